This is an optimization exercise on Yosys and OpenROAD, whose aim is small area, a short achievable clock period and few clock cycles, not a production implementation.
Only simulation tests tie the RTL to the original design; equivalence was not proved.
The runs stand in the order in which they began. Some may have run side by side, so a run need not build on the results above it, and the first need not be the original design.
Some runs may be left out. An edit can pass the tests and still lose a function that they never use.

==> flow/design.v <==
`timescale 1ns / 1ps
package ale_pkg;
    localparam int DEF_CAPACITY = 128;
    localparam int OP_W    = 3;
    localparam int VALUE_W = 32;
    localparam int POS_W   = 7;
    localparam int COUNT_W = 8;
    localparam logic [OP_W-1:0] OP_APPEND     = 3'd0;
    localparam logic [OP_W-1:0] OP_DEL_LAST   = 3'd1;
    localparam logic [OP_W-1:0] OP_DEL_AT     = 3'd2;
    localparam logic [OP_W-1:0] OP_SEARCH     = 3'd3;
    localparam logic [OP_W-1:0] OP_SEARCH_DEL = 3'd4;
    typedef struct packed {
        logic capture;    
        logic append;     
        logic dec;        
        logic set_ok;
        logic ptr_zero;   
        logic ptr_pin;    
        logic hit;        
        logic rd_en;      
        logic shift_wr;   
        logic publish;    
    } ale_cmd_t;
    typedef struct packed {
        logic [OP_W-1:0] op;
        logic            full;
        logic            empty;
        logic            pin_ok;
        logic            ptr_end;
        logic            rv;
        logic            match;
    } ale_status_t;
endpackage
`timescale 1ns / 1ps
module array_list_engine
#(
    parameter int CAPACITY = ale_pkg::DEF_CAPACITY
)
(
    input  logic                                clk,
    input  logic                                rst_n,
    input  logic                                req_valid,
    output logic                                req_ready,
    input  logic [ale_pkg::OP_W-1:0]            req_op,
    input  logic signed [ale_pkg::VALUE_W-1:0]  req_value,
    input  logic [ale_pkg::POS_W-1:0]           req_position_in,
    output logic                                rsp_valid,
    input  logic                                rsp_ready,
    output logic                                rsp_ok,
    output logic [ale_pkg::POS_W-1:0]           rsp_position_out,
    output logic [ale_pkg::COUNT_W-1:0]         rsp_count_out
);
    localparam int N  = CAPACITY;
    localparam int VW = ale_pkg::VALUE_W;
    localparam int PW = ale_pkg::POS_W;
    localparam int CW = ale_pkg::COUNT_W;
    localparam int RW = 1 + PW + CW;
    logic                   r_v;
    logic [ale_pkg::OP_W-1:0] r_op;
    logic [VW-1:0]          r_val;
    logic [PW-1:0]          r_pin;
    logic                   o0_v;
    logic                   o1_v;
    logic [RW-1:0]          o0;
    logic [RW-1:0]          o1;
    logic                   exec;
    logic                   take;
    logic                   pop;
    assign exec      = r_v && !o1_v;
    assign req_ready = !r_v || !o1_v;
    assign take      = req_valid && req_ready;
    assign pop       = o0_v && rsp_ready;
    always_ff @(posedge clk or negedge rst_n)
    begin
        if (!rst_n)
            r_v <= 1'b0;
        else if (req_ready)
            r_v <= req_valid;
    end
    always_ff @(posedge clk)
    begin
        if (take)
        begin
            r_op  <= req_op;
            r_val <= req_value;
            r_pin <= req_position_in;
        end
    end
    logic [VW-1:0]  ent [N];
    logic [N-1:0]   vld;           
    logic [CW-1:0]  cnt;
    logic           is_app;
    logic           is_dlast;
    logic           is_dat;
    logic           is_srch;
    logic           is_sdel;
    logic           full;
    logic           empty;
    logic           pin_ok;
    assign is_app   = (r_op == ale_pkg::OP_APPEND);
    assign is_dlast = (r_op == ale_pkg::OP_DEL_LAST);
    assign is_dat   = (r_op == ale_pkg::OP_DEL_AT);
    assign is_srch  = (r_op == ale_pkg::OP_SEARCH);
    assign is_sdel  = (r_op == ale_pkg::OP_SEARCH_DEL);
    assign full     = vld[N-1];
    assign empty    = !vld[0];
    assign pin_ok   = ({1'b0, r_pin} < cnt);
    logic [N-1:0]   mv;
    always_comb
    begin
        for (int i = 0; i < N; i++)
            mv[i] = vld[i] && (ent[i] == r_val);
    end
    logic [N-1:0]   pm;
    always_comb
    begin
        logic [N-1:0] t;
        t = mv;
        for (int d = 1; d < N; d = d * 2)
            t = t | (t << d);
        pm = t;
    end
    logic           found;
    logic [N-1:0]   first;         
    logic [PW-1:0]  hit_pos;
    assign found = pm[N-1];
    assign first = pm & ~(pm << 1);
    always_comb
    begin
        hit_pos = '0;
        for (int i = 0; i < N; i++)
            if (first[i])
                hit_pos = hit_pos | PW'(i);
    end
    logic [N-1:0]   ge;
    always_comb
    begin
        for (int i = 0; i < N; i++)
            ge[i] = (PW'(i) >= r_pin);
    end
    logic [N-1:0]   at_cnt;
    assign at_cnt = vld ^ {vld[N-2:0], 1'b1};
    logic           do_app;
    logic           do_dec;
    logic           res_ok;
    logic [PW-1:0]  res_pos;
    logic [N-1:0]   shift;
    assign do_app  = exec && is_app && !full;
    assign do_dec  = exec && ((is_dlast && !empty) || (is_dat && pin_ok) || (is_sdel && found));
    assign res_ok  = (is_app && !full) || (is_dlast && !empty) || (is_dat && pin_ok)
                     || ((is_srch || is_sdel) && found);
    assign res_pos = (is_srch || is_sdel) ? hit_pos : '0;
    assign shift   = exec ? (({N{is_dat && pin_ok}} & ge) | ({N{is_sdel}} & pm)) : '0;
    always_ff @(posedge clk)
    begin
        for (int i = 0; i < N - 1; i++)
        begin
            if (do_app && at_cnt[i])
                ent[i] <= r_val;
            else if (shift[i])
                ent[i] <= ent[i + 1];
        end
        if (do_app && at_cnt[N-1])
            ent[N-1] <= r_val;
    end
    logic [CW-1:0]  cnt_next;
    always_comb
    begin
        cnt_next = cnt;
        if (do_app)
            cnt_next = cnt + CW'(1);
        else if (do_dec)
            cnt_next = cnt - CW'(1);
    end
    always_ff @(posedge clk or negedge rst_n)
    begin
        if (!rst_n)
        begin
            vld <= '0;
            cnt <= '0;
        end
        else
        begin
            cnt <= cnt_next;
            if (do_app)
                vld <= {vld[N-2:0], 1'b1};
            else if (do_dec)
                vld <= {1'b0, vld[N-1:1]};
        end
    end
    logic [RW-1:0]  res;
    assign res = {res_ok, res_pos, cnt_next};
    always_ff @(posedge clk or negedge rst_n)
    begin
        if (!rst_n)
        begin
            o0_v <= 1'b0;
            o1_v <= 1'b0;
        end
        else
        begin
            if (pop)
            begin
                o0_v <= o1_v || exec;
                o1_v <= 1'b0;
            end
            else if (exec)
            begin
                o0_v <= 1'b1;
                o1_v <= o0_v;
            end
        end
    end
    always_ff @(posedge clk)
    begin
        if (pop)
        begin
            if (o1_v)
                o0 <= o1;
            else
                o0 <= res;
        end
        else if (exec)
        begin
            if (o0_v)
                o1 <= res;
            else
                o0 <= res;
        end
    end
    assign rsp_valid        = o0_v;
    assign rsp_ok           = o0[RW-1];
    assign rsp_position_out = o0[RW-2 -: PW];
    assign rsp_count_out    = o0[CW-1:0];
endmodule
==> flow/run.sh <==
#!/bin/bash
# synth_recipe.tcl (not shown) runs the flow's synth.tcl, then flattens the netlist and writes it again
# the make line also repeats each setting of config.mk as NAME=value (left out here)
make -C /OpenROAD-flow-scripts/flow DESIGN_CONFIG=/design/flow/config.mk WORK_HOME=/design/flow/orfs CLKGATE_MAP_FILE= SYNTH_SCRIPT=/design/flow/synth_recipe.tcl finish
==> flow/config.mk <==
export PLATFORM = sky130hd
export DESIGN_NAME = array_list_engine
export DESIGN_NICKNAME = array_list_engine
export VERILOG_FILES = /design/flow/design.v
export SDC_FILE = /design/flow/constraint.sdc
export NUM_CORES = 4
export LEC_CHECK = 0
export CAP_MARGIN = 20
export CORE_MARGIN = 2
export CORE_UTILIZATION = 40
export SLEW_MARGIN = 20
==> flow/constraint.sdc <==
create_clock -name core_clock -period 6.0 [get_ports {clk}]
set_input_delay 1.2000 -clock core_clock [delete_from_list [all_inputs] [get_ports {clk}]]
set_output_delay 1.2000 -clock core_clock [all_outputs]
set_load 0.01 [all_outputs]
==> results by group, run 1 <==
Status
  • Status: failed layout checks
  • Layout Check Failures: setup timing

Critical path
  • CP Max Fanout: 19
  • Worst Setup Start Kind: flip-flop
  • Crit path arrival time: 6.83 ns
  • Req. time, crit path: about 6.8 ns
  • R2R setup slack: -0.01 ns
  • Crit path capture type: flip-flop
  • Reg-to-Reg End: o0[14]
  • FF-to-FF path depth: 18
  • Worst R2R Start: r_val[19]
  • Setup CP Type: flip-flop to flip-flop

Die
  • Starting Density: 0.4019
  • Die height: between 700 and 800 µm
  • Die footprint: 0.5951 mm²
  • Core Area: just under 0.6 mm²
  • IO Count: 64
  • Die width: between 700 and 800 µm
  • Rows: ~280

Finish
  • Fin cells: between 20k and 30k
  • Fill count: 53.26k
  • Register area: approximately 0.13 mm²
  • Most frequent cells in the layout: 4170 x edfxtp_1, 3089 x xor2_1, 2513 x nand2_1, 2202 x o21ai_0, 2032 x mux2_2
  • Final Core Density: 0.4551
  • Most common cell after layout, fill and taps aside: edfxtp_1
  • Footprint of the multi-input gates: approximately 0.098 mm²
  • Share of cells above drive strength 1: 0.2166
  • Synth-to-Final Area Change: 13.24%
  • Final nets: around 20k

Synthesis
  • Number of synthesized flops with an enable pin: ~4.2k
  • Prevailing post-synth register cell: edfxtp_1
  • Syn_nets: roughly 20k
  • Post-Syn Area: between 0.2 and 0.25 mm²
  • Seq/Total Area, Yosys: 0.5463
  • YS warnings: 2
  • Post-synth ARST share: 0.03226
  • Mapped Cells: 19.69k
  • Synthesized flop and latch total: 4309
  • Syn Area/Cell: 11.96 µm²
  • Library cells used by synthesis: 95

Placement
  • Count of input and output buffers: 63
  • Inst Count DP: between 20k and 30k
  • Gp weighted congestion: about 1.0
  • HPWL after detailed placement: 631900 µm

Timing
  • Achievable Freq: approximately 0.17 GHz
  • Setup ws final: -0.01207 ns
  • Relative slew margins: 0.1689
  • Slew @ Worst Pin: ~1.2 ns
  • Setup TNS Final: -0.01207 ns
  • Worst Clk Skew: slightly above 0.1 ns
  • Max-slew violations: 0
  • Final hold violation count: 0
  • Hold_ws: 0.1503 ns
  • Tmin final: 6.012 ns
  • Final number of setup-violating endpoints: 1
  • Part of the cycle the worst path needs: 1.002

Flow run
  • Max cap viols: 0

Route
  • Wirelength per Cell: between 30 and 40 µm
  • DR vias: about 170k
  • Initial DRC count: 21.94k
  • Drt first pass iters: 9
  • Vias/cell: 5.885
  • Final wirelength: around 900000 µm
  • Detail Route Antenna Nets: 0
  • Residual DRC: 0

GRT
  • GRT Resource Usage Total: 0.2913
  • Largest net degree at the start of global routing: around 100
  • Antenna violations before repair: 70
  • Vias in the first global route: between 150k and 200k
  • GRT overflow: 0
  • First-pass GRT wire length: around 1200000 µm

Clock tree
  • Clock buffer depth: 4
  • H-tree levels: 5
  • Clock root buffer: clkbuf_16
  • Num CTS Buffers: between 400 and 500
  • CTS tree: built
  • Clk slew on worst S/H paths: 0.06 ns
  • Clock sinks: between 4k and 5k
  • Clock latency (worst-skew pair): 1.11 ns

Worst hold path
  • Hold Crit Class: input port to async pin
worst max path at each step:
stage / startpoint / end / slack (ns) / cells after the start
finish: r_val[19] / o0[14] / -0.01 / 18
floorplan: r_val[17] / ent[95][0] / 0.001 / 16
global route: r_val[24] / o0[13] / -0.04 / 20
global placement: r_val[30] / o0[10] / -0.79 / 19
detailed placement: r_val[30] / o0[10] / -0.74 / 19
CTS: r_val[9] / ent[121][26] / 0.002 / 20
metal layers:
metal,up-vias,GRT usage,share of wire
met5,-,0,0.00020
met4,26,0.1225,0.050
met3,1638,0.05159,0.096
met2,8607,0.4469,0.44
met1,83970,0.4067,0.41
li1,70920,-,-
final cells by class:
class	instances	area share
clock buffers	597	0.04643
flip-flops and latches	4309	0.4825
repair buffers	1476	0.05694
well taps	7782	0.03650
diodes	22	0.0002064
multi-input cells	13560	0.3666
inverters	48	0.001126
clock inverters	268	0.009784
critical path, cell delays in order, from the launching register on:
cell and delay (ns):
edfxtp_1 0.46, clkbuf_16 0.26, buf_8 0.29, xor2_1 0.16
nor4_1 0.08, nand4_1 0.06, or4_1 0.14, nand4bb_1 0.18
buf_4 0.22, or4_1 0.53, buf_12 0.18, or4_4 0.62
or4_4 0.62, mux2_2 0.34, or4_1 0.50, or3_1 0.38
nor4_4 0.28, buf_4 0.17, o31ai_1 0.06
sequential cells by signal (all words and copies together), names as in the netlist:
signal and flops:
cnt 8, ent 4096, o0 16, o0_v 1
o1 16, o1_v 1, r_op 3, r_pin 7
r_v 1, r_val 32, vld 128
through the flow:
step / cell area [µm²] / worst slack, ns
2_1_floorplan: 235600 / 0.001371
3_3_place_gp: 250400 / -0.7923
3_5_place_dp: 250500 / -0.7427
4_1_cts: 265700 / 0.001992
5_1_grt: 266700 / -0.04292
6_report: 266800 / -0.01207
kinds of logic (layout without fill, tap and decap cells):
group,after synthesis,count (layout),synth area share
and+or+nand+nor,4593,4593,0.09314
other,0,22,0
AOI/OAI and AO/OA,2638,2638,0.05858
adders and majority gates,8,8,0.0004249
DFF,4309,4309,0.5463
muxes,2132,2132,0.1014
xor gates and xnor gates,4189,4189,0.1557
buffers and inverters,1824,2389,0.04443
cells in the mapped netlist, drive strengths merged (7+ instances only):
library cell / number / share of area
edfxtp: 4170 / 0.53
xor2: 3093 / 0.11
nand2: 2556 / 0.041
o21ai: 2307 / 0.049
mux2: 2032 / 0.097
clkbuf: 1130 / 0.018
xnor2: 1096 / 0.041
nor4: 767 / 0.021
buf: 646 / 0.026
nand4: 396 / 0.011
nand3: 263 / 0.0057
nor3: 173 / 0.0037
a21oi: 143 / 0.0030
dfrtp: 139 / 0.015
nor2: 137 / 0.0022
mux2i: 100 / 0.0042
or4: 66 / 0.0022
or3: 55 / 0.0015
inv: 48 / 0.00076
nand2b: 31 / 0.00082
and3: 28 / 0.00074
a22oi: 22 / 0.00070
and2: 21 / 0.00056
o22ai: 20 / 0.00053
nor2b: 18 / 0.00048
or2: 18 / 0.00048
and4: 17 / 0.00063
o2111ai: 14 / 0.00055
a21o: 13 / 0.00041
a31oi: 13 / 0.00035
a2111oi: 10 / 0.00040
nand4b: 10 / 0.00040
nor3b: 9 / 0.00029
o2bb2ai: 9 / 0.00033
ha: 8 / 0.00042
nor4b: 8 / 0.00032
a22o: 7 / 0.00026
o211ai: 7 / 0.00022
o22a: 7 / 0.00026
o41ai: 7 / 0.00026
what timing repair did:
action / CTS / global route
gates cloned: 1 / 3
pin swaps: 2 / 2
setup endpoints to repair: 277 / 82
hold buffers: 0 / 0
hold endpoints to repair: 0 / 0
gates resized for setup: 25 / 60
setup buffers: 1 / 49
Testbench counts, summed over its fixed seeds: cycles 4,816.
Power of run 1 is not shown: the default activity estimate is doubtful for this run.
==> inputs of run 2 (changes only) <==
--- a/flow/design.v
+++ b/flow/design.v
@@ -34,4 +34,121 @@
 endpackage
 `timescale 1ns / 1ps
+module ale_g_nor2 (input logic a, input logic b, output logic y);
+    assign y = !(a || b);
+endmodule
+module ale_g_nand2 (input logic a, input logic b, output logic y);
+    assign y = !(a && b);
+endmodule
+module ale_g_inv (input logic a, output logic y);
+    assign y = !a;
+endmodule
+module ale_g_andn (input logic a, input logic b, output logic y);
+    assign y = a && !b;
+endmodule
+module ale_prefix
+#(
+    parameter int LOG = 7
+)
+(
+    input  logic [2**LOG-1:0] x,
+    output logic [2**LOG-1:0] yn
+);
+    localparam int N = 2**LOG;
+    logic [(LOG+1)*N-1:0] s;
+    assign s[N-1:0] = x;
+    for (genvar l = 0; l < LOG; l++)
+    begin : g_lvl
+        for (genvar i = 0; i < N; i++)
+        begin : g_node
+            if (i < (1 << l))
+            begin : g_pass
+                ale_g_inv u_g (.a(s[l*N + i]), .y(s[(l+1)*N + i]));
+            end
+            else if ((l % 2) == 0)
+            begin : g_nor
+                ale_g_nor2 u_g (.a(s[l*N + i]), .b(s[l*N + i - (1 << l)]), .y(s[(l+1)*N + i]));
+            end
+            else
+            begin : g_nand
+                ale_g_nand2 u_g (.a(s[l*N + i]), .b(s[l*N + i - (1 << l)]), .y(s[(l+1)*N + i]));
+            end
+        end
+    end
+    if ((LOG % 2) == 1)
+    begin : g_odd
+        assign yn = s[LOG*N +: N];
+    end
+    else
+    begin : g_even
+        for (genvar i = 0; i < N; i++)
+        begin : g_inv
+            ale_g_inv u_g (.a(s[LOG*N + i]), .y(yn[i]));
+        end
+    end
+endmodule
+module ale_ortree
+#(
+    parameter int LOG = 6
+)
+(
+    input  logic [2**LOG-1:0] x,
+    output logic              y
+);
+    localparam int N = 2**LOG;
+    if (LOG == 0)
+    begin : g_one
+        assign y = x[0];
+    end
+    else
+    begin : g_tree
+        logic [2*N-2:0] s;
+        assign s[N-1:0] = x;
+        for (genvar l = 0; l < LOG; l++)
+        begin : g_lvl
+            localparam int IB = 2*N - (2*N >> l);
+            localparam int OB = 2*N - (N >> l);
+            for (genvar m = 0; m < (N >> (l + 1)); m++)
+            begin : g_node
+                if ((l % 2) == 0)
+                begin : g_nor
+                    ale_g_nor2 u_g (.a(s[IB + 2*m]), .b(s[IB + 2*m + 1]), .y(s[OB + m]));
+                end
+                else
+                begin : g_nand
+                    ale_g_nand2 u_g (.a(s[IB + 2*m]), .b(s[IB + 2*m + 1]), .y(s[OB + m]));
+                end
+            end
+        end
+        if ((LOG % 2) == 1)
+        begin : g_fix
+            ale_g_inv u_g (.a(s[2*N-2]), .y(y));
+        end
+        else
+        begin : g_ok
+            assign y = s[2*N-2];
+        end
+    end
+endmodule
+module ale_enc
+#(
+    parameter int LOG = 7
+)
+(
+    input  logic [2**LOG-1:0] pmn,    
+    output logic [LOG-1:0]    pos
+);
+    for (genvar k = 0; k < LOG; k++)
+    begin : g_bit
+        localparam int T = 1 << (LOG - 1 - k);    
+        logic [T-1:0] term;
+        for (genvar m = 0; m < T; m++)
+        begin : g_term
+            ale_g_andn u_g (.a(pmn[(2*m + 1)*(1 << k) - 1]), .b(pmn[(2*m + 2)*(1 << k) - 1]),
+                            .y(term[m]));
+        end
+        ale_ortree #(.LOG(LOG - 1 - k)) u_or (.x(term), .y(pos[k]));
+    end
+endmodule
+`timescale 1ns / 1ps
 module array_list_engine
 #(
@@ -57,25 +174,64 @@
     localparam int CW = ale_pkg::COUNT_W;
     localparam int RW = 1 + PW + CW;
-    logic                   r_v;
+    logic                     a_v;
+    logic [ale_pkg::OP_W-1:0] a_op;
+    logic [VW-1:0]            a_val;
+    logic [PW-1:0]            a_pin;
+    logic                     r_v;
     logic [ale_pkg::OP_W-1:0] r_op;
-    logic [VW-1:0]          r_val;
-    logic [PW-1:0]          r_pin;
-    logic                   o0_v;
-    logic                   o1_v;
-    logic [RW-1:0]          o0;
-    logic [RW-1:0]          o1;
-    logic                   exec;
-    logic                   take;
-    logic                   pop;
-    assign exec      = r_v && !o1_v;
-    assign req_ready = !r_v || !o1_v;
-    assign take      = req_valid && req_ready;
-    assign pop       = o0_v && rsp_ready;
+    logic [VW-1:0]            r_val;       
+    logic [PW-1:0]            r_pin;
+    logic [N-1:0]             mt;
+    logic                     o0_v;
+    logic                     o1_v;
+    logic [RW-1:0]            o0;
+    logic [RW-1:0]            o1;
+    logic                     exec;
+    logic                     adv;
+    logic                     take;
+    logic                     pop;
+    logic                     a_v_next;
+    logic                     r_v_next;
+    logic                     o0_v_next;
+    logic                     o1_v_next;
+    assign exec = r_v && !o1_v;
+    assign adv  = !r_v || !o1_v;
+    assign take = req_valid && req_ready;
+    assign pop  = o0_v && rsp_ready;
+    always_comb
+    begin
+        a_v_next  = req_ready ? req_valid : a_v;
+        r_v_next  = adv ? a_v : r_v;
+        o0_v_next = o0_v;
+        o1_v_next = o1_v;
+        if (pop)
+        begin
+            o0_v_next = o1_v || exec;
+            o1_v_next = 1'b0;
+        end
+        else if (exec)
+        begin
+            o0_v_next = 1'b1;
+            o1_v_next = o0_v;
+        end
+    end
     always_ff @(posedge clk or negedge rst_n)
     begin
         if (!rst_n)
-            r_v <= 1'b0;
-        else if (req_ready)
-            r_v <= req_valid;
+        begin
+            a_v       <= 1'b0;
+            r_v       <= 1'b0;
+            o0_v      <= 1'b0;
+            o1_v      <= 1'b0;
+            req_ready <= 1'b1;
+        end
+        else
+        begin
+            a_v       <= a_v_next;
+            r_v       <= r_v_next;
+            o0_v      <= o0_v_next;
+            o1_v      <= o1_v_next;
+            req_ready <= !a_v_next || !r_v_next || !o1_v_next;
+        end
     end
     always_ff @(posedge clk)
@@ -83,7 +239,13 @@
         if (take)
         begin
-            r_op  <= req_op;
-            r_val <= req_value;
-            r_pin <= req_position_in;
+            a_op  <= req_op;
+            a_val <= req_value;
+            a_pin <= req_position_in;
+        end
+        if (adv)
+        begin
+            r_op  <= a_op;
+            r_val <= (a_op == ale_pkg::OP_APPEND) ? a_val : '0;
+            r_pin <= a_pin;
         end
     end
@@ -107,31 +269,12 @@
     assign empty    = !vld[0];
     assign pin_ok   = ({1'b0, r_pin} < cnt);
-    logic [N-1:0]   mv;
-    always_comb
-    begin
-        for (int i = 0; i < N; i++)
-            mv[i] = vld[i] && (ent[i] == r_val);
-    end
+    logic [N-1:0]   pmn;
     logic [N-1:0]   pm;
-    always_comb
-    begin
-        logic [N-1:0] t;
-        t = mv;
-        for (int d = 1; d < N; d = d * 2)
-            t = t | (t << d);
-        pm = t;
-    end
     logic           found;
-    logic [N-1:0]   first;         
     logic [PW-1:0]  hit_pos;
+    ale_prefix #(.LOG(PW)) u_prefix (.x(mt), .yn(pmn));
+    ale_enc    #(.LOG(PW)) u_enc    (.pmn(pmn), .pos(hit_pos));
+    assign pm    = ~pmn;
     assign found = pm[N-1];
-    assign first = pm & ~(pm << 1);
-    always_comb
-    begin
-        hit_pos = '0;
-        for (int i = 0; i < N; i++)
-            if (first[i])
-                hit_pos = hit_pos | PW'(i);
-    end
     logic [N-1:0]   ge;
     always_comb
@@ -142,9 +285,16 @@
     logic [N-1:0]   at_cnt;
     assign at_cnt = vld ^ {vld[N-2:0], 1'b1};
+    logic [N-1:0]   shift;
+    always_comb
+    begin
+        for (int i = 0; i < N; i++)
+            shift[i] = exec && ((is_dat && ge[i])
+                                || (is_dlast && ((i == N - 1) || !vld[(i < N - 1) ? i + 1 : i]))
+                                || (is_sdel && pm[i]));
+    end
     logic           do_app;
     logic           do_dec;
     logic           res_ok;
     logic [PW-1:0]  res_pos;
-    logic [N-1:0]   shift;
     assign do_app  = exec && is_app && !full;
     assign do_dec  = exec && ((is_dlast && !empty) || (is_dat && pin_ok) || (is_sdel && found));
@@ -152,13 +302,10 @@
                      || ((is_srch || is_sdel) && found);
     assign res_pos = (is_srch || is_sdel) ? hit_pos : '0;
-    assign shift   = exec ? (({N{is_dat && pin_ok}} & ge) | ({N{is_sdel}} & pm)) : '0;
     always_ff @(posedge clk)
     begin
         for (int i = 0; i < N - 1; i++)
         begin
-            if (do_app && at_cnt[i])
-                ent[i] <= r_val;
-            else if (shift[i])
-                ent[i] <= ent[i + 1];
+            if ((do_app && at_cnt[i]) || shift[i])
+                ent[i] <= (ent[i + 1] & {VW{!is_app}}) | r_val;
         end
         if (do_app && at_cnt[N-1])
@@ -190,29 +337,28 @@
         end
     end
-    logic [RW-1:0]  res;
-    assign res = {res_ok, res_pos, cnt_next};
-    always_ff @(posedge clk or negedge rst_n)
+    logic [N:0]     raw;
+    logic           eqv;
+    logic [N-1:0]   mt_next;
+    always_comb
     begin
-        if (!rst_n)
-        begin
-            o0_v <= 1'b0;
-            o1_v <= 1'b0;
-        end
-        else
-        begin
-            if (pop)
-            begin
-                o0_v <= o1_v || exec;
-                o1_v <= 1'b0;
-            end
-            else if (exec)
-            begin
-                o0_v <= 1'b1;
-                o1_v <= o0_v;
-            end
-        end
+        for (int i = 0; i < N; i++)
+            raw[i] = vld[i] && (ent[i] == a_val);
+        raw[N] = 1'b0;
+    end
+    assign eqv = (r_val == a_val);    
+    always_comb
+    begin
+        for (int i = 0; i < N; i++)
+            mt_next[i] = shift[i] ? raw[i + 1] : ((do_app && at_cnt[i]) ? eqv : raw[i]);
     end
     always_ff @(posedge clk)
     begin
+        if (adv)
+            mt <= mt_next;
+    end
+    logic [RW-1:0]  res;
+    assign res = {res_ok, res_pos, cnt_next};
+    always_ff @(posedge clk)
+    begin
         if (pop)
         begin
--- a/flow/config.mk
+++ b/flow/config.mk
@@ -9,3 +9,6 @@
 export CORE_MARGIN = 2
 export CORE_UTILIZATION = 40
+export SETUP_SLACK_MARGIN = 3.0
 export SLEW_MARGIN = 20
+export SYNTH_HIERARCHICAL = 1
+export SYNTH_MINIMUM_KEEP_SIZE = 0
==> results by group, run 2 <==
Timing
  • Relative slew margins: 0.1313
  • Slew @ Worst Pin: approximately 1.3 ns
  • Final hold violation count: 0
  • Part of the cycle the worst path needs: 0.5655
  • Tmin final: ~3.4 ns
  • Worst Clk Skew: 0.08285 ns
  • Setup TNS Final: 0 ns
  • Achievable Freq: between 0.2 and 0.3 GHz
  • Final number of setup-violating endpoints: 0
  • Max-slew violations: 0
  • Unrepaired setup endpoints after global routing: true

Critical path
  • Setup CP Type: flip-flop to flip-flop
  • FF-to-FF path depth: 10
  • Crit path capture type: flip-flop
  • Req. time, crit path: ~7 ns
  • R2R setup slack: 2.61 ns
  • Worst R2R Start: a_val[7]
  • Reg-to-Reg End: mt[65]
  • CP Max Fanout: 6
  • Worst Setup Start Kind: flip-flop
  • Crit path arrival time: between 4 and 5 ns

Finish
  • Synth-to-Final Area Change: 23.66%
  • Max reg flops: 4096
  • Most common cell after layout, fill and taps aside: edfxtp_1
  • Final nets: approximately 20k
  • Share of cells above drive strength 1: 0.2184
  • Largest Register: ent
  • Top Registers: ent: 4096 flops, mt: 128 flops, vld: 128 flops
  • Most frequent cells in the layout: 4340 x edfxtp_1, 4067 x a21o_1, 2127 x xor2_1, 1942 x xnor2_1, 1001 x buf_4

Clock tree
  • Num CTS Buffers: approximately 520
  • H-tree levels: 6
  • CTS tree: built
  • Clock buffer depth: 4
  • Clock root buffer: clkbuf_16
  • Clock latency (worst-skew pair): approximately 1.1 ns
  • Clk slew on worst S/H paths: 0.06 ns
  • Clock sinks: between 4k and 5k

Placement
  • Count of input and output buffers: 63
  • Gp weighted congestion: approximately 1
  • HPWL after detailed placement: roughly 690000 µm

Synthesis
  • Seq/Total Area, Yosys: 0.5727
  • YS warnings: 8
  • Prevailing post-synth register cell: edfxtp_1
  • Post-synth ARST share: 0.03147
  • Post-Syn Area: about 0.23 mm²
  • Yosys top cell area share: 0.5576
  • Mapped Cells: around 19k
  • Synth area leader: edfxtp_1
  • Library cells used by synthesis: 71
  • Syn_nets: 18.88k
  • Syn Area/Cell: approximately 12 µm²
  • Top cells by area, synth: edfxtp_1 56%, a21o_1 13%, xor2_1 8.0%
  • Number of synthesized flops with an enable pin: 4340
  • Most common cell in the netlist: edfxtp_1
  • Synthesized flop and latch total: between 4k and 5k
  • Commonest cells in the netlist: 4340 x edfxtp_1, 4068 x a21o_1, 2134 x xor2_1

Die
  • Core Area: ~0.58 mm²
  • Die height: around 770 µm
  • Die width: 768.4 µm
  • IO Count: 64
  • Rows: 280
  • Starting Density: 0.4017
  • Die footprint: just under 0.6 mm²

Route
  • Drt first pass iters: 9
  • Final wirelength: between 1000000 and 1500000 µm
  • Wirelength per Cell: 40.86 µm
  • DR vias: ~180k
  • Vias/cell: 6.397
  • Detail Route Antenna Nets: 0
  • Initial DRC count: 29.83k
  • Residual DRC: 0

GRT
  • GRT overflow: 0
  • First-pass GRT wire length: ~1500000 µm
  • Largest net degree at the start of global routing: 217
  • Antenna violations before repair: a little under 80
  • Vias in the first global route: around 160k
  • GRT Resource Usage Total: 0.3571

Flow run
  • Max cap viols: 0

Worst hold path
  • Worst hold start: a_pin[5]
  • Hold Crit Class: flip-flop to flip-flop
  • Hold Crit Depth: 0
  • Worst Hold End: r_pin[5]

Status
  • Status: complete, no violations
==> run 2: cell types whose count changed in the layout (fill, tap and decap cells not counted), moves of 251 or more <==
cell,previous run,this run
a21o_1,13,4067
mux2_2,2032,21
nand2_1,2513,550
nor2_4,1,252
nor4_1,727,367
o21ai_0,2202,102
xnor2_1,1094,1942
xor2_1,3089,2127
==> run 2: kinds of logic after synthesis <==
kind of cell | after synthesis | synth area share
xor+xnor | 4239 | 0.1588
buf+inv | 1994 | 0.03846
simple gates | 3180 | 0.07252
mux | 174 | 0.007789
fa+ha+maj | 8 | 0.0004283
compound gates | 4745 | 0.1493
flops | 4481 | 0.5727
==> run 2: per-stage QoR <==
stage	setup WS, ns	instances	area, µm²	hold WS [ns]	utilization
floorplan	1.992	18820	234100	0.4003	-
global placement	0.9843	25590	243700	0.4341	0.4188
detailed placement	1.229	25590	243900	0.4150	0.4192
CTS	2.700	27150	276200	0.4504	0.4747
global route	2.644	27760	289000	0.4616	0.4966
finish	2.607	27790	289000	0.4488	0.4967
==> run 2: what timing repair did <==
action | 4_1_cts | 5_1_grt
pin swaps | 352 | 571
gates resized for setup | 1868 | 1290
endpoints found under the hold margin | 1 | 0
endpoints found under the setup margin | 7726 | 4674
cloned | 105 | 108
hold buffers | 1 | 0
setup buffers | 508 | 500
==> run 2: worst max-delay path by stage <==
stage	startpoint	endpoint	slack [ns]	cells past startpoint
after floorplan	r_op[1]	ent[36][0]	1.99	8
after global placement	r_op[1]	mt[24]	0.98	8
after detailed placement	r_op[1]	mt[24]	1.23	8
after CTS	mt[45]	o0[9]	2.70	17
after global routing	mt[79]	vld[119]	2.64	17
final	a_val[7]	mt[65]	2.61	10
==> run 2: modules after synthesis, one instance, submodules excluded, a selection <==
module,cells,copies in the design,flops+latches
ale_g_nand2,1,381,0
ale_g_nor2,1,508,0
array_list_engine,17550,1,4481
ale_g_inv,1,130,0
ale_g_andn,1,127,0
==> run 2: layout make-up <==
cell class | instances | area, µm²
fill | 50370 | 292900
sequential | 4481 | 133900
multi-input combinational | 12380 | 101400
timing repair buffer | 2004 | 26370
clock buffer | 664 | 13780
tap | 7755 | 9703
clock inverter | 283 | 2984
inverter | 198 | 828.3
antenna | 27 | 67.56
==> run 2: layer usage <==
layer,routed length (µm),up-vias,part of all wire,global-route usage
met2,474300,14160,0.42,0.5215
li1,-,69620,-,-
met1,428300,91050,0.38,0.4894
met4,82350,54,0.073,0.1884
met5,401,-,0.00035,0
met3,150000,2884,0.13,0.08990
==> run 2: worst max-delay path, cell delays in order (launching register included) <==
cell and delay [ns]:
edfxtp_1 0.50, buf_12 0.22, buf_4 0.17, xnor2_2 0.39, nand4_1 0.28, nor4_4 0.38, nand2_4 0.10, buf_12 0.15
buf_16 0.18, buf_16 0.18, o211ai_1 0.48
Testbench counts for the RTL of run 2, summed over its fixed seeds: cycles 4,824.
Power of run 2 is not shown: the default activity estimate is doubtful for this run.
==> inputs of run 3 (changes only) <==
--- a/flow/design.v
+++ b/flow/design.v
@@ -331,8 +331,11 @@
         begin
             cnt <= cnt_next;
-            if (do_app)
-                vld <= {vld[N-2:0], 1'b1};
-            else if (do_dec)
-                vld <= {1'b0, vld[N-1:1]};
+            for (int i = 0; i < N; i++)
+            begin
+                if (do_app && at_cnt[i])
+                    vld[i] <= 1'b1;
+                else if (shift[i])
+                    vld[i] <= (i < N - 1) ? vld[(i < N - 1) ? i + 1 : i] : 1'b0;
+            end
         end
     end
==> results by group, run 3 <==
Route
  • Final wirelength: ~1000000 µm
  • Residual DRC: 0
  • Wirelength per Cell: between 30 and 40 µm
  • Vias/cell: between 6 and 7
  • Initial DRC count: between 20k and 30k
  • DR vias: approximately 170k
  • Detail Route Antenna Nets: 0
  • Drt first pass iters: 8

Clock tree
  • Clock root buffer: clkbuf_16
  • CTS tree: built
  • Clock latency (worst-skew pair): ~1.1 ns
  • Clock sinks: approximately 4.5k
  • CTS Hold Bufs: 0
  • Clk slew on worst S/H paths: approximately 0.080 ns
  • Num CTS Buffers: 480
  • H-tree levels: 5
  • Clock buffer depth: 4

Critical path
  • CP cell instances: buf_4 > or3_4 > buf_12 > buf_4 > buf_16 > clkbuf_16 > a21o_1
  • Worst R2R Start: r_op[0]
  • Crit path launch: r_op[0]
  • Crit path capture type: flip-flop
  • Reg-to-Reg End: ent[46][25]
  • Delay-heaviest family, CP: buffers and inverters
  • FF-to-FF path depth: 7
  • Max incr delay on CP: approximately 0.57 ns
  • R2R setup slack: around 2.7 ns
  • WP buf/inv: 5
  • Worst Setup Start Kind: flip-flop
  • CP max stage cell: clkbuf_16
  • CP Max Fanout: approximately 210
  • Crit-path most repeated cell: buf_4
  • Setup CP Type: flip-flop to flip-flop
  • Crit path arrival time: approximately 4.1 ns
  • Req. time, crit path: slightly below 7 ns

Finish
  • Synth-to-Final Area Change: 17.96%
  • Footprint of the multi-input gates: approximately 0.097 mm²
  • Most frequent cells in the layout: 4340 x edfxtp_1, 4074 x a21o_1, 2489 x xor2_1, 1701 x xnor2_1, 737 x buf_4
  • Most common cell after layout, fill and taps aside: edfxtp_1
  • Largest Register: ent
  • Share of cells above drive strength 1: 0.1723
  • Final nets: around 19k
  • Top Registers: ent: 4096 flops, mt: 128 flops, vld: 128 flops
  • Final Core Density: 0.4740
  • Fill count: 51.77k
  • Max reg flops: 4096
  • Register area: 0.1339 mm²

Synthesis
  • Syn_nets: around 19k
  • YS warnings: 8
  • Syn Area/Cell: around 12 µm²
  • Post-Syn Area: ~0.23 mm²
  • Seq/Total Area, Yosys: 0.5728
  • Prevailing post-synth register cell: edfxtp_1
  • Mapped Cells: between 15k and 20k
  • Library cells used by synthesis: 79
  • Synth area leader: edfxtp_1
  • Synthesized flop and latch total: between 4k and 5k
  • Yosys top cell area share: 0.5577
  • Number of synthesized flops with an enable pin: approximately 4.3k
  • Top cells by area, synth: edfxtp_1 56%, a21o_1 13%, xor2_1 9.3%
  • Most common cell in the netlist: edfxtp_1
  • Post-synth ARST share: 0.03147
  • Commonest cells in the netlist: 4340 x edfxtp_1, 4077 x a21o_1, 2491 x xor2_1

Timing
  • Part of the cycle the worst path needs: 0.5519
  • Slew @ Worst Pin: about 1.3 ns
  • Hold_ws: 0.03679 ns
  • Tmin final: ~3.3 ns
  • Unrepaired setup endpoints after global routing: true
  • Final hold violation count: 0
  • Achievable Freq: around 0.3 GHz
  • Worst Clk Skew: between 0.1 and 0.15 ns
  • Max-slew violations: 0
  • Relative slew margins: 0.1029
  • Final number of setup-violating endpoints: 0
  • Setup TNS Final: 0 ns

Status
  • Status: complete, no violations

GRT
  • First-pass GRT wire length: between 1000000 and 1500000 µm
  • GRT overflow: 0
  • Vias in the first global route: ~160k
  • Antenna violations before repair: 50
  • Largest net degree at the start of global routing: 253
  • GRT Resource Usage Total: 0.3340

Die
  • Starting Density: 0.4018
  • Die width: a little under 800 µm
  • Core Area: 0.5816 mm²
  • IO Count: 64
  • Die footprint: between 0.5 and 0.6 mm²
  • Rows: 280
  • Die height: just under 800 µm

Placement
  • HPWL after detailed placement: 637000 µm
  • Count of input and output buffers: 63
  • Gp weighted congestion: about 1.0

Flow run
  • Max cap viols: 0

Worst hold path
  • Hold Crit Class: input port to async pin
==> run 3: cell count changes in the layout (fill, tap and decap cells not counted), moves of 52 or more <==
cell / change
nor4_1: +115
nand3_1: +71
nand4_1: -130
buf_12: -73
nor3_1: +57
xnor2_2: -111
nor4_4: -52
or2_4: +65
buf_4: -264
buf_6: -111
buf_16: -71
xnor2_1: -241
clkbuf_16: -97
xor2_1: +362
==> run 3: per-layer routing <==
| metal | wire (µm) | global-route usage | vias to the layer above | share of wire |
|---|---|---|---|---|
| met4 | 75740 | 0.1862 | 28 | 0.072 |
| li1 | - | - | 68170 | - |
| met1 | 397000 | 0.4520 | 87800 | 0.38 |
| met5 | 193 | 0.0001623 | - | 0.00018 |
| met2 | 443200 | 0.4946 | 12570 | 0.42 |
| met3 | 131600 | 0.07776 | 2638 | 0.13 |
==> run 3: final cells by class <==
class | count | area share
Sequential cell | 4481 | 0.4856
Antenna cell | 57 | 0.0005174
Tap cell | 7755 | 0.03520
Timing Repair Buffer | 1403 | 0.06615
Clock inverter | 292 | 0.01019
Multi-Input combinational cell | 12370 | 0.3533
Clock buffer | 605 | 0.04597
Inverter | 210 | 0.003082
==> run 3: logic make-up (layout without fill, tap and decap cells) <==
logic type / count (synthesis) / in the layout / share of synthesized area
buf+inv: 1931 / 2510 / 0.03812
flops: 4481 / 4481 / 0.5728
mux: 189 / 189 / 0.008293
xor+xnor: 4223 / 4223 / 0.1583
compound gates: 4689 / 4690 / 0.1483
simple gates: 3212 / 3264 / 0.07383
fa+ha+maj: 8 / 8 / 0.0004283
other cells: 0 / 57 / 0
==> run 3: worst register-to-register path, cell delays in order (launching register included) <==
cell       delay (ns)
edfxtp_1         0.45
buf_4            0.22
or3_4            0.48
buf_12           0.17
buf_4            0.17
buf_16           0.23
clkbuf_16        1.05
a21o_1           0.28
==> run 3: worst max path at each step <==
stage | endpoint | slack [ns] | cells after the start
global placement | o0[8] | 1.40 | 16
floorplan | ent[23][0] | 2.06 | 8
CTS | o0[9] | 2.69 | 17
global route | o0[9] | 2.77 | 17
finish | ent[46][25] | 2.69 | 7
detailed placement | o0[8] | 1.55 | 16
==> run 3: timing repair <==
| action | in CTS | in global routing |
|---|---|---|
| setup buffers | 300 | 315 |
| cloned | 96 | 55 |
| pin swaps | 142 | 252 |
| endpoints found under the setup margin | 7313 | 4510 |
| gates resized for setup | 1269 | 851 |
==> run 3: metrics by stage <==
stage | cell area [µm²] | instances | worst slack (ns)
after floorplan | 233800 | 18730 | 2.059
after global placement | 242400 | 25450 | 1.396
after detailed placement | 242500 | 25460 | 1.551
after CTS | 268000 | 26750 | 2.694
after global routing | 275600 | 27150 | 2.769
final | 275700 | 27180 | 2.689
==> run 3: Yosys stat by module (local to each module, per instance), excerpt <==
module | times used | area, µm² | cells
ale_g_andn | 127 | 13.76 | 1
ale_g_inv | 130 | 3.754 | 1
ale_g_nand2 | 381 | 3.754 | 1
ale_g_nor2 | 508 | 3.754 | 1
array_list_engine | 1 | 227200 | 17460
Testbench counts for the RTL of run 3, summed over its fixed seeds: cycles 4,824.
Power of run 3 is not shown: the default activity estimate is doubtful for this run.
==> inputs of run 4 (changes only) <==
--- a/flow/design.v
+++ b/flow/design.v
@@ -150,4 +150,43 @@
     end
 endmodule
+module ale_g_o21ai (input logic a1, input logic a2, input logic b1, output logic y);
+    assign y = !((a1 || a2) && b1);
+endmodule
+module ale_g_lmux (input logic s1n, input logic s2n, input logic a, input logic b,
+                   output logic y);
+    assign y = (s1n || s2n) ? a : b;
+endmodule
+module ale_g_xnor2 (input logic a, input logic b, output logic y);
+    assign y = !(a ^ b);
+endmodule
+module ale_g_nand4 (input logic a, input logic b, input logic c, input logic d,
+                    output logic y);
+    assign y = !(a && b && c && d);
+endmodule
+module ale_g_nand3 (input logic a, input logic b, input logic c, output logic y);
+    assign y = !(a && b && c);
+endmodule
+module ale_eq32 (input logic [31:0] a, input logic [31:0] b, input logic v,
+                 output logic m);
+    logic [31:0] x;
+    logic [7:0]  n4;
+    logic [3:0]  a8;
+    logic [1:0]  n16;
+    for (genvar k = 0; k < 32; k++)
+    begin : g_x
+        ale_g_xnor2 u_g (.a(a[k]), .b(b[k]), .y(x[k]));
+    end
+    for (genvar k = 0; k < 8; k++)
+    begin : g_n4
+        ale_g_nand4 u_g (.a(x[4*k]), .b(x[4*k+1]), .c(x[4*k+2]), .d(x[4*k+3]), .y(n4[k]));
+    end
+    for (genvar k = 0; k < 4; k++)
+    begin : g_a8
+        ale_g_nor2 u_g (.a(n4[2*k]), .b(n4[2*k+1]), .y(a8[k]));
+    end
+    ale_g_nand3 u_n16a (.a(a8[0]), .b(a8[1]), .c(v), .y(n16[0]));
+    ale_g_nand2 u_n16b (.a(a8[2]), .b(a8[3]), .y(n16[1]));
+    ale_g_nor2  u_m    (.a(n16[0]), .b(n16[1]), .y(m));
+endmodule
 `timescale 1ns / 1ps
 module array_list_engine
@@ -183,32 +222,43 @@
     logic [PW-1:0]            r_pin;
     logic [N-1:0]             mt;
+    logic                     c_v;
+    logic                     c_ok;
+    logic                     c_pv;        
+    logic [CW-1:0]            c_cnt;
+    logic [N-1:0]             c_pmn;
     logic                     o0_v;
     logic                     o1_v;
     logic [RW-1:0]            o0;
     logic [RW-1:0]            o1;
+    logic                     full3;
     logic                     exec;
     logic                     adv;
     logic                     take;
     logic                     pop;
+    logic                     c_go;
     logic                     a_v_next;
     logic                     r_v_next;
+    logic                     c_v_next;
     logic                     o0_v_next;
     logic                     o1_v_next;
-    assign exec = r_v && !o1_v;
-    assign adv  = !r_v || !o1_v;
-    assign take = req_valid && req_ready;
-    assign pop  = o0_v && rsp_ready;
+    assign full3 = c_v && o0_v && o1_v;
+    assign exec  = r_v && !full3;
+    assign adv   = !r_v || !full3;
+    assign take  = req_valid && req_ready;
+    assign pop   = o0_v && rsp_ready;
+    assign c_go  = c_v && (!o1_v || pop);
     always_comb
     begin
         a_v_next  = req_ready ? req_valid : a_v;
         r_v_next  = adv ? a_v : r_v;
+        c_v_next  = exec || (c_v && !c_go);
         o0_v_next = o0_v;
         o1_v_next = o1_v;
         if (pop)
         begin
-            o0_v_next = o1_v || exec;
-            o1_v_next = 1'b0;
+            o0_v_next = o1_v || c_go;
+            o1_v_next = o1_v && c_go;
         end
-        else if (exec)
+        else if (c_go)
         begin
             o0_v_next = 1'b1;
@@ -222,4 +272,5 @@
             a_v       <= 1'b0;
             r_v       <= 1'b0;
+            c_v       <= 1'b0;
             o0_v      <= 1'b0;
             o1_v      <= 1'b0;
@@ -230,7 +281,8 @@
             a_v       <= a_v_next;
             r_v       <= r_v_next;
+            c_v       <= c_v_next;
             o0_v      <= o0_v_next;
             o1_v      <= o1_v_next;
-            req_ready <= !a_v_next || !r_v_next || !o1_v_next;
+            req_ready <= !a_v_next || !r_v_next || !(c_v_next && o0_v_next && o1_v_next);
         end
     end
@@ -270,11 +322,7 @@
     assign pin_ok   = ({1'b0, r_pin} < cnt);
     logic [N-1:0]   pmn;
-    logic [N-1:0]   pm;
     logic           found;
-    logic [PW-1:0]  hit_pos;
     ale_prefix #(.LOG(PW)) u_prefix (.x(mt), .yn(pmn));
-    ale_enc    #(.LOG(PW)) u_enc    (.pmn(pmn), .pos(hit_pos));
-    assign pm    = ~pmn;
-    assign found = pm[N-1];
+    assign found = !pmn[N-1];
     logic [N-1:0]   ge;
     always_comb
@@ -285,29 +333,34 @@
     logic [N-1:0]   at_cnt;
     assign at_cnt = vld ^ {vld[N-2:0], 1'b1};
-    logic [N-1:0]   shift;
+    logic           do_app;
+    logic           do_dec;
+    logic           sdel_n;        
+    assign do_app = exec && is_app && !full;
+    assign do_dec = exec && ((is_dlast && !empty) || (is_dat && pin_ok) || (is_sdel && found));
+    assign sdel_n = !(exec && is_sdel);
+    logic [N-1:0]   sh_e;
+    logic [N-1:0]   we_n;
+    logic [N-1:0]   we;
     always_comb
     begin
         for (int i = 0; i < N; i++)
-            shift[i] = exec && ((is_dat && ge[i])
-                                || (is_dlast && ((i == N - 1) || !vld[(i < N - 1) ? i + 1 : i]))
-                                || (is_sdel && pm[i]));
+        begin
+            sh_e[i] = exec && ((is_dat && ge[i])
+                               || (is_dlast && ((i == N - 1) || !vld[(i < N - 1) ? i + 1 : i])));
+            we_n[i] = !(sh_e[i] || (do_app && at_cnt[i]));
+        end
+    end
+    for (genvar i = 0; i < N; i++)
+    begin : g_we
+        ale_g_o21ai u_we (.a1(sdel_n), .a2(pmn[i]), .b1(we_n[i]), .y(we[i]));
     end
-    logic           do_app;
-    logic           do_dec;
-    logic           res_ok;
-    logic [PW-1:0]  res_pos;
-    assign do_app  = exec && is_app && !full;
-    assign do_dec  = exec && ((is_dlast && !empty) || (is_dat && pin_ok) || (is_sdel && found));
-    assign res_ok  = (is_app && !full) || (is_dlast && !empty) || (is_dat && pin_ok)
-                     || ((is_srch || is_sdel) && found);
-    assign res_pos = (is_srch || is_sdel) ? hit_pos : '0;
     always_ff @(posedge clk)
     begin
         for (int i = 0; i < N - 1; i++)
         begin
-            if ((do_app && at_cnt[i]) || shift[i])
-                ent[i] <= (ent[i + 1] & {VW{!is_app}}) | r_val;
+            if (we[i])
+                ent[i] <= (ent[i + 1] & {VW{!at_cnt[i]}}) | r_val;
         end
-        if (do_app && at_cnt[N-1])
+        if (we[N-1])
             ent[N-1] <= r_val;
     end
@@ -333,25 +386,39 @@
             for (int i = 0; i < N; i++)
             begin
-                if (do_app && at_cnt[i])
-                    vld[i] <= 1'b1;
-                else if (shift[i])
-                    vld[i] <= (i < N - 1) ? vld[(i < N - 1) ? i + 1 : i] : 1'b0;
+                if (we[i])
+                    vld[i] <= do_app || ((i < N - 1) && vld[(i < N - 1) ? i + 1 : i]);
             end
         end
     end
+    always_ff @(posedge clk)
+    begin
+        if (exec)
+        begin
+            c_ok  <= (is_app && !full) || (is_dlast && !empty) || (is_dat && pin_ok)
+                     || ((is_srch || is_sdel) && found);
+            c_pv  <= (is_srch || is_sdel) && found;
+            c_cnt <= cnt_next;
+            c_pmn <= pmn;
+        end
+    end
     logic [N:0]     raw;
     logic           eqv;
+    logic [N-1:0]   mt_base;
     logic [N-1:0]   mt_next;
-    always_comb
-    begin
-        for (int i = 0; i < N; i++)
-            raw[i] = vld[i] && (ent[i] == a_val);
-        raw[N] = 1'b0;
+    for (genvar i = 0; i < N; i++)
+    begin : g_eq
+        ale_eq32 u_eq (.a(ent[i]), .b(a_val), .v(vld[i]), .m(raw[i]));
     end
+    assign raw[N] = 1'b0;
     assign eqv = (r_val == a_val);    
     always_comb
     begin
         for (int i = 0; i < N; i++)
-            mt_next[i] = shift[i] ? raw[i + 1] : ((do_app && at_cnt[i]) ? eqv : raw[i]);
+            mt_base[i] = sh_e[i] ? raw[i + 1] : ((do_app && at_cnt[i]) ? eqv : raw[i]);
+    end
+    for (genvar i = 0; i < N; i++)
+    begin : g_mt
+        ale_g_lmux u_mt (.s1n(sdel_n), .s2n(pmn[i]), .a(mt_base[i]), .b(raw[i + 1]),
+                         .y(mt_next[i]));
     end
     always_ff @(posedge clk)
@@ -360,9 +427,13 @@
             mt <= mt_next;
     end
+    logic [PW-1:0]  c_pos;
     logic [RW-1:0]  res;
-    assign res = {res_ok, res_pos, cnt_next};
-    always_ff @(posedge clk)
+    ale_enc #(.LOG(PW)) u_enc (.pmn(c_pmn), .pos(c_pos));
+    assign res = {c_ok, c_pv ? c_pos : PW'(0), c_cnt};
+    always_ff @(posedge clk or negedge rst_n)
     begin
-        if (pop)
+        if (!rst_n)
+            o0 <= '0;
+        else if (pop)
         begin
             if (o1_v)
@@ -371,11 +442,11 @@
                 o0 <= res;
         end
-        else if (exec)
-        begin
-            if (o0_v)
-                o1 <= res;
-            else
-                o0 <= res;
-        end
+        else if (c_go && !o0_v)
+            o0 <= res;
+    end
+    always_ff @(posedge clk)
+    begin
+        if (c_go && (pop ? o1_v : o0_v))
+            o1 <= res;
     end
     assign rsp_valid        = o0_v;
--- a/flow/config.mk
+++ b/flow/config.mk
@@ -8,5 +8,5 @@
 export CAP_MARGIN = 20
 export CORE_MARGIN = 2
-export CORE_UTILIZATION = 40
+export CORE_UTILIZATION = 50
 export SETUP_SLACK_MARGIN = 3.0
 export SLEW_MARGIN = 20
==> results by group, run 4 <==
Finish
  • Final Core Density: 0.5749
  • Share of cells above drive strength 1: 0.1160
  • Fin cells: roughly 26k
  • Final nets: ~20k
  • Synth-to-Final Area Change: 14.66%
  • Max reg flops: around 4.1k
  • Largest Register: ent
  • Most common cell after layout, fill and taps aside: edfxtp_1
  • Most frequent cells in the layout: 4462 x edfxtp_1, 4133 x xnor2_1, 4066 x a21o_1, 1612 x nor2_1, 1035 x nand4_1

Worst hold path
  • Hold Crit Class: input port to async pin

GRT
  • Met1 usage: 0.4378
  • Antenna violations before repair: 52
  • Largest net degree at the start of global routing: 129
  • Met3 GRT Util: 0.06525
  • Vias in the first global route: 162.1k
  • First-pass GRT wire length: ~1200000 µm
  • GRT Resource Usage Total: 0.3468
  • Met2 usage: 0.5696
  • GRT overflow: 0
  • GR peak layer: met2

Synthesis
  • Mapped Cells: roughly 19k
  • Syn_nets: ~19k
  • Commonest cells in the netlist: 4462 x edfxtp_1, 4262 x xnor2_1, 4066 x a21o_1
  • Synth area leader: edfxtp_1
  • YS warnings: 9
  • Yosys top cell area share: 0.5639
  • Top cells by area, synth: edfxtp_1 56%, xnor2_1 16%, a21o_1 13%
  • Synthesized flop and latch total: between 4k and 5k
  • Seq/Total Area, Yosys: 0.5805
  • Syn Area/Cell: around 12 µm²
  • Library cells used by synthesis: 77
  • Prevailing post-synth register cell: edfxtp_1
  • Number of synthesized flops with an enable pin: 4462
  • Post-Syn Area: ~0.24 mm²
  • Post-synth ARST share: 0.03420
  • Most common cell in the netlist: edfxtp_1

Route
  • Wirelength per Cell: between 30 and 40 µm
  • Final wirelength: between 800000 and 900000 µm
  • Residual DRC: 0
  • Detail Route Antenna Nets: 0
  • Vias/cell: 6.230
  • Drt first pass iters: 6
  • Initial DRC count: 17.50k
  • DR vias: about 160k

Timing
  • Unrepaired setup endpoints after global routing: true
  • Relative slew margins: 0.1745
  • Final hold violation count: 0
  • Tmin final: 3.167 ns
  • Worst Clk Skew: ~0.058 ns
  • Achievable Freq: approximately 0.32 GHz
  • Hold_ws: between 0.07 and 0.08 ns
  • Slew @ Worst Pin: 1.238 ns
  • Part of the cycle the worst path needs: 0.5278
  • Final number of setup-violating endpoints: 0
  • Max-slew violations: 0

Critical path
  • Crit path arrival time: 3.91 ns
  • Setup CP Type: flip-flop to flip-flop
  • CP max stage cell: edfxtp_1
  • Max incr delay on CP: around 0.54 ns
  • CP cell instances: buf_4 > nor2_4 > nand2_1 > o22ai_1 > nand2_1 > o21a_1 > o21ai_4 > buf_6
  • Crit path capture type: flip-flop
  • Req. time, crit path: 6.74 ns
  • Worst Setup Start Kind: flip-flop
  • Crit-path most repeated cell: nand2_1
  • CP Max Fanout: 34

Die
  • IO Count: between 60 and 70
  • Die width: between 600 and 700 µm
  • Core Area: 0.4739 mm²
  • Rows: 253
  • Die height: around 690 µm
  • Starting Density: 0.5014
  • Die footprint: 0.4808 mm²

Clock tree
  • Clock latency (worst-skew pair): between 1 and 1.5 ns
  • Clk slew on worst S/H paths: ~0.060 ns
  • Num CTS Buffers: roughly 530
  • Clock root buffer: clkbuf_16
  • Clock sinks: about 4.6k
  • H-tree levels: 6
  • CTS tree: built
  • Clock buffer depth: 4

Placement
  • Count of input and output buffers: 63
  • Inst Count DP: roughly 25k
  • Gp weighted congestion: between 1 and 1.5
  • HPWL after detailed placement: approximately 540000 µm

Status
  • Status: complete, no violations

Flow run
  • Max cap viols: 0
-- run 4: changes by cell type after synthesis, moves of 104 or more --
cell / change
mux2_1: +129
xnor2_1: +2530
nor4_1: -620
nor3_1: -160
nand4_1: +573
buf_2: -305
nor2_1: +1173
clkbuf_1: -203
o21ai_1: +171
mux2i_1: -134
edfxtp_1: +122
o22ai_1: -105
a21oi_1: +104
xor2_1: -2491
-- run 4: stage by stage --
stage / setup TNS [ns] / area [µm²] / setup slack (ns)
after global routing: 0 / 272400 / 2.906
after global placement: 0 / 248000 / 1.320
after CTS: 0 / 270400 / 2.843
after floorplan: -226.48 / 237700 / -1.324
after detailed placement: 0 / 248100 / 1.597
final: 0 / 272500 / 2.833
-- run 4: Yosys stat by module (local to each module, per instance), excerpt --
module / copies in the design / flip-flops and latches / cells inside
ale_g_nand2: 509 / 0 / 1
ale_g_nand4: 1024 / 0 / 1
ale_g_xnor2: 4096 / 0 / 1
ale_g_andn: 127 / 0 / 1
array_list_engine: 1 / 4620 / 11480
ale_g_o21ai: 128 / 0 / 1
ale_g_nor2: 1148 / 0 / 1
ale_g_nand3: 128 / 0 / 1
ale_g_inv: 130 / 0 / 1
ale_g_lmux: 128 / 0 / 2
-- run 4: cell families (layout without fill, tap and decap cells) --
logic type / after synthesis / after routing / synth area share
simple gates: 3873 / 3883 / 0.07978
buf+inv: 1242 / 1882 / 0.02248
mux: 188 / 188 / 0.008814
xor+xnor: 4262 / 4262 / 0.1571
other cells: 1 / 23 / 0.00001578
flops: 4620 / 4620 / 0.5805
fa+ha+maj: 8 / 8 / 0.0004213
compound gates: 4965 / 5029 / 0.1509
-- run 4: final cells by class --
cell class | count | area [µm²]
inverter | 150 | 624.3
fill | 38670 | 201400
timing repair buffer | 771 | 9858
sequential | 4620 | 138000
clock inverter | 263 | 2705
clock buffer | 697 | 14360
tap | 6247 | 7816
multi-input combinational | 13370 | 99070
antenna | 22 | 55.05
timing repair inverter | 1 | 8.758
-- run 4: timing repair --
action,4_1_cts,5_1_grt
cloned,87,24
pin swaps,91,33
resized for setup,601,264
setup buffers,147,49
hold buffers,0,0
endpoints found under the setup margin,4482,3270
-- run 4: worst paths after layout --
| kind | start | to | slack, ns | cells past startpoint |
|---|---|---|---|---|
| worst max-delay path | r_pin[4] | ent[4][31] | 2.83 | 8 |
| worst min-delay path | rst_n | vld[11] | 0.08 | 1 |
| worst max register to register | r_pin[4] | ent[4][31] | 2.83 | 8 |
| worst min register to register | a_pin[5] | r_pin[5] | 0.43 | 0 |
| max in group asynchronous | rst_n | vld[94] | 4.74 | 2 |
| min in group core_clock | a_pin[5] | r_pin[5] | 0.43 | 0 |
-- run 4: critical path, delay by kind of cell, from the launching register on --
kind,cells,cell delay [ns]
and+or+nand+nor,3,1.10
buffers and inverters,2,0.59
DFF,1,0.54
AOI/OAI and AO/OA,3,0.50
-- run 4: metal layers --
layer	vias to the layer above	wire (µm)
met4	14	54410
met2	7543	405000
met3	2186	71310
met1	83080	332900
li1	70030	-
met5	-	100
Testbench counts for the RTL of run 4, summed over its fixed seeds: cycles 4,832.
Power of run 4 is not shown: the default activity estimate is doubtful for this run.
==> inputs of run 5 (changes only) <==
--- a/flow/design.v
+++ b/flow/design.v
@@ -221,4 +221,6 @@
     logic [VW-1:0]            r_val;       
     logic [PW-1:0]            r_pin;
+    logic [N-1:0]             r_dat;       
+    logic [N-1:0]             a_dat;
     logic [N-1:0]             mt;
     logic                     c_v;
@@ -300,6 +302,12 @@
             r_val <= (a_op == ale_pkg::OP_APPEND) ? a_val : '0;
             r_pin <= a_pin;
+            r_dat <= a_dat;
         end
     end
+    always_comb
+    begin
+        for (int i = 0; i < N; i++)
+            a_dat[i] = (a_op == ale_pkg::OP_DEL_AT) && (PW'(i) >= a_pin);
+    end
     logic [VW-1:0]  ent [N];
     logic [N-1:0]   vld;           
@@ -325,10 +333,4 @@
     ale_prefix #(.LOG(PW)) u_prefix (.x(mt), .yn(pmn));
     assign found = !pmn[N-1];
-    logic [N-1:0]   ge;
-    always_comb
-    begin
-        for (int i = 0; i < N; i++)
-            ge[i] = (PW'(i) >= r_pin);
-    end
     logic [N-1:0]   at_cnt;
     assign at_cnt = vld ^ {vld[N-2:0], 1'b1};
@@ -346,5 +348,5 @@
         for (int i = 0; i < N; i++)
         begin
-            sh_e[i] = exec && ((is_dat && ge[i])
+            sh_e[i] = exec && (r_dat[i]
                                || (is_dlast && ((i == N - 1) || !vld[(i < N - 1) ? i + 1 : i])));
             we_n[i] = !(sh_e[i] || (do_app && at_cnt[i]));
--- a/flow/config.mk
+++ b/flow/config.mk
@@ -8,5 +8,7 @@
 export CAP_MARGIN = 20
 export CORE_MARGIN = 2
-export CORE_UTILIZATION = 50
+export CORE_UTILIZATION = 55
+export CTS_CLUSTER_DIAMETER = 80
+export CTS_CLUSTER_SIZE = 20
 export SETUP_SLACK_MARGIN = 3.0
 export SLEW_MARGIN = 20
==> results by group, run 5 <==
Critical path
  • Crit path arrival time: 4.05 ns
  • Reg-to-Reg End: mt[20]
  • CP Max Fanout: 42
  • Crit path launch: a_val[20]
  • Worst setup endpoint: mt[20]
  • Setup CP Type: flip-flop to flip-flop
  • Req. time, crit path: a little under 7 ns
  • Worst R2R Start: a_val[20]
  • FF-to-FF path depth: 12
  • Worst Setup Start Kind: flip-flop
  • Crit path capture type: flip-flop
  • R2R setup slack: about 2.7 ns

Clock tree
  • H-tree levels: 5
  • Clock buffer depth: 4
  • Num CTS Buffers: roughly 280
  • CTS Hold Bufs: 0
  • CTS tree: built
  • Clock latency (worst-skew pair): about 1.0 ns
  • Clk slew on worst S/H paths: roughly 0.090 ns
  • Clock sinks: around 4.7k
  • Clock root buffer: clkbuf_16

Timing
  • Achievable Freq: between 0.3 and 0.4 GHz
  • Final hold violation count: 0
  • Final number of setup-violating endpoints: 0
  • Slew @ Worst Pin: 1.349 ns
  • Worst Clk Skew: 0.05634 ns
  • Max-slew violations: 0
  • Tmin final: around 3.3 ns
  • Unrepaired setup endpoints after global routing: true
  • Relative slew margins: 0.1005
  • Part of the cycle the worst path needs: 0.5482
  • Setup TNS Final: 0 ns
  • Setup ws final: around 2.7 ns

Synthesis
  • Top cells by area, synth: edfxtp_1 57%, xnor2_1 15%, a21o_1 13%
  • Mapped Cells: roughly 19k
  • YS warnings: 9
  • Syn Area/Cell: approximately 12 µm²
  • Synth area leader: edfxtp_1
  • Commonest cells in the netlist: 4590 x edfxtp_1, 4237 x xnor2_1, 4077 x a21o_1
  • Number of synthesized flops with an enable pin: roughly 4.6k
  • Seq/Total Area, Yosys: 0.5872
  • Post-synth ARST share: 0.03328
  • Yosys top cell area share: 0.5708
  • Prevailing post-synth register cell: edfxtp_1
  • Library cells used by synthesis: between 50 and 60
  • Synthesized flop and latch total: about 4.7k
  • Post-Syn Area: 0.2415 mm²
  • Most common cell in the netlist: edfxtp_1
  • Syn_nets: between 15k and 20k

Route
  • Drt first pass iters: 8
  • Initial DRC count: roughly 20k
  • Detail Route Antenna Nets: 0
  • Final wirelength: 873900 µm
  • DR vias: 165.2k
  • Wirelength per Cell: ~34 µm
  • Vias/cell: ~6.5
  • Residual DRC: 0

Worst hold path
  • Hold Crit Class: input port to async pin

Status
  • Status: complete, no violations

GRT
  • First-pass GRT wire length: around 1200000 µm
  • Largest net degree at the start of global routing: between 100 and 150
  • Antenna violations before repair: 76
  • GRT overflow: 0
  • Vias in the first global route: 162.0k
  • GRT Resource Usage Total: 0.3828

Finish
  • Most frequent cells in the layout: 4590 x edfxtp_1, 4092 x xnor2_1, 4077 x a21o_1, 1820 x nor2_1, 1029 x nand4_1
  • Synth-to-Final Area Change: 10.53%
  • Most common cell after layout, fill and taps aside: edfxtp_1
  • Largest Register: ent
  • Fill count: ~35k
  • Final nets: 19.52k
  • Final instance area: 0.2669 mm²
  • Max reg flops: roughly 4k
  • Share of cells above drive strength 1: 0.09463

Placement
  • Place WS: ~1.8 ns
  • HPWL after detailed placement: between 500000 and 600000 µm
  • Gp weighted congestion: slightly above 1
  • Count of input and output buffers: between 60 and 70
  • Post-DP Area: roughly 0.25 mm²

Die
  • IO Count: 64
  • Rows: around 240
  • Die width: roughly 670 µm
  • Starting Density: 0.5519
  • Core Area: between 0.4 and 0.5 mm²
  • Die height: 666.6 µm
  • Die footprint: around 0.44 mm²

Flow run
  • Max cap viols: 0
run 5: cell count changes in the layout (fill, tap and decap cells not counted), moves of 62 or more:
cell       change
and2_1       +126
o21a_1        -79
clkinv_2      -69
o21ai_1       -70
clkbuf_16    -252
buf_4         +62
clkinv_1     -102
edfxtp_1     +128
a211o_1      +125
nor2_1       +208
run 5: logic make-up (layout without fill, tap and decap cells):
family,Yosys count,in the layout,share of synthesized area
DFF,4748,4748,0.5872
adders and majority gates,8,8,0.0004146
buffers and inverters,1243,1395,0.02182
AOI/OAI and AO/OA,4742,4792,0.1429
xor gates and xnor gates,4261,4261,0.1546
muxes,147,147,0.006773
and+or+nand+nor,4284,4292,0.08630
other,1,31,0.00001553
run 5: area by class of cell:
cell class                 count  area (µm²)  area share
antenna                       30       75.07   0.0002813
clock buffer                 430        7875     0.02951
clock inverter                30       434.2    0.001627
inverter                     148       590.6    0.002213
multi-input combinational  13500       99180      0.3716
sequential                  4748      141800      0.5313
tap                         5757        7203     0.02699
timing repair buffer         786        9718     0.03641
timing repair inverter         1       8.758  0.00003282
run 5: worst min-delay path by stage:
stage	startpoint	to	slack, ns	depth (start not counted)
6_report	rst_n	vld[87]	0.13	1
5_1_grt	rst_n	vld[86]	0.15	1
4_1_cts	rst_n	vld[86]	0.13	1
3_5_place_dp	c_cnt[3]	o1[3]	0.45	0
3_3_place_gp	c_cnt[3]	o1[3]	0.46	0
2_1_floorplan	a_pin[3]	r_pin[3]	0.42	0
run 5: stage by stage:
step / util / hold slack (ns) / std cells
2_1_floorplan: - / 0.4244 / 19430
3_3_place_gp: 0.5737 / 0.4636 / 24620
3_5_place_dp: 0.5748 / 0.4504 / 24630
4_1_cts: 0.6038 / 0.1271 / 25300
5_1_grt: 0.6099 / 0.1528 / 25410
6_report: 0.6100 / 0.1306 / 25430
run 5: worst max-delay path, cell delays in order (launching register included):
cell and delay (ns):
edfxtp_1 0.42, buf_12 0.17, buf_12 0.14, buf_4 0.19, buf_12 0.18, xnor2_1 0.32, nand4_1 0.11, nor2_1 0.06
nand2_1 0.23, nor2_1 0.18, and2_1 0.17, a211o_1 0.27, mux2_1 0.28
run 5: timing repair:
item / CTS / global route
setup buffers: 136 / 71
gates cloned: 75 / 19
pin swaps: 68 / 113
gates resized for setup: 421 / 327
setup endpoints to repair: 4487 / 2006
run 5: layer usage:
metal | vias to the layer above | global-route usage | wire length (µm)
met5 | - | 0.001845 | 537
met4 | 46 | 0.2033 | 57660
met3 | 2379 | 0.08357 | 85060
met2 | 8521 | 0.6129 | 402400
met1 | 84380 | 0.4883 | 328200
li1 | 69930 | - | -
run 5: per-module statistics from Yosys, one instance, submodules excluded, a selection:
module | cell area [µm²] | flops+latches
array_list_engine | 186600 | 4748
ale_g_lmux | 15.01 | 0
ale_g_andn | 13.76 | 0
ale_g_xnor2 | 8.758 | 0
ale_g_nand4 | 6.256 | 0
ale_g_nand3 | 5.005 | 0
ale_g_o21ai | 5.005 | 0
ale_g_inv | 3.754 | 0
ale_g_nand2 | 3.754 | 0
ale_g_nor2 | 3.754 | 0
Testbench counts for the RTL of run 5, summed over its fixed seeds: cycles 4,832.
Power of run 5 is not shown: the default activity estimate is doubtful for this run.
==> inputs of run 6 (changes only) <==
--- a/flow/design.v
+++ b/flow/design.v
@@ -353,8 +353,11 @@
         end
     end
+    logic [N-1:0]   we2;
     for (genvar i = 0; i < N; i++)
     begin : g_we
-        ale_g_o21ai u_we (.a1(sdel_n), .a2(pmn[i]), .b1(we_n[i]), .y(we[i]));
+        ale_g_o21ai u_we  (.a1(sdel_n), .a2(pmn[i]), .b1(we_n[i]), .y(we[i]));
+        ale_g_o21ai u_we2 (.a1(sdel_n), .a2(pmn[i]), .b1(we_n[i]), .y(we2[i]));
     end
+    localparam int HW = VW / 2;
     always_ff @(posedge clk)
     begin
@@ -362,8 +365,12 @@
         begin
             if (we[i])
-                ent[i] <= (ent[i + 1] & {VW{!at_cnt[i]}}) | r_val;
+                ent[i][HW-1:0] <= (ent[i + 1][HW-1:0] & {HW{!at_cnt[i]}}) | r_val[HW-1:0];
+            if (we2[i])
+                ent[i][VW-1:HW] <= (ent[i + 1][VW-1:HW] & {(VW-HW){!at_cnt[i]}}) | r_val[VW-1:HW];
         end
         if (we[N-1])
-            ent[N-1] <= r_val;
+            ent[N-1][HW-1:0] <= r_val[HW-1:0];
+        if (we2[N-1])
+            ent[N-1][VW-1:HW] <= r_val[VW-1:HW];
     end
     logic [CW-1:0]  cnt_next;
--- a/flow/config.mk
+++ b/flow/config.mk
@@ -11,5 +11,5 @@
 export CTS_CLUSTER_DIAMETER = 80
 export CTS_CLUSTER_SIZE = 20
-export SETUP_SLACK_MARGIN = 3.0
+export SETUP_SLACK_MARGIN = 3.2
 export SLEW_MARGIN = 20
 export SYNTH_HIERARCHICAL = 1
==> results by group, run 6 <==
Status
  • Status: failed layout checks
  • Layout Check Failures: slew limit

Timing
  • Worst Clk Skew: approximately 0.053 ns
  • Unrepaired setup endpoints after global routing: true
  • Final number of setup-violating endpoints: 0
  • Max-slew violations: 23
  • Slew @ Worst Pin: between 1.5 and 2 ns
  • Relative slew margins: -0.01955
  • Part of the cycle the worst path needs: 0.5032
  • Final hold violation count: 0
  • Setup ws final: a little under 3 ns
  • Tmin final: roughly 3.0 ns
  • Achievable Freq: roughly 0.33 GHz

GRT
  • First-pass GRT wire length: approximately 1300000 µm
  • Antenna violations before repair: 73
  • Largest net degree at the start of global routing: 111
  • GRT Resource Usage Total: 0.4116
  • GRT overflow: 0
  • Vias in the first global route: ~170k

Finish
  • Register area: 0.1418 mm²
  • Final nets: roughly 20k
  • Final instance area: around 0.27 mm²
  • Share of cells above drive strength 1: 0.1010
  • Synth-to-Final Area Change: 10.89%
  • Footprint of the multi-input gates: roughly 0.097 mm²
  • Final Core Density: 0.6120
  • Max reg flops: just over 4k
  • Fill count: between 30k and 40k
  • Most common cell after layout, fill and taps aside: edfxtp_1
  • Most frequent cells in the layout: 4590 x edfxtp_1, 4102 x xnor2_1, 4073 x a21o_1, 1299 x nor2_1, 1036 x nand4_1
  • Largest Register: ent

Clock tree
  • Clock sinks: 4748
  • CTS Hold Bufs: 0
  • Clock root buffer: clkbuf_16
  • Clk slew on worst S/H paths: 0.08 ns
  • Clock latency (worst-skew pair): just over 1 ns
  • CTS tree: built
  • Clock buffer depth: 4
  • Num CTS Buffers: approximately 280
  • H-tree levels: 5

Placement
  • Count of input and output buffers: 63
  • Place WS: approximately 1.7 ns
  • Post-DP Area: around 0.25 mm²
  • Gp weighted congestion: about 1
  • HPWL after detailed placement: just under 600000 µm

Die
  • Die height: between 600 and 700 µm
  • Starting Density: 0.5519
  • Die width: 666.6 µm
  • Rows: ~240
  • IO Count: 64
  • Core Area: around 0.44 mm²
  • Die footprint: approximately 0.44 mm²

Synthesis
  • Synth area leader: edfxtp_1
  • Number of synthesized flops with an enable pin: around 4.6k
  • Syn Area/Cell: about 12 µm²
  • Prevailing post-synth register cell: edfxtp_1
  • Syn_nets: between 15k and 20k
  • Commonest cells in the netlist: 4590 x edfxtp_1, 4256 x xnor2_1, 4073 x a21o_1
  • Seq/Total Area, Yosys: 0.5872
  • Mapped Cells: 19.32k
  • Library cells used by synthesis: 64
  • Post-Syn Area: 0.2415 mm²
  • YS warnings: 9
  • Post-synth ARST share: 0.03328
  • Yosys top cell area share: 0.5708
  • Synthesized flop and latch total: ~4.7k
  • Top cells by area, synth: edfxtp_1 57%, xnor2_1 15%, a21o_1 13%
  • Most common cell in the netlist: edfxtp_1

Critical path
  • Setup CP Type: flip-flop to flip-flop
  • Reg-to-Reg End: r_dat[44]
  • Worst Setup Start Kind: flip-flop
  • Req. time, crit path: between 6 and 7 ns
  • Crit path capture type: flip-flop
  • Crit path arrival time: 3.72 ns
  • FF-to-FF path depth: 7
  • Worst R2R Start: a_pin[0]
  • R2R setup slack: approximately 3.0 ns
  • CP Max Fanout: 8

Route
  • Vias/cell: 6.647
  • Residual DRC: 0
  • Initial DRC count: 21.93k
  • Detail Route Antenna Nets: 0
  • Drt first pass iters: 7
  • Wirelength per Cell: between 30 and 40 µm
  • Final wirelength: approximately 970000 µm
  • DR vias: 170.0k

Flow run
  • Max cap viols: 0

Worst hold path
  • Hold Crit Class: input port to async pin
## run 6: cell count changes in the layout (fill, tap and decap cells not counted), moves of 56 or more
cell and delta:
o21ai_4 -119, a211o_1 -126, buf_4 +240, o21ai_0 +126, o21ai_1 +353, a22oi_1 +111
and2_1 -126, nor2_1 -521, o31ai_2 +56, inv_1 +112, o31ai_1 +58, nor3_2 -56
## run 6: stage by stage
| step | hold slack, ns | std cells | setup TNS, ns |
|---|---|---|---|
| global placement | 0.4506 | 24720 | 0 |
| finish | 0.1580 | 25580 | 0 |
| detailed placement | 0.4594 | 24730 | 0 |
| global route | 0.1694 | 25530 | 0 |
| floorplan | 0.4244 | 19320 | -1850.01 |
| CTS | 0.1611 | 25380 | 0 |
## run 6: what timing repair did
item                                    in CTS  in global routing
pin swaps                                   14                 41
cloned                                      45                 52
endpoints found under the setup margin    4912               1050
setup buffers                              147                 89
resized for setup                          442                341
## run 6: cell families after synthesis
family / count (synthesis) / share of synthesized area
AOI/OAI and AO/OA: 5239 / 0.1545
DFF: 4748 / 0.5872
xor gates and xnor gates: 4261 / 0.1546
and+or+nand+nor: 3558 / 0.07327
buffers and inverters: 1359 / 0.02339
muxes: 146 / 0.006720
adders and majority gates: 8 / 0.0004145
other: 1 / 0.00001553
## run 6: worst max path at each step
| stage | depth (start not counted) | slack [ns] | start | to |
|---|---|---|---|---|
| 6_report | 7 | 2.98 | a_pin[0] | r_dat[44] |
| 5_1_grt | 1 | 3.07 | req_ready | req_ready |
| 3_5_place_dp | 7 | 1.72 | o1_v | ent[103][15] |
| 2_1_floorplan | 2 | -6.17 | o0_v | mt[0] |
| 4_1_cts | 10 | 3.07 | a_val[0] | mt[14] |
| 3_3_place_gp | 6 | 1.79 | o1_v | ent[126][3] |
## run 6: worst max-delay path: stages, from the launching register on
cell and delay [ns]:
edfxtp_1 0.33, buf_4 0.36, buf_4 0.42, o21a_2 0.39, and2_2 0.41, buf_4 0.39, or2_2 0.23, a21oi_2 0.12
## run 6: area by class of cell
cell class              instances  area share
repair buffers               1068     0.04717
diodes                         55   0.0005140
well taps                    5757     0.02690
flip-flops and latches       4748      0.5295
repair inverters                3  0.00009813
clock buffers                 425     0.02919
clock inverters                37    0.001528
inverters                     266    0.003902
multi-input cells           13220      0.3612
## run 6: metal layers
metal	global-route usage	wire length (µm)	part of all wire	vias up
li1	-	-	-	70380
met1	0.4858	333400	0.34	85630
met2	0.6533	432700	0.45	10440
met3	0.1061	110000	0.11	3510
met4	0.3006	95220	0.098	46
met5	0.003364	453	0.00047	-
## run 6: modules after synthesis, one instance, submodules excluded, a selection
module,times used,area (µm²),flip-flops and latches,cells
ale_g_xnor2,4096,8.758,0,1
array_list_engine,1,185900,4748,11520
ale_g_nand3,128,5.005,0,1
ale_g_andn,127,13.76,0,1
ale_g_lmux,128,15.01,0,2
ale_g_nand2,509,3.754,0,1
ale_g_nor2,1148,3.754,0,1
ale_g_inv,130,3.754,0,1
ale_g_nand4,1024,6.256,0,1
ale_g_o21ai,256,5.005,0,1
Testbench counts for the RTL of run 6, summed over its fixed seeds: cycles 4,832.
Power of run 6 is not shown: the default activity estimate is doubtful for this run.
==> inputs of run 7 (changes only) <==
--- a/flow/design.v
+++ b/flow/design.v
@@ -189,4 +189,33 @@
     ale_g_nor2  u_m    (.a(n16[0]), .b(n16[1]), .y(m));
 endmodule
+module ale_g_xor2 (input logic a, input logic b, output logic y);
+    assign y = a ^ b;
+endmodule
+module ale_eq32n (input logic [31:0] a, input logic [31:0] bn, input logic v,
+                  output logic m);
+    logic [31:0] x;
+    logic [7:0]  n4;
+    logic [3:0]  a8;
+    logic [1:0]  n16;
+    for (genvar k = 0; k < 32; k++)
+    begin : g_x
+        ale_g_xor2 u_g (.a(a[k]), .b(bn[k]), .y(x[k]));
+    end
+    for (genvar k = 0; k < 8; k++)
+    begin : g_n4
+        ale_g_nand4 u_g (.a(x[4*k]), .b(x[4*k+1]), .c(x[4*k+2]), .d(x[4*k+3]), .y(n4[k]));
+    end
+    for (genvar k = 0; k < 4; k++)
+    begin : g_a8
+        ale_g_nor2 u_g (.a(n4[2*k]), .b(n4[2*k+1]), .y(a8[k]));
+    end
+    ale_g_nand3 u_n16a (.a(a8[0]), .b(a8[1]), .c(v), .y(n16[0]));
+    ale_g_nand2 u_n16b (.a(a8[2]), .b(a8[3]), .y(n16[1]));
+    ale_g_nor2  u_m    (.a(n16[0]), .b(n16[1]), .y(m));
+endmodule
+module ale_mtsel (input logic s1n, input logic s2n, input logic en, input logic r0,
+                  input logic r1, input logic ae, output logic y);
+    assign y = (!(s1n || s2n) || !en) ? r1 : (r0 || ae);
+endmodule
 `timescale 1ns / 1ps
 module array_list_engine
@@ -216,4 +245,5 @@
     logic [ale_pkg::OP_W-1:0] a_op;
     logic [VW-1:0]            a_val;
+    logic [VW-1:0]            a_valn;      
     logic [PW-1:0]            a_pin;
     logic                     r_v;
@@ -294,5 +324,6 @@
         begin
             a_op  <= req_op;
-            a_val <= req_value;
+            a_val  <= req_value;
+            a_valn <= ~req_value;
             a_pin <= req_position_in;
         end
@@ -413,21 +444,32 @@
     logic [N:0]     raw;
     logic           eqv;
-    logic [N-1:0]   mt_base;
     logic [N-1:0]   mt_next;
     for (genvar i = 0; i < N; i++)
     begin : g_eq
-        ale_eq32 u_eq (.a(ent[i]), .b(a_val), .v(vld[i]), .m(raw[i]));
+        if (i < N / 2)
+        begin : g_lo
+            ale_eq32  u_eq (.a(ent[i]), .b(a_val), .v(vld[i]), .m(raw[i]));
+        end
+        else
+        begin : g_hi
+            ale_eq32n u_eq (.a(ent[i]), .bn(a_valn), .v(vld[i]), .m(raw[i]));
+        end
     end
     assign raw[N] = 1'b0;
     assign eqv = (r_val == a_val);    
+    logic [N-1:0]   sh_en;
+    logic [N-1:0]   ae;
     always_comb
     begin
         for (int i = 0; i < N; i++)
-            mt_base[i] = sh_e[i] ? raw[i + 1] : ((do_app && at_cnt[i]) ? eqv : raw[i]);
+        begin
+            sh_en[i] = !sh_e[i];
+            ae[i]    = do_app && at_cnt[i] && eqv;
+        end
     end
     for (genvar i = 0; i < N; i++)
     begin : g_mt
-        ale_g_lmux u_mt (.s1n(sdel_n), .s2n(pmn[i]), .a(mt_base[i]), .b(raw[i + 1]),
-                         .y(mt_next[i]));
+        ale_mtsel u_mt (.s1n(sdel_n), .s2n(pmn[i]), .en(sh_en[i]), .r0(raw[i]),
+                        .r1(raw[i + 1]), .ae(ae[i]), .y(mt_next[i]));
     end
     always_ff @(posedge clk)
--- a/flow/config.mk
+++ b/flow/config.mk
@@ -8,5 +8,5 @@
 export CAP_MARGIN = 20
 export CORE_MARGIN = 2
-export CORE_UTILIZATION = 55
+export CORE_UTILIZATION = 60
 export CTS_CLUSTER_DIAMETER = 80
 export CTS_CLUSTER_SIZE = 20
==> results by group, run 7 <==
Status
  • Status: complete, no violations

Critical path
  • Worst R2R Start: mt[27]
  • R2R setup slack: ~2.8 ns
  • Crit path capture type: flip-flop
  • FF-to-FF path depth: 9
  • Reg-to-Reg End: mt[36]
  • Worst Setup Start Kind: flip-flop
  • Crit path arrival time: roughly 3.9 ns
  • CP Max Fanout: 4
  • Setup CP Type: flip-flop to flip-flop
  • Req. time, crit path: approximately 6.7 ns

Timing
  • Slew @ Worst Pin: between 1 and 1.5 ns
  • Final hold violation count: 0
  • Tmin final: 3.165 ns
  • Relative slew margins: 0.04712
  • Worst Clk Skew: 0.04983 ns
  • Unrepaired setup endpoints after global routing: true
  • Part of the cycle the worst path needs: 0.5275
  • Achievable Freq: approximately 0.32 GHz
  • Setup TNS Final: 0 ns
  • Max-slew violations: 0
  • Final number of setup-violating endpoints: 0

Finish
  • Most common cell after layout, fill and taps aside: edfxtp_1
  • Fill count: around 29k
  • Largest Register: ent
  • Max reg flops: roughly 4.1k
  • Synth-to-Final Area Change: 14.51%
  • Most frequent cells in the layout: 4622 x edfxtp_1, 4065 x a21o_1, 2084 x xnor2_1, 2048 x xor2_1, 1539 x nor2_1
  • Footprint of the multi-input gates: roughly 0.1 mm²
  • Final nets: roughly 20k
  • Register area: around 0.14 mm²
  • Share of cells above drive strength 1: 0.1437

GRT
  • Antenna violations before repair: approximately 70
  • First-pass GRT wire length: ~1300000 µm
  • GRT Resource Usage Total: 0.4455
  • Largest net degree at the start of global routing: about 120
  • GRT overflow: 0
  • Vias in the first global route: between 150k and 200k

Clock tree
  • Clock latency (worst-skew pair): just over 1 ns
  • H-tree levels: 5
  • Num CTS Buffers: between 200 and 300
  • Clock root buffer: clkbuf_16
  • CTS Hold Bufs: 0
  • Clk slew on worst S/H paths: roughly 0.10 ns
  • Clock buffer depth: 4
  • Clock sinks: ~4.8k
  • CTS tree: built

Route
  • Detail Route Antenna Nets: 0
  • Initial DRC count: 23.49k
  • Drt first pass iters: 9
  • Wirelength per Cell: 38.05 µm
  • Residual DRC: 0
  • Vias/cell: ~6.9
  • Final wirelength: between 900000 and 1000000 µm
  • DR vias: 175.5k

Synthesis
  • Synthesized flop and latch total: between 4k and 5k
  • Syn_nets: between 15k and 20k
  • Synth area leader: edfxtp_1
  • Number of synthesized flops with an enable pin: 4622
  • Library cells used by synthesis: 52
  • Prevailing post-synth register cell: edfxtp_1
  • Post-synth ARST share: 0.03305
  • Yosys top cell area share: 0.5738
  • Commonest cells in the netlist: 4622 x edfxtp_1, 4065 x a21o_1, 2214 x xnor2_1
  • Mapped Cells: 19.36k
  • Most common cell in the netlist: edfxtp_1
  • Syn Area/Cell: 12.49 µm²
  • Top cells by area, synth: edfxtp_1 57%, a21o_1 13%, xnor2_1 8.0%
  • YS warnings: 9
  • Seq/Total Area, Yosys: 0.5901
  • Post-Syn Area: around 0.24 mm²

Worst hold path
  • Hold Crit Class: input port to async pin

Die
  • Die width: 638.9 µm
  • Rows: roughly 230
  • Core Area: about 0.40 mm²
  • Die height: 638.9 µm
  • IO Count: 64
  • Die footprint: 0.4082 mm²
  • Starting Density: 0.6017

Placement
  • HPWL after detailed placement: ~590000 µm
  • Gp weighted congestion: roughly 1.1
  • Count of input and output buffers: 63

Flow run
  • Max cap viols: 0
==> run 7: logic make-up (layout without fill, tap and decap cells) <==
kind of cell	count (synthesis)	in the layout	synth area share
AO/OA/AOI/OAI	4983	4985	0.1488
flip-flops	4780	4780	0.5901
XOR/XNOR	4262	4262	0.1543
AND/OR/NAND/NOR	3795	3806	0.07660
buffers and inverters	1386	2253	0.02369
multiplexers	146	146	0.006047
adder cells (fa/ha/maj)	8	8	0.0004138
other	1	54	0.00001550
==> run 7: through the flow <==
step           std cells  hold slack [ns]    util  setup WS (ns)  area, µm²
6_report           25580           0.1948  0.6890          2.835     277000
5_1_grt            25540           0.1850  0.6887          2.898     276900
4_1_cts            24980           0.1476  0.6595          3.033     265100
3_5_place_dp       24320           0.4427  0.6262          1.736     251700
3_3_place_gp       24320           0.4455  0.6260          1.763     251700
2_1_floorplan      19360           0.4244       -          1.026     241900
==> run 7: routing by layer <==
metal	track usage	wire length (µm)	vias up
li1	-	-	70870
met1	0.4926	309200	86980
met2	0.7102	440500	12800
met3	0.1179	113000	4796
met4	0.3962	110300	36
met5	0	363	-
==> run 7: Yosys stat by module (local to each module, per instance), a selection <==
module,cell area [µm²],times used
ale_g_nand4,6.256,1024
ale_g_andn,13.76,127
ale_g_nand3,5.005,128
ale_g_xnor2,8.758,2048
ale_g_nor2,3.754,1148
ale_mtsel,26.28,128
array_list_engine,184900,1
ale_g_xor2,8.758,2048
==> run 7: critical path, stage by stage (launching register included) <==
cell and delay (ns):
edfxtp_1 0.46, nor2_1 0.26, nand2_1 0.15, nor2_1 0.17, nand2_1 0.12, nor2_1 0.20, nand2_1 0.23, inv_1 0.61
o21ai_4 0.14, mux2i_4 0.52
==> run 7: area by class of cell <==
| class | count | area share |
|---|---|---|
| flip-flops and latches | 4780 | 0.5154 |
| multi-input cells | 13210 | 0.3619 |
| repair buffers | 1468 | 0.06424 |
| clock buffers | 446 | 0.02865 |
| well taps | 5287 | 0.02388 |
| inverters | 310 | 0.004310 |
| clock inverters | 29 | 0.001102 |
| diodes | 53 | 0.0004788 |
==> run 7: how the worst max path moves through the flow <==
stage / start / endpoint / slack (ns) / cells after the start
global route: a_val[27] / mt[35] / 2.90 / 10
CTS: req_ready / req_ready / 3.03 / 1
global placement: a_val[31] / mt[22] / 1.76 / 10
floorplan: r_op[2] / ent[125][0] / 1.03 / 3
detailed placement: a_val[31] / mt[22] / 1.74 / 10
finish: mt[27] / mt[36] / 2.84 / 9
==> run 7: what timing repair did <==
action,in CTS,in global routing
cloned,71,400
setup buffers,118,144
hold endpoints to repair,0,0
endpoints found under the setup margin,4632,3920
pin swaps,35,66
gates resized for setup,784,2115
Testbench counts for the RTL of run 7, summed over its fixed seeds: cycles 4,832.
Power of run 7 is not shown: the default activity estimate is doubtful for this run.
==> inputs of run 8 (changes only) <==
--- a/flow/config.mk
+++ b/flow/config.mk
@@ -6,5 +6,5 @@
 export NUM_CORES = 4
 export LEC_CHECK = 0
-export CAP_MARGIN = 20
+export CAP_MARGIN = 30
 export CORE_MARGIN = 2
 export CORE_UTILIZATION = 60
@@ -12,5 +12,5 @@
 export CTS_CLUSTER_SIZE = 20
 export SETUP_SLACK_MARGIN = 3.2
-export SLEW_MARGIN = 20
+export SLEW_MARGIN = 40
 export SYNTH_HIERARCHICAL = 1
 export SYNTH_MINIMUM_KEEP_SIZE = 0
==> results by group, run 8 <==
Timing
  • Achievable Freq: 0.3235 GHz
  • Slew @ Worst Pin: 1.221 ns
  • Worst Clk Skew: approximately 0.06 ns
  • Tmin final: between 3 and 4 ns
  • Part of the cycle the worst path needs: 0.5152
  • Hold_ws: approximately 0.12 ns
  • Max-slew violations: 0
  • Unrepaired setup endpoints after global routing: true
  • Final hold violation count: 0
  • Final number of setup-violating endpoints: 0
  • Setup ws final: slightly below 3 ns
  • Setup TNS Final: 0 ns
  • Relative slew margins: 0.1859

Die
  • IO Count: 64
  • Core Area: 0.4020 mm²
  • Die footprint: ~0.4 mm²
  • Rows: 233
  • Die height: approximately 640 µm
  • Starting Density: 0.6017
  • Die width: 638.9 µm

Route
  • Vias/cell: between 6 and 7
  • DR vias: roughly 180k
  • Final wirelength: just under 1000000 µm
  • Drt first pass iters: 10
  • Residual DRC: 0
  • Initial DRC count: around 24k
  • Detail Route Antenna Nets: 0
  • Wirelength per Cell: 37.77 µm

GRT
  • Largest net degree at the start of global routing: 123
  • GRT overflow: 0
  • Vias in the first global route: about 170k
  • GRT Resource Usage Total: 0.4388
  • First-pass GRT wire length: roughly 1300000 µm
  • Antenna violations before repair: 66

Clock tree
  • Clock buffer depth: 4
  • Clock root buffer: clkbuf_16
  • Clock sinks: between 4k and 5k
  • Clk slew on worst S/H paths: roughly 0.09 ns
  • Num CTS Buffers: approximately 280
  • Clock latency (worst-skew pair): between 1 and 1.5 ns
  • CTS Hold Bufs: 0
  • H-tree levels: 5
  • CTS tree: built

Critical path
  • FF-to-FF path depth: 9
  • Worst setup endpoint: ent[100][11]
  • Worst R2R Start: r_op[2]
  • Crit path capture type: flip-flop
  • Crit path launch: r_op[2]
  • Setup CP Type: flip-flop to flip-flop
  • CP Max Fanout: 9
  • R2R setup slack: 2.91 ns
  • Worst Setup Start Kind: flip-flop
  • Crit path arrival time: 3.87 ns
  • Reg-to-Reg End: ent[100][11]
  • Req. time, crit path: around 6.8 ns

Status
  • Status: complete, no violations

Synthesis
  • Top cells by area, synth: edfxtp_1 57%, a21o_1 13%, xnor2_1 8.0%
  • Yosys top cell area share: 0.5738
  • Seq/Total Area, Yosys: 0.5901
  • Synthesized flop and latch total: about 4.8k
  • Library cells used by synthesis: between 50 and 60
  • Prevailing post-synth register cell: edfxtp_1
  • Post-synth ARST share: 0.03305
  • YS warnings: 9
  • Syn_nets: roughly 19k
  • Most common cell in the netlist: edfxtp_1
  • Synth area leader: edfxtp_1
  • Post-Syn Area: 0.2419 mm²
  • Commonest cells in the netlist: 4622 x edfxtp_1, 4065 x a21o_1, 2214 x xnor2_1
  • Number of synthesized flops with an enable pin: between 4k and 5k
  • Syn Area/Cell: about 12 µm²
  • Mapped Cells: roughly 19k

Finish
  • Footprint of the multi-input gates: 0.09951 mm²
  • Largest Register: ent
  • Final nets: 20.07k
  • Max reg flops: between 4k and 5k
  • Final instance area: 0.2767 mm²
  • Share of cells above drive strength 1: 0.1350
  • Most common cell after layout, fill and taps aside: edfxtp_1
  • Synth-to-Final Area Change: 14.40%
  • Fill count: 29.07k
  • Most frequent cells in the layout: 4622 x edfxtp_1, 4065 x a21o_1, 2087 x xnor2_1, 2048 x xor2_1, 1635 x nor2_1
  • Register area: around 0.14 mm²

Worst hold path
  • Hold Crit Class: input port to async pin

Flow run
  • Max cap viols: 0

Placement
  • HPWL after detailed placement: a little under 600000 µm
  • Post-DP Area: around 0.25 mm²
  • Gp weighted congestion: 1.074
  • Place WS: just over 2 ns
  • Count of input and output buffers: 63
-- run 8: cell families (layout without fill, tap and decap cells) --
family                     count (synthesis)  after routing  share of synthesized area
muxes                                    146            146                   0.006047
DFF                                     4780           4780                     0.5901
other                                      1             69                 0.00001550
AOI/OAI and AO/OA                       4983           4983                     0.1488
xor gates and xnor gates                4262           4262                     0.1543
adders and majority gates                  8              8                  0.0004138
buffers and inverters                   1386           2230                    0.02369
and+or+nand+nor                         3795           3803                    0.07660
-- run 8: modules after synthesis, one instance, submodules excluded, a selection --
module             times used  cells inside  flip-flops and latches  cell area, µm²
ale_g_andn                127             1                       0           13.76
ale_g_o21ai               256             1                       0           5.005
ale_g_xor2               2048             1                       0           8.758
array_list_engine           1         11300                    4780          184900
ale_g_xnor2              2048             1                       0           8.758
ale_g_nand4              1024             1                       0           6.256
ale_mtsel                 128             4                       0           26.28
ale_g_inv                 130             1                       0           3.754
ale_g_nand2               509             1                       0           3.754
ale_g_nand3               128             1                       0           5.005
ale_g_nor2               1148             1                       0           3.754
-- run 8: critical path, cell delays in order (launching register included) --
cell and delay (ns):
edfxtp_1 0.48, buf_4 0.16, or3b_4 0.38, or3_4 0.56, buf_6 0.21, buf_16 0.17
buf_16 0.22, buf_12 0.18, o21ai_4 0.22, buf_8 0.19
-- run 8: what timing repair did --
action	4_1_cts	5_1_grt
setup buffers	76	161
resized for setup	604	1972
cloned	27	401
endpoints found under the setup margin	4462	4283
pin swaps	22	93
-- run 8: worst min path at each step --
stage / slack [ns] / depth (start not counted) / startpoint / to
detailed placement: 0.44 / 0 / c_cnt[6] / o1[6]
global route: 0.15 / 1 / rst_n / vld[36]
finish: 0.12 / 1 / rst_n / vld[36]
global placement: 0.45 / 0 / c_cnt[5] / o1[5]
floorplan: 0.42 / 0 / a_pin[0] / r_pin[0]
CTS: 0.14 / 1 / rst_n / vld[36]
-- run 8: layout make-up --
type,count,share of cell area
Antenna cell,68,0.0006150
Multi-Input combinational cell,13200,0.3596
Timing Repair Buffer,1438,0.06529
Sequential cell,4780,0.5159
Tap cell,5287,0.02391
Clock inverter,30,0.001375
Clock buffer,452,0.02899
Inverter,310,0.004314
-- run 8: stage by stage --
| stage | utilization | instances |
|---|---|---|
| 6_report | 0.6883 | 25570 |
| 5_1_grt | 0.6879 | 25510 |
| 4_1_cts | 0.6574 | 24930 |
| 3_5_place_dp | 0.6282 | 24340 |
| 3_3_place_gp | 0.6260 | 24320 |
| 2_1_floorplan | - | 19360 |
-- run 8: metal layers --
| metal | vias up | GRT usage | routed length (µm) |
|---|---|---|---|
| met1 | 87260 | 0.4872 | 306600 |
| met4 | 26 | 0.3816 | 110500 |
| met3 | 4911 | 0.1104 | 109900 |
| met2 | 12900 | 0.7057 | 438300 |
| met5 | - | 0.0005908 | 287 |
| li1 | 70830 | - | - |
Power of run 8 is not shown: the default activity estimate is doubtful for this run.
==> inputs of run 9 (changes only) <==
==> flow/design.v: back to that of run 6 <==
--- a/flow/config.mk
+++ b/flow/config.mk
@@ -8,5 +8,5 @@
 export CAP_MARGIN = 30
 export CORE_MARGIN = 2
-export CORE_UTILIZATION = 60
+export CORE_UTILIZATION = 55
 export CTS_CLUSTER_DIAMETER = 80
 export CTS_CLUSTER_SIZE = 20
==> results by group, run 9 <==
Status
  • Status: complete, no violations

Timing
  • Hold_ws: ~0.042 ns
  • Final number of setup-violating endpoints: 0
  • Max-slew violations: 0
  • Achievable Freq: ~0.33 GHz
  • Unrepaired setup endpoints after global routing: true
  • Worst Clk Skew: 0.05173 ns
  • Slew @ Worst Pin: ~0.99 ns
  • Relative slew margins: 0.3381
  • Part of the cycle the worst path needs: 0.5027
  • Tmin final: ~3 ns
  • Setup ws final: 2.984 ns
  • Final hold violation count: 0

Synthesis
  • Top cells by area, synth: edfxtp_1 57%, xnor2_1 15%, a21o_1 13%
  • Syn_nets: 19.37k
  • Synthesized flop and latch total: 4748
  • Prevailing post-synth register cell: edfxtp_1
  • Yosys top cell area share: 0.5708
  • Synth area leader: edfxtp_1
  • Mapped Cells: 19.32k
  • YS warnings: 9
  • Post-synth ARST share: 0.03328
  • Number of synthesized flops with an enable pin: 4590
  • Seq/Total Area, Yosys: 0.5872
  • Commonest cells in the netlist: 4590 x edfxtp_1, 4256 x xnor2_1, 4073 x a21o_1
  • Syn Area/Cell: between 10 and 15 µm²
  • Post-Syn Area: ~0.24 mm²
  • Library cells used by synthesis: 64
  • Most common cell in the netlist: edfxtp_1

Clock tree
  • Clk slew on worst S/H paths: 0.10 ns
  • Clock latency (worst-skew pair): ~1.0 ns
  • Num CTS Buffers: roughly 280
  • Clock sinks: 4748
  • Clock root buffer: clkbuf_16
  • CTS Hold Bufs: 0
  • CTS tree: built
  • Clock buffer depth: 4
  • H-tree levels: 5

Route
  • Wirelength per Cell: about 37 µm
  • DR vias: around 170k
  • Vias/cell: around 6.6
  • Detail Route Antenna Nets: 0
  • Final wirelength: between 900000 and 1000000 µm
  • Residual DRC: 0
  • Drt first pass iters: 7
  • Initial DRC count: 21.46k

GRT
  • Antenna violations before repair: 86
  • Vias in the first global route: roughly 170k
  • Largest net degree at the start of global routing: about 150
  • First-pass GRT wire length: ~1300000 µm
  • GRT overflow: 0
  • GRT Resource Usage Total: 0.4128

Critical path
  • CP Max Fanout: 8
  • CP cell instances: buf_4 > buf_4 > nand2_1 > nand2b_1 > and2_2 > o21ai_0
  • Crit path arrival time: between 3 and 4 ns
  • Crit path capture type: flip-flop
  • Req. time, crit path: ~6.7 ns
  • WP buf/inv: 2
  • Setup CP Type: flip-flop to flip-flop
  • CP max stage cell: nand2b_1
  • Delay-heaviest family, CP: simple AND/OR/NAND/NOR gates
  • Crit-path most repeated cell: buf_4
  • Worst Setup Start Kind: flip-flop
  • Max incr delay on CP: 0.56 ns

Finish
  • Register area: 0.1418 mm²
  • Largest Register: ent
  • Final nets: 19.66k
  • Footprint of the multi-input gates: just under 0.1 mm²
  • Share of cells above drive strength 1: 0.1024
  • Synth-to-Final Area Change: 11.21%
  • Max reg flops: just over 4k
  • Most frequent cells in the layout: 4590 x edfxtp_1, 4110 x xnor2_1, 4073 x a21o_1, 1282 x nor2_1, 1036 x nand4_1
  • Fill count: roughly 35k
  • Most common cell after layout, fill and taps aside: edfxtp_1

Placement
  • Count of input and output buffers: 63
  • Place WS: ~1.7 ns
  • Gp weighted congestion: between 1 and 1.5
  • HPWL after detailed placement: 592400 µm

Die
  • Core Area: 0.4375 mm²
  • Die height: about 670 µm
  • Rows: 243
  • Die width: around 670 µm
  • Starting Density: 0.5519
  • Die footprint: 0.4444 mm²
  • IO Count: 64

Worst hold path
  • Hold Crit Class: input port to async pin

Flow run
  • Max cap viols: 0
[run 9: cell count changes in the layout (fill, tap and decap cells not counted), moves of 88 or more]
cell	change
o21ai_0	+138
xor2_1	-2043
a22oi_1	+116
xnor2_1	+2023
nand2_1	+102
buf_4	+224
mux2i_1	-88
o21ai_4	-260
mux2_1	+123
nor2_1	-353
o21ai_1	+309
buf_6	-494
[run 9: repair_timing]
| action | 4_1_cts | 5_1_grt |
|---|---|---|
| pin swaps | 39 | 53 |
| resized for setup | 470 | 274 |
| setup buffers | 157 | 75 |
| setup endpoints to repair | 4515 | 1226 |
| cloned | 47 | 37 |
[run 9: cell families (layout without fill, tap and decap cells)]
logic type,Yosys count,after routing,synth area share
AO/OA/AOI/OAI,5239,5239,0.1545
flip-flops,4748,4748,0.5872
XOR/XNOR,4261,4261,0.1546
AND/OR/NAND/NOR,3558,3562,0.07327
buffers and inverters,1359,1848,0.02339
multiplexers,146,146,0.006720
adder cells (fa/ha/maj),8,8,0.0004145
other,1,75,0.00001553
[run 9: Yosys stat by module, one instance, submodules excluded, a selection]
module,cells,cell area [µm²],copies in the design
ale_g_andn,1,13.76,127
ale_g_o21ai,1,5.005,256
ale_g_nand2,1,3.754,509
ale_g_inv,1,3.754,130
array_list_engine,11520,185900,1
ale_g_xnor2,1,8.758,4096
ale_g_lmux,2,15.01,128
ale_g_nor2,1,3.754,1148
[run 9: path summary, 6_finish.rpt]
kind	startpoint	to	slack [ns]	cells after the start
setup / recovery	a_pin[0]	r_dat[122]	2.98	6
hold / removal	rst_n	vld[102]	0.04	1
setup reg to reg	a_pin[0]	r_dat[122]	2.98	6
hold reg to reg	c_cnt[4]	o1[4]	0.48	0
max in group asynchronous	rst_n	vld[46]	4.27	3
min in group core_clock	c_cnt[4]	o1[4]	0.48	0
[run 9: per-layer routing]
metal,track usage,vias up,share of wire
met2,0.6546,10540,0.45
met4,0.3082,32,0.094
met5,0.0003256,-,0.00035
met3,0.1016,3446,0.11
met1,0.4885,85260,0.34
li1,-,70500,-
[run 9: cell type report]
type / instances / share of cell area
flip-flops and latches: 4748 / 0.5280
multi-input cells: 13220 / 0.3600
repair buffers: 1087 / 0.04883
clock buffers: 452 / 0.02999
well taps: 5757 / 0.02682
inverters: 266 / 0.003918
clock inverters: 40 / 0.001584
diodes: 74 / 0.0006896
repair inverters: 3 / 0.00009784
[run 9: stage by stage]
| stage | util | TNS (ns) | area (µm²) | instances |
|---|---|---|---|---|
| 4_1_cts | 0.6070 | 0 | 265600 | 25450 |
| 6_report | 0.6138 | 0 | 268500 | 25640 |
| 5_1_grt | 0.6135 | 0 | 268400 | 25600 |
| 3_3_place_gp | 0.5757 | 0 | 251900 | 24720 |
| 3_5_place_dp | 0.5779 | 0 | 252800 | 24760 |
| 2_1_floorplan | - | -1850.01 | 241500 | 19320 |
Testbench counts for the RTL of run 9, summed over its fixed seeds: cycles 4,832.
Power of run 9 is not shown: the default activity estimate is doubtful for this run.
==> inputs of run 10 (changes only) <==
--- a/flow/design.v
+++ b/flow/design.v
@@ -189,4 +189,33 @@
     ale_g_nor2  u_m    (.a(n16[0]), .b(n16[1]), .y(m));
 endmodule
+module ale_g_xor2 (input logic a, input logic b, output logic y);
+    assign y = a ^ b;
+endmodule
+module ale_eq32n (input logic [31:0] a, input logic [31:0] bn, input logic v,
+                  output logic m);
+    logic [31:0] x;
+    logic [7:0]  n4;
+    logic [3:0]  a8;
+    logic [1:0]  n16;
+    for (genvar k = 0; k < 32; k++)
+    begin : g_x
+        ale_g_xor2 u_g (.a(a[k]), .b(bn[k]), .y(x[k]));
+    end
+    for (genvar k = 0; k < 8; k++)
+    begin : g_n4
+        ale_g_nand4 u_g (.a(x[4*k]), .b(x[4*k+1]), .c(x[4*k+2]), .d(x[4*k+3]), .y(n4[k]));
+    end
+    for (genvar k = 0; k < 4; k++)
+    begin : g_a8
+        ale_g_nor2 u_g (.a(n4[2*k]), .b(n4[2*k+1]), .y(a8[k]));
+    end
+    ale_g_nand3 u_n16a (.a(a8[0]), .b(a8[1]), .c(v), .y(n16[0]));
+    ale_g_nand2 u_n16b (.a(a8[2]), .b(a8[3]), .y(n16[1]));
+    ale_g_nor2  u_m    (.a(n16[0]), .b(n16[1]), .y(m));
+endmodule
+module ale_mtsel (input logic s1n, input logic s2n, input logic en, input logic r0,
+                  input logic r1, input logic ae, output logic y);
+    assign y = (!(s1n || s2n) || !en) ? r1 : (r0 || ae);
+endmodule
 `timescale 1ns / 1ps
 module array_list_engine
@@ -216,4 +245,5 @@
     logic [ale_pkg::OP_W-1:0] a_op;
     logic [VW-1:0]            a_val;
+    logic [VW-1:0]            a_valn;      
     logic [PW-1:0]            a_pin;
     logic                     r_v;
@@ -294,5 +324,6 @@
         begin
             a_op  <= req_op;
-            a_val <= req_value;
+            a_val  <= req_value;
+            a_valn <= ~req_value;
             a_pin <= req_position_in;
         end
@@ -359,4 +390,6 @@
         ale_g_o21ai u_we2 (.a1(sdel_n), .a2(pmn[i]), .b1(we_n[i]), .y(we2[i]));
     end
+    logic [VW-1:0]  g_even;        
+    assign g_even = is_app ? ~r_val : '0;
     localparam int HW = VW / 2;
     always_ff @(posedge clk)
@@ -365,12 +398,14 @@
         begin
             if (we[i])
-                ent[i][HW-1:0] <= (ent[i + 1][HW-1:0] & {HW{!at_cnt[i]}}) | r_val[HW-1:0];
+                ent[i][HW-1:0] <= ~((ent[i + 1][HW-1:0] & {HW{!at_cnt[i]}})
+                                    | ((i % 2 == 0) ? g_even[HW-1:0] : r_val[HW-1:0]));
             if (we2[i])
-                ent[i][VW-1:HW] <= (ent[i + 1][VW-1:HW] & {(VW-HW){!at_cnt[i]}}) | r_val[VW-1:HW];
+                ent[i][VW-1:HW] <= ~((ent[i + 1][VW-1:HW] & {(VW-HW){!at_cnt[i]}})
+                                     | ((i % 2 == 0) ? g_even[VW-1:HW] : r_val[VW-1:HW]));
         end
         if (we[N-1])
-            ent[N-1][HW-1:0] <= r_val[HW-1:0];
+            ent[N-1][HW-1:0] <= ~r_val[HW-1:0];
         if (we2[N-1])
-            ent[N-1][VW-1:HW] <= r_val[VW-1:HW];
+            ent[N-1][VW-1:HW] <= ~r_val[VW-1:HW];
     end
     logic [CW-1:0]  cnt_next;
@@ -413,21 +448,46 @@
     logic [N:0]     raw;
     logic           eqv;
-    logic [N-1:0]   mt_base;
     logic [N-1:0]   mt_next;
     for (genvar i = 0; i < N; i++)
     begin : g_eq
-        ale_eq32 u_eq (.a(ent[i]), .b(a_val), .v(vld[i]), .m(raw[i]));
+        if (i < N / 2)
+        begin : g_lo
+            if (i % 2 == 0)
+            begin : g_e
+                ale_eq32  u_eq (.a(ent[i]), .b(a_val), .v(vld[i]), .m(raw[i]));
+            end
+            else
+            begin : g_o
+                ale_eq32n u_eq (.a(ent[i]), .bn(a_val), .v(vld[i]), .m(raw[i]));
+            end
+        end
+        else
+        begin : g_hi
+            if (i % 2 == 0)
+            begin : g_e
+                ale_eq32n u_eq (.a(ent[i]), .bn(a_valn), .v(vld[i]), .m(raw[i]));
+            end
+            else
+            begin : g_o
+                ale_eq32  u_eq (.a(ent[i]), .b(a_valn), .v(vld[i]), .m(raw[i]));
+            end
+        end
     end
     assign raw[N] = 1'b0;
     assign eqv = (r_val == a_val);    
+    logic [N-1:0]   sh_en;
+    logic [N-1:0]   ae;
     always_comb
     begin
         for (int i = 0; i < N; i++)
-            mt_base[i] = sh_e[i] ? raw[i + 1] : ((do_app && at_cnt[i]) ? eqv : raw[i]);
+        begin
+            sh_en[i] = !sh_e[i];
+            ae[i]    = do_app && at_cnt[i] && eqv;
+        end
     end
     for (genvar i = 0; i < N; i++)
     begin : g_mt
-        ale_g_lmux u_mt (.s1n(sdel_n), .s2n(pmn[i]), .a(mt_base[i]), .b(raw[i + 1]),
-                         .y(mt_next[i]));
+        ale_mtsel u_mt (.s1n(sdel_n), .s2n(pmn[i]), .en(sh_en[i]), .r0(raw[i]),
+                        .r1(raw[i + 1]), .ae(ae[i]), .y(mt_next[i]));
     end
     always_ff @(posedge clk)
==> results by group, run 10 <==
Status
  • Status: complete, no violations

Synthesis
  • Syn_nets: about 20k
  • Fraction of the mapped netlist area in adder cells: 0.0004316
  • Mapped Cells: approximately 19k
  • Prevailing post-synth register cell: edfxtp_1
  • Simple-gate share of the synthesized area: 0.08027
  • Top cells by area, synth: edfxtp_1 60%, a21oi_1 9.3%, xnor2_1 8.4%
  • Post-synth ARST share: 0.03305
  • Commonest cells in the netlist: 4622 x edfxtp_1, 4291 x a21oi_1, 2213 x xnor2_1
  • Library cells used by synthesis: 54
  • Most common cell in the netlist: edfxtp_1
  • Seq/Total Area, Yosys: 0.6155
  • YS warnings: 9
  • Complex-gate fraction of the synthesized area: 0.1117
  • Yosys top cell area share: 0.5985
  • Synth area leader: edfxtp_1
  • XOR/XNOR share of the synthesized area: 0.1610
  • Syn Area/Cell: 11.96 µm²
  • Number of synthesized flops with an enable pin: about 4.6k
  • Synthesized flop and latch total: 4780
  • Largest family of logic cells by synthesized area: XOR/XNOR gates
  • Post-Syn Area: 0.2319 mm²
  • Multiplexer share of the synthesized area: 0.006312

Route
  • DR vias: ~170k
  • Wirelength per Cell: 36.55 µm
  • Drt first pass iters: 8
  • Initial DRC count: 24.20k
  • Final wirelength: around 930000 µm
  • Detail Route Antenna Nets: 0
  • Residual DRC: 0
  • Vias/cell: around 6.7

Timing
  • Max-slew violations: 0
  • Unrepaired setup endpoints after global routing: true
  • Part of the cycle the worst path needs: 0.5052
  • Relative slew margins: 0.1288
  • Final number of setup-violating endpoints: 0
  • Final hold violation count: 0
  • Worst Clk Skew: 0.06673 ns
  • Achievable Freq: 0.3299 GHz
  • Tmin final: 3.031 ns
  • Setup ws final: approximately 3.0 ns
  • Slew @ Worst Pin: ~1.3 ns

Finish
  • Final Core Density: 0.6084
  • Most common cell after layout, fill and taps aside: edfxtp_1
  • Final nets: just under 20k
  • Max reg flops: around 4.1k
  • Share of cells above drive strength 1: 0.09770
  • Largest Register: ent
  • Synth-to-Final Area Change: 10.22%
  • Most frequent cells in the layout: 4622 x edfxtp_1, 4284 x a21oi_1, 2086 x xnor2_1, 2049 x xor2_1, 1663 x nor2_1

Critical path
  • CP cell instances: buf_12 > xnor2_1 > nand4_1 > nor2_1 > nand2_1 > nor2_1 > inv_1 > mux2i_1
  • Crit-path most repeated cell: nor2_1
  • Req. time, crit path: roughly 7 ns
  • Worst Setup Start Kind: flip-flop
  • CP max stage cell: edfxtp_1
  • Setup CP Type: flip-flop to flip-flop
  • Crit path arrival time: roughly 3.9 ns
  • CP Max Fanout: 47
  • Max incr delay on CP: between 0.6 and 0.7 ns
  • Crit path capture type: flip-flop

Die
  • Rows: 238
  • Starting Density: 0.5520
  • Core Area: ~0.42 mm²
  • Die footprint: ~0.43 mm²
  • Die width: around 650 µm
  • Die height: 653.4 µm
  • IO Count: between 60 and 70

Worst hold path
  • Hold Crit Class: input port to async pin

Placement
  • HPWL after detailed placement: 619100 µm
  • Count of input and output buffers: 63
  • Gp weighted congestion: 1.107
  • Place WS: about 2.3 ns

GRT
  • Vias in the first global route: between 150k and 200k
  • GRT overflow: 0
  • First-pass GRT wire length: between 1000000 and 1500000 µm
  • Largest net degree at the start of global routing: 100
  • Antenna violations before repair: 97
  • GRT Resource Usage Total: 0.4270

Clock tree
  • Clock sinks: about 4.8k
  • Clock root buffer: clkbuf_16
  • H-tree levels: 5
  • Clock buffer depth: 4
  • CTS Hold Bufs: 0
  • Clock latency (worst-skew pair): around 1 ns
  • Clk slew on worst S/H paths: about 0.090 ns
  • CTS tree: built
  • Num CTS Buffers: 280

Flow run
  • Max cap viols: 0
-- run 10: changes by cell type after synthesis, moves of 127 or more --
cell / before / now
a21oi_1: 222 / 4291
mux2_1: 128 / 0
a21o_1: 4073 / 9
o21a_1: 4 / 132
nand2_1: 694 / 557
nor2_1: 1456 / 1830
xor2_1: 5 / 2049
mux2i_1: 17 / 144
xnor2_1: 4256 / 2213
o21ai_0: 400 / 153
o21ai_2: 0 / 129
-- run 10: cells by family (layout without fill, tap and decap cells) --
logic type	after synthesis	count (layout)
AOI/OAI and AO/OA	4992	4992
xor gates and xnor gates	4262	4262
adders and majority gates	8	8
buffers and inverters	1392	1760
DFF	4780	4780
muxes	146	146
other	1	46
and+or+nand+nor	3804	3806
-- run 10: area by class of cell --
cell class | count | area (µm²)
multi-input cells | 13220 | 86080
repair inverters | 2 | 32.53
clock buffers | 458 | 7876
diodes | 45 | 112.6
flip-flops and latches | 4780 | 142800
inverters | 343 | 1370
repair buffers | 934 | 10090
clock inverters | 23 | 231.5
well taps | 5640 | 7057
fillers | 34000 | 164600
-- run 10: per-layer routing --
layer / vias up / GRT usage / wire length (µm)
met1: 84980 / 0.5240 / 320800
li1: 69870 / - / -
met4: 28 / 0.2912 / 77980
met3: 3074 / 0.1116 / 110800
met5: - / 0.004188 / 460
met2: 11290 / 0.6638 / 419900
-- run 10: worst max-delay path: cells and delay by family, from the launching register on --
family                    cells  cell delay, ns
and+or+nand+nor               4            0.80
DFF                           1            0.69
xor gates and xnor gates      1            0.41
buffers and inverters         2            0.38
muxes                         1            0.19
-- run 10: final timing paths --
path / cells past startpoint / start / end / slack, ns
worst min-delay path: 1 / rst_n / vld[121] / 0.07
worst max-delay path: 8 / a_val[16] / mt[3] / 2.97
worst min register to register: 0 / c_cnt[3] / o1[3] / 0.43
min in group core_clock: 0 / c_cnt[3] / o1[3] / 0.43
max in group asynchronous: 3 / rst_n / vld[38] / 4.40
worst max register to register: 8 / a_val[16] / mt[3] / 2.97
-- run 10: what timing repair did --
action | in CTS | in global routing
setup buffers | 52 | 48
cloned | 9 | 4
endpoints found under the setup margin | 5117 | 2282
pin swaps | 16 | 27
gates resized for setup | 376 | 206
-- run 10: through the flow --
step | std cells | setup TNS (ns) | cell area [µm²] | hold slack [ns]
floorplan | 19390 | -4041.29 | 232000 | 0.4244
global placement | 24770 | 0 | 243200 | 0.4622
detailed placement | 24800 | 0 | 244000 | 0.4621
CTS | 25340 | 0 | 254000 | 0.05218
global route | 25400 | 0 | 255500 | 0.08235
finish | 25440 | 0 | 255600 | 0.06755
-- run 10: Yosys stat by module (local to each module, per instance), excerpt --
module             area, µm²  flops+latches  cells  times used
ale_g_andn             13.76              0      1         127
ale_g_inv              3.754              0      1         130
ale_g_nand2            3.754              0      1         509
ale_g_nand3            5.005              0      1         128
ale_g_nand4            6.256              0      1        1024
ale_g_nor2             3.754              0      1        1148
ale_g_o21ai            5.005              0      1         256
ale_g_xnor2            8.758              0      1        2048
ale_g_xor2             8.758              0      1        2048
ale_mtsel              26.28              0      4         128
array_list_engine     174900           4780  11330           1
Testbench counts for the RTL of run 10, summed over its fixed seeds: cycles 4,832.
Power of run 10 is not shown: the default activity estimate is doubtful for this run.
==> inputs of run 11 (changes only) <==
--- a/flow/design.v
+++ b/flow/design.v
@@ -214,8 +214,4 @@
     ale_g_nor2  u_m    (.a(n16[0]), .b(n16[1]), .y(m));
 endmodule
-module ale_mtsel (input logic s1n, input logic s2n, input logic en, input logic r0,
-                  input logic r1, input logic ae, output logic y);
-    assign y = (!(s1n || s2n) || !en) ? r1 : (r0 || ae);
-endmodule
 `timescale 1ns / 1ps
 module array_list_engine
@@ -245,5 +241,4 @@
     logic [ale_pkg::OP_W-1:0] a_op;
     logic [VW-1:0]            a_val;
-    logic [VW-1:0]            a_valn;      
     logic [PW-1:0]            a_pin;
     logic                     r_v;
@@ -324,6 +319,5 @@
         begin
             a_op  <= req_op;
-            a_val  <= req_value;
-            a_valn <= ~req_value;
+            a_val <= req_value;
             a_pin <= req_position_in;
         end
@@ -448,46 +442,28 @@
     logic [N:0]     raw;
     logic           eqv;
+    logic [N-1:0]   mt_base;
     logic [N-1:0]   mt_next;
     for (genvar i = 0; i < N; i++)
     begin : g_eq
-        if (i < N / 2)
-        begin : g_lo
-            if (i % 2 == 0)
-            begin : g_e
-                ale_eq32  u_eq (.a(ent[i]), .b(a_val), .v(vld[i]), .m(raw[i]));
-            end
-            else
-            begin : g_o
-                ale_eq32n u_eq (.a(ent[i]), .bn(a_val), .v(vld[i]), .m(raw[i]));
-            end
+        if (i % 2 == 0)
+        begin : g_e
+            ale_eq32  u_eq (.a(ent[i]), .b(a_val), .v(vld[i]), .m(raw[i]));
         end
         else
-        begin : g_hi
-            if (i % 2 == 0)
-            begin : g_e
-                ale_eq32n u_eq (.a(ent[i]), .bn(a_valn), .v(vld[i]), .m(raw[i]));
-            end
-            else
-            begin : g_o
-                ale_eq32  u_eq (.a(ent[i]), .b(a_valn), .v(vld[i]), .m(raw[i]));
-            end
+        begin : g_o
+            ale_eq32n u_eq (.a(ent[i]), .bn(a_val), .v(vld[i]), .m(raw[i]));
         end
     end
     assign raw[N] = 1'b0;
     assign eqv = (r_val == a_val);    
-    logic [N-1:0]   sh_en;
-    logic [N-1:0]   ae;
     always_comb
     begin
         for (int i = 0; i < N; i++)
-        begin
-            sh_en[i] = !sh_e[i];
-            ae[i]    = do_app && at_cnt[i] && eqv;
-        end
+            mt_base[i] = sh_e[i] ? raw[i + 1] : ((do_app && at_cnt[i]) ? eqv : raw[i]);
     end
     for (genvar i = 0; i < N; i++)
     begin : g_mt
-        ale_mtsel u_mt (.s1n(sdel_n), .s2n(pmn[i]), .en(sh_en[i]), .r0(raw[i]),
-                        .r1(raw[i + 1]), .ae(ae[i]), .y(mt_next[i]));
+        ale_g_lmux u_mt (.s1n(sdel_n), .s2n(pmn[i]), .a(mt_base[i]), .b(raw[i + 1]),
+                         .y(mt_next[i]));
     end
     always_ff @(posedge clk)
==> results by group, run 11 <==
Status
  • Status: complete, no violations

Synthesis
  • Post-Syn Area: 0.2320 mm²
  • Number of synthesized flops with an enable pin: approximately 4.6k
  • Seq/Total Area, Yosys: 0.6112
  • Library cells used by synthesis: between 50 and 60
  • Commonest cells in the netlist: 4590 x edfxtp_1, 4285 x a21oi_1, 2189 x xnor2_1
  • XOR/XNOR share of the synthesized area: 0.1609
  • Top cells by area, synth: edfxtp_1 59%, a21oi_1 9.2%, xnor2_1 8.3%
  • Yosys top cell area share: 0.5942
  • Post-synth ARST share: 0.03328
  • YS warnings: 9
  • Syn_nets: ~20k
  • Mapped Cells: ~20k
  • Most common cell in the netlist: edfxtp_1
  • Synthesized flop and latch total: 4748
  • Simple-gate share of the synthesized area: 0.09043
  • Multiplexer share of the synthesized area: 0.007001
  • Fraction of the mapped netlist area in adder cells: 0.0004315
  • Synth area leader: edfxtp_1
  • Prevailing post-synth register cell: edfxtp_1
  • Syn Area/Cell: between 10 and 15 µm²
  • Complex-gate fraction of the synthesized area: 0.1074
  • Largest family of logic cells by synthesized area: XOR/XNOR gates

GRT
  • Antenna violations before repair: 96
  • Largest net degree at the start of global routing: roughly 130
  • First-pass GRT wire length: approximately 1300000 µm
  • Vias in the first global route: around 170k
  • GRT Resource Usage Total: 0.4564
  • GRT overflow: 0

Finish
  • Register area: roughly 0.14 mm²
  • Final nets: 19.95k
  • Most common cell after layout, fill and taps aside: edfxtp_1
  • Footprint of the multi-input gates: between 0.08 and 0.09 mm²
  • Final instance area: roughly 0.26 mm²
  • Largest Register: ent
  • Synth-to-Final Area Change: 11.82%
  • Share of cells above drive strength 1: 0.1045
  • Most frequent cells in the layout: 4590 x edfxtp_1, 4283 x a21oi_1, 2073 x xor2_1, 2061 x xnor2_1, 1810 x nor2_1
  • Fill count: roughly 33k
  • Max reg flops: slightly above 4k

Route
  • Detail Route Antenna Nets: 0
  • Wirelength per Cell: around 40 µm
  • Drt first pass iters: 6
  • DR vias: about 180k
  • Final wirelength: between 1000000 and 1500000 µm
  • Vias/cell: roughly 7
  • Residual DRC: 0
  • Initial DRC count: around 29k

Critical path
  • Crit path capture type: flip-flop
  • Worst Setup Start Kind: flip-flop
  • Req. time, crit path: a little under 7 ns
  • FF-to-FF path depth: 11
  • Crit path arrival time: ~4 ns
  • R2R setup slack: about 2.7 ns
  • Setup CP Type: flip-flop to flip-flop
  • CP Max Fanout: 29

Clock tree
  • CTS Hold Bufs: 0
  • H-tree levels: 5
  • Clock root buffer: clkbuf_16
  • CTS tree: built
  • Clock buffer depth: 4
  • Num CTS Buffers: 282
  • Clk slew on worst S/H paths: 0.09 ns
  • Clock sinks: roughly 4.7k
  • Clock latency (worst-skew pair): between 1 and 1.5 ns

Die
  • IO Count: 64
  • Die height: 653.4 µm
  • Rows: ~240
  • Die width: about 650 µm
  • Starting Density: 0.5521
  • Core Area: 0.4202 mm²
  • Die footprint: between 0.4 and 0.5 mm²

Timing
  • Tmin final: about 3.3 ns
  • Relative slew margins: 0.3022
  • Final hold violation count: 0
  • Slew @ Worst Pin: approximately 1.0 ns
  • Worst Clk Skew: around 0.054 ns
  • Achievable Freq: between 0.3 and 0.4 GHz
  • Hold_ws: roughly 0.022 ns
  • Part of the cycle the worst path needs: 0.5521
  • Max-slew violations: 0
  • Unrepaired setup endpoints after global routing: true
  • Final number of setup-violating endpoints: 0

Placement
  • HPWL after detailed placement: 659300 µm
  • Gp weighted congestion: 1.047
  • Count of input and output buffers: 63
  • Post-DP Area: about 0.24 mm²

Worst hold path
  • Hold Crit Class: input port to async pin

Flow run
  • Max cap viols: 0
==> run 11: modules after synthesis, one instance, submodules excluded, a selection <==
module,cells inside,copies in the design,flip-flops and latches
ale_g_andn,1,127,0
ale_g_nand2,1,509,0
ale_g_lmux,2,128,0
ale_g_nand3,1,128,0
ale_g_nor2,1,1148,0
ale_g_xnor2,1,2048,0
ale_g_xor2,1,2048,0
ale_g_nand4,1,1024,0
array_list_engine,11790,1,4748
==> run 11: through the flow <==
stage / setup WS, ns / instances / utilization / setup TNS [ns]
after floorplan: -1.885 / 19590 / - / -565.04
after global placement: 1.901 / 25010 / 0.5809 / 0
after detailed placement: 2.123 / 25030 / 0.5827 / 0
after CTS: 2.788 / 25610 / 0.6103 / 0
after global routing: 2.755 / 25710 / 0.6169 / 0
final: 2.687 / 25780 / 0.6173 / 0
==> run 11: cell type report <==
class	instances	share of cell area
sequential	4748	0.5467
clock buffer	412	0.03015
timing repair buffer	1082	0.04973
clock inverter	45	0.001611
tap	5640	0.02721
multi-input combinational	13600	0.3410
timing repair inverter	2	0.00006753
inverter	179	0.002894
antenna	72	0.0006946
==> run 11: cells by family (layout without fill, tap and decap cells) <==
group,count (synthesis),in the layout
AND/OR/NAND/NOR,4318,4320
flip-flops,4748,4748
adder cells (fa/ha/maj),8,8
XOR/XNOR,4262,4262
buffers and inverters,1244,1720
multiplexers,146,146
AO/OA/AOI/OAI,4863,4863
other,1,73
==> run 11: critical path, stage by stage (launching register included) <==
cell,delay (ns)
edfxtp_1,0.47
buf_4,0.22
buf_12,0.37
buf_12,0.32
xnor2_1,0.12
nand4_1,0.10
nor2_1,0.06
nand2_1,0.22
nor2_1,0.15
and2_1,0.16
a211o_1,0.25
mux2_1,0.28
==> run 11: worst paths after layout <==
kind | end | start
worst max-delay path | mt[3] | a_val[26]
worst min-delay path | o0[11] | rst_n
worst max register to register | mt[3] | a_val[26]
worst min register to register | o1[5] | c_cnt[5]
max in group asynchronous | vld[0] | rst_n
min in group core_clock | o1[5] | c_cnt[5]
==> run 11: timing repair <==
| action | 4_1_cts | 5_1_grt |
|---|---|---|
| endpoints found under the setup margin | 6052 | 3884 |
| pin swaps | 59 | 33 |
| gates resized for setup | 564 | 353 |
| setup buffers | 107 | 56 |
| cloned | 21 | 35 |
==> run 11: per-layer routing <==
| layer | up-vias | share of wire | GRT usage |
|---|---|---|---|
| met2 | 14590 | 0.43 | 0.6776 |
| met5 | - | 0.00016 | 0 |
| met3 | 4093 | 0.14 | 0.1353 |
| met1 | 88620 | 0.33 | 0.5608 |
| met4 | 24 | 0.095 | 0.3526 |
| li1 | 71000 | - | - |
Testbench counts for the RTL of run 11, summed over its fixed seeds: cycles 4,832.
Power of run 11 is not shown: the default activity estimate is doubtful for this run.
==> inputs of run 12 (changes only) <==
--- a/flow/design.v
+++ b/flow/design.v
@@ -214,4 +214,50 @@
     ale_g_nor2  u_m    (.a(n16[0]), .b(n16[1]), .y(m));
 endmodule
+module ale_enc_a
+#(
+    parameter int LOG = 7,
+    parameter int PN  = 33       
+)
+(
+    input  logic [2**LOG-1:0] pmn,    
+    output logic [PN-1:0]     part
+);
+    for (genvar k = 0; k < LOG; k++)
+    begin : g_bit
+        localparam int T  = 1 << (LOG - 1 - k);    
+        localparam int GL = (T >= 4) ? 2 : ((T == 2) ? 1 : 0);
+        localparam int G  = T >> GL;
+        localparam int OF = (k <= LOG - 2) ? ((1 << (LOG - 2)) - (1 << (LOG - 2 - k)))
+                                           : ((1 << (LOG - 2)) - 1 + k - (LOG - 2));
+        logic [T-1:0] term;
+        for (genvar m = 0; m < T; m++)
+        begin : g_term
+            ale_g_andn u_g (.a(pmn[(2*m + 1)*(1 << k) - 1]), .b(pmn[(2*m + 2)*(1 << k) - 1]),
+                            .y(term[m]));
+        end
+        for (genvar g = 0; g < G; g++)
+        begin : g_grp
+            ale_ortree #(.LOG(GL)) u_or (.x(term[g*(1 << GL) +: (1 << GL)]), .y(part[OF + g]));
+        end
+    end
+endmodule
+module ale_enc_b
+#(
+    parameter int LOG = 7,
+    parameter int PN  = 33
+)
+(
+    input  logic [PN-1:0]  part,
+    output logic [LOG-1:0] pos
+);
+    for (genvar k = 0; k < LOG; k++)
+    begin : g_bit
+        localparam int G  = (LOG - 3 - k >= 0) ? (1 << (LOG - 3 - k)) : 1;
+        localparam int GL = (LOG - 3 - k >= 0) ? (LOG - 3 - k) : 0;
+        localparam int OF = (k <= LOG - 2) ? ((1 << (LOG - 2)) - (1 << (LOG - 2 - k)))
+                                           : ((1 << (LOG - 2)) - 1 + k - (LOG - 2));
+        ale_ortree #(.LOG(GL)) u_or (.x(part[OF +: G]), .y(pos[k]));
+    end
+endmodule
 `timescale 1ns / 1ps
 module array_list_engine
@@ -238,4 +284,5 @@
     localparam int CW = ale_pkg::COUNT_W;
     localparam int RW = 1 + PW + CW;
+    localparam int EP = 33;      
     logic                     a_v;
     logic [ale_pkg::OP_W-1:0] a_op;
@@ -253,5 +300,5 @@
     logic                     c_pv;        
     logic [CW-1:0]            c_cnt;
-    logic [N-1:0]             c_pmn;
+    logic [EP-1:0]            c_part;      
     logic                     o0_v;
     logic                     o1_v;
@@ -358,4 +405,6 @@
     ale_prefix #(.LOG(PW)) u_prefix (.x(mt), .yn(pmn));
     assign found = !pmn[N-1];
+    logic [EP-1:0]  b_part;
+    ale_enc_a #(.LOG(PW), .PN(EP)) u_enc_a (.pmn(pmn), .part(b_part));
     logic [N-1:0]   at_cnt;
     assign at_cnt = vld ^ {vld[N-2:0], 1'b1};
@@ -437,5 +486,5 @@
             c_pv  <= (is_srch || is_sdel) && found;
             c_cnt <= cnt_next;
-            c_pmn <= pmn;
+            c_part <= b_part;
         end
     end
@@ -474,5 +523,5 @@
     logic [PW-1:0]  c_pos;
     logic [RW-1:0]  res;
-    ale_enc #(.LOG(PW)) u_enc (.pmn(c_pmn), .pos(c_pos));
+    ale_enc_b #(.LOG(PW), .PN(EP)) u_enc_b (.part(c_part), .pos(c_pos));
     assign res = {c_ok, c_pv ? c_pos : PW'(0), c_cnt};
     always_ff @(posedge clk or negedge rst_n)
==> results by group, run 12 <==
Synthesis
  • Number of synthesized flops with an enable pin: roughly 4.5k
  • Post-Syn Area: 0.2291 mm²
  • Prevailing post-synth register cell: edfxtp_1
  • Commonest cells in the netlist: 4495 x edfxtp_1, 4285 x a21oi_1, 2189 x xnor2_1
  • Library cells used by synthesis: between 50 and 60
  • Syn Area/Cell: roughly 12 µm²
  • Fraction of the mapped netlist area in adder cells: 0.0004368
  • Seq/Total Area, Yosys: 0.6063
  • Complex-gate fraction of the synthesized area: 0.1087
  • XOR/XNOR share of the synthesized area: 0.1629
  • Post-synth ARST share: 0.03396
  • Syn_nets: ~20k
  • Simple-gate share of the synthesized area: 0.09155
  • YS warnings: 9
  • Most common cell in the netlist: edfxtp_1
  • Mapped Cells: 19.50k
  • Top cells by area, synth: edfxtp_1 59%, a21oi_1 9.4%, xnor2_1 8.4%
  • Largest family of logic cells by synthesized area: XOR/XNOR gates
  • Multiplexer share of the synthesized area: 0.007088
  • Synth area leader: edfxtp_1
  • Yosys top cell area share: 0.5891
  • Synthesized flop and latch total: approximately 4.7k

Finish
  • Final nets: between 20k and 25k
  • Share of cells above drive strength 1: 0.1111
  • Fill count: 33.16k
  • Most common cell after layout, fill and taps aside: edfxtp_1
  • Max reg flops: 4096
  • Synth-to-Final Area Change: 13.10%
  • Most frequent cells in the layout: 4495 x edfxtp_1, 4276 x a21oi_1, 2072 x xor2_1, 2060 x xnor2_1, 1819 x nor2_1
  • Fin cells: between 20k and 30k
  • Largest Register: ent
  • Final instance area: 0.2592 mm²

Route
  • Initial DRC count: roughly 31k
  • Wirelength per Cell: ~42 µm
  • Detail Route Antenna Nets: 0
  • Residual DRC: 0
  • Final wirelength: between 1000000 and 1500000 µm
  • Vias/cell: a little over 7
  • DR vias: 183.7k
  • Drt first pass iters: 8

Timing
  • Part of the cycle the worst path needs: 0.5571
  • Tmin final: around 3.3 ns
  • Max-slew violations: 0
  • Setup TNS Final: 0 ns
  • Setup ws final: ~2.7 ns
  • Final number of setup-violating endpoints: 0
  • Slew @ Worst Pin: between 1 and 1.5 ns
  • Worst Clk Skew: between 0.07 and 0.08 ns
  • Relative slew margins: 0.2540
  • Final hold violation count: 0
  • Unrepaired setup endpoints after global routing: true
  • Achievable Freq: between 0.2 and 0.3 GHz

GRT
  • GRT overflow: 0
  • GRT Resource Usage Total: 0.4949
  • Largest net degree at the start of global routing: 104
  • Antenna violations before repair: roughly 110
  • Vias in the first global route: ~170k
  • First-pass GRT wire length: about 1400000 µm

Status
  • Status: complete, no violations

Critical path
  • Worst Setup Start Kind: flip-flop
  • CP Max Fanout: 7
  • Setup CP Type: flip-flop to flip-flop
  • Delay-heaviest family, CP: simple AND/OR/NAND/NOR gates
  • R2R setup slack: 2.66 ns
  • Crit path capture type: flip-flop
  • Worst R2R Start: r_val[14]
  • Req. time, crit path: 6.90 ns
  • Crit path arrival time: approximately 4.2 ns
  • WP buf/inv: 3
  • FF-to-FF path depth: 10
  • CP max stage cell: edfxtp_1
  • Max incr delay on CP: 1.00 ns
  • CP Depth: 10
  • Reg-to-Reg End: mt[60]
  • CP cell instances: xor2_1 > nor4_1 > nand3_2 > or4_4 > buf_16 > buf_12 > clkbuf_16 > nor3_4 > a211o_1 > mux2_1

Placement
  • Gp weighted congestion: between 1 and 1.5
  • Count of input and output buffers: 63
  • HPWL after detailed placement: 672200 µm
  • Inst Count DP: ~25k
  • Post-DP Area: between 0.2 and 0.25 mm²
  • Place WS: approximately 2.2 ns

Clock tree
  • CTS tree: built
  • Clock buffer depth: 4
  • Clock root buffer: clkbuf_16
  • Clock sinks: approximately 4.7k
  • H-tree levels: 5
  • Clock latency (worst-skew pair): about 1.1 ns
  • Clk slew on worst S/H paths: 0.10 ns
  • Num CTS Buffers: ~280

Die
  • Core Area: a little over 0.4 mm²
  • Starting Density: 0.5512
  • IO Count: between 60 and 70
  • Rows: 237
  • Die height: 649.5 µm
  • Die footprint: ~0.42 mm²
  • Die width: approximately 650 µm

Flow run
  • Max cap viols: 0

Worst hold path
  • Hold Crit Class: input port to async pin
run 12: changes by cell type in the layout (fill, tap and decap cells not counted), sizes merged, moves of 11 or more:
cell / delta
buf: +130
inv: -13
clkinvlp: +11
edfxtp: -95
diode: +49
clkbuf: +44
run 12: logic make-up (layout without fill, tap and decap cells):
family / after synthesis / count (layout)
AOI/OAI and AO/OA: 4863 / 4863
DFF: 4653 / 4653
buffers and inverters: 1247 / 1901
muxes: 146 / 146
and+or+nand+nor: 4318 / 4319
adders and majority gates: 8 / 8
xor gates and xnor gates: 4262 / 4262
other: 1 / 122
run 12: cell type report:
cell class | count | area (µm²) | area share
Antenna cell | 121 | 302.8 | 0.001168
Clock buffer | 434 | 7848 | 0.03028
Sequential cell | 4653 | 139000 | 0.5361
Inverter | 179 | 793.3 | 0.003061
Timing Repair inverter | 2 | 17.52 | 0.00006759
Multi-Input combinational cell | 13600 | 88460 | 0.3413
Tap cell | 5497 | 6878 | 0.02654
Timing Repair Buffer | 1243 | 15350 | 0.05924
Clock inverter | 43 | 565.5 | 0.002182
run 12: worst max-delay path by stage:
stage / startpoint / end / slack, ns
floorplan: o0_v / mt[0] / -1.88
global placement: mt[17] / ent[126][3] / 2.04
detailed placement: mt[18] / c_cnt[3] / 2.22
CTS: r_op[0] / mt[29] / 2.92
global route: r_val[14] / mt[77] / 2.75
finish: r_val[14] / mt[60] / 2.66
run 12: modules after synthesis, one instance, submodules excluded, excerpt:
module	copies in the design	cells	flops+latches	area, µm²
ale_g_nand4	1024	1	0	6.256
ale_g_andn	127	1	0	13.76
ale_g_xnor2	2048	1	0	8.758
ale_g_nor2	1148	1	0	3.754
ale_g_inv	130	1	0	3.754
ale_g_nand2	509	1	0	3.754
ale_g_nand3	128	1	0	5.005
array_list_engine	1	11690	4653	173600
ale_g_xor2	2048	1	0	8.758
ale_g_o21ai	256	1	0	5.005
ale_g_lmux	128	2	0	15.01
run 12: timing repair:
action | 4_1_cts | 5_1_grt
setup endpoints to repair | 5568 | 3157
gates resized for setup | 487 | 469
gates cloned | 41 | 62
hold buffers | 0 | 0
setup buffers | 155 | 109
pin swaps | 70 | 130
run 12: per-layer routing:
| metal | part of all wire | global-route usage | up-vias |
|---|---|---|---|
| met1 | 0.33 | 0.6024 | 91100 |
| met2 | 0.41 | 0.7089 | 16500 |
| met3 | 0.15 | 0.1700 | 4954 |
| li1 | - | - | 71080 |
| met5 | 0.00073 | 0.003282 | - |
| met4 | 0.11 | 0.4156 | 54 |
run 12: worst reg2reg max path: cells and delay by family, from the launching register on:
family	cells	cell delay, ns
AND/OR/NAND/NOR	4	1.13
XOR/XNOR	1	0.17
AO/OA/AOI/OAI	1	0.12
multiplexers	1	0.12
flip-flops	1	1.00
buffers and inverters	3	0.63
run 12: through the flow:
stage / utilization / hold slack (ns)
after floorplan: - / 0.4244
after global placement: 0.5791 / 0.4396
after detailed placement: 0.5813 / 0.4475
after CTS: 0.6125 / 0.2063
after global routing: 0.6227 / 0.06227
final: 0.6234 / 0.04218
Testbench counts for the RTL of run 12, summed over its fixed seeds: cycles 4,832.
Power of run 12 is not shown: the default activity estimate is doubtful for this run.
==> inputs of run 13 (changes only) <==
--- a/flow/design.v
+++ b/flow/design.v
@@ -214,4 +214,8 @@
     ale_g_nor2  u_m    (.a(n16[0]), .b(n16[1]), .y(m));
 endmodule
+module ale_mtsel (input logic s1n, input logic s2n, input logic en, input logic r0,
+                  input logic r1, input logic ae, output logic y);
+    assign y = (!(s1n || s2n) || !en) ? r1 : (r0 || ae);
+endmodule
 module ale_enc_a
 #(
@@ -288,4 +292,5 @@
     logic [ale_pkg::OP_W-1:0] a_op;
     logic [VW-1:0]            a_val;
+    logic [VW-1:0]            a_valn;      
     logic [PW-1:0]            a_pin;
     logic                     r_v;
@@ -366,5 +371,6 @@
         begin
             a_op  <= req_op;
-            a_val <= req_value;
+            a_val  <= req_value;
+            a_valn <= ~req_value;
             a_pin <= req_position_in;
         end
@@ -491,28 +497,46 @@
     logic [N:0]     raw;
     logic           eqv;
-    logic [N-1:0]   mt_base;
     logic [N-1:0]   mt_next;
     for (genvar i = 0; i < N; i++)
     begin : g_eq
-        if (i % 2 == 0)
-        begin : g_e
-            ale_eq32  u_eq (.a(ent[i]), .b(a_val), .v(vld[i]), .m(raw[i]));
+        if (i < N / 2)
+        begin : g_lo
+            if (i % 2 == 0)
+            begin : g_e
+                ale_eq32  u_eq (.a(ent[i]), .b(a_val), .v(vld[i]), .m(raw[i]));
+            end
+            else
+            begin : g_o
+                ale_eq32n u_eq (.a(ent[i]), .bn(a_val), .v(vld[i]), .m(raw[i]));
+            end
         end
         else
-        begin : g_o
-            ale_eq32n u_eq (.a(ent[i]), .bn(a_val), .v(vld[i]), .m(raw[i]));
+        begin : g_hi
+            if (i % 2 == 0)
+            begin : g_e
+                ale_eq32n u_eq (.a(ent[i]), .bn(a_valn), .v(vld[i]), .m(raw[i]));
+            end
+            else
+            begin : g_o
+                ale_eq32  u_eq (.a(ent[i]), .b(a_valn), .v(vld[i]), .m(raw[i]));
+            end
         end
     end
     assign raw[N] = 1'b0;
     assign eqv = (r_val == a_val);    
+    logic [N-1:0]   sh_en;
+    logic [N-1:0]   ae;
     always_comb
     begin
         for (int i = 0; i < N; i++)
-            mt_base[i] = sh_e[i] ? raw[i + 1] : ((do_app && at_cnt[i]) ? eqv : raw[i]);
+        begin
+            sh_en[i] = !sh_e[i];
+            ae[i]    = do_app && at_cnt[i] && eqv;
+        end
     end
     for (genvar i = 0; i < N; i++)
     begin : g_mt
-        ale_g_lmux u_mt (.s1n(sdel_n), .s2n(pmn[i]), .a(mt_base[i]), .b(raw[i + 1]),
-                         .y(mt_next[i]));
+        ale_mtsel u_mt (.s1n(sdel_n), .s2n(pmn[i]), .en(sh_en[i]), .r0(raw[i]),
+                        .r1(raw[i + 1]), .ae(ae[i]), .y(mt_next[i]));
     end
     always_ff @(posedge clk)
==> results by group, run 13 <==
Critical path
  • CP Max Fanout: 5
  • Worst Setup Start Kind: flip-flop
  • Req. time, crit path: ~6.7 ns
  • Crit path capture type: flip-flop
  • Setup CP Type: flip-flop to flip-flop
  • Crit path arrival time: about 3.8 ns

Timing
  • Slew @ Worst Pin: 1.046 ns
  • Final number of setup-violating endpoints: 0
  • Max-slew violations: 0
  • Worst Clk Skew: 0.04154 ns
  • Achievable Freq: roughly 0.32 GHz
  • Hold_ws: roughly 0.16 ns
  • Relative slew margins: 0.3026
  • Tmin final: 3.110 ns
  • Final hold violation count: 0
  • Unrepaired setup endpoints after global routing: true
  • Part of the cycle the worst path needs: 0.5183

Route
  • Residual DRC: 0
  • Final wirelength: 996200 µm
  • Drt first pass iters: 9
  • Initial DRC count: about 26k
  • Detail Route Antenna Nets: 0
  • DR vias: between 150k and 200k
  • Wirelength per Cell: 39.36 µm
  • Vias/cell: slightly below 7

Synthesis
  • Synthesized flop and latch total: 4685
  • Most common cell in the netlist: edfxtp_1
  • Syn_nets: slightly below 20k
  • Library cells used by synthesis: 54
  • Seq/Total Area, Yosys: 0.6107
  • Synth area leader: edfxtp_1
  • Top cells by area, synth: edfxtp_1 59%, a21oi_1 9.4%, xnor2_1 8.5%
  • Number of synthesized flops with an enable pin: roughly 4.5k
  • Commonest cells in the netlist: 4527 x edfxtp_1, 4291 x a21oi_1, 2213 x xnor2_1
  • Post-synth ARST share: 0.03372
  • Yosys top cell area share: 0.5934
  • Syn Area/Cell: between 10 and 15 µm²
  • Prevailing post-synth register cell: edfxtp_1
  • Post-Syn Area: 0.2291 mm²
  • YS warnings: 9
  • Mapped Cells: 19.29k

Die
  • Die width: approximately 650 µm
  • IO Count: 64
  • Die height: 649.4 µm
  • Core Area: 0.4157 mm²
  • Die footprint: about 0.42 mm²
  • Rows: roughly 240
  • Starting Density: 0.5510

Clock tree
  • Clk slew on worst S/H paths: approximately 0.09 ns
  • Num CTS Buffers: between 200 and 300
  • CTS tree: built
  • Clock latency (worst-skew pair): 1.03 ns
  • H-tree levels: 5
  • Clock sinks: ~4.7k
  • Clock root buffer: clkbuf_16
  • Clock buffer depth: 4
  • CTS Hold Bufs: 0

Finish
  • Synth-to-Final Area Change: 11.24%
  • Most common cell after layout, fill and taps aside: edfxtp_1
  • Largest Register: ent
  • Share of cells above drive strength 1: 0.1060
  • Fill count: between 30k and 40k
  • Final Core Density: 0.6129
  • Max reg flops: about 4.1k
  • Most frequent cells in the layout: 4527 x edfxtp_1, 4289 x a21oi_1, 2081 x xnor2_1, 2049 x xor2_1, 1622 x nor2_1
  • Final nets: around 20k

Placement
  • Count of input and output buffers: 63
  • Gp weighted congestion: around 1.1
  • HPWL after detailed placement: roughly 650000 µm

GRT
  • Vias in the first global route: between 150k and 200k
  • Largest net degree at the start of global routing: between 100 and 150
  • Antenna violations before repair: 83
  • GRT Resource Usage Total: 0.4573
  • First-pass GRT wire length: between 1000000 and 1500000 µm
  • GRT overflow: 0

Worst hold path
  • Hold Crit Class: input port to async pin

Status
  • Status: complete, no violations

Flow run
  • Max cap viols: 0
run 13: final cells by class:
cell class              count  area, µm²  area share
repair inverters            2      17.52  0.00006874
repair buffers           1020      11550     0.04531
clock buffers             452       7874     0.03090
well taps                5497       6878     0.02699
diodes                     64      160.2   0.0006285
inverters                 343       1394    0.005470
flip-flops and latches   4685     139900      0.5491
clock inverters            31      387.9    0.001522
multi-input cells       13220      86650      0.3400
run 13: per-stage QoR:
step	setup TNS (ns)	cell area (µm²)	worst slack, ns	std cells
floorplan	-2624.91	229200	-6.276	19290
global placement	0	240200	1.450	24570
detailed placement	0	241200	1.478	24600
CTS	0	252900	2.978	25200
global route	0	254700	2.989	25250
finish	0	254800	2.890	25310
run 13: cell families (layout without fill, tap and decap cells):
group	Yosys count	count (layout)	synth area share
AOI/OAI and AO/OA	4992	4993	0.1130
xor gates and xnor gates	4262	4262	0.1629
adders and majority gates	8	8	0.0004370
buffers and inverters	1395	1848	0.02525
DFF	4685	4685	0.6107
muxes	146	146	0.006390
other	1	65	0.00001637
and+or+nand+nor	3804	3806	0.08126
run 13: per-module statistics from Yosys, one instance, submodules excluded, excerpt:
module       flip-flops and latches  area (µm²)  copies in the design  cells inside
ale_g_nor2                        0       3.754                  1148             1
ale_g_inv                         0       3.754                   130             1
ale_g_nand4                       0       6.256                  1024             1
ale_g_xnor2                       0       8.758                  2048             1
ale_mtsel                         0       26.28                   128             4
ale_g_andn                        0       13.76                   127             1
ale_g_xor2                        0       8.758                  2048             1
ale_g_o21ai                       0       5.005                   256             1
run 13: what timing repair did:
item	in CTS	in global routing
pin swaps	28	35
gates cloned	27	19
setup buffers	82	31
setup endpoints to repair	4911	2132
gates resized for setup	552	278
run 13: final timing paths:
check / from / end / slack (ns) / cells after the start
hold / removal: rst_n / vld[125] / 0.16 / 1
setup reg to reg: a_val[25] / mt[43] / 2.89 / 11
min in group core_clock: o0[5] / o0[5] / 0.49 / 2
hold reg to reg: o0[5] / o0[5] / 0.49 / 2
max in group asynchronous: rst_n / o0[10] / 4.58 / 2
setup / recovery: a_val[25] / mt[43] / 2.89 / 11
run 13: critical path, cell delays in order, from the launching register on:
cell and delay, ns:
edfxtp_1 0.44, buf_12 0.19, xnor2_4 0.24, nand4_1 0.25
nor4_4 0.42, buf_4 0.18, nand3_4 0.09, buf_12 0.20
buf_8 0.14, nor2_2 0.10, nor2_2 0.07, mux2i_4 0.49
run 13: metal layers:
| layer | global-route usage | wire length, µm | part of all wire |
|---|---|---|---|
| met5 | 0 | 534 | 0.00054 |
| met4 | 0.3707 | 100500 | 0.10 |
| met3 | 0.1266 | 125200 | 0.13 |
| met2 | 0.7009 | 441400 | 0.44 |
| met1 | 0.5423 | 328600 | 0.33 |
Testbench counts for the RTL of run 13, summed over its fixed seeds: cycles 4,832.
Power of run 13 is not shown: the default activity estimate is doubtful for this run.

## re-timing with driven ports
How much do the figures lean on ideal ports? The routed layouts below were timed once more, with nothing changed but the port constraints. Step 1 (the two cells are an assumption about what drives the block):
set clk [get_ports {clk}]
set_driving_cell -lib_cell sky130_fd_sc_hd__clkbuf_16 $clk
set_driving_cell -lib_cell sky130_fd_sc_hd__buf_2 [delete_from_list [all_inputs] $clk]
Step 2, shift: input delay + t, output delay - t, t = (earliest + latest rising clock arrival at the registers) / 2. This alone moves slack from input paths to output paths. a / b / c = ideal ports / drivers / drivers and shift; a / b = the first two.
run | shift t [ns] | slack for setup (ns) | hold WS [ns] | worst data-port slew with drivers (ns) | cell pins on the clock port's net
run 1 | 1.183 | -0.012 / -0.012 / -0.012 | 0.150 / 0.076 / 0.506 | 0.30 | 1
run 2 | 1.219 | 2.607 / 2.607 / 2.310 | 0.449 / 0.449 / 0.449 | 0.09 | 1
run 3 | 1.187 | 2.689 / 2.689 / 2.251 | 0.037 / -0.030 / 0.426 | 0.06 | 1
run 4 | 1.211 | 2.833 / 2.833 / 2.317 | 0.080 / 0.088 / 0.435 | 0.18 | 1
run 5 | 1.111 | 2.711 / 2.711 / 2.654 | 0.131 / 0.062 / 0.487 | 0.18 | 1
run 6 | 1.131 | 2.981 / 2.973 / 2.928 | 0.158 / 0.073 / 0.476 | 0.20 | 1
run 7 | 1.131 | 2.835 / 2.835 / 2.504 | 0.195 / 0.226 / 0.476 | 0.16 | 1
run 8 | 1.167 | 2.909 / 2.909 / 2.723 | 0.122 / 0.176 / 0.480 | 0.19 | 1
run 9 | 1.143 | 2.984 / 2.972 / 2.969 | 0.042 / -0.044 / 0.479 | 0.18 | 1
run 10 | 1.138 | 2.969 / 2.838 / 2.451 | 0.068 / 0.063 / 0.432 | 0.32 | 1
run 11 | 1.172 | 2.687 / 2.687 / 2.000 | 0.022 / -0.057 / 0.469 | 0.27 | 1
run 12 | 1.159 | 2.658 / 2.658 / 2.502 | 0.042 / -0.041 / 0.461 | 0.28 | 1
run 13 | 1.149 | 2.890 / 2.860 / 2.632 | 0.165 / 0.132 / 0.487 | 0.11 | 1
The setup slack of run 11, which loses most, moves by 0.000 ns with the drivers and by -0.687 ns with both steps.
